Source: an optimization exercise on an open RTL-to-GDS flow (aim: small area and a short achievable clock period). Production flows keep margins and buffers that such runs may drop. Where RTL was checked, it was by simulation tests only, not by an equivalence proof against the original. Order is by start time. A run may have started before the one above it ended, and the first run may already hold edits. Not every run is shown, and edits may drop behaviour that the tests do not exercise. Only the layout flow was run in runs 2 to 4, 8 to 10, 18 and 19; the RTL was not checked for function there. In runs 7 to 9 and 11 to 19 the design's own scripts or RTL, not TritonCTS, make the clock network. The clock input has no modelled driver; a real chip could not lean on it and would need a root buffer or a full tree. Power is estimated from default activity; no workload was simulated.

--- flow/run.sh ---
#!/bin/bash
# synth_recipe.tcl (not shown) runs the flow's synth.tcl, then flattens the netlist and writes it again
# the make line also repeats each setting of config.mk as NAME=value (left out here)
make -C /OpenROAD-flow-scripts/flow DESIGN_CONFIG=/design/flow/config.mk WORK_HOME=/design/flow/orfs CLKGATE_MAP_FILE= SYNTH_SCRIPT=/design/flow/synth_recipe.tcl finish
--- flow/config.mk ---
export PLATFORM = sky130hd
export DESIGN_NAME = sobel_filter
export DESIGN_NICKNAME = sobel_filter
export VERILOG_FILES = /design/flow/design.v
export SDC_FILE = /design/flow/constraint.sdc
export NUM_CORES = 4
export LEC_CHECK = 0
export CAP_MARGIN = 20
export CORE_MARGIN = 2
export CORE_UTILIZATION = 45
export SLEW_MARGIN = 20
--- flow/constraint.sdc ---
create_clock -name core_clock -period 5.8 [get_ports {clk}]
set_input_delay 1.1600 -clock core_clock [delete_from_list [all_inputs] [get_ports {clk}]]
set_output_delay 1.1600 -clock core_clock [all_outputs]
set_load 0.01 [all_outputs]
--- flow/design.v ---
module sobel_filter #(
    parameter int IMG_WIDTH  = 128,
    parameter int IMG_HEIGHT = 128
) (
    input  logic       clk,
    input  logic       rst,
    input  logic [7:0] pixel_data,
    output logic [7:0] edge_pixel,
    output logic       edge_valid
);
    localparam int AW   = $clog2(IMG_WIDTH);
    localparam int FULL = 2 * IMG_WIDTH + 2;
    localparam int CW   = $clog2(FULL + 1);
    generate
        if (IMG_WIDTH < 4 || IMG_WIDTH > 1024 || IMG_HEIGHT < 1) begin : g_bad_param
            $error("sobel_filter: IMG_WIDTH must be 4..1024 and IMG_HEIGHT positive");
        end
    endgenerate
    logic [7:0]    line1 [IMG_WIDTH];
    logic [7:0]    line2 [IMG_WIDTH];
    logic [AW-1:0] wr_ptr;
    logic [7:0]    tap1;
    logic [7:0]    tap2;
    assign tap1 = line1[wr_ptr];
    assign tap2 = line2[wr_ptr];
    always_ff @(posedge clk) begin
        line1[wr_ptr] <= pixel_data;
        line2[wr_ptr] <= tap1;
    end
    always_ff @(posedge clk or negedge rst) begin
        if (!rst) begin
            wr_ptr <= '0;
        end else if (wr_ptr == AW'(IMG_WIDTH - 1)) begin
            wr_ptr <= '0;
        end else begin
            wr_ptr <= wr_ptr + 1'b1;
        end
    end
    logic [7:0] win [3][3];
    always_ff @(posedge clk or negedge rst) begin
        if (!rst) begin
            for (int r = 0; r < 3; r++) begin
                for (int c = 0; c < 3; c++) begin
                    win[r][c] <= '0;
                end
            end
        end else begin
            for (int r = 0; r < 3; r++) begin
                win[r][0] <= win[r][1];
                win[r][1] <= win[r][2];
            end
            win[2][2] <= pixel_data;
            win[1][2] <= tap1;
            win[0][2] <= tap2;
        end
    end
    logic [CW-1:0] pix_cnt;
    logic          win_full;
    always_ff @(posedge clk or negedge rst) begin
        if (!rst) begin
            pix_cnt  <= '0;
            win_full <= 1'b0;
        end else begin
            if (pix_cnt != CW'(FULL)) begin
                pix_cnt <= pix_cnt + 1'b1;
            end
            win_full <= (pix_cnt == CW'(FULL));
        end
    end
    function automatic logic signed [11:0] ext(input logic [7:0] p);
        ext = $signed({4'b0000, p});
    endfunction
    logic signed [11:0] gx;
    logic signed [11:0] gy;
    logic        [11:0] abs_gx;
    logic        [11:0] abs_gy;
    logic        [11:0] mag;
    logic        [7:0]  mag_sat;
    always_comb begin
        gx = (ext(win[0][2]) + (ext(win[1][2]) <<< 1) + ext(win[2][2]))
           - (ext(win[0][0]) + (ext(win[1][0]) <<< 1) + ext(win[2][0]));
        gy = (ext(win[2][0]) + (ext(win[2][1]) <<< 1) + ext(win[2][2]))
           - (ext(win[0][0]) + (ext(win[0][1]) <<< 1) + ext(win[0][2]));
        abs_gx  = gx[11] ? 12'(-gx) : 12'(gx);
        abs_gy  = gy[11] ? 12'(-gy) : 12'(gy);
        mag     = abs_gx + abs_gy;
        mag_sat = (mag > 12'd255) ? 8'hFF : mag[7:0];
    end
    always_ff @(posedge clk or negedge rst) begin
        if (!rst) begin
            edge_pixel <= '0;
            edge_valid <= 1'b0;
        end else begin
            edge_valid <= win_full;
            edge_pixel <= win_full ? mag_sat : 8'h00;
        end
    end
endmodule
==> reports/results.md, run 1 <==
* **outcome** timing/DRC/antenna clean
* **most repeated library cell on the critical path** fa_1
* **synthesized-area fraction occupied by and/or/nand/nor cells** 3.07%
* **yosys synthesis warning count** 2
* **Post-Syn Area per Cell** 17.6 sq um
* **post-detailed-routing wire length** 274000 um
* **delay of the slowest cell on the worst path** 0.57 ns
* **top cells by area, synth** edfxtp_1 72%, mux4_2 3.4%, dfrtp_1 2.9%, a221oi_1 2.7%, mux2i_1 2.5%
* **HPWL reported at the end of detailed placement** 168000 um
* **synth unique cells** 79
* **residual DRC count** 0
* **dominant delay contributor by cell family on the critical path** adder cells
* **Worst VDD drop** 0.000308 V
* **final instance area** 0.0968 sq mm
* **Slew HR** 13.1%
* **count of max-cap constraint violations** 0
* **destination of the critical timing path** edge_pixel[1]
* **share of the core filled with cells in the final layout** 51.6%
* **Synth top area share** 72.4%
* **proportion of synthesized area in mux cells** 7.94%
* **final sum of negative setup slack** 0 ns
* **non-filler cells in the finished layout** 7811
* **cell at the root of the clock tree** clkbuf_16
* **via count of the first global-routing pass** 48406
* **# nets final** 5247
* **die outline area** 0.192 sq mm
* **gr ovfl total** 0
* **CP Buf/Inv Count** 0
* **classification of the worst-slack hold path** input pin to asynchronous set/reset pin
* **Worst setup SP type** flip-flop
* **Worst EP arrival** 6.30 ns
* **count of endpoints failing hold in the final timing report** 0
* **top cells by instance count after synthesis** 2048 x edfxtp_1, 301 x nor2_1, 258 x a221oi_1
* **number of buffer cells added on primary ports** 18
* **setup repair after global routing missed its margin** false
* **number of synthesized flops with an enable pin** 2048
* **Pleak** 31.7 nW
* **flops & latches, synth** 2146
* **placement-stage worst setup slack** -0.236 ns
* **share of the yosys chip area belonging to registers** 75.2%
* **Final Wtd Congestion** 0.974
* **Total Power Consumption** 31.5 mW
* **clock skew after layout** 0.0499 ns
* **Reg2Reg Setup Slack** 0.24 ns
* **layout-stage area growth over the synthesis result** 13.9%
* **xor and xnor fraction of the mapped netlist area** 0.381%
* **Inserted Clock Buffers** 212
* **initial antenna violation count** 20
* **Crit. Startpoint** win[2][2]
* **global-route wire length before repair** 383000 um
* **Starting Density** 45.3%
* **area fraction in compound gates after synthesis** 8.97%
* **final worst path period share** 95.9%
* **number of optimization iterations in the first detailed-route pass** 26
* **share of flip-flops with an asynchronous set or reset after synthesis** 4.57%
* **Worst Setup End Kind** flip-flop
* **pwr/cell area** 325 mW/mm^2
* **ratio of cells with drive above 1 in the final layout** 19.5%
* **biggest fanout along the worst timing path** 7
* **num ports** 19
* **worst r2r dst** edge_pixel[1]
* **Min Hold Slack** 0.320 ns
* **max-slew violation count** 0
* **final critical delay including setup and external delays** 5.56 ns
* **total stage count of the critical path** 15
* **cell with the largest stage delay on the worst path** fa_1
* **pin count of the biggest net entering global routing** 98
* **combined area of all synthesized cells** 0.0850 sq mm
* **clock sink total** 2146
* **number of cells on the worst reg-to-reg path** 15
* **post-synthesis cell count** 4820
* **Crit Path Category** flip-flop to flip-flop
* **vertical die dimension** 439 um
* **via density per instance** 6.47
* **most used standard cell by instance count after synthesis** edfxtp_1
* **cells along the critical path** fa_1 > fa_1 > fa_1 > ha_1 > a211o_1 > a211oi_1 > nor4b_1 > a211o_1 > or4_1 > a21oi_1 > ha_1 > or4_1 > nor3_4 > o21ai_4 > o21a_1
* **area of the placeable core** 0.188 sq mm
* **post-CTS clock slew at the launch and capture registers of the worst setup and hold paths** 0.06 ns
* **GR Util All Layers** 28.3%
* **Top FF cell, synth** edfxtp_1
* **hold buffers post-CTS** 0
* **number of vias in the routed layout** 50543
* **TritonCTS clock tree** done
* **minimum setup slack in the final design** 0.238 ns
* **synthesized-area fraction occupied by adder cells** 2.07%
* **number of cell rows** 159
* **final antenna-violating net count** 0
* **die width** 439 um
* **Net Count, Synth** 4933
* **data required time at the worst endpoint** 6.53 ns
* **number of placed instances, taps included** 7408
* **instance area after placement** 0.0902 sq mm
* **maximum number of buffers from clock root to sink** 3
* **startpoint of the worst register-to-register path** win[2][2]
* **cell type contributing the most total cell area after synthesis** edfxtp_1
* **Setup Viol. Count Final** 0
* **average wire per standard cell** 35.1 um
* **Fmax achieved** 0.180 GHz
* **Clk Latency, worst-skew pair** 0.87 ns
* **violation count after the first detailed-route iteration** 7401
* **measured slew at the worst slew-check pin** 1.29 ns
* **combinational family with the most area after synthesis** compound AO/OA/AOI/OAI gates
* **H-tree levels** 4
-- worst min-delay path by stage --
stage                     cells past startpoint       from  slack [ns]       endpoint
final                                         1        rst        0.32  edge_pixel[0]
after CTS                                     1        rst        0.30  edge_pixel[0]
after global placement                        0  win[4][2]        0.33      win[3][2]
after detailed placement                      0  win[4][7]        0.34      win[3][7]
after floorplan                               0  win[4][0]        0.33      win[3][0]
after global routing                          1        rst        0.34  edge_pixel[4]
-- flip-flops by register name (all words and copies together), names as in the netlist --
name,flops
win,72
wr_ptr,7
line1,1024
edge_pixel,8
pix_cnt,9
win_full,1
edge_valid,1
line2,1024
-- where the power goes --
part | switching (mW) | total (mW) | internal [mW]
sequential | 0.00681 | 16.9 | 16.8
clock | 5.95 | 12.9 | 6.97
combinational | 0.942 | 1.70 | 0.760
total | 6.89 | 31.5 | 24.6
-- cells in the final DEF, fill, tap and decap left out, types with 60 or more instances in the layout --
master	instances
inv_1	91
edfxtp_1	2048
o21ai_0	118
mux4_2	127
buf_4	361
clkbuf_16	213
mux2i_1	212
o22ai_1	97
a22oi_1	138
nor2_1	275
a21oi_1	144
nand2_1	153
dfrtp_1	93
mux2_2	154
a221oi_1	258
clkinv_1	64
fa_1	60
-- area by class of cell --
class / instances / area (sq um)
multi-input combinational: 2272 / 19400
fill: 15270 / 91000
clock buffer: 276 / 5620
tap: 2495 / 3120
inverter: 96 / 372
clock inverter: 111 / 802
sequential: 2146 / 64000
timing repair buffer: 406 / 3510
antenna: 9 / 22.5
-- layer usage --
metal	share of wire (%)	up-vias	global-route usage (%)
li1	-	20180	-
met1	38	26494	38.9
met2	44	3184	42.2
met3	12	671	7.95
met4	5.3	14	12.7
met5	0.035	-	0
-- repair_timing --
item	4_1_cts	5_1_grt
gates resized for setup	10	21
setup buffers	2	4
setup endpoints to repair	7	8
hold endpoints to repair	0	0
pin swaps	12	15
-- cell families after synthesis --
kind of cell / Yosys count
AO/OA/AOI/OAI: 1039
XOR/XNOR: 37
adder cells (fa/ha/maj): 103
buffers and inverters: 402
flip-flops: 2146
multiplexers: 496
AND/OR/NAND/NOR: 597
==> run 2, diff against run 1 <==
==> flow/design.v (replaced) <==
module sobel_filter #(
    parameter int IMG_WIDTH  = 128,
    parameter int IMG_HEIGHT = 128
) (
    input  logic       clk,
    input  logic       rst,
    input  logic [7:0] pixel_data,
    output logic [7:0] edge_pixel,
    output logic       edge_valid
);
    localparam int W    = IMG_WIDTH;
    localparam int FULL = 2 * IMG_WIDTH + 2;
    localparam int CW   = $clog2(FULL + 1);
    localparam int L    = 2 * W - 1;
    generate
        if (IMG_WIDTH < 8 || IMG_WIDTH > 1024 || IMG_HEIGHT < 1) begin : g_bad_param
            $error("sobel_filter: IMG_WIDTH must be 8..1024 and IMG_HEIGHT positive");
        end
    endgenerate
    logic [7:0] sr [L];
    always_ff @(posedge clk) begin
        sr[0] <= pixel_data;
        for (int k = 1; k < L; k++) sr[k] <= sr[k-1];
    end
    logic [7:0] m2_q, m0_q, t0_q, t1_q, t2_q;
    assign m2_q = sr[W - 4];
    assign m0_q = sr[W - 2];
    assign t2_q = sr[2*W - 4];
    assign t1_q = sr[2*W - 3];
    assign t0_q = sr[2*W - 2];
    logic signed [9:0] q1_a;    
    logic        [8:0] q1_b;    
    logic        [8:0] q1_c;    
    logic signed [9:0] q1_e;    
    always_ff @(posedge clk) begin
        q1_a <= $signed({2'b00, m0_q}) - $signed({2'b00, m2_q});
        q1_b <= {1'b0, t0_q} + {1'b0, t1_q};
        q1_c <= {1'b0, t1_q} + {1'b0, t2_q};
        q1_e <= $signed({2'b00, t0_q}) - $signed({2'b00, t2_q});
    end
    logic        [9:0]  q2_tsum;   
    logic signed [11:0] q2_y;      
    logic signed [11:0] q2_r;      
    logic signed [11:0] q2_qn;     
    always_ff @(posedge clk) begin
        q2_tsum <= {1'b0, q1_b} + {1'b0, q1_c};
        q2_y    <= 12'(q1_e) + (12'(q1_a) <<< 1);
        q2_r    <= $signed({3'b000, q1_c}) - 12'(q1_a);
        q2_qn   <= 12'(q1_a) + $signed({3'b000, q1_b});
    end
    logic [7:0] b0;
    assign b0 = sr[0];
    function automatic logic signed [11:0] clampv(input logic signed [11:0] v,
                                                  input int lo, input int hi);
        if (v < 12'(lo))      clampv = 12'(lo);
        else if (v > 12'(hi)) clampv = 12'(hi);
        else                  clampv = v;
    endfunction
    logic signed [11:0] p_x0_w, p_y_w, p_r_w, p_c1_w, p_c2_w;
    always_comb begin
        p_x0_w = $signed({2'b00, q2_tsum}) - $signed({4'b0000, b0});      
        p_y_w  = q2_y + $signed({4'b0000, b0});                           
        p_r_w  = q2_r - $signed({4'b0000, b0});                           
        p_c1_w = q2_qn + 12'sd128;                                        
        p_c2_w = q2_qn - 12'sd127;                                        
    end
    logic signed [10:0] p_x0;    
    logic        [8:0]  p_k2;    
    logic signed [9:0]  p_r;     
    logic signed [9:0]  p_c1;    
    logic signed [9:0]  p_c2;    
    logic        [6:0]  p_qn;    
    always_ff @(posedge clk) begin
        p_x0 <= 11'(clampv(p_x0_w, -1, 766));
        p_k2 <= 9'(clampv(p_y_w, 0, 256));
        p_r  <= 10'(clampv(p_r_w, -128, 383));
        p_c1 <= 10'(clampv(p_c1_w, -1, 511));
        p_c2 <= 10'(clampv(p_c2_w, -1, 511));
        p_qn <= q2_qn[6:0];
    end
    logic [7:0] b1;
    assign b1 = sr[0];
    logic signed [11:0] t_khi_w, t_klo_w, t_k1_w, t_d_w;
    always_comb begin
        t_khi_w = 12'(p_c1) - $signed({4'b0000, b1});
        t_klo_w = 12'(p_c2) - $signed({4'b0000, b1});
        t_k1_w  = 12'(p_x0) - $signed({3'b000, b1, 1'b0});
        t_d_w   = 12'(p_r)  - $signed({4'b0000, b1});
    end
    logic [8:0] t_khi, t_klo, t_k1, t_k2;
    logic       t_dflag;
    logic [6:0] t_dl, t_sp, t_sn;
    always_ff @(posedge clk) begin
        t_khi   <= 9'(clampv(t_khi_w, 0, 256));
        t_klo   <= 9'(clampv(t_klo_w, 0, 256));
        t_k1    <= 9'(clampv(t_k1_w, 0, 256));
        t_k2    <= p_k2;
        t_dflag <= (t_d_w >= 12'sd128) || (t_d_w <= -12'sd128);
        t_dl    <= t_d_w[11] ? 7'(-t_d_w) : t_d_w[6:0];
        t_sp    <= 7'(b1) - p_qn;             
        t_sn    <= 7'd1 + p_qn - 7'(b1);      
    end
    logic [CW-1:0] pix_cnt;
    logic          win_full;
    always_ff @(posedge clk or negedge rst) begin
        if (!rst) begin
            pix_cnt  <= '0;
            win_full <= 1'b0;
        end else begin
            if (pix_cnt != CW'(FULL)) begin
                pix_cnt <= pix_cnt + 1'b1;
            end
            win_full <= (pix_cnt == CW'(FULL));
        end
    end
    logic [7:0] p;
    assign p = sr[0];
    logic       sat, ge1, ge2, big;
    logic [6:0] vpos, vneg, m7;
    always_comb begin
        sat  = t_dflag || ({1'b0, p} >= t_khi) || ({1'b0, p} < t_klo);
        ge1  = ({1'b0, p} >= t_k1);
        ge2  = ({1'b0, p} >= t_k2);
        big  = (ge1 == ge2);
        vpos = p[6:0] + t_sp;
        vneg = ~p[6:0] + t_sn;
        m7   = big ? (ge1 ? vpos : vneg) : t_dl;
    end
    always_ff @(posedge clk or negedge rst) begin
        if (!rst) begin
            edge_pixel <= '0;
            edge_valid <= 1'b0;
        end else begin
            edge_valid <= win_full;
            edge_pixel <= win_full ? (sat ? 8'hFF : {m7, 1'b0}) : 8'h00;
        end
    end
endmodule
==> reports/results.md, run 2 <==
* **outcome** timing/DRC/antenna clean
* **fill cell total of the finished layout** 9615
* **Synth top area share** 83.0%
* **count of endpoints failing hold in the final timing report** 0
* **setup repair after global routing missed its margin** false
* **combined area of all synthesized cells** 0.0539 sq mm
* **biggest fanout along the worst timing path** 16
* **Net Count, Synth** 3680
* **post-detailed-routing wire length** 68100 um
* **measured slew at the worst slew-check pin** 0.887 ns
* **layout-stage area growth over the synthesis result** 16.9%
* **count of max-cap constraint violations** 0
* **max reg flops** 2040
* **cell at the root of the clock tree** clkbuf_16
* **Final Wtd Congestion** 0.790
* **Worst VDD drop** 0.000459 V
* **post-CTS clock slew at the launch and capture registers of the worst setup and hold paths** 0.06 ns
* **clock skew after layout** 0.0596 ns
* **vertical die dimension** 350 um
* **via density per instance** 4.15
* **startpoint of the worst register-to-register path** sr[0][1]
* **number of cell rows** 126
* **share of the yosys chip area belonging to registers** 83.9%
* **initial antenna violation count** 0
* **ratio of cells with drive above 1 in the final layout** 9.25%
* **top cells by area, synth** dfxtp_1 83%, ha_1 4.5%, xnor2_1 1.2%, inv_1 1.1%, a21oi_1 0.93%
* **data required time at the worst endpoint** 6.43 ns
* **HPWL reported at the end of detailed placement** 38700 um
* **final instance area** 0.0629 sq mm
* **pwr/cell area** 465 mW/mm^2
* **die outline area** 0.122 sq mm
* **global-route wire length before repair** 114000 um
* **Pleak** 26.2 nW
* **Starting Density** 45.5%
* **register name with the most flops** sr
* **yosys synthesis warning count** 2
* **hold buffers post-CTS** 0
* **violation count after the first detailed-route iteration** 1058
* **Comb power frac** 1.1%
* **share of flip-flops with an asynchronous set or reset after synthesis** 0.844%
* **classification of the worst-slack hold path** flip-flop to flip-flop
* **number of buffer cells added on primary ports** 18
* **number of vias in the routed layout** 22536
* **cell depth of the worst min-delay path** 0
* **Inserted Clock Buffers** 196
* **P_int** 23.6 mW
* **post-synthesis cell count** 3458
* **GR Util All Layers** 11.5%
* **count of buffers added by post-CTS timing repair for setup** 0
* **footprint of the multi-input gates** 0.00804 sq mm
* **Worst EP arrival** 3.86 ns
* **average wire per standard cell** 12.6 um
* **portion of total power attributed to the clock network** 45.4%
* **Hold Crit Endpoint** sr[245][0]
* **final antenna-violating net count** 0
* **H-tree levels** 4
* **number of cells on the worst reg-to-reg path** 10
* **Crit Path Category** flip-flop to flip-flop
* **placement-stage worst setup slack** 2.61 ns
* **Worst Setup End Kind** flip-flop
* **Fmax achieved** 0.309 GHz
* **reported net switching power** 5.70 mW
* **worst r2r dst** p_x0[5]
* **top cells by instance count after synthesis** 2233 x dfxtp_1, 193 x ha_1, 160 x inv_1
* **via count of the first global-routing pass** 22602
* **final worst path period share** 55.8%
* **register area** 0.0452 sq mm
* **most frequent cells in the layout** 2233 x dfxtp_1, 197 x clkbuf_16, 193 x ha_1, 160 x inv_1, 100 x a21oi_1
* **met1 WL** 36500 um
* **residual DRC count** 0
* **# nets final** 3894
* **critical hold path startpoint** sr[244][0]
* **die width** 350 um
* **gr ovfl total** 0
* **Post-Syn Area per Cell** 15.6 sq um
* **met2 wire length** 26900 um
* **final critical delay including setup and external delays** 3.24 ns
* **max-slew violation count** 0
* **minimum setup slack in the final design** 2.56 ns
* **most used standard cell by instance count after synthesis** dfxtp_1
* **Reg2Reg Setup Slack** 2.56 ns
* **area of the placeable core** 0.118 sq mm
* **cell type contributing the most total cell area after synthesis** dfxtp_1
* **net switching fraction of the power** 19.5%
* **pin count of the biggest net entering global routing** 20
* **number of optimization iterations in the first detailed-route pass** 5
* **post_cts resized** 0
* **Top FF cell, synth** dfxtp_1
* **Top Layer Used** met4
* **sequential cell fraction of total power** 53.6%
* **num ports** 19
* **synth unique cells** 80
* **Total Power Consumption** 29.3 mW
* **most common library cell in the layout ignoring fill and taps** dfxtp_1
* **Clk Latency, worst-skew pair** 0.79 ns
* **Slew HR** 40.5%
* **Worst setup SP type** flip-flop
* **clock sink total** 2252
* **flops & latches, synth** 2252
* **total met3 wirelength after detailed routing** 2870 um
* **number of synthesized flops with an enable pin** 0
* **TritonCTS clock tree** done
* **instance area after placement** 0.0560 sq mm
* **Setup Viol. Count Final** 0
* **maximum number of buffers from clock root to sink** 3
* **final sum of negative setup slack** 0 ns
-- run 2: changes by cell type after synthesis, sizes merged, moves of 127 or more --
cell    delta
a221oi   -258
buf      -205
a22oi    -136
mux2     -156
dfxtp   +2233
nor2     -205
mux4     -127
mux2i    -209
edfxtp  -2048
ha       +153
-- run 2: how the worst max path moves through the flow --
stage                         end     start  slack [ns]  depth (start not counted)
after CTS                 p_x0[5]  sr[0][1]        2.57                         10
after floorplan           t_dl[6]  sr[0][1]        2.69                          9
after detailed placement  t_k1[2]  sr[0][1]        2.61                         10
after global placement    t_dl[6]  sr[0][1]        2.67                         10
after global routing      t_k1[1]  sr[0][1]        2.33                         10
final                     p_x0[5]  sr[0][1]        2.56                         10
-- run 2: power by group through the flow --
stage | logic [mW] | clock network [mW] | registers, mW
2_1_floorplan | 0.220 | 0 | 16.0
4_1_cts | 0.312 | 13.7 | 15.7
3_3_place_gp | 0.307 | 0 | 16.0
6_report | 0.308 | 13.3 | 15.7
5_1_grt | 0.350 | 14.4 | 15.7
3_5_place_dp | 0.310 | 0 | 16.0
-- run 2: logic make-up after synthesis --
group / Yosys count / share of synthesized area (%)
xor gates and xnor gates: 122 / 1.98
and+or+nand+nor: 334 / 3.14
AOI/OAI and AO/OA: 364 / 4.51
buffers and inverters: 169 / 1.18
muxes: 4 / 0.0767
adders and majority gates: 213 / 5.21
DFF: 2252 / 83.9
-- run 2: area by class of cell --
class	instances	area share (%)
antenna	1	0.00398
clock buffer	279	8.96
clock inverter	75	1.98
inverter	161	0.960
multi-input combinational	1037	12.8
sequential	2252	71.8
tap	1600	3.18
timing repair buffer	24	0.358
-- run 2: per-layer routing --
metal,global-route usage [%],up-vias
met1,16.6,10428
met2,16.1,287
met3,3.20,137
li1,-,11684
met5,0,-
met4,5.01,0
-- run 2: worst max-delay path: stages, from the launching register on --
cell	delay (ns)
dfxtp_1	0.30
buf_4	0.21
inv_1	0.54
ha_1	0.36
nor2b_1	0.14
o31a_1	0.28
o31ai_2	0.35
a211oi_1	0.18
a211oi_4	0.39
nand2_1	0.13
a22o_1	0.19
-- run 2: metrics by stage --
step / std cells / hold WS [ns] / util [%]
after global routing: 5428 / 0.274 / 53.2
after CTS: 5428 / 0.252 / 53.2
after floorplan: 3458 / 0.310 / -
final: 5429 / 0.268 / 53.2
after detailed placement: 5074 / 0.312 / 47.3
after global placement: 5074 / 0.310 / 47.3
==> run 3, diff against run 2 <==
--- a/flow/config.mk
+++ b/flow/config.mk
@@ -5,7 +5,9 @@
 export SDC_FILE = /design/flow/constraint.sdc
 export NUM_CORES = 4
 export LEC_CHECK = 0
+export ABC_CLOCK_PERIOD_IN_PS = 2000
 export CAP_MARGIN = 20
 export CORE_MARGIN = 2
-export CORE_UTILIZATION = 45
+export CORE_UTILIZATION = 60
+export SETUP_SLACK_MARGIN = 3.5
 export SLEW_MARGIN = 20
==> reports/results.md, run 3 <==
* **P_int** 23.3 mW
* **Net Count, Synth** 3680
* **via density per instance** 4.67
* **average wire per standard cell** 17.0 um
* **Starting Density** 60.7%
* **share of the yosys chip area belonging to registers** 83.9%
* **area of the placeable core** 0.0886 sq mm
* **via count of the first global-routing pass** 25956
* **synth unique cells** 80
* **Min Hold Slack** 0.313 ns
* **pwr/cell area** 452 mW/mm^2
* **residual DRC count** 0
* **setup repair after global routing missed its margin** true
* **cells along the critical path** buf_6 > ha_4 > fa_2 > and2b_1 > o21ai_2 > o211a_1 > or3_4 > a31o_4 > o211ai_1 > buf_4 > a21oi_2
* **biggest fanout along the worst timing path** 5
* **Setup Viol. Count Final** 0
* **yosys synthesis warning count** 2
* **measured slew at the worst slew-check pin** 0.817 ns
* **die width** 304 um
* **Synth top area share** 83.0%
* **Total Power Consumption** 29.1 mW
* **final critical delay including setup and external delays** 2.73 ns
* **data required time at the worst endpoint** 6.44 ns
* **Final Wtd Congestion** 0.837
* **delay of the slowest cell on the worst path** 0.43 ns
* **H-tree levels** 4
* **Clk Latency, worst-skew pair** 0.76 ns
* **Worst Setup End Kind** flip-flop
* **most common library cell in the layout ignoring fill and taps** dfxtp_1
* **classification of the worst-slack hold path** flip-flop to flip-flop
* **diode count** 0
* **share of the core filled with cells in the final layout** 72.6%
* **final worst path period share** 47.1%
* **clock sink total** 2252
* **most frequent cells in the layout** 2221 x dfxtp_1, 198 x clkbuf_16, 163 x ha_1, 149 x inv_1, 84 x nor2_1
* **outcome** timing/DRC/antenna clean
* **top cells by instance count after synthesis** 2233 x dfxtp_1, 193 x ha_1, 160 x inv_1
* **combined area of all synthesized cells** 0.0539 sq mm
* **Post-Syn Area per Cell** 15.6 sq um
* **cell type contributing the most total cell area after synthesis** dfxtp_1
* **placement-stage worst setup slack** 2.40 ns
* **number of buffer cells added on primary ports** 18
* **count of max-cap constraint violations** 0
* **HPWL reported at the end of detailed placement** 43100 um
* **final sum of negative setup slack** 0 ns
* **layout-stage area growth over the synthesis result** 19.5%
* **violation count after the first detailed-route iteration** 1127
* **num ports** 19
* **Fmax achieved** 0.366 GHz
* **Inserted Clock Buffers** 191
* **Top FF cell, synth** dfxtp_1
* **sequential cell fraction of total power** 53.9%
* **minimum setup slack in the final design** 3.07 ns
* **final antenna-violating net count** 0
* **post-detailed-routing wire length** 86400 um
* **global-route wire length before repair** 139000 um
* **Worst VDD drop** 0.000434 V
* **gr ovfl total** 0
* **Slew HR** 45.4%
* **Comb power frac** 1.6%
* **number of vias in the routed layout** 23779
* **initial antenna violation count** 4
* **global routing usage on met3** 3.89%
* **Worst setup SP type** flip-flop
* **met2 routing resource usage after global routing** 31.7%
* **ratio of cells with drive above 1 in the final layout** 16.9%
* **Worst EP arrival** 3.37 ns
* **hold buffers post-CTS** 0
* **net switching fraction of the power** 20.1%
* **die outline area** 0.0922 sq mm
* **cell with the largest stage delay on the worst path** or3_4
* **TritonCTS clock tree** done
* **count of endpoints failing hold in the final timing report** 0
* **GR Util All Layers** 19.4%
* **Crit Path Category** flip-flop to flip-flop
* **share of flip-flops with an asynchronous set or reset after synthesis** 0.844%
* **post-CTS clock slew at the launch and capture registers of the worst setup and hold paths** 0.06 ns
* **gr busiest metal** met2
* **pin count of the biggest net entering global routing** 20
* **clock skew after layout** 0.0438 ns
* **number of optimization iterations in the first detailed-route pass** 5
* **top cells by area, synth** dfxtp_1 83%, ha_1 4.5%, xnor2_1 1.2%, inv_1 1.1%, a21oi_1 0.93%
* **maximum number of buffers from clock root to sink** 3
* **global routing usage on met1** 25.7%
* **Pleak** 26.8 nW
* **most used standard cell by instance count after synthesis** dfxtp_1
* **flops & latches, synth** 2252
* **portion of total power attributed to the clock network** 44.4%
* **number of synthesized flops with an enable pin** 0
* **cell at the root of the clock tree** clkbuf_16
* **reported net switching power** 5.84 mW
* **register name with the most flops** sr
* **# nets final** 3988
* **max-slew violation count** 0
* **vertical die dimension** 304 um
* **max reg flops** 2040
* **post-synthesis cell count** 3458
* **number of cell rows** 109
run 3: cell counts after synthesis:
No cell type changed its count.
run 3: through the flow:
| stage | std cells | instance area [sq um] |
|---|---|---|
| detailed placement | 4633 | 55600 |
| global placement | 4633 | 55600 |
| finish | 5091 | 64300 |
| CTS | 5069 | 63800 |
| global route | 5091 | 64300 |
| floorplan | 3458 | 54000 |
run 3: final cells by class:
cell class	count	area, sq um
clock buffer	281	5760
multi-input combinational	1037	9300
sequential	2252	45200
timing repair buffer	123	1170
clock inverter	72	802
fill	5331	24300
tap	1165	1460
inverter	161	642
run 3: repair_timing:
action                     CTS  global route
gates cloned                 1             0
gates resized for setup    231            93
setup buffers               82            22
hold endpoints to repair     0             0
pin swaps                   98            96
setup endpoints to repair   91           100
run 3: critical path, delay by kind of cell, from the launching register on:
kind	cells	cell delay (ns)
buffers and inverters	2	0.32
AOI/OAI and AO/OA	5	0.70
DFF	1	0.38
and+or+nand+nor	2	0.67
adders and majority gates	2	0.53
run 3: power groups by stage:
| stage | Sequential, mW | Combinational [mW] | Clock [mW] |
|---|---|---|---|
| 2_1_floorplan | 16.0 | 0.226 | 0 |
| 3_3_place_gp | 16.0 | 0.303 | 0 |
| 3_5_place_dp | 16.0 | 0.308 | 0 |
| 4_1_cts | 15.7 | 0.437 | 13.2 |
| 5_1_grt | 15.7 | 0.515 | 13.8 |
| 6_report | 15.7 | 0.471 | 12.9 |
run 3: final timing paths:
path / startpoint / slack, ns / cells after the start / to
worst min register to register: sr[199][2] / 0.31 / 0 / sr[200][2]
worst max-delay path: sr[0][0] / 3.07 / 11 / p_r[3]
worst max register to register: sr[0][0] / 3.07 / 11 / p_r[3]
worst min-delay path: sr[199][2] / 0.31 / 0 / sr[200][2]
min in group asynchronous: rst / 0.87 / 1 / pix_cnt[6]
max in group asynchronous: rst / 4.42 / 1 / edge_pixel[0]
run 3: cell families after synthesis:
logic type / synth area share (%)
AO/OA/AOI/OAI: 4.51
XOR/XNOR: 1.98
adder cells (fa/ha/maj): 5.21
AND/OR/NAND/NOR: 3.14
flip-flops: 83.9
buffers and inverters: 1.18
multiplexers: 0.0767
run 3: metal layers:
| metal | vias to the layer above | routed length, um |
|---|---|---|
| li1 | 11895 | - |
| met1 | 11349 | 40400 |
| met2 | 357 | 41000 |
| met3 | 178 | 2740 |
| met4 | 0 | 2250 |
| met5 | - | 0 |
==> run 4, diff against run 3 <==
==> flow/design.v (replaced) <==
module sobel_filter #(
    parameter int IMG_WIDTH  = 128,
    parameter int IMG_HEIGHT = 128
) (
    input  logic       clk,
    input  logic       rst,
    input  logic [7:0] pixel_data,
    output logic [7:0] edge_pixel,
    output logic       edge_valid
);
    localparam int W    = IMG_WIDTH;
    localparam int FULL = 2 * IMG_WIDTH + 2;
    localparam int CW   = $clog2(FULL + 1);
    localparam int L    = 2 * W - 1;
    generate
        if (IMG_WIDTH < 8 || IMG_WIDTH > 1024 || IMG_HEIGHT < 1) begin : g_bad_param
            $error("sobel_filter: IMG_WIDTH must be 8..1024 and IMG_HEIGHT positive");
        end
    endgenerate
    logic [7:0] sr [L];
    always_ff @(posedge clk) begin
        sr[0] <= pixel_data;
        for (int k = 1; k < L; k++) sr[k] <= sr[k-1];
    end
    logic [7:0] m2_q, m0_q, t0_q, t1_q, t2_q;
    assign m2_q = sr[W - 4];
    assign m0_q = sr[W - 2];
    assign t2_q = sr[2*W - 4];
    assign t1_q = sr[2*W - 3];
    assign t0_q = sr[2*W - 2];
    logic signed [9:0] q1_a;    
    logic        [8:0] q1_b;    
    logic        [8:0] q1_c;    
    logic signed [9:0] q1_e;    
    always_ff @(posedge clk) begin
        q1_a <= $signed({2'b00, m0_q}) - $signed({2'b00, m2_q});
        q1_b <= {1'b0, t0_q} + {1'b0, t1_q};
        q1_c <= {1'b0, t1_q} + {1'b0, t2_q};
        q1_e <= $signed({2'b00, t0_q}) - $signed({2'b00, t2_q});
    end
    logic        [9:0]  q2_tsum;   
    logic signed [10:0] q2_y;      
    logic signed [10:0] q2_r;      
    logic signed [10:0] q2_qn;     
    always_ff @(posedge clk) begin
        q2_tsum <= {1'b0, q1_b} + {1'b0, q1_c};
        q2_y    <= 11'(q1_e) + (11'(q1_a) <<< 1);
        q2_r    <= $signed({2'b00, q1_c}) - 11'(q1_a);
        q2_qn   <= 11'(q1_a) + $signed({2'b00, q1_b});
    end
    logic [7:0] b0;
    assign b0 = sr[0];
    logic signed [10:0] p_x0;    
    logic signed [11:0] p_y;     
    logic signed [10:0] p_r;     
    logic signed [10:0] p_c1;    
    always_ff @(posedge clk) begin
        p_x0 <= $signed({1'b0, q2_tsum}) - $signed({3'b000, b0});
        p_y  <= 12'(q2_y) + $signed({4'b0000, b0});
        p_r  <= q2_r - $signed({3'b000, b0});
        if (q2_qn < -11'sd129)     p_c1 <= -11'sd1;
        else if (q2_qn > 11'sd639) p_c1 <= 11'sd767;
        else                       p_c1 <= q2_qn + 11'sd128;
    end
    logic [7:0] b1;
    assign b1 = sr[0];
    logic signed [10:0] t_d_w, t_nd_w;
    always_comb begin
        t_d_w  = p_r - $signed({3'b000, b1});       
        t_nd_w = $signed({3'b000, b1}) - p_r;       
    end
    logic signed [10:0] t_khi;           
    logic signed [11:0] t_k1;            
    logic        [8:0]  t_k2;            
    logic               t_dflag;
    logic        [6:0]  t_dl;
    always_ff @(posedge clk) begin
        t_khi   <= p_c1 - $signed({3'b000, b1});
        t_k1    <= 12'(p_x0) - $signed({3'b000, b1, 1'b0});
        if (p_y < 12'sd0)        t_k2 <= 9'd0;
        else if (p_y > 12'sd256) t_k2 <= 9'd256;
        else                     t_k2 <= p_y[8:0];
        t_dflag <= (!t_d_w[10] && t_d_w[9:7] != 3'b000) || (!t_nd_w[10] && t_nd_w[9:7] != 3'b000);
        t_dl    <= t_d_w[10] ? t_nd_w[6:0] : t_d_w[6:0];
    end
    logic [6:0] i_sp, i_sn, t_vpos, t_vneg;
    always_ff @(posedge clk) begin
        i_sp   <= pixel_data[6:0] - q2_qn[6:0];           
        i_sn   <= 7'd1 + q2_qn[6:0] - pixel_data[6:0];    
        t_vpos <= pixel_data[6:0] + i_sp;                 
        t_vneg <= ~pixel_data[6:0] + i_sn;                
    end
    logic [CW-1:0] pix_cnt;
    logic          win_full;
    always_ff @(posedge clk or negedge rst) begin
        if (!rst) begin
            pix_cnt  <= '0;
            win_full <= 1'b0;
        end else begin
            if (pix_cnt != CW'(FULL)) begin
                pix_cnt <= pix_cnt + 1'b1;
            end
            win_full <= (pix_cnt == CW'(FULL));
        end
    end
    logic [7:0] p;
    assign p = sr[0];
    function automatic logic ge10(input logic [7:0] v, input logic signed [10:0] k);
        ge10 = k[10] || (k[9:8] == 2'b00 && v >= k[7:0]);
    endfunction
    function automatic logic ge11(input logic [7:0] v, input logic signed [11:0] k);
        ge11 = k[11] || (k[10:8] == 3'b000 && v >= k[7:0]);
    endfunction
    logic       sat, ge1, ge2, big;
    logic [6:0] m7;
    always_comb begin
        sat  = t_dflag || ge10(p, t_khi) || (t_khi[10:9] == 2'b01)
            || (t_khi[10:8] == 3'b001 && t_khi[7:0] >= p);
        ge1  = ge11(p, t_k1);
        ge2  = ({1'b0, p} >= t_k2);
        big  = (ge1 == ge2);
        m7   = big ? (ge1 ? t_vpos : t_vneg) : t_dl;
    end
    always_ff @(posedge clk or negedge rst) begin
        if (!rst) begin
            edge_pixel <= '0;
            edge_valid <= 1'b0;
        end else begin
            edge_valid <= win_full;
            edge_pixel <= win_full ? (sat ? 8'hFF : {m7, 1'b0}) : 8'h00;
        end
    end
endmodule
--- a/flow/config.mk
+++ b/flow/config.mk
@@ -8,6 +8,8 @@
 export ABC_CLOCK_PERIOD_IN_PS = 2000
 export CAP_MARGIN = 20
 export CORE_MARGIN = 2
-export CORE_UTILIZATION = 60
-export SETUP_SLACK_MARGIN = 3.5
+export CORE_UTILIZATION = 70
+export CTS_CLUSTER_DIAMETER = 80
+export CTS_CLUSTER_SIZE = 25
+export SETUP_SLACK_MARGIN = 3.6
 export SLEW_MARGIN = 20
==> reports/results.md, run 4 <==
* **post-synthesis cell count** 3258
* **gr ovfl total** 0
* **top cells by instance count after synthesis** 2231 x dfxtp_1, 184 x ha_1, 169 x inv_1
* **Starting Density** 70.7%
* **global-route wire length before repair** 143000 um
* **via density per instance** 5.03
* **layout-stage area growth over the synthesis result** 10.8%
* **Synth top area share** 84.9%
* **clock skew after layout** 0.0454 ns
* **Setup Viol. Count Final** 0
* **share of flip-flops with an asynchronous set or reset after synthesis** 0.844%
* **Regs by FF count** sr x2040, p_y x12, t_k1 x12
* **Net Count, Synth** 3471
* **data required time at the worst endpoint** 6.41 ns
* **instance area after placement** 0.0542 sq mm
* **fill cell total of the finished layout** 3592
* **vertical die dimension** 278 um
* **number of cell rows** 100
* **final worst path period share** 43.8%
* **most used standard cell by instance count after synthesis** dfxtp_1
* **classification of the worst-slack hold path** flip-flop to flip-flop
* **# nets final** 3651
* **number of vias in the routed layout** 22264
* **count of endpoints failing hold in the final timing report** 0
* **share of the yosys chip area belonging to registers** 85.8%
* **yosys synthesis warning count** 2
* **footprint of the multi-input gates** 0.00772 sq mm
* **Min Hold Slack** 0.298 ns
* **top cells by area, synth** dfxtp_1 85%, ha_1 4.4%, xnor2_1 1.3%, inv_1 1.2%, dfrtp_1 0.90%
* **sequential cell fraction of total power** 64.7%
* **num ports** 19
* **portion of total power attributed to the clock network** 33.3%
* **residual DRC count** 0
* **clock sink total** 2250
* **P_int** 19.2 mW
* **Crit Path Category** flip-flop to flip-flop
* **number of optimization iterations in the first detailed-route pass** 5
* **dominant delay contributor by cell family on the critical path** simple AND/OR/NAND/NOR gates
* **pin count of the biggest net entering global routing** 27
* **Slew HR** 46.3%
* **CP Buf/Inv Count** 2
* **most common library cell in the layout ignoring fill and taps** dfxtp_1
* **delay of the slowest cell on the worst path** 0.35 ns
* **final antenna-violating net count** 0
* **Final Wtd Congestion** 0.842
* **Comb power frac** 2.0%
* **Worst Setup End Kind** flip-flop
* **reported net switching power** 5.15 mW
* **die outline area** 0.0774 sq mm
* **count of max-cap constraint violations** 0
* **hold buffers post-CTS** 0
* **area of the placeable core** 0.0744 sq mm
* **Worst VDD drop** 0.000386 V
* **Total Power Consumption** 24.4 mW
* **average wire per standard cell** 22.1 um
* **synth unique cells** 69
* **cells along the critical path** inv_2 > ha_4 > fa_2 > and2b_4 > o21bai_4 > a311oi_4 > buf_6 > or3_4 > and2_4 > mux2i_2 > xor2_1
* **die width** 278 um
* **maximum number of buffers from clock root to sink** 3
* **ratio of cells with drive above 1 in the final layout** 11.4%
* **setup repair after global routing missed its margin** true
* **pwr/cell area** 418 mW/mm^2
* **max-slew violation count** 0
* **post-detailed-routing wire length** 97900 um
* **max reg flops** 2040
* **register area** 0.0452 sq mm
* **via count of the first global-routing pass** 24220
* **register name with the most flops** sr
* **TritonCTS clock tree** done
* **HPWL reported at the end of detailed placement** 45400 um
* **Clk Latency, worst-skew pair** 0.70 ns
* **Inserted Clock Buffers** 102
* **violation count after the first detailed-route iteration** 1278
* **cell with the largest stage delay on the worst path** dfxtp_2
* **final sum of negative setup slack** 0 ns
* **Top FF cell, synth** dfxtp_1
* **Worst EP arrival** 3.15 ns
* **H-tree levels** 3
* **outcome** timing/DRC/antenna clean
* **Post-Syn Area per Cell** 16.1 sq um
* **post-CTS clock slew at the launch and capture registers of the worst setup and hold paths** 0.12 ns
* **GR Util All Layers** 24.3%
* **final instance area** 0.0583 sq mm
* **measured slew at the worst slew-check pin** 0.802 ns
* **flops & latches, synth** 2250
* **Pleak** 24.2 nW
* **combined area of all synthesized cells** 0.0526 sq mm
* **most frequent cells in the layout** 2212 x dfxtp_1, 156 x ha_1, 152 x inv_1, 103 x clkbuf_16, 81 x xnor2_1
* **cell type contributing the most total cell area after synthesis** dfxtp_1
* **net switching fraction of the power** 21.1%
* **initial antenna violation count** 8
* **Fmax achieved** 0.394 GHz
* **Worst setup SP type** flip-flop
* **number of synthesized flops with an enable pin** 0
* **cell at the root of the clock tree** clkbuf_16
* **number of buffer cells added on primary ports** 18
* **biggest fanout along the worst timing path** 6
* **final critical delay including setup and external delays** 2.54 ns
run 4: changes by cell type after synthesis, sizes merged, moves of 8 or more:
cell    previous run  this run
ha               193       184
o21a              28        16
a21oi            103        75
o211ai            11         0
and2               2        12
a31oi             12         4
nand2             73        49
inv              160       169
nor2              96        52
xnor2             74        82
or2               15         6
o21ai             74        61
run 4: cell families after synthesis:
family                     synth area share [%]
xor gates and xnor gates                   2.10
buffers and inverters                      1.28
adders and majority gates                  5.10
AOI/OAI and AO/OA                          3.25
muxes                                     0.159
DFF                                        85.8
and+or+nand+nor                            2.33
run 4: power groups by stage:
stage                     sequential, mW  clock, mW  combinational [mW]
after floorplan                     16.1          0               0.290
after global placement              16.1          0               0.365
after detailed placement            16.1          0               0.380
after CTS                           15.8       8.15               0.449
after global routing                15.8       8.67               0.540
final                               15.8       8.10               0.490
run 4: through the flow:
stage                     instances  util, %  worst slack, ns
after detailed placement       4241     72.8             2.45
after CTS                      4396     77.5             3.28
after global placement         4241     72.8             2.44
after global routing           4420     78.3             3.17
after floorplan                3258        -             3.38
final                          4422     78.3             3.26
run 4: repair_timing:
action                                  4_1_cts  5_1_grt
gates resized for setup                     186      111
pin swaps                                    41       57
endpoints found under the setup margin       95       77
hold endpoints to repair                      0        0
setup buffers                                38       24
run 4: final cells by class:
cell class / instances / area share [%]
diodes: 2 / 0.00858
clock buffers: 105 / 4.43
clock inverters: 12 / 0.408
inverters: 170 / 1.17
multi-input cells: 832 / 13.2
flip-flops and latches: 2250 / 77.5
well taps: 969 / 2.08
repair buffers: 82 / 1.16
run 4: final timing paths:
| kind | from | end | slack [ns] | cells past startpoint |
|---|---|---|---|---|
| worst max-delay path | p_r[0] | t_dl[6] | 3.26 | 11 |
| worst min-delay path | sr[37][1] | sr[38][1] | 0.30 | 0 |
| worst max register to register | p_r[0] | t_dl[6] | 3.26 | 11 |
| worst min register to register | sr[37][1] | sr[38][1] | 0.30 | 0 |
| max in group asynchronous | rst | pix_cnt[2] | 4.38 | 1 |
| min in group asynchronous | rst | edge_pixel[7] | 0.92 | 1 |
run 4: layer usage:
| metal | part of all wire, % | routed length, um | up-vias | track usage, % |
|---|---|---|---|---|
| met1 | 42 | 41400 | 10921 | 32.0 |
| li1 | - | - | 10644 | - |
| met2 | 51 | 50000 | 506 | 42.1 |
| met4 | 3.1 | 2990 | 2 | 7.78 |
| met5 | 0.013 | 13 | - | 0 |
| met3 | 3.6 | 3490 | 191 | 3.26 |
==> run 5, diff against run 4 <==
--- a/flow/design.v
+++ b/flow/design.v
@@ -54,6 +54,7 @@
     logic signed [11:0] p_y;     
     logic signed [10:0] p_r;     
     logic signed [10:0] p_c1;    
+    logic        [6:0]  p_qn;
     always_ff @(posedge clk) begin
         p_x0 <= $signed({1'b0, q2_tsum}) - $signed({3'b000, b0});
         p_y  <= 12'(q2_y) + $signed({4'b0000, b0});
@@ -61,34 +62,27 @@
         if (q2_qn < -11'sd129)     p_c1 <= -11'sd1;
         else if (q2_qn > 11'sd639) p_c1 <= 11'sd767;
         else                       p_c1 <= q2_qn + 11'sd128;
+        p_qn <= q2_qn[6:0];
     end
     logic [7:0] b1;
     assign b1 = sr[0];
-    logic signed [10:0] t_d_w, t_nd_w;
-    always_comb begin
-        t_d_w  = p_r - $signed({3'b000, b1});       
-        t_nd_w = $signed({3'b000, b1}) - p_r;       
-    end
+    logic signed [10:0] t_d_w;
+    always_comb t_d_w = p_r - $signed({3'b000, b1});
     logic signed [10:0] t_khi;           
     logic signed [11:0] t_k1;            
     logic        [8:0]  t_k2;            
     logic               t_dflag;
-    logic        [6:0]  t_dl;
+    logic        [6:0]  t_dl, t_sp, t_sn;
     always_ff @(posedge clk) begin
         t_khi   <= p_c1 - $signed({3'b000, b1});
         t_k1    <= 12'(p_x0) - $signed({3'b000, b1, 1'b0});
         if (p_y < 12'sd0)        t_k2 <= 9'd0;
         else if (p_y > 12'sd256) t_k2 <= 9'd256;
         else                     t_k2 <= p_y[8:0];
-        t_dflag <= (!t_d_w[10] && t_d_w[9:7] != 3'b000) || (!t_nd_w[10] && t_nd_w[9:7] != 3'b000);
-        t_dl    <= t_d_w[10] ? t_nd_w[6:0] : t_d_w[6:0];
-    end
-    logic [6:0] i_sp, i_sn, t_vpos, t_vneg;
-    always_ff @(posedge clk) begin
-        i_sp   <= pixel_data[6:0] - q2_qn[6:0];           
-        i_sn   <= 7'd1 + q2_qn[6:0] - pixel_data[6:0];    
-        t_vpos <= pixel_data[6:0] + i_sp;                 
-        t_vneg <= ~pixel_data[6:0] + i_sn;                
+        t_dflag <= (t_d_w >= 11'sd128) || (t_d_w <= -11'sd128);
+        t_dl    <= t_d_w[10] ? 7'(-t_d_w) : t_d_w[6:0];
+        t_sp    <= 7'(b1) - p_qn;             
+        t_sn    <= 7'd1 + p_qn - 7'(b1);      
     end
     logic [CW-1:0] pix_cnt;
     logic          win_full;
@@ -112,14 +106,16 @@
         ge11 = k[11] || (k[10:8] == 3'b000 && v >= k[7:0]);
     endfunction
     logic       sat, ge1, ge2, big;
-    logic [6:0] m7;
+    logic [6:0] vpos, vneg, m7;
     always_comb begin
         sat  = t_dflag || ge10(p, t_khi) || (t_khi[10:9] == 2'b01)
             || (t_khi[10:8] == 3'b001 && t_khi[7:0] >= p);
         ge1  = ge11(p, t_k1);
         ge2  = ({1'b0, p} >= t_k2);
         big  = (ge1 == ge2);
-        m7   = big ? (ge1 ? t_vpos : t_vneg) : t_dl;
+        vpos = p[6:0] + t_sp;
+        vneg = ~p[6:0] + t_sn;
+        m7   = big ? (ge1 ? vpos : vneg) : t_dl;
     end
     always_ff @(posedge clk or negedge rst) begin
         if (!rst) begin
==> reports/results.md, run 5 <==
* **outcome** timing/DRC/antenna clean
* **# nets final** 3598
* **Fmax achieved** 0.403 GHz
* **flops & latches, synth** 2243
* **number of optimization iterations in the first detailed-route pass** 5
* **clock sink total** 2243
* **residual DRC count** 0
* **Pleak** 23.8 nW
* **final critical delay including setup and external delays** 2.48 ns
* **final antenna-violating net count** 0
* **violation count after the first detailed-route iteration** 1076
* **via density per instance** 4.88
* **delay of the slowest cell on the worst path** 0.51 ns
* **Worst setup SP type** flip-flop
* **clock skew after layout** 0.0396 ns
* **Crit Path Category** flip-flop to flip-flop
* **gr ovfl total** 0
* **Slew HR** 44.8%
* **measured slew at the worst slew-check pin** 0.825 ns
* **max-slew violation count** 0
* **Min Hold Slack** 0.298 ns
* **GR Util All Layers** 22.4%
* **share of the core filled with cells in the final layout** 78.5%
* **number of synthesized flops with an enable pin** 0
* **non-filler cells in the finished layout** 4366
* **number of placed instances, taps included** 4186
* **cell at the root of the clock tree** clkbuf_16
* **Reg2Reg Setup Slack** 3.32 ns
* **most frequent cells in the layout** 2207 x dfxtp_1, 153 x ha_1, 134 x inv_1, 101 x clkbuf_16, 83 x xnor2_1
* **combined area of all synthesized cells** 0.0521 sq mm
* **final worst path period share** 42.8%
* **number of vias in the routed layout** 21320
* **synthesized-area fraction occupied by adder cells** 4.95%
* **xor and xnor fraction of the mapped netlist area** 2.20%
* **maximum number of buffers from clock root to sink** 3
* **average wire per standard cell** 19.4 um
* **dominant delay contributor by cell family on the critical path** simple AND/OR/NAND/NOR gates
* **Net Count, Synth** 3417
* **number of buffer cells added on primary ports** 18
* **via count of the first global-routing pass** 23182
* **Regs by FF count** sr x2040, p_y x12, t_k1 x12
* **share of the yosys chip area belonging to registers** 86.4%
* **post-detailed-routing wire length** 84600 um
* **vertical die dimension** 277 um
* **top cells by instance count after synthesis** 2224 x dfxtp_1, 177 x ha_1, 145 x inv_1
* **Inserted Clock Buffers** 100
* **register name with the most flops** sr
* **ratio of cells with drive above 1 in the final layout** 10.7%
* **global-route wire length before repair** 133000 um
* **hold buffers post-CTS** 0
* **combinational family with the most area after synthesis** adder cells
* **top cells by area, synth** dfxtp_1 86%, ha_1 4.3%, xnor2_1 1.4%, inv_1 1.0%, dfrtp_1 0.91%
* **Setup Viol. Count Final** 0
* **area fraction in compound gates after synthesis** 3.03%
* **proportion of synthesized area in mux cells** 0.0192%
* **Clk Latency, worst-skew pair** 0.69 ns
* **Top FF cell, synth** dfxtp_1
* **H-tree levels** 3
* **count of endpoints failing hold in the final timing report** 0
* **cell type contributing the most total cell area after synthesis** dfxtp_1
* **Worst VDD drop** 0.000351 V
* **Worst Setup End Kind** flip-flop
* **Worst EP arrival** 3.06 ns
* **area of the placeable core** 0.0733 sq mm
* **data required time at the worst endpoint** 6.37 ns
* **die width** 277 um
* **Synth top area share** 85.5%
* **share of flip-flops with an asynchronous set or reset after synthesis** 0.847%
* **setup repair after global routing missed its margin** true
* **cells along the critical path** ha_4 > fa_2 > and2b_2 > o2111ai_4 > a31oi_4 > nor2_1 > xor2_1 > or4_1 > o21a_1
* **final instance area** 0.0576 sq mm
* **post-CTS clock slew at the launch and capture registers of the worst setup and hold paths** 0.10 ns
* **max reg flops** 2040
* **pwr/cell area** 415 mW/mm^2
* **Final Wtd Congestion** 0.832
* **biggest fanout along the worst timing path** 4
* **Starting Density** 71.0%
* **most used standard cell by instance count after synthesis** dfxtp_1
* **diode count** 0
* **TritonCTS clock tree** done
* **Post-Syn Area per Cell** 16.2 sq um
* **synth unique cells** 52
* **cell with the largest stage delay on the worst path** or4_1
* **num ports** 19
* **number of cell rows** 99
* **yosys synthesis warning count** 2
* **die outline area** 0.0766 sq mm
* **instance area after placement** 0.0535 sq mm
* **final sum of negative setup slack** 0 ns
* **layout-stage area growth over the synthesis result** 10.6%
* **HPWL reported at the end of detailed placement** 41900 um
* **pin count of the biggest net entering global routing** 27
* **post-synthesis cell count** 3212
* **synthesized-area fraction occupied by and/or/nand/nor cells** 2.30%
* **most common library cell in the layout ignoring fill and taps** dfxtp_1
* **count of max-cap constraint violations** 0
* **classification of the worst-slack hold path** flip-flop to flip-flop
* **initial antenna violation count** 3
* **CP Buf/Inv Count** 0
## run 5: cells by family after synthesis
group,after synthesis
AO/OA/AOI/OAI,249
XOR/XNOR,130
adder cells (fa/ha/maj),195
buffers and inverters,149
flip-flops,2243
multiplexers,1
AND/OR/NAND/NOR,245
## run 5: layer usage
layer | vias up | global-route usage [%] | routed length [um]
met3 | 179 | 3.11 | 2560
li1 | 10485 | - | -
met5 | - | 0 | 11
met2 | 371 | 38.3 | 41100
met4 | 2 | 7.51 | 2850
met1 | 10283 | 29.9 | 38100
## run 5: report_power, final
| group | leakage, nW | internal [mW] | total (mW) | switching (mW) |
|---|---|---|---|---|
| clock | 1.32 | 3.19 | 7.75 | 4.56 |
| combinational | 4.18 | 0.220 | 0.463 | 0.243 |
| sequential | 18.3 | 15.6 | 15.7 | 0.0918 |
| total | 23.8 | 19.0 | 23.9 | 4.89 |
## run 5: path summary, 6_finish.rpt
| path | from | end | cells after the start |
|---|---|---|---|
| min in group asynchronous | rst | edge_pixel[1] | 1 |
| max reg2reg | sr[0][0] | t_dflag | 9 |
| max in group asynchronous | rst | pix_cnt[0] | 1 |
| max | sr[0][0] | t_dflag | 9 |
| min | sr[178][6] | sr[179][6] | 0 |
| min reg2reg | sr[178][6] | sr[179][6] | 0 |
## run 5: area by class of cell
type,count,area (sq um)
Clock inverter,10,166
Sequential cell,2243,45000
Tap cell,959,1200
Fill cell,3701,15700
Timing Repair Buffer,82,786
Clock buffer,106,2550
Multi-Input combinational cell,820,7280
Inverter,146,578
## run 5: repair_timing
item / 4_1_cts / 5_1_grt
setup buffers: 40 / 22
cloned: 2 / 0
pin swaps: 54 / 72
setup endpoints to repair: 72 / 77
resized for setup: 167 / 121
## run 5: through the flow
step                      power [mW]  setup WS (ns)
after floorplan                 16.3           3.37
after global placement          16.4           2.48
after detailed placement        16.4           2.37
after CTS                       23.9           3.30
after global routing            24.6           3.24
final                           23.9           3.32
==> run 6, diff against run 5 <==
--- a/flow/design.v
+++ b/flow/design.v
@@ -54,7 +54,6 @@
     logic signed [11:0] p_y;     
     logic signed [10:0] p_r;     
     logic signed [10:0] p_c1;    
-    logic        [6:0]  p_qn;
     always_ff @(posedge clk) begin
         p_x0 <= $signed({1'b0, q2_tsum}) - $signed({3'b000, b0});
         p_y  <= 12'(q2_y) + $signed({4'b0000, b0});
@@ -62,27 +61,27 @@
         if (q2_qn < -11'sd129)     p_c1 <= -11'sd1;
         else if (q2_qn > 11'sd639) p_c1 <= 11'sd767;
         else                       p_c1 <= q2_qn + 11'sd128;
-        p_qn <= q2_qn[6:0];
     end
     logic [7:0] b1;
     assign b1 = sr[0];
-    logic signed [10:0] t_d_w;
-    always_comb t_d_w = p_r - $signed({3'b000, b1});
     logic signed [10:0] t_khi;           
     logic signed [11:0] t_k1;            
     logic        [8:0]  t_k2;            
-    logic               t_dflag;
-    logic        [6:0]  t_dl, t_sp, t_sn;
+    logic signed [10:0] t_d;             
     always_ff @(posedge clk) begin
         t_khi   <= p_c1 - $signed({3'b000, b1});
         t_k1    <= 12'(p_x0) - $signed({3'b000, b1, 1'b0});
         if (p_y < 12'sd0)        t_k2 <= 9'd0;
         else if (p_y > 12'sd256) t_k2 <= 9'd256;
         else                     t_k2 <= p_y[8:0];
-        t_dflag <= (t_d_w >= 11'sd128) || (t_d_w <= -11'sd128);
-        t_dl    <= t_d_w[10] ? 7'(-t_d_w) : t_d_w[6:0];
-        t_sp    <= 7'(b1) - p_qn;             
-        t_sn    <= 7'd1 + p_qn - 7'(b1);      
+        t_d     <= p_r - $signed({3'b000, b1});
+    end
+    logic [6:0] i_sp, i_sn, t_vpos, t_vneg;
+    always_ff @(posedge clk) begin
+        i_sp   <= pixel_data[6:0] - q2_qn[6:0];           
+        i_sn   <= 7'd1 + q2_qn[6:0] - pixel_data[6:0];    
+        t_vpos <= pixel_data[6:0] + i_sp;                 
+        t_vneg <= ~pixel_data[6:0] + i_sn;                
     end
     logic [CW-1:0] pix_cnt;
     logic          win_full;
@@ -105,17 +104,17 @@
     function automatic logic ge11(input logic [7:0] v, input logic signed [11:0] k);
         ge11 = k[11] || (k[10:8] == 3'b000 && v >= k[7:0]);
     endfunction
-    logic       sat, ge1, ge2, big;
-    logic [6:0] vpos, vneg, m7;
+    logic       sat, ge1, ge2, big, dflag;
+    logic [6:0] m7, dl;
     always_comb begin
-        sat  = t_dflag || ge10(p, t_khi) || (t_khi[10:9] == 2'b01)
+        dflag = (t_d >= 11'sd128) || (t_d <= -11'sd128);    
+        dl    = t_d[10] ? 7'(-t_d) : t_d[6:0];               
+        sat  = dflag || ge10(p, t_khi) || (t_khi[10:9] == 2'b01)
             || (t_khi[10:8] == 3'b001 && t_khi[7:0] >= p);
         ge1  = ge11(p, t_k1);
         ge2  = ({1'b0, p} >= t_k2);
         big  = (ge1 == ge2);
-        vpos = p[6:0] + t_sp;
-        vneg = ~p[6:0] + t_sn;
-        m7   = big ? (ge1 ? vpos : vneg) : t_dl;
+        m7   = big ? (ge1 ? t_vpos : t_vneg) : dl;
     end
     always_ff @(posedge clk or negedge rst) begin
         if (!rst) begin
--- a/flow/config.mk
+++ b/flow/config.mk
@@ -9,7 +9,7 @@
 export CAP_MARGIN = 20
 export CORE_MARGIN = 2
 export CORE_UTILIZATION = 70
-export CTS_CLUSTER_DIAMETER = 80
-export CTS_CLUSTER_SIZE = 25
+export CTS_CLUSTER_DIAMETER = 60
+export CTS_CLUSTER_SIZE = 20
 export SETUP_SLACK_MARGIN = 3.6
 export SLEW_MARGIN = 20
==> reports/results.md, run 6 <==
* **final antenna-violating net count** 0
* **via density per instance** 5.15
* **maximum number of buffers from clock root to sink** 3
* **violation count after the first detailed-route iteration** 1639
* **flops & latches, synth** 2253
* **count of max-cap constraint violations** 0
* **most common library cell in the layout ignoring fill and taps** dfxtp_1
* **HPWL reported at the end of detailed placement** 46200 um
* **post-synthesis cell count** 3206
* **share of the yosys chip area belonging to registers** 86.6%
* **number of buffer cells added on primary ports** 18
* **number of cell rows** 100
* **final sum of negative setup slack** 0 ns
* **cell at the root of the clock tree** clkbuf_16
* **combined area of all synthesized cells** 0.0522 sq mm
* **max-slew violation count** 0
* **yosys synthesis warning count** 2
* **post-detailed-routing wire length** 106000 um
* **Top FF cell, synth** dfxtp_1
* **number of vias in the routed layout** 22788
* **clock sink total** 2253
* **top cells by area, synth** dfxtp_1 86%, ha_1 4.2%, xnor2_1 1.3%, inv_1 1.1%, dfrtp_1 0.91%
* **share of flip-flops with an asynchronous set or reset after synthesis** 0.843%
* **number of optimization iterations in the first detailed-route pass** 5
* **Pleak** 24.6 nW
* **Inserted Clock Buffers** 137
* **classification of the worst-slack hold path** flip-flop to flip-flop
* **outcome** timing/DRC/antenna clean
* **residual DRC count** 0
* **most used standard cell by instance count after synthesis** dfxtp_1
* **cells along the critical path** ha_1 > a21o_1 > a21oi_2 > nor2b_1 > o21ai_1 > a21oi_1 > xor2_1
* **top cells by instance count after synthesis** 2234 x dfxtp_1, 177 x ha_1, 150 x inv_1
* **# nets final** 3623
* **Fmax achieved** 0.381 GHz
* **cell with the largest stage delay on the worst path** o21ai_1
* **Reg2Reg Setup Slack** 3.18 ns
* **cell depth of the worst min-delay path** 0
* **delay of the slowest cell on the worst path** 0.53 ns
* **pwr/cell area** 439 mW/mm^2
* **startpoint of the worst register-to-register path** sr[252][1]
* **H-tree levels** 4
* **synth unique cells** 51
* **Worst Setup End Kind** flip-flop
* **area of the placeable core** 0.0742 sq mm
* **Worst EP arrival** 3.23 ns
* **final worst path period share** 45.2%
* **die width** 277 um
* **gr ovfl total** 0
* **count of endpoints failing hold in the final timing report** 0
* **instance area after placement** 0.0538 sq mm
* **Hold Crit Endpoint** sr[186][6]
* **Synth top area share** 85.6%
* **ratio of cells with drive above 1 in the final layout** 13.0%
* **Clk Latency, worst-skew pair** 0.77 ns
* **initial antenna violation count** 7
* **hold buffers post-CTS** 0
* **average wire per standard cell** 24.1 um
* **setup repair after global routing missed its margin** true
* **vertical die dimension** 277 um
* **post-CTS clock slew at the launch and capture registers of the worst setup and hold paths** 0.10 ns
* **die outline area** 0.0768 sq mm
* **data required time at the worst endpoint** 6.40 ns
* **pin count of the biggest net entering global routing** 22
* **Net Count, Synth** 3411
* **final instance area** 0.0591 sq mm
* **Final Wtd Congestion** 0.849
* **worst r2r dst** q1_c[7]
* **register name with the most flops** sr
* **critical hold path startpoint** sr[185][6]
* **clock skew after layout** 0.0457 ns
* **Regs by FF count** sr x2040, p_y x12, t_k1 x12
* **measured slew at the worst slew-check pin** 0.941 ns
* **Crit Path Category** flip-flop to flip-flop
* **cell type contributing the most total cell area after synthesis** dfxtp_1
* **max reg flops** 2040
* **fill cell total of the finished layout** 3475
* **Starting Density** 70.4%
* **Setup Viol. Count Final** 0
* **via count of the first global-routing pass** 25039
* **biggest fanout along the worst timing path** 4
* **Slew HR** 37.1%
* **number of cells on the worst reg-to-reg path** 7
* **Worst setup SP type** flip-flop
* **GR Util All Layers** 26.6%
* **Worst VDD drop** 0.000338 V
* **final critical delay including setup and external delays** 2.62 ns
* **Post-Syn Area per Cell** 16.3 sq um
* **layout-stage area growth over the synthesis result** 13.2%
* **global-route wire length before repair** 153000 um
* **most frequent cells in the layout** 2210 x dfxtp_1, 144 x ha_1, 139 x clkbuf_16, 133 x inv_1, 76 x xnor2_1
* **TritonCTS clock tree** done
* **number of synthesized flops with an enable pin** 0
* **num ports** 19
run 6: cell types whose count changed after synthesis, sizes merged, moves of 7 or more:
cell    delta
nor2       +7
nand3      +8
dfxtp     +10
nand2b    +14
a31oi      -7
xor2       +7
a21oi     -14
nand2     -25
o21ai     -12
o21bai     -7
run 6: final cells by class:
cell class                 instances  area, sq um  area share (%)
clock inverter                    29          465           0.788
clock buffer                     143         3490            5.91
tap                              969         1210            2.05
timing repair buffer              76          652            1.10
sequential                      2253        45200            76.6
antenna                            2         5.00         0.00847
multi-input combinational        800         7410            12.5
inverter                         150          616            1.04
run 6: how the worst max path moves through the flow:
stage | endpoint | startpoint
after global placement | t_vneg[6] | pixel_data[1]
after floorplan | t_vneg[6] | pixel_data[0]
after detailed placement | t_vneg[6] | pixel_data[1]
after global routing | q1_c[7] | sr[252][1]
final | q1_c[7] | sr[252][1]
after CTS | edge_pixel[2] | edge_pixel[2]
run 6: routing by layer:
layer / up-vias / track usage (%) / part of all wire [%]
li1: 10537 / - / -
met1: 11092 / 32.2 / 40
met2: 780 / 45.2 / 50
met3: 369 / 5.60 / 5.2
met4: 10 / 13.3 / 5.5
met5: - / 0 / 0.057
run 6: logic make-up after synthesis:
group | share of synthesized area, %
muxes | 0.0383
DFF | 86.6
xor gates and xnor gates | 2.25
buffers and inverters | 1.10
AOI/OAI and AO/OA | 2.58
and+or+nand+nor | 2.54
adders and majority gates | 4.93
run 6: metrics by stage:
stage | power [mW] | instances | setup WS, ns | hold slack, ns | utilization, %
2_1_floorplan | 16.3 | 3206 | 3.36 | 0.310 | -
3_3_place_gp | 16.4 | 4191 | 2.40 | 0.310 | 72.5
3_5_place_dp | 16.5 | 4191 | 2.43 | 0.312 | 72.5
4_1_cts | 25.9 | 4391 | 3.35 | 0.312 | 78.7
5_1_grt | 26.6 | 4420 | 3.10 | 0.319 | 79.6
6_report | 26.0 | 4422 | 3.18 | 0.301 | 79.7
run 6: what timing repair did:
action | 4_1_cts | 5_1_grt
setup endpoints to repair | 81 | 68
setup buffers | 28 | 29
pin swaps | 42 | 67
resized for setup | 169 | 126
hold endpoints to repair | 0 | 0
run 6: worst max-delay path: cells and delay by family, from the launching register on:
kind / cells / cell delay [ns]
XOR/XNOR: 1 / 0.43
AND/OR/NAND/NOR: 1 / 0.11
AO/OA/AOI/OAI: 4 / 1.21
flip-flops: 1 / 0.37
adder cells (fa/ha/maj): 1 / 0.33
run 6: power breakdown:
| part | switching, mW | internal, mW | leakage [nW] |
|---|---|---|---|
| registers | 0.101 | 15.7 | 18.4 |
| clock network | 5.23 | 4.56 | 1.93 |
| logic | 0.208 | 0.193 | 4.19 |
| total | 5.54 | 20.4 | 24.6 |
==> run 7, diff against run 6 <==
==> flow/flow/run.sh (new file) <==
#!/bin/bash
# The standard layout, with the clock tree built by flow/cts_hook.tcl.
set -euo pipefail
export PRE_CTS_TCL="$PWD/flow/cts_hook.tcl"
bash standard.sh finish > make_finish.log 2>&1
==> flow/flow/cts_hook.tcl (new file) <==
# Run by ORFS's CTS step (PRE_CTS_TCL) with the placed design loaded: build a
# two-level clock tree (clock port -> 4 root buffers -> 24 leaf buffers each -> flops)
# instead of TritonCTS's three-level H-tree, then let the rest of the CTS step
# (legalisation, setup and hold repair) run as usual.
source [file join [file dirname [info script]] mytree.tcl]
mt_build clk sky130_fd_sc_hd__clkbuf_16 4 24
set_propagated_clock [all_clocks]
rename clock_tree_synthesis {}
proc clock_tree_synthesis {args} { puts "cts_hook: clock tree already built" }
==> flow/flow/mytree.tcl (new file) <==
# Two-level clock tree: the clock port drives nroot root buffers, one per region
# of the flip-flops; each drives nleaf leaf buffers in its region; each leaf
# buffer drives a compact group of flip-flops found by recursive bisection.
proc mt_center {it} {
  set b [[$it getInst] getBBox]
  return [list [expr {([$b xMin] + [$b xMax]) / 2}] [expr {([$b yMin] + [$b yMax]) / 2}]]
}
# split a list of {x y iterm} into k groups of near equal size by recursive
# cuts across the longer side
proc mt_bisect {items k} {
  if {$k <= 1 || [llength $items] < 2} { return [list $items] }
  set xs [lmap i $items {lindex $i 0}]; set ys [lmap i $items {lindex $i 1}]
  set wx [expr {[tcl::mathfunc::max {*}$xs] - [tcl::mathfunc::min {*}$xs]}]
  set wy [expr {[tcl::mathfunc::max {*}$ys] - [tcl::mathfunc::min {*}$ys]}]
  set idx [expr {$wx >= $wy ? 0 : 1}]
  set s [lsort -integer -index $idx $items]
  set k1 [expr {$k / 2}]
  set h [expr {([llength $s] * $k1) / $k}]
  return [concat [mt_bisect [lrange $s 0 [expr {$h - 1}]] $k1] \
                 [mt_bisect [lrange $s $h end] [expr {$k - $k1}]]]
}
proc mt_centroid {items} {
  set sx 0; set sy 0
  foreach i $items { set sx [expr {$sx + [lindex $i 0]}]; set sy [expr {$sy + [lindex $i 1]}] }
  set n [llength $items]
  return [list [expr {$sx / $n}] [expr {$sy / $n}]]
}
proc mt_build {clkname bufname nroot nleaf} {
  set block [ord::get_db_block]
  set db [ord::get_db]
  set master [$db findMaster $bufname]
  set clknet [$block findNet $clkname]
  set items {}
  foreach it [$clknet getITerms] {
    lappend items [concat [mt_center $it] [list $it]]
  }
  puts "mytree: [llength $items] sinks"
  set quads [mt_bisect $items $nroot]
  set qi 0
  foreach q $quads {
    set rnet [odb::dbNet_create $block "clknet_r$qi"]
    $rnet setSigType CLOCK
    set rinst [odb::dbInst_create $block $master "clkbuf_r$qi"]
    [$rinst findITerm A] connect $clknet
    [$rinst findITerm X] connect $rnet
    set leaves [mt_bisect $q $nleaf]
    set li 0
    set lc {}
    foreach l $leaves {
      set lnet [odb::dbNet_create $block "clknet_r${qi}_l$li"]
      $lnet setSigType CLOCK
      set linst [odb::dbInst_create $block $master "clkbuf_r${qi}_l$li"]
      [$linst findITerm A] connect $rnet
      [$linst findITerm X] connect $lnet
      foreach i $l {
        set it [lindex $i 2]
        $it disconnect
        $it connect $lnet
      }
      set c [mt_centroid $l]
      lappend lc [list {*}$c x]
      $linst setLocation [expr {int([lindex $c 0]) - [$master getWidth] / 2}] [expr {int([lindex $c 1])}]
      $linst setPlacementStatus PLACED
      incr li
    }
    set c [mt_centroid $lc]
    $rinst setLocation [expr {int([lindex $c 0]) - [$master getWidth] / 2}] [expr {int([lindex $c 1])}]
    $rinst setPlacementStatus PLACED
    puts "mytree: root $qi with [llength $leaves] leaves, [llength $q] sinks"
    incr qi
  }
}
==> flow/standard.sh (new file) <==
#!/bin/bash
# synth_recipe.tcl (not shown) runs the flow's synth.tcl, then flattens the netlist and writes it again
# the make line also repeats each setting of config.mk as NAME=value (left out here)
make -C /OpenROAD-flow-scripts/flow DESIGN_CONFIG=/design/flow/config.mk WORK_HOME=/design/flow/orfs CLKGATE_MAP_FILE= SYNTH_SCRIPT=/design/flow/synth_recipe.tcl "${@:-finish}"
--- a/flow/config.mk
+++ b/flow/config.mk
@@ -9,7 +9,5 @@
 export CAP_MARGIN = 20
 export CORE_MARGIN = 2
 export CORE_UTILIZATION = 70
-export CTS_CLUSTER_DIAMETER = 60
-export CTS_CLUSTER_SIZE = 20
 export SETUP_SLACK_MARGIN = 3.6
 export SLEW_MARGIN = 20
removed: flow/run.sh
==> reports/results.md, run 7 <==
* **combined area of all synthesized cells** 0.0522 sq mm
* **residual DRC count** 0
* **top cells by area, synth** dfxtp_1 86%, ha_1 4.2%, xnor2_1 1.3%, inv_1 1.1%, dfrtp_1 0.91%
* **setup repair after global routing missed its margin** true
* **ratio of cells with drive above 1 in the final layout** 10.6%
* **proportion of synthesized area in mux cells** 0.0383%
* **Pleak** 23.8 nW
* **Synth top area share** 85.6%
* **average wire per standard cell** 21.6 um
* **num ports** 19
* **cell type contributing the most total cell area after synthesis** dfxtp_1
* **pin count of the biggest net entering global routing** 25
* **Worst VDD drop** 0.000493 V
* **synthesized-area fraction occupied by adder cells** 4.93%
* **global-route wire length before repair** 138000 um
* **most common library cell in the layout ignoring fill and taps** dfxtp_1
* **# nets final** 3586
* **data required time at the worst endpoint** 6.28 ns
* **Final Wtd Congestion** 0.849
* **count of endpoints failing hold in the final timing report** 0
* **final sum of negative setup slack** 0 ns
* **outcome** timing/DRC/antenna clean
* **combinational family with the most area after synthesis** adder cells
* **Setup Viol. Count Final** 0
* **vertical die dimension** 277 um
* **hold buffers post-CTS** 0
* **number of vias in the routed layout** 21713
* **Slew HR** 37.6%
* **share of flip-flops with an asynchronous set or reset after synthesis** 0.843%
* **count of max-cap constraint violations** 0
* **cell depth of the worst min-delay path** 0
* **number of cells on the worst reg-to-reg path** 9
* **Starting Density** 70.4%
* **Fmax achieved** 0.426 GHz
* **non-filler cells in the finished layout** 4348
* **die width** 277 um
* **top cells by instance count after synthesis** 2234 x dfxtp_1, 177 x ha_1, 150 x inv_1
* **post-detailed-routing wire length** 93800 um
* **area of the placeable core** 0.0742 sq mm
* **number of synthesized flops with an enable pin** 0
* **number of optimization iterations in the first detailed-route pass** 5
* **number of placed instances, taps included** 4191
* **synth unique cells** 51
* **final worst path period share** 40.5%
* **layout-stage area growth over the synthesis result** 10.2%
* **fill cell total of the finished layout** 3741
* **startpoint of the worst register-to-register path** sr[0][2]
* **post-synthesis cell count** 3206
* **number of buffer cells added on primary ports** 18
* **initial antenna violation count** 3
* **Worst EP arrival** 2.83 ns
* **register name with the most flops** sr
* **clock skew after layout** 0.0262 ns
* **worst r2r dst** t_d[9]
* **Crit Path Category** flip-flop to flip-flop
* **violation count after the first detailed-route iteration** 1258
* **die outline area** 0.0768 sq mm
* **classification of the worst-slack hold path** flip-flop to flip-flop
* **final critical delay including setup and external delays** 2.35 ns
* **biggest fanout along the worst timing path** 4
* **Post-Syn Area per Cell** 16.3 sq um
* **critical hold path startpoint** sr[227][1]
* **Top FF cell, synth** dfxtp_1
* **pwr/cell area** 410 mW/mm^2
* **HPWL reported at the end of detailed placement** 46200 um
* **max reg flops** 2040
* **number of cell rows** 100
* **post-CTS clock slew at the launch and capture registers of the worst setup and hold paths** 0.11 ns
* **Hold Crit Endpoint** sr[228][1]
* **via density per instance** 4.99
* **GR Util All Layers** 23.2%
* **Worst setup SP type** flip-flop
* **yosys synthesis warning count** 2
* **most used standard cell by instance count after synthesis** dfxtp_1
* **flops & latches, synth** 2253
* **via count of the first global-routing pass** 23404
* **Net Count, Synth** 3411
* **area fraction in compound gates after synthesis** 2.58%
* **final antenna-violating net count** 0
* **gr ovfl total** 0
* **synthesized-area fraction occupied by and/or/nand/nor cells** 2.54%
* **Reg2Reg Setup Slack** 3.45 ns
* **Worst Setup End Kind** flip-flop
* **most frequent cells in the layout** 2216 x dfxtp_1, 147 x ha_1, 134 x inv_1, 100 x clkbuf_16, 78 x xnor2_1
* **diode count** 0
* **Regs by FF count** sr x2040, p_y x12, t_k1 x12
* **xor and xnor fraction of the mapped netlist area** 2.25%
* **share of the yosys chip area belonging to registers** 86.6%
* **measured slew at the worst slew-check pin** 0.934 ns
* **Clk Latency, worst-skew pair** 0.57 ns
* **max-slew violation count** 0
## run 7: how the worst max path moves through the flow
stage | start | cells past startpoint | to | slack (ns)
after CTS | sr[0][2] | 9 | p_r[9] | 3.45
after floorplan | pixel_data[0] | 9 | t_vneg[6] | 3.36
after global placement | pixel_data[1] | 9 | t_vneg[6] | 2.40
after detailed placement | pixel_data[1] | 9 | t_vneg[6] | 2.43
final | sr[0][2] | 9 | t_d[9] | 3.45
after global routing | sr[0][2] | 9 | t_d[9] | 3.37
## run 7: report_power, final
part	internal [mW]	switching [mW]
Clock	3.03	4.38
Combinational	0.195	0.206
Sequential	15.7	0.0950
## run 7: logic make-up after synthesis
kind of cell,count (synthesis)
AOI/OAI and AO/OA,210
xor gates and xnor gates,133
adders and majority gates,195
buffers and inverters,153
DFF,2253
muxes,2
and+or+nand+nor,260
## run 7: critical path: stages (launching register included)
cell and delay [ns]:
dfxtp_4 0.37, clkinvlp_4 0.13, buf_6 0.15, ha_4 0.24
o21a_1 0.12, o21a_1 0.19, o21a_1 0.19, or4_4 0.44
a311oi_2 0.30, xor2_1 0.16
## run 7: per-layer routing
layer  track usage, %  share of wire, %  vias up  wire (um)
li1                 -                 -    10440          -
met1             30.8                42    10536      39900
met2             40.0                50      515      47000
met3             2.89               3.7      222       3510
met4             7.32               3.7        0       3440
met5                0                 0        -          0
## run 7: final cells by class
type	instances	area [sq um]	area share, %
Timing Repair Buffer	76	642	1.12
Inverter	150	616	1.07
Buffer	100	2500	4.35
Tap cell	969	1210	2.11
Multi-Input combinational cell	800	7330	12.7
Sequential cell	2253	45200	78.6
## run 7: per-stage QoR
| step | power (mW) | hold WS, ns | cell area (sq um) | setup slack (ns) | utilization (%) |
|---|---|---|---|---|---|
| final | 23.6 | 0.310 | 57500 | 3.45 | 77.5 |
| after global routing | 24.2 | 0.325 | 57500 | 3.37 | 77.5 |
| after CTS | 23.6 | 0.319 | 57000 | 3.45 | 76.8 |
| after detailed placement | 16.5 | 0.312 | 53800 | 2.43 | 72.5 |
| after global placement | 16.4 | 0.310 | 53800 | 2.40 | 72.5 |
| after floorplan | 16.3 | 0.310 | 52400 | 3.36 | - |
## run 7: what timing repair did
item | 4_1_cts | 5_1_grt
setup endpoints to repair | 88 | 70
gates resized for setup | 165 | 110
setup buffers | 41 | 16
pin swaps | 41 | 47
==> run 8, diff against run 7 <==
--- a/flow/design.v
+++ b/flow/design.v
@@ -68,6 +68,7 @@
     logic signed [11:0] t_k1;            
     logic        [8:0]  t_k2;            
     logic signed [10:0] t_d;             
+    logic        [6:0]  t_nd;            
     always_ff @(posedge clk) begin
         t_khi   <= p_c1 - $signed({3'b000, b1});
         t_k1    <= 12'(p_x0) - $signed({3'b000, b1, 1'b0});
@@ -75,6 +76,7 @@
         else if (p_y > 12'sd256) t_k2 <= 9'd256;
         else                     t_k2 <= p_y[8:0];
         t_d     <= p_r - $signed({3'b000, b1});
+        t_nd    <= b1[6:0] - p_r[6:0];
     end
     logic [6:0] i_sp, i_sn, t_vpos, t_vneg;
     always_ff @(posedge clk) begin
@@ -107,8 +109,9 @@
     logic       sat, ge1, ge2, big, dflag;
     logic [6:0] m7, dl;
     always_comb begin
-        dflag = (t_d >= 11'sd128) || (t_d <= -11'sd128);    
-        dl    = t_d[10] ? 7'(-t_d) : t_d[6:0];               
+        dflag = (!t_d[10] && t_d[9:7] != 3'b000)
+             || (t_d[10] && (t_d[9:7] != 3'b111 || t_d[6:0] == 7'd0));
+        dl    = t_d[10] ? t_nd : t_d[6:0];                   
         sat  = dflag || ge10(p, t_khi) || (t_khi[10:9] == 2'b01)
             || (t_khi[10:8] == 3'b001 && t_khi[7:0] >= p);
         ge1  = ge11(p, t_k1);
==> reports/results.md, run 8 <==
* **final antenna-violating net count** 0
* **dominant delay contributor by cell family on the critical path** adder cells
* **final sum of negative setup slack** 0 ns
* **diode count** 0
* **delay of the slowest cell on the worst path** 0.42 ns
* **gr ovfl total** 0
* **# nets final** 3693
* **Worst VDD drop** 0.000531 V
* **classification of the worst-slack hold path** flip-flop to flip-flop
* **synthesized-area fraction occupied by and/or/nand/nor cells** 2.94%
* **post-CTS clock slew at the launch and capture registers of the worst setup and hold paths** 0.10 ns
* **Min Hold Slack** 0.295 ns
* **area of the placeable core** 0.0747 sq mm
* **synthesized-area fraction occupied by adder cells** 5.01%
* **die outline area** 0.0780 sq mm
* **Clk Latency, worst-skew pair** 0.59 ns
* **number of synthesized flops with an enable pin** 0
* **vertical die dimension** 279 um
* **cell with the largest stage delay on the worst path** fa_2
* **Pleak** 24.0 nW
* **die width** 279 um
* **Net Count, Synth** 3538
* **initial antenna violation count** 8
* **most common library cell in the layout ignoring fill and taps** dfxtp_1
* **layout-stage area growth over the synthesis result** 9.17%
* **via density per instance** 5.28
* **cells along the critical path** ha_4 > inv_1 > fa_2 > nor2b_2 > o21ai_1 > a21boi_2 > o21ai_2 > nor2b_1 > xnor2_1
* **final critical delay including setup and external delays** 2.37 ns
* **count of endpoints failing hold in the final timing report** 0
* **biggest fanout along the worst timing path** 3
* **ratio of cells with drive above 1 in the final layout** 9.08%
* **combinational family with the most area after synthesis** adder cells
* **Crit. Startpoint** q1_a[0]
* **measured slew at the worst slew-check pin** 0.832 ns
* **flops & latches, synth** 2259
* **most frequent cells in the layout** 2225 x dfxtp_1, 163 x ha_1, 145 x inv_1, 100 x clkbuf_16, 75 x xnor2_1
* **number of buffer cells added on primary ports** 18
* **outcome** timing/DRC/antenna clean
* **most used standard cell by instance count after synthesis** dfxtp_1
* **CP Buf/Inv Count** 1
* **pwr/cell area** 414 mW/mm^2
* **Setup Viol. Count Final** 0
* **Slew HR** 44.4%
* **HPWL reported at the end of detailed placement** 48500 um
* **violation count after the first detailed-route iteration** 1628
* **Synth top area share** 84.6%
* **Worst setup SP type** flip-flop
* **number of cell rows** 100
* **top cells by area, synth** dfxtp_1 85%, ha_1 4.3%, xnor2_1 1.3%, inv_1 1.1%, dfrtp_1 0.90%
* **synth unique cells** 61
* **max reg flops** 2040
* **share of flip-flops with an asynchronous set or reset after synthesis** 0.841%
* **yosys synthesis warning count** 2
* **Crit Path Category** flip-flop to flip-flop
* **Regs by FF count** sr x2040, p_y x12, t_k1 x12
* **number of vias in the routed layout** 23490
* **num ports** 19
* **residual DRC count** 0
* **max-slew violation count** 0
* **via count of the first global-routing pass** 25488
* **Final Wtd Congestion** 0.837
* **post-synthesis cell count** 3327
* **average wire per standard cell** 24.7 um
* **Fmax achieved** 0.421 GHz
* **pin count of the biggest net entering global routing** 25
* **post-detailed-routing wire length** 110000 um
* **xor and xnor fraction of the mapped netlist area** 1.92%
* **share of the yosys chip area belonging to registers** 85.5%
* **count of max-cap constraint violations** 0
* **critical hold path startpoint** sr[251][3]
* **Starting Density** 71.0%
* **startpoint of the worst register-to-register path** q1_a[0]
* **Worst EP arrival** 2.83 ns
* **register name with the most flops** sr
* **Worst Setup End Kind** flip-flop
* **setup repair after global routing missed its margin** true
* **combined area of all synthesized cells** 0.0530 sq mm
* **number of optimization iterations in the first detailed-route pass** 7
* **area fraction in compound gates after synthesis** 3.31%
* **top cells by instance count after synthesis** 2240 x dfxtp_1, 182 x ha_1, 160 x inv_1
* **cell type contributing the most total cell area after synthesis** dfxtp_1
* **Top FF cell, synth** dfxtp_1
* **clock skew after layout** 0.0570 ns
* **Post-Syn Area per Cell** 15.9 sq um
* **data required time at the worst endpoint** 6.26 ns
* **proportion of synthesized area in mux cells** 0.172%
* **GR Util All Layers** 26.6%
* **final worst path period share** 40.9%
* **global-route wire length before repair** 158000 um
run 8: changes by cell type after synthesis, moves of 7 or more:
cell | before | now
nor2b_1 | 30 | 41
inv_1 | 150 | 160
o21a_1 | 14 | 5
a21boi_0 | 12 | 22
a21oi_1 | 59 | 81
o211ai_1 | 1 | 10
or3_1 | 3 | 10
nand3_1 | 23 | 36
a211oi_1 | 8 | 1
o21ai_0 | 46 | 58
nand2_1 | 35 | 47
xor2_1 | 53 | 40
run 8: final timing paths:
check	to	slack, ns	cells after the start
max	q2_y[7]	3.43	9
min	sr[252][3]	0.30	0
max reg2reg	q2_y[7]	3.43	9
min reg2reg	sr[252][3]	0.30	0
max in group asynchronous	pix_cnt[2]	4.24	1
min in group asynchronous	edge_valid	1.04	1
run 8: kinds of logic after synthesis:
kind of cell	after synthesis
compound gates	270
xor+xnor	116
fa+ha+maj	201
buf+inv	166
flops	2259
mux	9
simple gates	306
run 8: layout make-up:
type / instances / area, sq um
Fill cell: 3671 / 16800
Tap cell: 969 / 1210
Multi-Input combinational cell: 902 / 7700
Sequential cell: 2259 / 45400
Inverter: 160 / 648
Timing Repair Buffer: 59 / 462
Buffer: 100 / 2500
run 8: through the flow:
stage	total power, mW	util, %	std cells	setup WS (ns)	area, sq um
floorplan	16.4	-	3327	3.36	53200
global placement	16.5	73.1	4309	2.44	54600
detailed placement	16.5	73.1	4309	2.45	54600
CTS	23.7	76.8	4428	3.39	57400
global route	24.5	77.5	4449	3.36	57900
finish	23.9	77.5	4449	3.43	57900
run 8: power breakdown:
| part | switching [mW] | total [mW] | internal [mW] |
|---|---|---|---|
| logic | 0.216 | 0.401 | 0.185 |
| clock network | 4.64 | 7.69 | 3.04 |
| registers | 0.120 | 15.9 | 15.7 |
| total | 4.98 | 23.9 | 19.0 |
run 8: routing by layer:
metal,vias up,track usage [%],wire length [um]
li1,10865,-,-
met5,-,0,40
met4,6,7.90,4500
met3,307,3.66,5210
met2,808,48.0,56900
met1,11504,33.5,43300
run 8: worst register-to-register path, stage by stage (launching register included):
cell and delay [ns]:
dfxtp_4 0.40, ha_4 0.18, inv_1 0.08, fa_2 0.42
nor2b_2 0.16, o21ai_1 0.11, a21boi_2 0.22, o21ai_2 0.11
nor2b_1 0.21, xnor2_1 0.36
run 8: timing repair:
item	4_1_cts	5_1_grt
resized for setup	131	120
setup buffers	19	21
pin swaps	20	40
setup endpoints to repair	89	81
hold buffers	0	0
==> run 9, diff against run 8 <==
--- a/flow/design.v
+++ b/flow/design.v
@@ -28,25 +28,75 @@
     assign t2_q = sr[2*W - 4];
     assign t1_q = sr[2*W - 3];
     assign t0_q = sr[2*W - 2];
+    function automatic logic [12:0] ks(input logic [11:0] a, input logic [11:0] b,
+                                       input logic cin);
+        logic [11:0] g, p, gn, pn;
+        logic [11:0] x;
+        x = a ^ b;
+        g = a & b;
+        p = x;
+        g[0] = g[0] | (p[0] & cin);
+        for (int s = 1; s < 12; s = s * 2) begin
+            gn = g; pn = p;
+            for (int i = s; i < 12; i++) begin
+                gn[i] = g[i] | (p[i] & g[i-s]);
+                pn[i] = p[i] & p[i-s];
+            end
+            g = gn; p = pn;
+        end
+        ks = {g[11], x ^ {g[10:0], cin}};
+    endfunction
+    function automatic logic [11:0] add12(input logic [11:0] a, input logic [11:0] b);
+        logic [12:0] r;
+        r = ks(a, b, 1'b0);
+        add12 = r[11:0];
+    endfunction
+    function automatic logic [11:0] sub12(input logic [11:0] a, input logic [11:0] b);
+        logic [12:0] r;
+        r = ks(a, ~b, 1'b1);
+        sub12 = r[11:0];
+    endfunction
+    function automatic logic uge12(input logic [11:0] a, input logic [11:0] b);
+        logic [12:0] r;
+        r = ks(a, ~b, 1'b1);
+        uge12 = r[12];
+    endfunction
+    function automatic logic [11:0] zx(input logic [7:0] v);
+        zx = {4'b0000, v};
+    endfunction
     logic signed [9:0] q1_a;    
     logic        [8:0] q1_b;    
     logic        [8:0] q1_c;    
     logic signed [9:0] q1_e;    
-    always_ff @(posedge clk) begin
-        q1_a <= $signed({2'b00, m0_q}) - $signed({2'b00, m2_q});
-        q1_b <= {1'b0, t0_q} + {1'b0, t1_q};
-        q1_c <= {1'b0, t1_q} + {1'b0, t2_q};
-        q1_e <= $signed({2'b00, t0_q}) - $signed({2'b00, t2_q});
+    logic [11:0] q1_a_w, q1_b_w, q1_c_w, q1_e_w;
+    always_comb begin
+        q1_a_w = sub12(zx(m0_q), zx(m2_q));
+        q1_b_w = add12(zx(t0_q), zx(t1_q));
+        q1_c_w = add12(zx(t1_q), zx(t2_q));
+        q1_e_w = sub12(zx(t0_q), zx(t2_q));
+    end
+    always_ff @(posedge clk) begin
+        q1_a <= q1_a_w[9:0];
+        q1_b <= q1_b_w[8:0];
+        q1_c <= q1_c_w[8:0];
+        q1_e <= q1_e_w[9:0];
     end
     logic        [9:0]  q2_tsum;   
     logic signed [10:0] q2_y;      
     logic signed [10:0] q2_r;      
     logic signed [10:0] q2_qn;     
-    always_ff @(posedge clk) begin
-        q2_tsum <= {1'b0, q1_b} + {1'b0, q1_c};
-        q2_y    <= 11'(q1_e) + (11'(q1_a) <<< 1);
-        q2_r    <= $signed({2'b00, q1_c}) - 11'(q1_a);
-        q2_qn   <= 11'(q1_a) + $signed({2'b00, q1_b});
+    logic [11:0] q2_tsum_w, q2_y_w, q2_r_w, q2_qn_w;
+    always_comb begin
+        q2_tsum_w = add12({3'b000, q1_b}, {3'b000, q1_c});
+        q2_y_w    = add12(12'(q1_e), {12'(q1_a)} << 1);
+        q2_r_w    = sub12({3'b000, q1_c}, 12'(q1_a));
+        q2_qn_w   = add12(12'(q1_a), {3'b000, q1_b});
+    end
+    always_ff @(posedge clk) begin
+        q2_tsum <= q2_tsum_w[9:0];
+        q2_y    <= q2_y_w[10:0];
+        q2_r    <= q2_r_w[10:0];
+        q2_qn   <= q2_qn_w[10:0];
     end
     logic [7:0] b0;
     assign b0 = sr[0];
@@ -54,10 +104,16 @@
     logic signed [11:0] p_y;     
     logic signed [10:0] p_r;     
     logic signed [10:0] p_c1;    
-    always_ff @(posedge clk) begin
-        p_x0 <= $signed({1'b0, q2_tsum}) - $signed({3'b000, b0});
-        p_y  <= 12'(q2_y) + $signed({4'b0000, b0});
-        p_r  <= q2_r - $signed({3'b000, b0});
+    logic [11:0] p_x0_w, p_y_w, p_r_w;
+    always_comb begin
+        p_x0_w = sub12({2'b00, q2_tsum}, zx(b0));
+        p_y_w  = add12(12'(q2_y), zx(b0));
+        p_r_w  = sub12(12'(q2_r), zx(b0));
+    end
+    always_ff @(posedge clk) begin
+        p_x0 <= p_x0_w[10:0];
+        p_y  <= p_y_w;
+        p_r  <= p_r_w[10:0];
         if (q2_qn < -11'sd129)     p_c1 <= -11'sd1;
         else if (q2_qn > 11'sd639) p_c1 <= 11'sd767;
         else                       p_c1 <= q2_qn + 11'sd128;
@@ -69,21 +125,35 @@
     logic        [8:0]  t_k2;            
     logic signed [10:0] t_d;             
     logic        [6:0]  t_nd;            
-    always_ff @(posedge clk) begin
-        t_khi   <= p_c1 - $signed({3'b000, b1});
-        t_k1    <= 12'(p_x0) - $signed({3'b000, b1, 1'b0});
+    logic [11:0] t_khi_w, t_k1_w, t_d_w, t_nd_w;
+    always_comb begin
+        t_khi_w = sub12(12'(p_c1), zx(b1));
+        t_k1_w  = sub12(12'(p_x0), {3'b000, b1, 1'b0});
+        t_d_w   = sub12(12'(p_r), zx(b1));
+        t_nd_w  = sub12(zx(b1), 12'(p_r));
+    end
+    always_ff @(posedge clk) begin
+        t_khi   <= t_khi_w[10:0];
+        t_k1    <= t_k1_w;
         if (p_y < 12'sd0)        t_k2 <= 9'd0;
         else if (p_y > 12'sd256) t_k2 <= 9'd256;
         else                     t_k2 <= p_y[8:0];
-        t_d     <= p_r - $signed({3'b000, b1});
-        t_nd    <= b1[6:0] - p_r[6:0];
+        t_d     <= t_d_w[10:0];
+        t_nd    <= t_nd_w[6:0];
     end
     logic [6:0] i_sp, i_sn, t_vpos, t_vneg;
-    always_ff @(posedge clk) begin
-        i_sp   <= pixel_data[6:0] - q2_qn[6:0];           
-        i_sn   <= 7'd1 + q2_qn[6:0] - pixel_data[6:0];    
-        t_vpos <= pixel_data[6:0] + i_sp;                 
-        t_vneg <= ~pixel_data[6:0] + i_sn;                
+    logic [11:0] i_sp_w, i_sn_w, t_vpos_w, t_vneg_w;
+    always_comb begin
+        i_sp_w   = sub12({5'b0, pixel_data[6:0]}, {5'b0, q2_qn[6:0]});       
+        i_sn_w   = sub12({5'b0, q2_qn[6:0]}, {5'b0, pixel_data[6:0]});       
+        t_vpos_w = add12({5'b0, pixel_data[6:0]}, {5'b0, i_sp});             
+        t_vneg_w = sub12({5'b0, i_sn}, {5'b0, pixel_data[6:0]});             
+    end
+    always_ff @(posedge clk) begin
+        i_sp   <= i_sp_w[6:0];      
+        i_sn   <= i_sn_w[6:0];
+        t_vpos <= t_vpos_w[6:0];    
+        t_vneg <= t_vneg_w[6:0];
     end
     logic [CW-1:0] pix_cnt;
     logic          win_full;
@@ -101,10 +171,10 @@
     logic [7:0] p;
     assign p = sr[0];
     function automatic logic ge10(input logic [7:0] v, input logic signed [10:0] k);
-        ge10 = k[10] || (k[9:8] == 2'b00 && v >= k[7:0]);
+        ge10 = k[10] || (k[9:8] == 2'b00 && uge12(zx(v), zx(k[7:0])));
     endfunction
     function automatic logic ge11(input logic [7:0] v, input logic signed [11:0] k);
-        ge11 = k[11] || (k[10:8] == 3'b000 && v >= k[7:0]);
+        ge11 = k[11] || (k[10:8] == 3'b000 && uge12(zx(v), zx(k[7:0])));
     endfunction
     logic       sat, ge1, ge2, big, dflag;
     logic [6:0] m7, dl;
@@ -113,9 +183,9 @@
              || (t_d[10] && (t_d[9:7] != 3'b111 || t_d[6:0] == 7'd0));
         dl    = t_d[10] ? t_nd : t_d[6:0];                   
         sat  = dflag || ge10(p, t_khi) || (t_khi[10:9] == 2'b01)
-            || (t_khi[10:8] == 3'b001 && t_khi[7:0] >= p);
+            || (t_khi[10:8] == 3'b001 && uge12(zx(t_khi[7:0]), zx(p)));
         ge1  = ge11(p, t_k1);
-        ge2  = ({1'b0, p} >= t_k2);
+        ge2  = uge12(zx(p), {3'b000, t_k2});
         big  = (ge1 == ge2);
         m7   = big ? (ge1 ? t_vpos : t_vneg) : dl;
     end
==> flow/flow/cts_hook.tcl (replaced) <==
# Run by ORFS's CTS step (PRE_CTS_TCL) with the placed design loaded: build a
# two-level clock tree (clock port -> 4 root buffers -> 28 leaf buffers each -> flops)
# instead of TritonCTS's three-level H-tree, then let the rest of the CTS step
# (legalisation, setup and hold repair) run as usual.
source [file join [file dirname [info script]] mytree.tcl]
mt_build clk sky130_fd_sc_hd__clkbuf_16 4 28
set_propagated_clock [all_clocks]
rename clock_tree_synthesis {}
proc clock_tree_synthesis {args} { puts "cts_hook: clock tree already built" }
==> reports/results.md, run 9 <==
* **register name with the most flops** sr
* **top cells by instance count after synthesis** 2241 x dfxtp_1, 181 x ha_1, 171 x inv_1
* **register area** 0.0454 sq mm
* **number of cell rows** 100
* **pwr/cell area** 420 mW/mm^2
* **sequential cell fraction of total power** 64.5%
* **number of placed instances, taps included** 4239
* **final critical delay including setup and external delays** 2.38 ns
* **synthesized-area fraction occupied by adder cells** 4.98%
* **Fmax achieved** 0.419 GHz
* **footprint of the multi-input gates** 0.00749 sq mm
* **flops & latches, synth** 2260
* **number of vias in the routed layout** 22442
* **most used standard cell by instance count after synthesis** dfxtp_1
* **HPWL reported at the end of detailed placement** 43700 um
* **Final Wtd Congestion** 0.804
* **net switching fraction of the power** 20.7%
* **max-slew violation count** 0
* **count of max-cap constraint violations** 0
* **# nets final** 3674
* **clock skew after layout** 0.0850 ns
* **area of the placeable core** 0.0744 sq mm
* **Post-Syn Area per Cell** 16.2 sq um
* **vertical die dimension** 278 um
* **classification of the worst-slack hold path** flip-flop to flip-flop
* **data required time at the worst endpoint** 6.31 ns
* **fill cell total of the finished layout** 3565
* **Worst VDD drop** 0.000486 V
* **number of synthesized flops with an enable pin** 0
* **most frequent cells in the layout** 2223 x dfxtp_1, 157 x inv_1, 150 x ha_1, 116 x clkbuf_16, 85 x xnor2_1
* **Net Count, Synth** 3469
* **top cells by area, synth** dfxtp_1 85%, ha_1 4.3%, xnor2_1 1.4%, inv_1 1.2%, dfrtp_1 0.90%
* **portion of total power attributed to the clock network** 33.6%
* **Clk Latency, worst-skew pair** 0.64 ns
* **hold buffers post-CTS** 0
* **global routing usage on met1** 34.0%
* **global routing usage on met3** 3.18%
* **residual DRC count** 0
* **final worst path period share** 41.1%
* **post-detailed-routing wire length** 102000 um
* **proportion of synthesized area in mux cells** 0.494%
* **reported net switching power** 5.08 mW
* **yosys synthesis warning count** 2
* **Top FF cell, synth** dfxtp_1
* **Pleak** 24.3 nW
* **Slew HR** 47.0%
* **Comb power frac** 1.9%
* **GR Util All Layers** 26.0%
* **initial antenna violation count** 6
* **share of the core filled with cells in the final layout** 78.5%
* **number of optimization iterations in the first detailed-route pass** 5
* **final sum of negative setup slack** 0 ns
* **post-CTS clock slew at the launch and capture registers of the worst setup and hold paths** 0.10 ns
* **setup repair after global routing missed its margin** true
* **area fraction in compound gates after synthesis** 3.00%
* **Crit Path Category** flip-flop to flip-flop
* **outcome** timing/DRC/antenna clean
* **pin count of the biggest net entering global routing** 29
* **count of endpoints failing hold in the final timing report** 0
* **xor and xnor fraction of the mapped netlist area** 2.08%
* **biggest fanout along the worst timing path** 4
* **Worst Setup End Kind** flip-flop
* **max reg flops** 2040
* **post-synthesis cell count** 3260
* **average wire per standard cell** 23.1 um
* **die width** 278 um
* **combined area of all synthesized cells** 0.0527 sq mm
* **combinational family with the most area after synthesis** adder cells
* **non-filler cells in the finished layout** 4435
* **ratio of cells with drive above 1 in the final layout** 11.5%
* **Total Power Consumption** 24.5 mW
* **gr ovfl total** 0
* **Setup Viol. Count Final** 0
* **violation count after the first detailed-route iteration** 1471
* **Synth top area share** 85.1%
* **via density per instance** 5.06
* **global-route wire length before repair** 153000 um
* **share of the yosys chip area belonging to registers** 86.0%
* **synth unique cells** 53
* **final antenna-violating net count** 0
* **layout-stage area growth over the synthesis result** 10.9%
* **share of flip-flops with an asynchronous set or reset after synthesis** 0.841%
* **Worst EP arrival** 2.89 ns
* **met2 routing resource usage after global routing** 45.1%
* **synthesized-area fraction occupied by and/or/nand/nor cells** 2.12%
* **die outline area** 0.0775 sq mm
* **Regs by FF count** sr x2040, p_y x12, t_k1 x12
* **most common library cell in the layout ignoring fill and taps** dfxtp_1
* **via count of the first global-routing pass** 24680
* **number of buffer cells added on primary ports** 18
* **measured slew at the worst slew-check pin** 0.793 ns
* **cell type contributing the most total cell area after synthesis** dfxtp_1
* **gr busiest metal** met2
* **num ports** 19
* **P_int** 19.5 mW
* **Worst setup SP type** flip-flop
* **Starting Density** 70.8%
## run 9: changes by cell type after synthesis, sizes merged, moves of 8 or more
cell    before  now
inv        160  171
or2         13    5
mux2i        8   17
nor2        69   55
o211ai      10    1
nand3       36   18
o21a         5   17
xnor2       76   86
a21oi       81   69
## run 9: final timing paths
kind	start	endpoint	slack [ns]	cells past startpoint
worst max-delay path	sr[0][0]	p_y[10]	3.42	12
worst min-delay path	sr[237][2]	sr[238][2]	0.26	0
worst max register to register	sr[0][0]	p_y[10]	3.42	12
worst min register to register	sr[237][2]	sr[238][2]	0.26	0
max in group asynchronous	rst	edge_pixel[6]	4.30	1
min in group asynchronous	rst	pix_cnt[6]	1.00	1
## run 9: what timing repair did
action,CTS,global route
setup buffers,52,24
gates cloned,1,0
gates resized for setup,185,123
pin swaps,36,75
setup endpoints to repair,111,87
## run 9: worst max-delay path, stage by stage, from the launching register on
cell	delay [ns]
dfxtp_4	0.42
buf_12	0.13
buf_6	0.10
ha_4	0.14
inv_4	0.04
fa_2	0.41
nor2b_2	0.17
o21ai_2	0.10
a21boi_2	0.23
o21ai_2	0.10
a21oi_2	0.18
nand3_2	0.10
xnor2_1	0.14
## run 9: through the flow
stage / cell area (sq um) / hold slack (ns) / setup WS (ns)
2_1_floorplan: 52800 / 0.310 / 3.41
3_3_place_gp: 54200 / 0.310 / 2.38
3_5_place_dp: 54200 / 0.312 / 2.38
4_1_cts: 57800 / 0.291 / 3.45
5_1_grt: 58400 / 0.282 / 3.32
6_report: 58400 / 0.258 / 3.42
## run 9: cell families (layout without fill, tap and decap cells)
family | after synthesis | in the layout
adder cells (fa/ha/maj) | 199 | 199
AND/OR/NAND/NOR | 225 | 225
XOR/XNOR | 125 | 125
flip-flops | 2260 | 2260
AO/OA/AOI/OAI | 247 | 247
other | 0 | 3
multiplexers | 25 | 25
buffers and inverters | 179 | 382
## run 9: final cells by class
class | count | share of cell area (%)
multi-input cells | 821 | 12.8
inverters | 171 | 1.16
well taps | 969 | 2.07
flip-flops and latches | 2260 | 77.7
plain buffers | 116 | 4.97
diodes | 3 | 0.0128
repair buffers | 95 | 1.32
## run 9: per-layer routing
metal | routed length (um) | vias up
met2 | 50800 | 534
met3 | 3980 | 263
met1 | 43100 | 10996
li1 | - | 10647
met5 | 13 | -
met4 | 4350 | 2
## run 9: power groups by stage
stage / sequential, mW / clock, mW / combinational (mW)
3_5_place_dp: 16.2 / 0 / 0.350
2_1_floorplan: 16.1 / 0 / 0.265
6_report: 15.8 / 8.24 / 0.465
5_1_grt: 15.9 / 8.77 / 0.511
4_1_cts: 15.8 / 8.13 / 0.420
3_3_place_gp: 16.2 / 0 / 0.338
==> run 10, diff against run 9 <==
==> flow/design.v: back to that of run 8 <==
--- a/flow/config.mk
+++ b/flow/config.mk
@@ -8,6 +8,6 @@
 export ABC_CLOCK_PERIOD_IN_PS = 2000
 export CAP_MARGIN = 20
 export CORE_MARGIN = 2
-export CORE_UTILIZATION = 70
+export CORE_UTILIZATION = 76
 export SETUP_SLACK_MARGIN = 3.6
 export SLEW_MARGIN = 20
==> reports/results.md, run 10 <==
* **outcome** aborted with a tool error
* **stage where the flow stopped** global routing
* **First Err** [ERROR GRT-0232] Routing congestion too high. Check the congestion heatmap in the GUI.
* **Synth top area share** 84.6%
* **top cells by instance count after synthesis** 2240 x dfxtp_1, 182 x ha_1, 160 x inv_1
* **Post-Syn Area per Cell** 15.9 sq um
* **Net Count, Synth** 3538
* **initial antenna violation count** 60
* **gr ovfl total** 120
* **instance area after placement** 0.0545 sq mm
* **Top FF cell, synth** dfxtp_1
* **number of synthesized flops with an enable pin** 0
* **pin count of the biggest net entering global routing** 29
* **post-synthesis cell count** 3327
* **share of the yosys chip area belonging to registers** 85.5%
* **num ports** 19
* **number of buffer cells added on primary ports** 18
* **synth unique cells** 61
* **GR Util All Layers** 66.2%
* **number of placed instances, taps included** 4271
* **combined area of all synthesized cells** 0.0530 sq mm
* **die width** 268 um
* **Starting Density** 77.0%
* **number of cell rows** 96
* **share of flip-flops with an asynchronous set or reset after synthesis** 0.841%
* **vertical die dimension** 268 um
* **most used standard cell by instance count after synthesis** dfxtp_1
* **Final Wtd Congestion** 0.866
* **top cells by area, synth** dfxtp_1 85%, ha_1 4.3%, xnor2_1 1.3%, inv_1 1.1%, dfrtp_1 0.90%
* **HPWL reported at the end of detailed placement** 56400 um
* **flops & latches, synth** 2259
* **GRT worst endpoint** q2_qn[10]$_DFF_P_/D
* **yosys synthesis warning count** 2
* **worst_ep kind** sequential cell input
* **cell type contributing the most total cell area after synthesis** dfxtp_1
* **hold buffers post-CTS** 0
run 10: kinds of logic after synthesis:
logic type | after synthesis | share of synthesized area, %
AO/OA/AOI/OAI | 270 | 3.31
XOR/XNOR | 116 | 1.92
adder cells (fa/ha/maj) | 201 | 5.01
buffers and inverters | 166 | 1.18
flip-flops | 2259 | 85.5
multiplexers | 9 | 0.172
AND/OR/NAND/NOR | 306 | 2.94
run 10: stage by stage:
| stage | utilization [%] | total power [mW] | hold WS [ns] | setup WS, ns |
|---|---|---|---|---|
| floorplan | - | 16.4 | 0.310 | 3.36 |
| global placement | 79.2 | 16.5 | 0.310 | 2.47 |
| detailed placement | 79.2 | 16.5 | 0.312 | 2.47 |
| CTS | 84.6 | 24.4 | 0.299 | 3.34 |
run 10: worst max-delay path by stage:
stage                   from             to  slack [ns]  cells past startpoint
3_5_place_dp   pixel_data[0]      t_vpos[6]        2.47                     10
4_1_cts             sr[0][0]  edge_pixel[2]        3.34                      8
3_3_place_gp   pixel_data[0]      t_vneg[6]        2.47                     10
2_1_floorplan  pixel_data[0]      t_vneg[6]        3.36                      9
run 10: timing repair:
| action | in CTS |
|---|---|
| pin swaps | 37 |
| endpoints found under the setup margin | 101 |
| setup buffers | 32 |
| gates resized for setup | 243 |
| hold endpoints to repair | 0 |
run 10: metal layers:
layer,GRT usage [%],overflow
met1,66.2,5
met2,85.0,52
met3,49.9,8
met4,60.4,55
met5,31.5,0
run 10: power by group through the flow:
| stage | Clock (mW) | Sequential [mW] | Combinational [mW] |
|---|---|---|---|
| 2_1_floorplan | 0 | 16.1 | 0.257 |
| 3_3_place_gp | 0 | 16.2 | 0.328 |
| 3_5_place_dp | 0 | 16.2 | 0.346 |
| 4_1_cts | 8.14 | 15.8 | 0.401 |
==> run 11, diff against run 10 <==
--- a/flow/design.v
+++ b/flow/design.v
@@ -22,7 +22,7 @@
         sr[0] <= pixel_data;
         for (int k = 1; k < L; k++) sr[k] <= sr[k-1];
     end
-    logic [7:0] m2_q, m0_q, t0_q, t1_q, t2_q;
+    logic [7:0] m2_q, m0_q, t0_q, t1_q, t2_q;   
     assign m2_q = sr[W - 4];
     assign m0_q = sr[W - 2];
     assign t2_q = sr[2*W - 4];
@@ -34,7 +34,7 @@
     logic signed [9:0] q1_e;    
     always_ff @(posedge clk) begin
         q1_a <= $signed({2'b00, m0_q}) - $signed({2'b00, m2_q});
-        q1_b <= {1'b0, t0_q} + {1'b0, t1_q};
+        q1_b <= q1_c;    
         q1_c <= {1'b0, t1_q} + {1'b0, t2_q};
         q1_e <= $signed({2'b00, t0_q}) - $signed({2'b00, t2_q});
     end
==> flow/flow/run.sh (replaced) <==
#!/bin/bash
# The standard layout, with the clock tree built by flow/cts_hook.tcl and
# regrouped after global placement repairs by flow/grt_hook.tcl.
set -euo pipefail
export PRE_CTS_TCL="$PWD/flow/cts_hook.tcl"
export POST_GLOBAL_ROUTE_TCL="$PWD/flow/grt_hook.tcl"
bash standard.sh finish > make_finish.log 2>&1
==> flow/flow/cts_hook.tcl (replaced) <==
# Run by ORFS's CTS step (PRE_CTS_TCL) with the placed design loaded: build a
# two-level clock tree (clock port -> 4 root buffers -> 24 leaf buffers each -> flops)
# instead of TritonCTS's three-level H-tree, then let the rest of the CTS step
# (legalisation, setup and hold repair) run as usual.
source [file join [file dirname [info script]] mytree.tcl]
mt_build clk sky130_fd_sc_hd__clkbuf_16 4 24
# legalise the new buffers now, then regroup flip-flops that legalisation
# moved away from their leaf buffer
detailed_placement
mt_reassign 30000 28
set_propagated_clock [all_clocks]
rename clock_tree_synthesis {}
proc clock_tree_synthesis {args} { puts "cts_hook: clock tree already built" }
==> flow/flow/grt_hook.tcl (new file) <==
# Run by ORFS's global route step (POST_GLOBAL_ROUTE_TCL): placement repairs
# after CTS can move a flip-flop far from its leaf clock buffer, which slows its
# clock edge. Hand such flip-flops to the nearest leaf buffer and re-route the
# clock nets that changed.
source [file join [file dirname [info script]] mytree.tcl]
global_route -start_incremental
mt_reassign 30000 30
global_route -end_incremental
write_guides $::env(RESULTS_DIR)/route.guide
--- a/flow/flow/mytree.tcl
+++ b/flow/flow/mytree.tcl
@@ -70,3 +70,47 @@
     incr qi
   }
 }
+
+# After legalisation has moved cells, hand each flip-flop that ended up far
+# from its leaf buffer to the nearest leaf buffer with room left.
+proc mt_reassign {maxdist cap} {
+  set block [ord::get_db_block]
+  set leaves {}
+  foreach inst [$block getInsts] {
+    if {[string match "clkbuf_r*_l*" [$inst getName]]} { lappend leaves $inst }
+  }
+  set load [dict create]
+  set pos [dict create]
+  foreach l $leaves {
+    set net [[$l findITerm X] getNet]
+    dict set load [$l getName] [expr {[llength [$net getITerms]] - 1}]
+    set b [$l getBBox]
+    dict set pos [$l getName] [list [expr {([$b xMin] + [$b xMax]) / 2}] [expr {([$b yMin] + [$b yMax]) / 2}] $net]
+  }
+  set moved 0
+  foreach l $leaves {
+    set lname [$l getName]
+    set lp [dict get $pos $lname]
+    foreach it [[lindex $lp 2] getITerms] {
+      if {[$it isOutputSignal]} { continue }
+      if {[[$it getInst] getName] eq $lname} { continue }
+      set c [mt_center $it]
+      set d [expr {abs([lindex $c 0] - [lindex $lp 0]) + abs([lindex $c 1] - [lindex $lp 1])}]
+      if {$d <= $maxdist} { continue }
+      set best ""; set bd 1e18
+      dict for {n p} $pos {
+        if {[dict get $load $n] >= $cap} { continue }
+        set dd [expr {abs([lindex $c 0] - [lindex $p 0]) + abs([lindex $c 1] - [lindex $p 1])}]
+        if {$dd < $bd} { set bd $dd; set best $n }
+      }
+      if {$best ne "" && $bd < $d} {
+        $it disconnect
+        $it connect [lindex [dict get $pos $best] 2]
+        dict incr load $lname -1
+        dict incr load $best
+        incr moved
+      }
+    }
+  }
+  puts "mytree: reassigned $moved flip-flops"
+}
--- a/flow/config.mk
+++ b/flow/config.mk
@@ -8,6 +8,6 @@
 export ABC_CLOCK_PERIOD_IN_PS = 2000
 export CAP_MARGIN = 20
 export CORE_MARGIN = 2
-export CORE_UTILIZATION = 76
-export SETUP_SLACK_MARGIN = 3.6
+export CORE_UTILIZATION = 70
+export SETUP_SLACK_MARGIN = 3.45
 export SLEW_MARGIN = 20
==> reports/results.md, run 11 <==
* **outcome** timing/DRC/antenna clean
* **post_cts resized** 81
* **average wire per standard cell** 21.1 um
* **Clk Latency, worst-skew pair** 0.59 ns
* **HPWL reported at the end of detailed placement** 44600 um
* **count of max-cap constraint violations** 0
* **violation count after the first detailed-route iteration** 1292
* **Min Hold Slack** 0.278 ns
* **pwr/cell area** 413 mW/mm^2
* **Synth top area share** 85.1%
* **ratio of cells with drive above 1 in the final layout** 6.55%
* **Final Wtd Congestion** 0.817
* **gr ovfl total** 0
* **net switching fraction of the power** 19.4%
* **max-slew violation count** 0
* **classification of the worst-slack hold path** flip-flop to flip-flop
* **synthesized-area fraction occupied by adder cells** 4.81%
* **number of synthesized flops with an enable pin** 0
* **via density per instance** 5.00
* **global-route wire length before repair** 138000 um
* **startpoint of the worst register-to-register path** q1_a[0]
* **Worst VDD drop** 0.000371 V
* **Reg2Reg Setup Slack** 3.39 ns
* **Post-Syn Area per Cell** 16.1 sq um
* **most used standard cell by instance count after synthesis** dfxtp_1
* **layout-stage area growth over the synthesis result** 8.11%
* **top cells by area, synth** dfxtp_1 85%, ha_1 4.1%, xnor2_1 1.5%, inv_1 1.1%, dfrtp_1 0.90%
* **post-synthesis cell count** 3271
* **via count of the first global-routing pass** 23549
* **final instance area** 0.0570 sq mm
* **residual DRC count** 0
* **Top FF cell, synth** dfxtp_1
* **placement-stage worst setup slack** 2.39 ns
* **non-filler cells in the finished layout** 4373
* **count of buffers added by post-CTS timing repair for setup** 16
* **register name with the most flops** sr
* **Pleak** 23.7 nW
* **number of buffer cells added on primary ports** 18
* **initial antenna violation count** 3
* **final antenna-violating net count** 0
* **Total Power Consumption** 23.5 mW
* **biggest fanout along the worst timing path** 3
* **top cells by instance count after synthesis** 2240 x dfxtp_1, 174 x ha_1, 151 x inv_1
* **Setup Viol. Count Final** 0
* **flops & latches, synth** 2259
* **final sum of negative setup slack** 0 ns
* **die width** 278 um
* **measured slew at the worst slew-check pin** 0.802 ns
* **combined area of all synthesized cells** 0.0527 sq mm
* **most frequent cells in the layout** 2230 x dfxtp_1, 163 x ha_1, 139 x inv_1, 100 x clkbuf_16, 90 x xnor2_1
* **cell depth of the worst min-delay path** 0
* **proportion of synthesized area in mux cells** 0.339%
* **Starting Density** 70.8%
* **Comb power frac** 1.7%
* **reported net switching power** 4.57 mW
* **data required time at the worst endpoint** 6.32 ns
* **Crit Path Category** flip-flop to flip-flop
* **yosys synthesis warning count** 2
* **minimum setup slack in the final design** 3.39 ns
* **Slew HR** 46.3%
* **share of the core filled with cells in the final layout** 76.5%
* **count of endpoints failing hold in the final timing report** 0
* **clock skew after layout** 0.0565 ns
* **synthesized-area fraction occupied by and/or/nand/nor cells** 2.98%
* **area fraction in compound gates after synthesis** 2.60%
* **sequential cell fraction of total power** 67.4%
* **fill cell total of the finished layout** 3787
* **P_int** 18.9 mW
* **share of flip-flops with an asynchronous set or reset after synthesis** 0.841%
* **portion of total power attributed to the clock network** 31.0%
* **Fmax achieved** 0.414 GHz
* **number of cell rows** 100
* **# nets final** 3606
* **hold buffers post-CTS** 0
* **Worst Setup End Kind** flip-flop
* **GR Util All Layers** 22.8%
* **final worst path period share** 41.6%
* **post-CTS clock slew at the launch and capture registers of the worst setup and hold paths** 0.12 ns
* **max reg flops** 2040
* **worst r2r dst** q2_y[7]
* **number of optimization iterations in the first detailed-route pass** 5
* **cell type contributing the most total cell area after synthesis** dfxtp_1
* **area of the placeable core** 0.0744 sq mm
* **die outline area** 0.0775 sq mm
* **xor and xnor fraction of the mapped netlist area** 2.11%
* **vertical die dimension** 278 um
* **pin count of the biggest net entering global routing** 29
* **Regs by FF count** sr x2040, p_y x12, t_k1 x12
* **Hold Crit Endpoint** sr[138][3]
* **num ports** 19
* **instance area after placement** 0.0542 sq mm
* **Worst EP arrival** 2.93 ns
* **number of placed instances, taps included** 4248
* **most common library cell in the layout ignoring fill and taps** dfxtp_1
* **number of vias in the routed layout** 21861
* **post-detailed-routing wire length** 92200 um
* **final critical delay including setup and external delays** 2.41 ns
* **Net Count, Synth** 3473
* **synth unique cells** 70
* **combinational family with the most area after synthesis** adder cells
* **critical hold path startpoint** sr[137][3]
* **number of cells on the worst reg-to-reg path** 9
* **share of the yosys chip area belonging to registers** 86.0%
* **Worst setup SP type** flip-flop
[run 11: layer usage]
layer,vias up,GRT usage (%),share of wire (%)
li1,10595,-,-
met1,10584,30.9,43
met2,449,39.5,50
met3,231,2.28,3.3
met4,2,6.53,3.5
met5,-,0,0.015
[run 11: power by group through the flow]
stage / combinational (mW) / sequential [mW] / clock (mW)
after global placement: 0.337 / 16.2 / 0
after detailed placement: 0.349 / 16.2 / 0
after CTS: 0.372 / 15.8 / 7.33
final: 0.389 / 15.8 / 7.28
after floorplan: 0.267 / 16.1 / 0
[run 11: layout make-up]
class                      count  area (sq um)  share of cell area (%)
timing repair buffer          38           275                   0.483
inverter                     155           619                    1.09
antenna                        2          5.00                 0.00878
tap                          969          1210                    2.13
multi-input combinational    850          7020                    12.3
buffer                       100          2500                    4.39
sequential                  2259         45300                    79.6
[run 11: how the worst max path moves through the flow]
| stage | start | endpoint |
|---|---|---|
| 4_1_cts | sr[0][2] | p_x0[10] |
| 3_3_place_gp | pixel_data[0] | i_sp[6] |
| 2_1_floorplan | pixel_data[0] | t_vneg[6] |
| 6_report | q1_a[0] | q2_y[7] |
| 3_5_place_dp | pixel_data[0] | t_vneg[6] |
[run 11: kinds of logic (layout without fill, tap and decap cells)]
family / Yosys count / count (layout)
buffers and inverters: 165 / 293
XOR/XNOR: 127 / 127
multiplexers: 17 / 17
AND/OR/NAND/NOR: 305 / 305
adder cells (fa/ha/maj): 192 / 192
other: 0 / 2
AO/OA/AOI/OAI: 206 / 209
flip-flops: 2259 / 2259
[run 11: worst max-delay path, stage by stage (launching register included)]
cell and delay (ns):
dfxtp_2 0.37, ha_1 0.23, inv_1 0.09, fa_2 0.24
inv_1 0.07, a21o_1 0.20, a21oi_1 0.34, a2bb2oi_1 0.36
nor2b_1 0.27, xnor2_1 0.17
==> run 12, diff against run 11 <==
--- a/flow/config.mk
+++ b/flow/config.mk
@@ -9,5 +9,5 @@
 export CAP_MARGIN = 20
 export CORE_MARGIN = 2
 export CORE_UTILIZATION = 70
-export SETUP_SLACK_MARGIN = 3.45
+export SETUP_SLACK_MARGIN = 3.6
 export SLEW_MARGIN = 20
==> reports/results.md, run 12 <==
* **Top FF cell, synth** dfxtp_1
* **die width** 278 um
* **final antenna-violating net count** 0
* **outcome** timing/DRC/antenna clean
* **count of buffers added by post-CTS timing repair for setup** 24
* **Fmax achieved** 0.425 GHz
* **post-CTS clock slew at the launch and capture registers of the worst setup and hold paths** 0.10 ns
* **synth unique cells** 70
* **initial antenna violation count** 0
* **Final Wtd Congestion** 0.840
* **biggest fanout along the worst timing path** 3
* **number of optimization iterations in the first detailed-route pass** 5
* **sequential cell fraction of total power** 67.3%
* **combined area of all synthesized cells** 0.0527 sq mm
* **classification of the worst-slack hold path** flip-flop to flip-flop
* **average wire per standard cell** 20.7 um
* **layout-stage area growth over the synthesis result** 9.39%
* **post-synthesis cell count** 3271
* **die outline area** 0.0775 sq mm
* **most frequent cells in the layout** 2227 x dfxtp_1, 146 x ha_1, 138 x inv_1, 100 x clkbuf_16, 89 x xnor2_1
* **Worst VDD drop** 0.000416 V
* **global-route wire length before repair** 140000 um
* **area of the placeable core** 0.0744 sq mm
* **share of flip-flops with an asynchronous set or reset after synthesis** 0.841%
* **post-detailed-routing wire length** 90800 um
* **minimum setup slack in the final design** 3.45 ns
* **Worst EP arrival** 2.83 ns
* **yosys synthesis warning count** 2
* **via density per instance** 4.98
* **synthesized-area fraction occupied by and/or/nand/nor cells** 2.98%
* **clock skew after layout** 0.0616 ns
* **number of vias in the routed layout** 21870
* **number of synthesized flops with an enable pin** 0
* **most common library cell in the layout ignoring fill and taps** dfxtp_1
* **combinational family with the most area after synthesis** adder cells
* **Slew HR** 45.2%
* **ratio of cells with drive above 1 in the final layout** 9.17%
* **final critical delay including setup and external delays** 2.35 ns
* **number of buffer cells added on primary ports** 18
* **net switching fraction of the power** 19.4%
* **num ports** 19
* **Clk Latency, worst-skew pair** 0.57 ns
* **final instance area** 0.0577 sq mm
* **GR Util All Layers** 23.4%
* **final sum of negative setup slack** 0 ns
* **hold buffers post-CTS** 0
* **pwr/cell area** 408 mW/mm^2
* **Comb power frac** 1.9%
* **data required time at the worst endpoint** 6.28 ns
* **count of max-cap constraint violations** 0
* **vertical die dimension** 278 um
* **HPWL reported at the end of detailed placement** 44800 um
* **Crit Path Category** flip-flop to flip-flop
* **count of endpoints failing hold in the final timing report** 0
* **Setup Viol. Count Final** 0
* **proportion of synthesized area in mux cells** 0.339%
* **Starting Density** 70.8%
* **number of cells on the worst reg-to-reg path** 9
* **area fraction in compound gates after synthesis** 2.60%
* **top cells by instance count after synthesis** 2240 x dfxtp_1, 174 x ha_1, 151 x inv_1
* **residual DRC count** 0
* **cell type contributing the most total cell area after synthesis** dfxtp_1
* **register name with the most flops** sr
* **xor and xnor fraction of the mapped netlist area** 2.11%
* **final worst path period share** 40.5%
* **Post-Syn Area per Cell** 16.1 sq um
* **Regs by FF count** sr x2040, p_y x12, t_k1 x12
* **P_int** 19.0 mW
* **via count of the first global-routing pass** 23767
* **instance area after placement** 0.0542 sq mm
* **most used standard cell by instance count after synthesis** dfxtp_1
* **Worst Setup End Kind** flip-flop
* **gr ovfl total** 0
* **placement-stage worst setup slack** 2.45 ns
* **flops & latches, synth** 2259
* **Worst setup SP type** flip-flop
* **violation count after the first detailed-route iteration** 1239
* **max reg flops** 2040
* **share of the yosys chip area belonging to registers** 86.0%
* **number of cell rows** 100
* **portion of total power attributed to the clock network** 30.8%
* **pin count of the biggest net entering global routing** 29
* **Synth top area share** 85.1%
* **synthesized-area fraction occupied by adder cells** 4.81%
* **reported net switching power** 4.57 mW
* **# nets final** 3627
* **post_cts resized** 119
* **max-slew violation count** 0
* **cell depth of the worst min-delay path** 0
* **Pleak** 23.9 nW
* **top cells by area, synth** dfxtp_1 85%, ha_1 4.1%, xnor2_1 1.5%, inv_1 1.1%, dfrtp_1 0.90%
* **measured slew at the worst slew-check pin** 0.819 ns
* **Net Count, Synth** 3473
-- run 12: cell counts after synthesis --
Identical to the previous run, type by type.
-- run 12: final timing paths --
check	start	endpoint	slack, ns
max	q1_a[0]	q2_y[9]	3.45
max in group asynchronous	rst	edge_pixel[2]	4.24
min in group asynchronous	rst	pix_cnt[0]	1.06
min reg2reg	sr[140][6]	sr[141][6]	0.28
min	sr[140][6]	sr[141][6]	0.28
max reg2reg	q1_a[0]	q2_y[9]	3.45
-- run 12: worst max-delay path, cell delays in order (launching register included) --
cell	delay, ns
dfxtp_4	0.38
ha_2	0.19
inv_1	0.06
fa_2	0.37
inv_1	0.08
a21o_1	0.13
a21oi_2	0.09
a2bb2oi_2	0.19
a221oi_2	0.49
xor2_1	0.27
-- run 12: per-stage QoR --
stage,hold slack (ns),util [%],instances,power (mW)
floorplan,0.310,-,3271,16.4
global placement,0.310,72.8,4248,16.5
detailed placement,0.312,72.8,4248,16.5
CTS,0.285,76.8,4376,23.6
finish,0.276,77.5,4393,23.5
-- run 12: power by group through the flow --
stage	logic [mW]	clock network [mW]	registers (mW)
finish	0.445	7.26	15.8
CTS	0.401	7.37	15.8
detailed placement	0.351	0	16.2
global placement	0.336	0	16.2
floorplan	0.268	0	16.1
-- run 12: cell families (layout without fill, tap and decap cells) --
group / Yosys count / after routing
and+or+nand+nor: 305 / 305
muxes: 17 / 17
adders and majority gates: 192 / 192
DFF: 2259 / 2259
buffers and inverters: 165 / 313
AOI/OAI and AO/OA: 206 / 210
xor gates and xnor gates: 127 / 127
other: 0 / 1
-- run 12: metal layers --
metal | share of wire [%] | vias up | track usage [%] | wire (um)
met5 | 0 | - | 0 | 0
met4 | 3.4 | 0 | 6.53 | 3090
met3 | 3.3 | 202 | 2.36 | 2970
met2 | 50 | 466 | 41.2 | 45700
met1 | 43 | 10556 | 31.0 | 39100
li1 | - | 10646 | - | -
-- run 12: final cells by class --
class	count	area, sq um
Antenna cell	1	2.50
Buffer	100	2500
Fill cell	3696	16800
Inverter	155	626
Multi-Input combinational cell	851	7450
Sequential cell	2259	45400
Tap cell	969	1210
Timing Repair Buffer	58	512
==> run 13, diff against run 12 <==
--- a/flow/config.mk
+++ b/flow/config.mk
@@ -9,5 +9,5 @@
 export CAP_MARGIN = 20
 export CORE_MARGIN = 2
 export CORE_UTILIZATION = 70
-export SETUP_SLACK_MARGIN = 3.6
+export SETUP_SLACK_MARGIN = 3.8
 export SLEW_MARGIN = 20
==> reports/results.md, run 13 <==
* **Crit Path Category** flip-flop to flip-flop
* **max-slew violation count** 0
* **count of buffers added by post-CTS timing repair for setup** 73
* **area of the placeable core** 0.0744 sq mm
* **top cells by instance count after synthesis** 2240 x dfxtp_1, 174 x ha_1, 151 x inv_1
* **violation count after the first detailed-route iteration** 1486
* **yosys synthesis warning count** 2
* **Worst EP arrival** 2.76 ns
* **ratio of cells with drive above 1 in the final layout** 14.5%
* **final critical delay including setup and external delays** 2.30 ns
* **number of optimization iterations in the first detailed-route pass** 5
* **hold buffers post-CTS** 0
* **num ports** 19
* **most used standard cell by instance count after synthesis** dfxtp_1
* **count of endpoints failing hold in the final timing report** 0
* **most common library cell in the layout ignoring fill and taps** dfxtp_1
* **final worst path period share** 39.7%
* **top cells by area, synth** dfxtp_1 85%, ha_1 4.1%, xnor2_1 1.5%, inv_1 1.1%, dfrtp_1 0.90%
* **GR Util All Layers** 25.8%
* **layout-stage area growth over the synthesis result** 12.4%
* **vertical die dimension** 278 um
* **synth unique cells** 70
* **share of flip-flops with an asynchronous set or reset after synthesis** 0.841%
* **number of cell rows** 100
* **count of max-cap constraint violations** 0
* **Pleak** 24.4 nW
* **Starting Density** 70.8%
* **outcome** timing/DRC/antenna clean
* **Setup Viol. Count Final** 0
* **Worst VDD drop** 0.000384 V
* **die width** 278 um
* **initial antenna violation count** 9
* **final antenna-violating net count** 0
* **combined area of all synthesized cells** 0.0527 sq mm
* **clock skew after layout** 0.0803 ns
* **average wire per standard cell** 23.2 um
* **Final Wtd Congestion** 0.815
* **biggest fanout along the worst timing path** 7
* **max reg flops** 2040
* **placement-stage worst setup slack** 2.40 ns
* **HPWL reported at the end of detailed placement** 45100 um
* **Synth top area share** 85.1%
* **most frequent cells in the layout** 2220 x dfxtp_1, 125 x inv_1, 116 x ha_1, 100 x clkbuf_16, 84 x xnor2_1
* **measured slew at the worst slew-check pin** 0.820 ns
* **final sum of negative setup slack** 0 ns
* **classification of the worst-slack hold path** flip-flop to flip-flop
* **number of buffer cells added on primary ports** 18
* **cell type contributing the most total cell area after synthesis** dfxtp_1
* **die outline area** 0.0775 sq mm
* **flops & latches, synth** 2259
* **via count of the first global-routing pass** 24637
* **pin count of the biggest net entering global routing** 29
* **gr ovfl total** 0
* **share of the core filled with cells in the final layout** 79.6%
* **Worst Setup End Kind** flip-flop
* **# nets final** 3694
* **share of the yosys chip area belonging to registers** 86.0%
* **Fmax achieved** 0.434 GHz
* **post-detailed-routing wire length** 104000 um
* **Slew HR** 45.2%
* **via density per instance** 5.15
* **residual DRC count** 0
* **number of vias in the routed layout** 22992
* **data required time at the worst endpoint** 6.26 ns
* **Clk Latency, worst-skew pair** 0.59 ns
* **Top FF cell, synth** dfxtp_1
* **register name with the most flops** sr
* **minimum setup slack in the final design** 3.50 ns
* **number of synthesized flops with an enable pin** 0
* **pwr/cell area** 400 mW/mm^2
* **Worst setup SP type** flip-flop
* **fill cell total of the finished layout** 3420
* **post-CTS clock slew at the launch and capture registers of the worst setup and hold paths** 0.10 ns
* **Regs by FF count** sr x2040, p_y x12, t_k1 x12
* **global-route wire length before repair** 153000 um
* **post-synthesis cell count** 3271
* **Post-Syn Area per Cell** 16.1 sq um
* **Net Count, Synth** 3473
* **post_cts resized** 241
==> run 13: per-stage QoR <==
step	power, mW	instance area, sq um	instances	hold slack (ns)
after floorplan	16.4	52900	3271	0.310
after CTS	23.7	58200	4425	0.295
after global placement	16.5	54300	4248	0.310
final	23.7	59200	4464	0.258
after detailed placement	16.5	54300	4248	0.312
==> run 13: logic make-up (layout without fill, tap and decap cells) <==
family	Yosys count	count (layout)	synth area share [%]
buf+inv	165	380	1.19
other cells	0	5	0
fa+ha+maj	192	192	4.81
simple gates	305	305	2.98
xor+xnor	127	127	2.11
flops	2259	2259	86.0
compound gates	206	210	2.60
mux	17	17	0.339
==> run 13: where the power goes <==
part	total [mW]	internal, mW	switching (mW)	leakage (nW)
Combinational	0.564	0.275	0.289	4.65
Sequential	15.8	15.7	0.108	18.5
Clock	7.31	3.03	4.28	1.23
Total	23.7	19.0	4.68	24.4
==> run 13: worst paths after layout <==
kind	from	to	slack, ns	depth (start not counted)
hold reg to reg	sr[148][5]	sr[149][5]	0.26	0
hold / removal	sr[148][5]	sr[149][5]	0.26	0
setup reg to reg	sr[0][0]	edge_pixel[4]	3.50	10
max in group asynchronous	rst	edge_pixel[6]	4.24	1
setup / recovery	sr[0][0]	edge_pixel[4]	3.50	10
min in group asynchronous	rst	pix_cnt[0]	1.04	1
==> run 13: critical path, cell delays in order, from the launching register on <==
cell	delay (ns)
dfxtp_4	0.43
clkinvlp_4	0.21
ha_4	0.21
nor3b_2	0.15
o21ai_1	0.18
a21oi_2	0.09
buf_4	0.15
o21ai_4	0.28
buf_4	0.18
mux2i_1	0.18
nand4_1	0.12
==> run 13: layer usage <==
layer	track usage [%]	routed length, um	vias up
met5	0	41	-
met4	7.12	4310	6
met3	3.56	4640	329
met2	46.0	52600	726
met1	33.1	42000	11134
li1	-	-	10797
==> run 13: final cells by class <==
| class | count | area, sq um | share of cell area (%) |
|---|---|---|---|
| Sequential cell | 2259 | 45400 | 76.6 |
| Multi-Input combinational cell | 851 | 8350 | 14.1 |
| Buffer | 100 | 2500 | 4.22 |
| Tap cell | 969 | 1210 | 2.05 |
| Timing Repair Buffer | 125 | 1130 | 1.90 |
| Inverter | 155 | 663 | 1.12 |
| Antenna cell | 5 | 12.5 | 0.0211 |
==> run 14, diff against run 13 <==
--- a/flow/config.mk
+++ b/flow/config.mk
@@ -5,9 +5,10 @@
 export SDC_FILE = /design/flow/constraint.sdc
 export NUM_CORES = 4
 export LEC_CHECK = 0
+export ABC_AREA = 1
 export ABC_CLOCK_PERIOD_IN_PS = 2000
 export CAP_MARGIN = 20
 export CORE_MARGIN = 2
 export CORE_UTILIZATION = 70
-export SETUP_SLACK_MARGIN = 3.8
+export SETUP_SLACK_MARGIN = 3.6
 export SLEW_MARGIN = 20
==> reports/results.md, run 14 <==
* **non-filler cells in the finished layout** 4495
* **average wire per standard cell** 20.4 um
* **number of optimization iterations in the first detailed-route pass** 6
* **Fmax achieved** 0.442 GHz
* **vertical die dimension** 278 um
* **top cells by area, synth** dfxtp_1 85%, ha_1 4.1%, inv_1 1.6%, xor2_1 1.6%, nand2_1 1.3%
* **startpoint of the worst register-to-register path** sr[252][3]
* **most frequent cells in the layout** 2229 x dfxtp_1, 208 x inv_1, 173 x nand2_1, 149 x ha_1, 101 x a21oi_1
* **final instance area** 0.0573 sq mm
* **count of max-cap constraint violations** 0
* **initial antenna violation count** 3
* **post_cts resized** 97
* **max-slew violation count** 0
* **via density per instance** 4.94
* **synth unique cells** 41
* **top cells by instance count after synthesis** 2240 x dfxtp_1, 223 x inv_1, 176 x nand2_1
* **Reg2Reg Setup Slack** 3.60 ns
* **Worst EP arrival** 1.10 ns
* **# nets final** 3729
* **final worst path period share** 39.0%
* **critical hold path startpoint** sr[212][7]
* **outcome** timing/DRC/antenna clean
* **most common library cell in the layout ignoring fill and taps** dfxtp_1
* **violation count after the first detailed-route iteration** 1431
* **number of synthesized flops with an enable pin** 0
* **HPWL reported at the end of detailed placement** 47300 um
* **dominant delay contributor by cell family on the critical path** flip-flops
* **Top FF cell, synth** dfxtp_1
* **fill cell total of the finished layout** 3784
* **die width** 278 um
* **hold buffers post-CTS** 0
* **Setup Viol. Count Final** 0
* **count of endpoints failing hold in the final timing report** 0
* **register area** 0.0453 sq mm
* **Net Count, Synth** 3571
* **Synth top area share** 85.3%
* **Clk Latency, worst-skew pair** 0.59 ns
* **die outline area** 0.0773 sq mm
* **final sum of negative setup slack** 0 ns
* **yosys synthesis warning count** 2
* **number of placed instances, taps included** 4353
* **Hold Crit Endpoint** sr[213][7]
* **Worst setup SP type** flip-flop
* **combined area of all synthesized cells** 0.0526 sq mm
* **pin count of the biggest net entering global routing** 29
* **layout-stage area growth over the synthesis result** 9.06%
* **via count of the first global-routing pass** 24161
* **clock skew after layout** 0.0585 ns
* **global-route wire length before repair** 142000 um
* **post-CTS clock slew at the launch and capture registers of the worst setup and hold paths** 0.10 ns
* **cells along the critical path** buf_6
* **Worst VDD drop** 0.000403 V
* **Regs by FF count** sr x2040, p_y x12, t_k1 x12
* **register name with the most flops** sr
* **Min Hold Slack** 0.281 ns
* **worst r2r dst** q1_c[8]
* **most used standard cell by instance count after synthesis** dfxtp_1
* **Final Wtd Congestion** 0.827
* **num ports** 19
* **measured slew at the worst slew-check pin** 0.934 ns
* **cell depth of the worst min-delay path** 0
* **share of the core filled with cells in the final layout** 77.0%
* **share of the yosys chip area belonging to registers** 86.2%
* **number of vias in the routed layout** 22219
* **data required time at the worst endpoint** 4.64 ns
* **delay of the slowest cell on the worst path** 0.40 ns
* **cell type contributing the most total cell area after synthesis** dfxtp_1
* **Starting Density** 70.6%
* **ratio of cells with drive above 1 in the final layout** 7.43%
* **Crit Path Category** flip-flop to primary output
* **Pleak** 23.9 nW
* **classification of the worst-slack hold path** flip-flop to flip-flop
* **Slew HR** 37.5%
* **final critical delay including setup and external delays** 2.26 ns
* **max reg flops** 2040
* **area of the placeable core** 0.0744 sq mm
* **gr ovfl total** 0
* **GR Util All Layers** 23.9%
* **number of cell rows** 100
* **residual DRC count** 0
* **post-detailed-routing wire length** 91900 um
* **number of buffer cells added on primary ports** 18
* **Worst Setup End Kind** primary output
* **cell with the largest stage delay on the worst path** dfrtp_1
* **flops & latches, synth** 2259
* **post-synthesis cell count** 3369
* **Post-Syn Area per Cell** 15.6 sq um
* **biggest fanout along the worst timing path** 1
* **footprint of the multi-input gates** 0.00683 sq mm
* **count of buffers added by post-CTS timing repair for setup** 18
* **share of flip-flops with an asynchronous set or reset after synthesis** 0.841%
* **CP Buf/Inv Count** 1
* **pwr/cell area** 410 mW/mm^2
* **instance area after placement** 0.0541 sq mm
* **number of cells on the worst reg-to-reg path** 9
* **final antenna-violating net count** 0
[run 14: area by class of cell]
cell class / instances / share of cell area, %
Multi-Input combinational cell: 880 / 11.9
Tap cell: 969 / 2.11
Inverter: 225 / 1.56
Antenna cell: 1 / 0.00437
Sequential cell: 2259 / 79.1
Timing Repair Buffer: 61 / 0.943
Buffer: 100 / 4.37
[run 14: layer usage]
metal  GRT usage, %  routed length (um)  vias to the layer above
met2           42.5               46000                      571
met3           2.52                3900                      228
met1           31.0               38600                    10650
met4           7.60                3420                        0
met5              0                   0                        -
li1               -                   -                    10770
[run 14: where the power goes]
part / leakage (nW) / switching [mW] / internal (mW)
sequential: 18.5 / 0.102 / 15.7
combinational: 4.24 / 0.229 / 0.179
clock: 1.23 / 4.24 / 3.03
[run 14: worst max path at each step]
stage	from	end	slack (ns)	cells after the start
finish	edge_pixel[0]	edge_pixel[0]	3.54	1
global placement	pixel_data[1]	t_vneg[6]	2.30	9
detailed placement	pixel_data[1]	t_vneg[6]	2.32	9
floorplan	pixel_data[0]	t_vneg[6]	3.34	9
CTS	edge_pixel[0]	edge_pixel[0]	3.50	1
[run 14: metrics by stage]
step	setup slack (ns)	power [mW]
finish	3.54	23.5
CTS	3.50	23.6
detailed placement	2.32	16.5
global placement	2.30	16.5
floorplan	3.34	16.4
[run 14: logic make-up (layout without fill, tap and decap cells)]
logic type	after synthesis	count (layout)	share of synthesized area [%]
compound gates	196	196	2.06
xor+xnor	137	137	2.28
fa+ha+maj	192	192	4.83
buf+inv	230	386	1.68
flops	2259	2259	86.2
mux	4	4	0.0762
other cells	0	1	0
simple gates	351	351	2.87
==> run 15, diff against run 14 <==
--- a/flow/config.mk
+++ b/flow/config.mk
@@ -9,6 +9,6 @@
 export ABC_CLOCK_PERIOD_IN_PS = 2000
 export CAP_MARGIN = 20
 export CORE_MARGIN = 2
-export CORE_UTILIZATION = 70
-export SETUP_SLACK_MARGIN = 3.6
+export CORE_UTILIZATION = 72
+export SETUP_SLACK_MARGIN = 3.5
 export SLEW_MARGIN = 20
==> reports/results.md, run 15 <==
* **outcome** timing/DRC/antenna clean
* **num ports** 19
* **number of optimization iterations in the first detailed-route pass** 7
* **data required time at the worst endpoint** 6.30 ns
* **number of buffer cells added on primary ports** 18
* **area of the placeable core** 0.0726 sq mm
* **post_cts resized** 88
* **# nets final** 3723
* **post-synthesis cell count** 3369
* **via density per instance** 5.14
* **initial antenna violation count** 8
* **Net Count, Synth** 3571
* **Synth top area share** 85.3%
* **post-CTS clock slew at the launch and capture registers of the worst setup and hold paths** 0.11 ns
* **number of vias in the routed layout** 23037
* **max-slew violation count** 0
* **die outline area** 0.0752 sq mm
* **biggest fanout along the worst timing path** 4
* **measured slew at the worst slew-check pin** 0.830 ns
* **vertical die dimension** 274 um
* **cell with the largest stage delay on the worst path** dfxtp_1
* **yosys synthesis warning count** 2
* **classification of the worst-slack hold path** flip-flop to flip-flop
* **gr ovfl total** 0
* **number of cell rows** 99
* **final worst path period share** 43.2%
* **Final Wtd Congestion** 0.859
* **Crit Path Category** flip-flop to flip-flop
* **average wire per standard cell** 22.5 um
* **Pleak** 23.9 nW
* **combined area of all synthesized cells** 0.0526 sq mm
* **Min Hold Slack** 0.284 ns
* **most common library cell in the layout ignoring fill and taps** dfxtp_1
* **Clk Latency, worst-skew pair** 0.59 ns
* **violation count after the first detailed-route iteration** 1698
* **residual DRC count** 0
* **count of max-cap constraint violations** 0
* **final critical delay including setup and external delays** 2.50 ns
* **die width** 274 um
* **Fmax achieved** 0.399 GHz
* **hold buffers post-CTS** 0
* **top cells by area, synth** dfxtp_1 85%, ha_1 4.1%, inv_1 1.6%, xor2_1 1.6%, nand2_1 1.3%
* **clock skew after layout** 0.0574 ns
* **number of synthesized flops with an enable pin** 0
* **pwr/cell area** 413 mW/mm^2
* **cell type contributing the most total cell area after synthesis** dfxtp_1
* **Worst setup SP type** flip-flop
* **Setup Viol. Count Final** 0
* **synth unique cells** 41
* **pin count of the biggest net entering global routing** 29
* **Top FF cell, synth** dfxtp_1
* **max reg flops** 2040
* **share of flip-flops with an asynchronous set or reset after synthesis** 0.841%
* **delay of the slowest cell on the worst path** 0.48 ns
* **Worst EP arrival** 3.00 ns
* **most frequent cells in the layout** 2229 x dfxtp_1, 209 x inv_1, 176 x nand2_1, 159 x ha_1, 100 x clkbuf_16
* **Starting Density** 72.4%
* **via count of the first global-routing pass** 24590
* **ratio of cells with drive above 1 in the final layout** 6.68%
* **register name with the most flops** sr
* **Slew HR** 44.5%
* **layout-stage area growth over the synthesis result** 8.43%
* **final antenna-violating net count** 0
* **Regs by FF count** sr x2040, p_y x12, t_k1 x12
* **most used standard cell by instance count after synthesis** dfxtp_1
* **count of endpoints failing hold in the final timing report** 0
* **final sum of negative setup slack** 0 ns
* **global-route wire length before repair** 147000 um
* **cells along the critical path** inv_1 > ha_1 > nand2_1 > o21ai_0 > nand4_1 > o211ai_1 > xor2_1
* **flops & latches, synth** 2259
* **GR Util All Layers** 25.8%
* **dominant delay contributor by cell family on the critical path** compound AO/OA/AOI/OAI gates
* **count of buffers added by post-CTS timing repair for setup** 13
* **share of the yosys chip area belonging to registers** 86.2%
* **Post-Syn Area per Cell** 15.6 sq um
* **CP Buf/Inv Count** 1
* **HPWL reported at the end of detailed placement** 49900 um
* **Worst VDD drop** 0.000414 V
* **post-detailed-routing wire length** 101000 um
* **top cells by instance count after synthesis** 2240 x dfxtp_1, 223 x inv_1, 176 x nand2_1
* **Worst Setup End Kind** flip-flop
run 15: changes by cell type in the layout (fill, tap and decap cells not counted), sizes merged:
cell,previous run,this run
buf,54,46
clkbuf,103,104
diode,1,2
dlygate4sd2,1,2
run 15: path summary, 6_finish.rpt:
path,start,to,slack [ns],cells past startpoint
min in group asynchronous,rst,edge_pixel[5],1.06,1
setup / recovery,sr[252][2],q1_e[7],3.30,7
max in group asynchronous,rst,win_full,4.21,1
hold reg to reg,sr[164][5],sr[165][5],0.28,0
hold / removal,sr[164][5],sr[165][5],0.28,0
setup reg to reg,sr[252][2],q1_e[7],3.30,7
run 15: layout make-up:
| type | count | area [sq um] |
|---|---|---|
| diodes | 2 | 5.00 |
| plain buffers | 100 | 2500 |
| fillers | 3520 | 15600 |
| inverters | 225 | 890 |
| multi-input cells | 880 | 6640 |
| flip-flops and latches | 2259 | 45400 |
| well taps | 959 | 1200 |
| repair buffers | 55 | 402 |
run 15: kinds of logic after synthesis:
logic type,share of synthesized area [%]
adder cells (fa/ha/maj),4.83
buffers and inverters,1.68
AO/OA/AOI/OAI,2.06
XOR/XNOR,2.28
multiplexers,0.0762
flip-flops,86.2
AND/OR/NAND/NOR,2.87
run 15: through the flow:
| stage | worst slack (ns) | utilization (%) | power (mW) | instances | instance area [sq um] |
|---|---|---|---|---|---|
| finish | 3.30 | 78.5 | 23.5 | 4480 | 57000 |
| CTS | 3.42 | 78.1 | 23.6 | 4454 | 56700 |
| detailed placement | 2.37 | 74.5 | 16.5 | 4341 | 54100 |
| global placement | 2.39 | 74.5 | 16.5 | 4341 | 54100 |
| floorplan | 3.34 | - | 16.4 | 3369 | 52700 |
run 15: worst register-to-register path, delay by kind of cell (launching register included):
| kind | cells | cell delay, ns |
|---|---|---|
| AOI/OAI and AO/OA | 2 | 0.76 |
| xor gates and xnor gates | 1 | 0.21 |
| adders and majority gates | 1 | 0.39 |
| buffers and inverters | 1 | 0.12 |
| DFF | 1 | 0.48 |
| and+or+nand+nor | 2 | 0.50 |
run 15: routing by layer:
layer | track usage, % | up-vias | share of wire, %
met3 | 3.08 | 396 | 5.2
met1 | 32.5 | 11007 | 39
li1 | - | 10754 | -
met2 | 45.6 | 872 | 51
met4 | 10.4 | 8 | 5.4
met5 | 0 | - | 0.048
run 15: power by group:
| part | switching (mW) | internal, mW |
|---|---|---|
| sequential | 0.106 | 15.7 |
| clock | 4.27 | 3.03 |
| combinational | 0.243 | 0.166 |
==> run 16, diff against run 15 <==
--- a/flow/config.mk
+++ b/flow/config.mk
@@ -9,6 +9,6 @@
 export ABC_CLOCK_PERIOD_IN_PS = 2000
 export CAP_MARGIN = 20
 export CORE_MARGIN = 2
-export CORE_UTILIZATION = 72
-export SETUP_SLACK_MARGIN = 3.5
+export CORE_UTILIZATION = 70
+export SETUP_SLACK_MARGIN = 3.7
 export SLEW_MARGIN = 20
==> reports/results.md, run 16 <==
* **Final Wtd Congestion** 0.885
* **number of buffer cells added on primary ports** 18
* **count of endpoints failing hold in the final timing report** 0
* **Post-Syn Area per Cell** 15.6 sq um
* **share of flip-flops with an asynchronous set or reset after synthesis** 0.841%
* **violation count after the first detailed-route iteration** 1510
* **final instance area** 0.0583 sq mm
* **Worst EP arrival** 3.13 ns
* **Net Count, Synth** 3571
* **number of cell rows** 100
* **GR Util All Layers** 26.7%
* **final critical delay including setup and external delays** 2.66 ns
* **number of synthesized flops with an enable pin** 0
* **share of the core filled with cells in the final layout** 78.3%
* **Starting Density** 70.6%
* **most common library cell in the layout ignoring fill and taps** dfxtp_1
* **Worst VDD drop** 0.000399 V
* **Clk Latency, worst-skew pair** 0.59 ns
* **clock skew after layout** 0.0652 ns
* **initial antenna violation count** 9
* **Setup Viol. Count Final** 0
* **top cells by instance count after synthesis** 2240 x dfxtp_1, 223 x inv_1, 176 x nand2_1
* **max-slew violation count** 0
* **post-synthesis cell count** 3369
* **combined area of all synthesized cells** 0.0526 sq mm
* **fill cell total of the finished layout** 3537
* **final antenna-violating net count** 0
* **num ports** 19
* **cell type contributing the most total cell area after synthesis** dfxtp_1
* **gr busiest metal** met2
* **ratio of cells with drive above 1 in the final layout** 11.1%
* **Min Hold Slack** 0.297 ns
* **Regs by FF count** sr x2040, p_y x12, t_k1 x12
* **most repeated library cell on the critical path** nand2_1
* **most used standard cell by instance count after synthesis** dfxtp_1
* **measured slew at the worst slew-check pin** 0.807 ns
* **met2 routing resource usage after global routing** 46.7%
* **Crit Path Category** flip-flop to flip-flop
* **post_cts resized** 164
* **number of vias in the routed layout** 23358
* **most frequent cells in the layout** 2222 x dfxtp_1, 204 x inv_1, 162 x nand2_1, 136 x ha_1, 100 x clkbuf_16
* **Worst setup SP type** flip-flop
* **delay of the slowest cell on the worst path** 0.48 ns
* **data required time at the worst endpoint** 6.27 ns
* **area of the placeable core** 0.0744 sq mm
* **layout-stage area growth over the synthesis result** 10.9%
* **Slew HR** 46.0%
* **yosys synthesis warning count** 2
* **count of max-cap constraint violations** 0
* **post-CTS clock slew at the launch and capture registers of the worst setup and hold paths** 0.11 ns
* **pin count of the biggest net entering global routing** 29
* **flops & latches, synth** 2259
* **instance area after placement** 0.0541 sq mm
* **via density per instance** 5.15
* **hold buffers post-CTS** 0
* **cell with the largest stage delay on the worst path** ha_1
* **global routing usage on met1** 33.9%
* **# nets final** 3772
* **share of the yosys chip area belonging to registers** 86.2%
* **pwr/cell area** 407 mW/mm^2
* **global-route wire length before repair** 156000 um
* **average wire per standard cell** 24.4 um
* **vertical die dimension** 278 um
* **Fmax achieved** 0.375 GHz
* **final sum of negative setup slack** 0 ns
* **synth unique cells** 41
* **classification of the worst-slack hold path** flip-flop to flip-flop
* **Pleak** 24.2 nW
* **die outline area** 0.0773 sq mm
* **register name with the most flops** sr
* **count of buffers added by post-CTS timing repair for setup** 39
* **Total Power Consumption** 23.7 mW
* **biggest fanout along the worst timing path** 4
* **gr ovfl total** 0
* **top cells by area, synth** dfxtp_1 85%, ha_1 4.1%, inv_1 1.6%, xor2_1 1.6%, nand2_1 1.3%
* **number of optimization iterations in the first detailed-route pass** 5
* **via count of the first global-routing pass** 25023
* **max reg flops** 2040
* **outcome** timing/DRC/antenna clean
* **diode count** 0
* **Top FF cell, synth** dfxtp_1
* **global routing usage on met3** 4.00%
* **HPWL reported at the end of detailed placement** 49000 um
* **die width** 278 um
* **cells along the critical path** ha_1 > nand3_1 > nand2_1 > a21o_1 > a21oi_4 > o21ai_1 > nand2_1 > nand2_1 > nand2_1
* **post-detailed-routing wire length** 111000 um
* **residual DRC count** 0
* **final worst path period share** 45.9%
* **Synth top area share** 85.3%
* **Worst Setup End Kind** flip-flop
==> run 16: final timing paths <==
check                          start            end  slack (ns)  cells past startpoint
max reg2reg                  q1_a[2]       q2_y[10]        3.14                      9
min reg2reg                sr[78][0]      sr[79][0]        0.30                      0
max in group asynchronous        rst     pix_cnt[7]        4.24                      1
max                          q1_a[2]       q2_y[10]        3.14                      9
min                        sr[78][0]      sr[79][0]        0.30                      0
min in group asynchronous        rst  edge_pixel[2]        1.03                      1
==> run 16: logic make-up (layout without fill, tap and decap cells) <==
group	after synthesis	after routing	share of synthesized area (%)
flops	2259	2259	86.2
mux	4	4	0.0762
fa+ha+maj	192	192	4.83
compound gates	196	196	2.06
buf+inv	230	429	1.68
simple gates	351	351	2.87
xor+xnor	137	137	2.28
==> run 16: area by class of cell <==
cell class | instances | area, sq um | area share [%]
well taps | 969 | 1210 | 2.08
flip-flops and latches | 2259 | 45400 | 77.8
inverters | 225 | 913 | 1.57
repair buffers | 104 | 922 | 1.58
plain buffers | 100 | 2500 | 4.29
multi-input cells | 880 | 7390 | 12.7
==> run 16: layer usage <==
metal / part of all wire [%] / vias to the layer above
met5: 0.062 / -
met4: 5.4 / 10
met3: 6.3 / 413
met2: 49 / 895
met1: 39 / 11188
li1: - / 10852
==> run 16: critical path, delay by kind of cell, from the launching register on <==
kind            cells  cell delay, ns
compound gates      3            0.74
flops               1            0.39
fa+ha+maj           1            0.48
simple gates        5            0.92
==> run 16: metrics by stage <==
stage,setup slack (ns),instances
2_1_floorplan,3.34,3369
3_3_place_gp,2.10,4352
3_5_place_dp,2.18,4352
4_1_cts,3.51,4491
6_report,3.14,4537
==> run 16: where the power goes <==
| group | switching, mW | total [mW] | internal [mW] |
|---|---|---|---|
| Combinational | 0.293 | 0.517 | 0.224 |
| Sequential | 0.119 | 15.9 | 15.7 |
| Clock | 4.31 | 7.34 | 3.03 |
==> run 17, diff against run 16 <==
--- a/flow/config.mk
+++ b/flow/config.mk
@@ -9,6 +9,6 @@
 export ABC_CLOCK_PERIOD_IN_PS = 2000
 export CAP_MARGIN = 20
 export CORE_MARGIN = 2
-export CORE_UTILIZATION = 70
-export SETUP_SLACK_MARGIN = 3.7
+export CORE_UTILIZATION = 72
+export SETUP_SLACK_MARGIN = 3.6
 export SLEW_MARGIN = 20
==> reports/results.md, run 17 <==
* **outcome** timing/DRC/antenna clean
* **Clk Latency, worst-skew pair** 0.60 ns
* **Worst setup SP type** flip-flop
* **number of cell rows** 99
* **Min Hold Slack** 0.275 ns
* **non-filler cells in the finished layout** 4504
* **violation count after the first detailed-route iteration** 2032
* **vertical die dimension** 274 um
* **ratio of cells with drive above 1 in the final layout** 9.73%
* **GR Util All Layers** 28.9%
* **Net Count, Synth** 3571
* **most used standard cell by instance count after synthesis** dfxtp_1
* **Reg2Reg Setup Slack** 3.13 ns
* **average wire per standard cell** 26.2 um
* **Final Wtd Congestion** 0.843
* **Hold Crit Endpoint** sr[9][6]
* **number of vias in the routed layout** 23890
* **initial antenna violation count** 21
* **Pleak** 24.0 nW
* **count of endpoints failing hold in the final timing report** 0
* **fill cell total of the finished layout** 3421
* **Synth top area share** 85.3%
* **number of optimization iterations in the first detailed-route pass** 8
* **num ports** 19
* **final worst path period share** 46.1%
* **max-slew violation count** 0
* **register name with the most flops** sr
* **Top FF cell, synth** dfxtp_1
* **top cells by instance count after synthesis** 2240 x dfxtp_1, 223 x inv_1, 176 x nand2_1
* **data required time at the worst endpoint** 6.24 ns
* **count of max-cap constraint violations** 0
* **Fmax achieved** 0.374 GHz
* **cell depth of the worst min-delay path** 0
* **biggest fanout along the worst timing path** 4
* **Slew HR** 33.2%
* **number of placed instances, taps included** 4342
* **Crit Path Category** flip-flop to flip-flop
* **number of synthesized flops with an enable pin** 0
* **yosys synthesis warning count** 2
* **via density per instance** 5.30
* **share of flip-flops with an asynchronous set or reset after synthesis** 0.841%
* **cells along the critical path** ha_1 > nand3_1 > nand2_2 > a21oi_4 > o21ai_1 > xor2_1
* **Worst Setup End Kind** flip-flop
* **area of the placeable core** 0.0726 sq mm
* **share of the yosys chip area belonging to registers** 86.2%
* **number of cells on the worst reg-to-reg path** 6
* **final sum of negative setup slack** 0 ns
* **die outline area** 0.0752 sq mm
* **gr ovfl total** 0
* **hold buffers post-CTS** 0
* **classification of the worst-slack hold path** flip-flop to flip-flop
* **Worst EP arrival** 3.11 ns
* **HPWL reported at the end of detailed placement** 50800 um
* **post_cts resized** 123
* **delay of the slowest cell on the worst path** 0.49 ns
* **measured slew at the worst slew-check pin** 0.994 ns
* **post-CTS clock slew at the launch and capture registers of the worst setup and hold paths** 0.11 ns
* **residual DRC count** 0
* **top cells by area, synth** dfxtp_1 85%, ha_1 4.1%, inv_1 1.6%, xor2_1 1.6%, nand2_1 1.3%
* **Starting Density** 72.4%
* **synth unique cells** 41
* **post-detailed-routing wire length** 118000 um
* **final critical delay including setup and external delays** 2.67 ns
* **clock skew after layout** 0.0792 ns
* **# nets final** 3740
* **count of buffers added by post-CTS timing repair for setup** 18
* **pwr/cell area** 410 mW/mm^2
* **global-route wire length before repair** 161000 um
* **layout-stage area growth over the synthesis result** 9.98%
* **Worst VDD drop** 0.000426 V
* **combined area of all synthesized cells** 0.0526 sq mm
* **Post-Syn Area per Cell** 15.6 sq um
* **worst r2r dst** q1_c[5]
* **startpoint of the worst register-to-register path** sr[252][2]
* **max reg flops** 2040
* **Setup Viol. Count Final** 0
* **pin count of the biggest net entering global routing** 29
* **most common library cell in the layout ignoring fill and taps** dfxtp_1
* **critical hold path startpoint** sr[8][6]
* **Regs by FF count** sr x2040, p_y x12, t_k1 x12
* **number of buffer cells added on primary ports** 18
* **cell type contributing the most total cell area after synthesis** dfxtp_1
* **most frequent cells in the layout** 2222 x dfxtp_1, 205 x inv_1, 164 x nand2_1, 140 x ha_1, 101 x clkbuf_16
* **die width** 274 um
* **flops & latches, synth** 2259
* **cell with the largest stage delay on the worst path** xor2_1
* **post-synthesis cell count** 3369
* **via count of the first global-routing pass** 25254
* **final antenna-violating net count** 0
-- run 17: how the worst max path moves through the flow --
stage,from,endpoint,slack (ns)
2_1_floorplan,pixel_data[0],t_vneg[6],3.34
3_3_place_gp,pixel_data[1],t_vneg[5],2.34
3_5_place_dp,pixel_data[1],t_vneg[6],2.33
4_1_cts,edge_pixel[4],edge_pixel[4],3.52
6_report,sr[252][2],q1_c[5],3.13
-- run 17: where the power goes --
| group | internal, mW | total, mW | leakage, nW | switching [mW] |
|---|---|---|---|---|
| combinational | 0.196 | 0.470 | 4.32 | 0.274 |
| sequential | 15.7 | 15.9 | 18.5 | 0.115 |
| clock | 3.03 | 7.38 | 1.23 | 4.35 |
| total | 19.0 | 23.7 | 24.0 | 4.74 |
-- run 17: layout make-up --
type / count / area, sq um / share of cell area, %
multi-input cells: 880 / 7190 / 12.4
well taps: 959 / 1200 / 2.08
repair buffers: 72 / 634 / 1.10
inverters: 225 / 901 / 1.56
flip-flops and latches: 2259 / 45400 / 78.5
diodes: 9 / 22.5 / 0.0390
plain buffers: 100 / 2500 / 4.33
-- run 17: metal layers --
| layer | part of all wire, % | vias up | global-route usage, % |
|---|---|---|---|
| met4 | 7.3 | 12 | 14.8 |
| met3 | 7.4 | 563 | 5.30 |
| li1 | - | 10789 | - |
| met1 | 36 | 11374 | 34.4 |
| met5 | 0.063 | - | 0 |
| met2 | 49 | 1152 | 50.3 |
-- run 17: through the flow --
stage	utilization, %	power [mW]	worst slack (ns)	area (sq um)
3_3_place_gp	74.5	16.5	2.34	54100
2_1_floorplan	-	16.4	3.34	52800
6_report	79.6	23.7	3.13	57800
3_5_place_dp	74.5	16.6	2.33	54100
4_1_cts	78.4	23.6	3.52	56900
-- run 17: cell families after synthesis --
| logic type | after synthesis | share of synthesized area (%) |
|---|---|---|
| compound gates | 196 | 2.06 |
| xor+xnor | 137 | 2.28 |
| fa+ha+maj | 192 | 4.83 |
| buf+inv | 230 | 1.68 |
| flops | 2259 | 86.2 |
| mux | 4 | 0.0762 |
| simple gates | 351 | 2.87 |
-- run 17: critical path, delay by kind of cell (launching register included) --
family	cells	cell delay, ns
flip-flops	1	0.42
AND/OR/NAND/NOR	2	0.62
XOR/XNOR	1	0.49
adder cells (fa/ha/maj)	1	0.48
AO/OA/AOI/OAI	2	0.49
==> run 18, diff against run 17 <==
--- a/flow/design.v
+++ b/flow/design.v
@@ -31,12 +31,14 @@
     logic signed [9:0] q1_a;    
     logic        [8:0] q1_b;    
     logic        [8:0] q1_c;    
-    logic signed [9:0] q1_e;    
+    logic        [9:0] q1_g;    
+    logic        [9:0] q1_h;    
     always_ff @(posedge clk) begin
         q1_a <= $signed({2'b00, m0_q}) - $signed({2'b00, m2_q});
         q1_b <= q1_c;    
         q1_c <= {1'b0, t1_q} + {1'b0, t2_q};
-        q1_e <= $signed({2'b00, t0_q}) - $signed({2'b00, t2_q});
+        q1_g <= {2'b00, t0_q} + {1'b0, m0_q, 1'b0};
+        q1_h <= {2'b00, t2_q} + {1'b0, m2_q, 1'b0};
     end
     logic        [9:0]  q2_tsum;   
     logic signed [10:0] q2_y;      
@@ -44,7 +46,7 @@
     logic signed [10:0] q2_qn;     
     always_ff @(posedge clk) begin
         q2_tsum <= {1'b0, q1_b} + {1'b0, q1_c};
-        q2_y    <= 11'(q1_e) + (11'(q1_a) <<< 1);
+        q2_y    <= $signed({1'b0, q1_g}) - $signed({1'b0, q1_h});
         q2_r    <= $signed({2'b00, q1_c}) - 11'(q1_a);
         q2_qn   <= 11'(q1_a) + $signed({2'b00, q1_b});
     end
--- a/flow/config.mk
+++ b/flow/config.mk
@@ -5,10 +5,9 @@
 export SDC_FILE = /design/flow/constraint.sdc
 export NUM_CORES = 4
 export LEC_CHECK = 0
-export ABC_AREA = 1
 export ABC_CLOCK_PERIOD_IN_PS = 2000
 export CAP_MARGIN = 20
 export CORE_MARGIN = 2
-export CORE_UTILIZATION = 72
+export CORE_UTILIZATION = 70
 export SETUP_SLACK_MARGIN = 3.6
 export SLEW_MARGIN = 20
==> reports/results.md, run 18 <==
* **register name with the most flops** sr
* **placement-stage worst setup slack** 2.38 ns
* **number of optimization iterations in the first detailed-route pass** 6
* **clock skew after layout** 0.0710 ns
* **area of the placeable core** 0.0758 sq mm
* **most frequent cells in the layout** 2236 x dfxtp_1, 165 x ha_1, 149 x inv_1, 100 x clkbuf_16, 72 x xnor2_1
* **number of synthesized flops with an enable pin** 0
* **final worst path period share** 43.3%
* **max reg flops** 2040
* **Worst Setup End Kind** flip-flop
* **biggest fanout along the worst timing path** 4
* **number of vias in the routed layout** 23072
* **Worst VDD drop** 0.000375 V
* **outcome** timing/DRC/antenna clean
* **Setup Viol. Count Final** 0
* **Pleak** 24.1 nW
* **pin count of the biggest net entering global routing** 29
* **gr ovfl total** 0
* **Clk Latency, worst-skew pair** 0.59 ns
* **most common library cell in the layout ignoring fill and taps** dfxtp_1
* **register area** 0.0456 sq mm
* **num ports** 19
* **number of cell rows** 101
* **die outline area** 0.0786 sq mm
* **top cells by instance count after synthesis** 2250 x dfxtp_1, 181 x ha_1, 164 x inv_1
* **hold buffers post-CTS** 0
* **violation count after the first detailed-route iteration** 1334
* **pwr/cell area** 409 mW/mm^2
* **Worst setup SP type** flip-flop
* **GR Util All Layers** 26.1%
* **most used standard cell by instance count after synthesis** dfxtp_1
* **count of endpoints failing hold in the final timing report** 0
* **classification of the worst-slack hold path** flip-flop to flip-flop
* **Worst EP arrival** 3.01 ns
* **via count of the first global-routing pass** 25164
* **combined area of all synthesized cells** 0.0535 sq mm
* **global-route wire length before repair** 156000 um
* **fill cell total of the finished layout** 3900
* **HPWL reported at the end of detailed placement** 49100 um
* **residual DRC count** 0
* **ratio of cells with drive above 1 in the final layout** 8.10%
* **share of the yosys chip area belonging to registers** 85.1%
* **layout-stage area growth over the synthesis result** 8.60%
* **Crit Path Category** flip-flop to flip-flop
* **post-CTS clock slew at the launch and capture registers of the worst setup and hold paths** 0.11 ns
* **post-detailed-routing wire length** 105000 um
* **vertical die dimension** 280 um
* **footprint of the multi-input gates** 0.00774 sq mm
* **Final Wtd Congestion** 0.816
* **minimum setup slack in the final design** 3.29 ns
* **Net Count, Synth** 3577
* **Top FF cell, synth** dfxtp_1
* **die width** 280 um
* **average wire per standard cell** 23.5 um
* **initial antenna violation count** 4
* **Synth top area share** 84.3%
* **Slew HR** 39.6%
* **post_cts resized** 116
* **flops & latches, synth** 2269
* **count of max-cap constraint violations** 0
* **Post-Syn Area per Cell** 15.9 sq um
* **met2 wire length** 53300 um
* **data required time at the worst endpoint** 6.30 ns
* **Starting Density** 70.5%
* **yosys synthesis warning count** 2
* **final sum of negative setup slack** 0 ns
* **measured slew at the worst slew-check pin** 0.903 ns
* **max-slew violation count** 0
* **final critical delay including setup and external delays** 2.51 ns
* **met1 WL** 44000 um
* **via density per instance** 5.14
* **count of buffers added by post-CTS timing repair for setup** 20
* **total met3 wirelength after detailed routing** 3650 um
* **Regs by FF count** sr x2040, p_y x12, t_k1 x12
* **top cells by area, synth** dfxtp_1 84%, ha_1 4.2%, xnor2_1 1.2%, inv_1 1.2%, dfrtp_1 0.89%
* **cell type contributing the most total cell area after synthesis** dfxtp_1
* **share of flip-flops with an asynchronous set or reset after synthesis** 0.837%
* **# nets final** 3720
* **number of buffer cells added on primary ports** 18
* **final antenna-violating net count** 0
* **synth unique cells** 69
* **Fmax achieved** 0.399 GHz
* **Top Layer Used** met5
* **post-synthesis cell count** 3367
run 18: cell count changes in the layout (fill, tap and decap cells not counted), moves of 18 or more:
| cell | delta |
|---|---|
| a21oi_1 | -22 |
| nand2_1 | -118 |
| xor2_1 | -52 |
| a21o_1 | +24 |
| o211ai_1 | +18 |
| nand2b_1 | +18 |
| inv_1 | -56 |
| nor3_1 | +23 |
| ha_1 | +25 |
| buf_4 | -19 |
| nor2b_1 | +35 |
| xnor2_1 | +29 |
run 18: power by group:
group | internal, mW | leakage [nW] | switching (mW)
combinational | 0.196 | 4.35 | 0.260
sequential | 15.8 | 18.6 | 0.130
clock | 3.03 | 1.23 | 4.31
run 18: through the flow:
stage / instance area [sq um] / util (%) / hold slack (ns) / cells / power (mW)
after floorplan: 53600 / - / 0.310 / 3367 / 16.5
after global placement: 55000 / 72.5 / 0.310 / 4356 / 16.6
after detailed placement: 55000 / 72.5 / 0.312 / 4356 / 16.6
after CTS: 57700 / 76.1 / 0.287 / 4476 / 23.7
final: 58100 / 76.6 / 0.292 / 4488 / 23.7
run 18: cells by family (layout without fill, tap and decap cells):
family	count (synthesis)	in the layout	synth area share (%)
buffers and inverters	172	313	1.23
other	0	2	0
muxes	7	7	0.131
DFF	2269	2269	85.1
and+or+nand+nor	319	319	3.15
AOI/OAI and AO/OA	286	286	3.53
adders and majority gates	200	200	4.95
xor gates and xnor gates	114	114	1.87
run 18: path summary, 6_finish.rpt:
path                       startpoint            end  depth (start not counted)  slack (ns)
setup / recovery             sr[0][0]        p_y[10]                          9        3.29
hold / removal             sr[145][6]     sr[146][6]                          0        0.29
setup reg to reg             sr[0][0]        p_y[10]                          9        3.29
hold reg to reg            sr[145][6]     sr[146][6]                          0        0.29
max in group asynchronous         rst  edge_pixel[4]                          1        4.16
min in group asynchronous         rst     pix_cnt[7]                          1        1.07
run 18: metal layers:
layer / vias to the layer above / global-route usage (%)
li1: 11014 / -
met1: 11163 / 33.7
met2: 613 / 46.7
met3: 280 / 2.69
met4: 2 / 7.83
met5: - / 0
run 18: worst max-delay path, cell delays in order, from the launching register on:
cell	delay [ns]
dfxtp_4	0.41
ha_1	0.19
inv_1	0.07
fa_2	0.36
nor2b_2	0.14
o21ai_2	0.12
a21boi_2	0.31
o221ai_4	0.22
a211oi_2	0.35
xor2_1	0.24
run 18: layout make-up:
class	instances	area share [%]
Tap cell	978	2.11
Multi-Input combinational cell	926	13.3
Inverter	165	1.14
Antenna cell	2	0.00862
Buffer	100	4.31
Sequential cell	2269	78.5
Timing Repair Buffer	48	0.634
==> run 19, diff against run 18 <==
--- a/flow/config.mk
+++ b/flow/config.mk
@@ -5,6 +5,7 @@
 export SDC_FILE = /design/flow/constraint.sdc
 export NUM_CORES = 4
 export LEC_CHECK = 0
+export ABC_AREA = 1
 export ABC_CLOCK_PERIOD_IN_PS = 2000
 export CAP_MARGIN = 20
 export CORE_MARGIN = 2
==> reports/results.md, run 19 <==
* **outcome** timing/DRC/antenna clean
* **top cells by instance count after synthesis** 2250 x dfxtp_1, 243 x inv_1, 181 x ha_1
* **instance area after placement** 0.0548 sq mm
* **global-route wire length before repair** 159000 um
* **most common library cell in the layout ignoring fill and taps** dfxtp_1
* **non-filler cells in the finished layout** 4574
* **gr ovfl total** 0
* **Net Count, Synth** 3647
* **area of the placeable core** 0.0756 sq mm
* **Fmax achieved** 0.418 GHz
* **final worst path period share** 41.3%
* **Total Power Consumption** 24.0 mW
* **Clk Latency, worst-skew pair** 0.60 ns
* **ratio of cells with drive above 1 in the final layout** 9.12%
* **post_cts resized** 110
* **diode count** 0
* **max-slew violation count** 0
* **startpoint of the worst register-to-register path** sr[0][1]
* **initial antenna violation count** 6
* **placement-stage worst setup slack** 2.28 ns
* **Synth top area share** 84.6%
* **classification of the worst-slack hold path** flip-flop to flip-flop
* **measured slew at the worst slew-check pin** 0.961 ns
* **layout-stage area growth over the synthesis result** 9.54%
* **number of optimization iterations in the first detailed-route pass** 6
* **Worst Setup End Kind** flip-flop
* **most used standard cell by instance count after synthesis** dfxtp_1
* **num ports** 19
* **max reg flops** 2040
* **Regs by FF count** sr x2040, p_y x12, t_k1 x12
* **Crit. Startpoint** sr[0][1]
* **via count of the first global-routing pass** 25518
* **vertical die dimension** 280 um
* **Starting Density** 70.4%
* **Pleak** 24.3 nW
* **flops & latches, synth** 2269
* **residual DRC count** 0
* **via density per instance** 5.16
* **violation count after the first detailed-route iteration** 1698
* **Min Hold Slack** 0.276 ns
* **pwr/cell area** 411 mW/mm^2
* **critical hold path startpoint** sr[149][7]
* **data required time at the worst endpoint** 6.32 ns
* **final instance area** 0.0583 sq mm
* **final antenna-violating net count** 0
* **number of vias in the routed layout** 23616
* **Final Wtd Congestion** 0.809
* **Post-Syn Area per Cell** 15.5 sq um
* **number of placed instances, taps included** 4429
* **top cells by area, synth** dfxtp_1 85%, ha_1 4.3%, inv_1 1.7%, xor2_1 1.7%, nand2_1 1.2%
* **number of synthesized flops with an enable pin** 0
* **Worst EP arrival** 2.91 ns
* **post-CTS clock slew at the launch and capture registers of the worst setup and hold paths** 0.11 ns
* **combined area of all synthesized cells** 0.0532 sq mm
* **yosys synthesis warning count** 2
* **share of the core filled with cells in the final layout** 77.2%
* **die outline area** 0.0783 sq mm
* **hold buffers post-CTS** 0
* **HPWL reported at the end of detailed placement** 50700 um
* **number of buffer cells added on primary ports** 18
* **cell type contributing the most total cell area after synthesis** dfxtp_1
* **die width** 280 um
* **count of endpoints failing hold in the final timing report** 0
* **Worst VDD drop** 0.000392 V
* **number of cell rows** 101
* **Worst setup SP type** flip-flop
* **final sum of negative setup slack** 0 ns
* **Slew HR** 35.7%
* **pin count of the biggest net entering global routing** 29
* **# nets final** 3808
* **most frequent cells in the layout** 2240 x dfxtp_1, 225 x inv_1, 149 x nand2_1, 147 x ha_1, 102 x a21oi_1
* **average wire per standard cell** 24.1 um
* **share of flip-flops with an asynchronous set or reset after synthesis** 0.837%
* **Crit Path Category** flip-flop to flip-flop
* **clock skew after layout** 0.0760 ns
* **Top FF cell, synth** dfxtp_1
* **count of buffers added by post-CTS timing repair for setup** 20
* **GR Util All Layers** 26.8%
* **biggest fanout along the worst timing path** 5
* **post-detailed-routing wire length** 110000 um
* **post-synthesis cell count** 3437
* **minimum setup slack in the final design** 3.41 ns
* **Setup Viol. Count Final** 0
* **register name with the most flops** sr
* **count of max-cap constraint violations** 0
* **share of the yosys chip area belonging to registers** 85.5%
* **final critical delay including setup and external delays** 2.39 ns
* **synth unique cells** 46
## run 19: cell types whose count changed after synthesis, sizes merged, moves of 33 or more
cell and delta:
a21oi +36, inv +81, nand2 +127, nor2b -37
xnor2 -33, xor2 +62
## run 19: final timing paths
| path | endpoint | slack, ns | cells past startpoint |
|---|---|---|---|
| min in group asynchronous | pix_cnt[4] | 1.07 | 1 |
| min | sr[150][7] | 0.28 | 0 |
| max reg2reg | t_nd[6] | 3.41 | 10 |
| min reg2reg | sr[150][7] | 0.28 | 0 |
| max in group asynchronous | edge_pixel[0] | 4.12 | 1 |
| max | t_nd[6] | 3.41 | 10 |
## run 19: kinds of logic after synthesis
logic type | share of synthesized area, %
DFF | 85.5
adders and majority gates | 4.97
AOI/OAI and AO/OA | 2.16
buffers and inverters | 1.80
xor gates and xnor gates | 2.35
and+or+nand+nor | 3.12
muxes | 0.0940
## run 19: final cells by class
| type | instances | area, sq um |
|---|---|---|
| well taps | 978 | 1220 |
| inverters | 247 | 987 |
| plain buffers | 100 | 2500 |
| fillers | 3753 | 17300 |
| flip-flops and latches | 2269 | 45500 |
| repair buffers | 64 | 568 |
| multi-input cells | 916 | 7490 |
## run 19: worst max-delay path, stage by stage (launching register included)
cell,delay (ns)
dfxtp_2,0.35
buf_12,0.13
clkinvlp_4,0.11
buf_8,0.16
buf_6,0.15
fa_1,0.50
o21ai_2,0.27
a21oi_1,0.14
nor2_1,0.18
nor2_1,0.09
xnor2_1,0.24
## run 19: power by group
group	internal, mW	switching, mW
Sequential	15.8	0.138
Combinational	0.230	0.365
Clock	3.03	4.38
Total	19.1	4.88
## run 19: per-layer routing
metal	vias up	track usage (%)	wire length, um
met2	903	48.0	55200
li1	10985	-	-
met4	10	9.57	5460
met3	362	3.05	5190
met5	-	0	70
met1	11356	33.8	44300

## what the ideal ports hide
The flow's constraints put no driver on any port. The routed layouts listed below were extracted and timed again, unchanged, in two steps.
Step 1 assumes that a clkbuf_16 drives the clock port and a buf_2 every other input.
Step 2 moves the port delays by t, midway between the first and last clock arrival at a register: inputs arrive t later, outputs are due t later. That takes back most of the time a late clock gives input paths.
Three values: ideal, step 1, step 2; two values: the first two.
run | t (ns) | setup WS [ns] | worst setup path at the end | latest minus earliest clock arrival (ns)
run 1 | 0.932 | 0.238 / 0.238 / 0.238 | register to register | 0.051 / 0.052
run 2 | 0.823 | 2.562 / 2.562 / 2.562 | register to register | 0.066 / 0.066
run 3 | 0.820 | 3.068 / 3.068 / 3.068 | register to register | 0.067 / 0.068
run 4 | 0.764 | 3.260 / 3.260 / 2.987 | input to register | 0.073 / 0.073
run 5 | 0.740 | 3.317 / 3.317 / 3.317 | register to register | 0.054 / 0.054
run 6 | 0.819 | 3.177 / 3.177 / 2.899 | input to register | 0.058 / 0.058
run 7 | 0.698 | 3.450 / 3.427 / 3.062 | input to register | 0.038 / 0.038
run 8 | 0.694 | 3.425 / 3.368 / 3.093 | input to register | 0.058 / 0.058
run 9 | 0.733 | 3.416 / 3.346 / 3.079 | input to register | 0.090 / 0.090
run 11 | 0.689 | 3.387 / 3.387 / 2.990 | input to register | 0.072 / 0.072
run 12 | 0.676 | 3.450 / 3.417 / 3.103 | input to register | 0.079 / 0.078
run 13 | 0.680 | 3.498 / 3.395 / 3.223 | input to register | 0.082 / 0.083
run 14 | 0.691 | 3.539 / 3.408 / 2.998 | input to register | 0.068 / 0.069
run 15 | 0.687 | 3.296 / 3.296 / 2.903 | input to register | 0.078 / 0.078
run 16 | 0.685 | 3.136 / 3.136 / 3.097 | input to register | 0.075 / 0.075
run 17 | 0.685 | 3.128 / 3.128 / 3.008 | input to register | 0.116 / 0.116
run 18 | 0.708 | 3.291 / 3.291 / 3.087 | input to register | 0.077 / 0.078
run 19 | 0.715 | 3.406 / 3.308 / 3.072 | input to register | 0.096 / 0.096
After both steps setup and hold are still met in every run listed. For run 14, which loses most, drivers alone change the setup slack by -0.131 ns; drivers and shift together by -0.541 ns.
